This is an optimization exercise on Yosys and OpenROAD, whose aim is small area, a short achievable clock period and few clock cycles per item, not a production implementation.
The RTL was checked by simulation tests, not by an equivalence proof against the original design.
Runs are listed by start time; runs that overlapped did not see each other's results, and the first one shown may already differ from the original design.
Not every run is shown, and edits may drop behaviour that the tests do not exercise.
Power figures rest on the tool's default switching activity, not on a simulated workload.

[design/flow/design.v]
`default_nettype none
package qstg_pkg;
    localparam int QUEUE_DEPTH = 16;
    localparam int PTR_W       = $clog2(QUEUE_DEPTH);
    localparam int USED_W      = $clog2(QUEUE_DEPTH + 1);
    localparam int SINE_TABLE_SIZE = 1024;
    localparam int SINE_BITS       = $clog2(SINE_TABLE_SIZE);
    localparam int QUARTER_SIZE    = SINE_TABLE_SIZE / 4;
    localparam int QUARTER_BITS    = SINE_BITS - 2;
    localparam int OP_W     = 2;
    localparam int RATE_W   = 16;
    localparam int FREQ_W   = 15;
    localparam int AMP_W    = 15;
    localparam int DUR_W    = 16;
    localparam int SAMPLE_W = 16;
    localparam int COUNT_W  = 5;
    localparam int LEFT_W   = 22;
    localparam int ENTRY_W  = 16;
    localparam logic [RATE_W-1:0] RATE_RESET = 16'd44100;
    localparam int PROD1_W     = DUR_W + RATE_W;
    localparam int RECIP_W     = 29;
    localparam logic [RECIP_W-1:0] RECIP_MAGIC = 29'h10624DD3;
    localparam int RECIP_SHIFT = 38;
    localparam int PROD2_W     = PROD1_W + RECIP_W;
    localparam int COUNT_RAW_W = PROD2_W - RECIP_SHIFT;
    localparam int MOD_W  = RATE_W + 1;
    localparam int DIV_W  = RATE_W + SINE_BITS;
    localparam int STEP_W = $clog2(DIV_W + 1);
    localparam int MAG_PROD_W = AMP_W + ENTRY_W;
    localparam int MAG_SHIFT  = 15;
    typedef enum logic [OP_W-1:0] {
        OP_ENQUEUE = 2'd0,
        OP_SAMPLE  = 2'd1,
        OP_CLEAR   = 2'd2
    } op_t;
    typedef struct packed {
        logic [OP_W-1:0]   op;
        logic [FREQ_W-1:0] tone_frequency;
        logic [AMP_W-1:0]  tone_amplitude;
        logic [DUR_W-1:0]  duration_ms;
    } item_t;
    typedef struct packed {
        logic signed [SAMPLE_W-1:0] sample;
        logic                       sample_valid;
        logic                       queue_drop;
        logic [COUNT_W-1:0]         queue_count;
    } result_t;
    typedef struct packed {
        logic [FREQ_W-1:0] frequency;
        logic [AMP_W-1:0]  amplitude;
        logic [LEFT_W-1:0] remaining;
    } tone_t;
    typedef enum logic [1:0] {
        DIV_WRAP_ACC,
        DIV_INDEX,
        DIV_WRAP_NEXT
    } div_sel_t;
    typedef struct packed {
        logic             load_item;
        logic             mul_duration;
        logic             mul_recip;
        logic             push;
        logic             clear;
        logic             check;
        logic             div_start;
        div_sel_t         div_sel;
        logic             take_phase;
        logic             take_index;
        logic             take_acc;
        logic             rom_read;
        logic             amp_mul;
        logic             countdown;
        logic             result_load;
    } dp_cmd_t;
    typedef struct packed {
        logic queue_empty;
        logic rate_zero;
        logic div_done;
    } dp_status_t;
    typedef struct packed {
        logic              start;
        logic [DIV_W-1:0]  dividend;
        logic [STEP_W-1:0] steps;
    } div_cmd_t;
    typedef enum logic [3:0] {
        S_IDLE,
        S_ENQ_MUL,
        S_ENQ_RECIP,
        S_ENQ_PUSH,
        S_CLEAR,
        S_SMP_CHECK,
        S_SMP_MOD,
        S_SMP_IDX_GO,
        S_SMP_IDX,
        S_SMP_WRAP_GO,
        S_SMP_WRAP,
        S_SMP_ROM,
        S_SMP_MUL,
        S_SMP_END,
        S_FINISH
    } state_t;
    localparam logic [ENTRY_W-1:0] SINE_PEAK = 16'h8000;
endpackage
`default_nettype wire
`default_nettype none
module qstg_sine_rom (
    input  logic      [7:0]  addr,
    output logic      [15:0] data
);
    always_comb
    begin
        case (addr)
            8'd0: data = 16'd0;
            8'd1: data = 16'd201;
            8'd2: data = 16'd402;
            8'd3: data = 16'd603;
            8'd4: data = 16'd804;
            8'd5: data = 16'd1005;
            8'd6: data = 16'd1206;
            8'd7: data = 16'd1407;
            8'd8: data = 16'd1608;
            8'd9: data = 16'd1809;
            8'd10: data = 16'd2009;
            8'd11: data = 16'd2210;
            8'd12: data = 16'd2411;
            8'd13: data = 16'd2611;
            8'd14: data = 16'd2811;
            8'd15: data = 16'd3012;
            8'd16: data = 16'd3212;
            8'd17: data = 16'd3412;
            8'd18: data = 16'd3612;
            8'd19: data = 16'd3812;
            8'd20: data = 16'd4011;
            8'd21: data = 16'd4211;
            8'd22: data = 16'd4410;
            8'd23: data = 16'd4609;
            8'd24: data = 16'd4808;
            8'd25: data = 16'd5007;
            8'd26: data = 16'd5205;
            8'd27: data = 16'd5404;
            8'd28: data = 16'd5602;
            8'd29: data = 16'd5800;
            8'd30: data = 16'd5998;
            8'd31: data = 16'd6195;
            8'd32: data = 16'd6393;
            8'd33: data = 16'd6590;
            8'd34: data = 16'd6787;
            8'd35: data = 16'd6983;
            8'd36: data = 16'd7180;
            8'd37: data = 16'd7376;
            8'd38: data = 16'd7571;
            8'd39: data = 16'd7767;
            8'd40: data = 16'd7962;
            8'd41: data = 16'd8157;
            8'd42: data = 16'd8351;
            8'd43: data = 16'd8546;
            8'd44: data = 16'd8740;
            8'd45: data = 16'd8933;
            8'd46: data = 16'd9127;
            8'd47: data = 16'd9319;
            8'd48: data = 16'd9512;
            8'd49: data = 16'd9704;
            8'd50: data = 16'd9896;
            8'd51: data = 16'd10088;
            8'd52: data = 16'd10279;
            8'd53: data = 16'd10469;
            8'd54: data = 16'd10660;
            8'd55: data = 16'd10850;
            8'd56: data = 16'd11039;
            8'd57: data = 16'd11228;
            8'd58: data = 16'd11417;
            8'd59: data = 16'd11605;
            8'd60: data = 16'd11793;
            8'd61: data = 16'd11980;
            8'd62: data = 16'd12167;
            8'd63: data = 16'd12354;
            8'd64: data = 16'd12540;
            8'd65: data = 16'd12725;
            8'd66: data = 16'd12910;
            8'd67: data = 16'd13095;
            8'd68: data = 16'd13279;
            8'd69: data = 16'd13463;
            8'd70: data = 16'd13646;
            8'd71: data = 16'd13828;
            8'd72: data = 16'd14010;
            8'd73: data = 16'd14192;
            8'd74: data = 16'd14373;
            8'd75: data = 16'd14553;
            8'd76: data = 16'd14733;
            8'd77: data = 16'd14912;
            8'd78: data = 16'd15091;
            8'd79: data = 16'd15269;
            8'd80: data = 16'd15447;
            8'd81: data = 16'd15624;
            8'd82: data = 16'd15800;
            8'd83: data = 16'd15976;
            8'd84: data = 16'd16151;
            8'd85: data = 16'd16326;
            8'd86: data = 16'd16500;
            8'd87: data = 16'd16673;
            8'd88: data = 16'd16846;
            8'd89: data = 16'd17018;
            8'd90: data = 16'd17190;
            8'd91: data = 16'd17361;
            8'd92: data = 16'd17531;
            8'd93: data = 16'd17700;
            8'd94: data = 16'd17869;
            8'd95: data = 16'd18037;
            8'd96: data = 16'd18205;
            8'd97: data = 16'd18372;
            8'd98: data = 16'd18538;
            8'd99: data = 16'd18703;
            8'd100: data = 16'd18868;
            8'd101: data = 16'd19032;
            8'd102: data = 16'd19195;
            8'd103: data = 16'd19358;
            8'd104: data = 16'd19520;
            8'd105: data = 16'd19681;
            8'd106: data = 16'd19841;
            8'd107: data = 16'd20001;
            8'd108: data = 16'd20160;
            8'd109: data = 16'd20318;
            8'd110: data = 16'd20475;
            8'd111: data = 16'd20632;
            8'd112: data = 16'd20788;
            8'd113: data = 16'd20943;
            8'd114: data = 16'd21097;
            8'd115: data = 16'd21251;
            8'd116: data = 16'd21403;
            8'd117: data = 16'd21555;
            8'd118: data = 16'd21706;
            8'd119: data = 16'd21856;
            8'd120: data = 16'd22006;
            8'd121: data = 16'd22154;
            8'd122: data = 16'd22302;
            8'd123: data = 16'd22449;
            8'd124: data = 16'd22595;
            8'd125: data = 16'd22740;
            8'd126: data = 16'd22884;
            8'd127: data = 16'd23028;
            8'd128: data = 16'd23170;
            8'd129: data = 16'd23312;
            8'd130: data = 16'd23453;
            8'd131: data = 16'd23593;
            8'd132: data = 16'd23732;
            8'd133: data = 16'd23870;
            8'd134: data = 16'd24008;
            8'd135: data = 16'd24144;
            8'd136: data = 16'd24279;
            8'd137: data = 16'd24414;
            8'd138: data = 16'd24548;
            8'd139: data = 16'd24680;
            8'd140: data = 16'd24812;
            8'd141: data = 16'd24943;
            8'd142: data = 16'd25073;
            8'd143: data = 16'd25202;
            8'd144: data = 16'd25330;
            8'd145: data = 16'd25457;
            8'd146: data = 16'd25583;
            8'd147: data = 16'd25708;
            8'd148: data = 16'd25833;
            8'd149: data = 16'd25956;
            8'd150: data = 16'd26078;
            8'd151: data = 16'd26199;
            8'd152: data = 16'd26320;
            8'd153: data = 16'd26439;
            8'd154: data = 16'd26557;
            8'd155: data = 16'd26674;
            8'd156: data = 16'd26791;
            8'd157: data = 16'd26906;
            8'd158: data = 16'd27020;
            8'd159: data = 16'd27133;
            8'd160: data = 16'd27246;
            8'd161: data = 16'd27357;
            8'd162: data = 16'd27467;
            8'd163: data = 16'd27576;
            8'd164: data = 16'd27684;
            8'd165: data = 16'd27791;
            8'd166: data = 16'd27897;
            8'd167: data = 16'd28002;
            8'd168: data = 16'd28106;
            8'd169: data = 16'd28209;
            8'd170: data = 16'd28311;
            8'd171: data = 16'd28411;
            8'd172: data = 16'd28511;
            8'd173: data = 16'd28610;
            8'd174: data = 16'd28707;
            8'd175: data = 16'd28803;
            8'd176: data = 16'd28899;
            8'd177: data = 16'd28993;
            8'd178: data = 16'd29086;
            8'd179: data = 16'd29178;
            8'd180: data = 16'd29269;
            8'd181: data = 16'd29359;
            8'd182: data = 16'd29448;
            8'd183: data = 16'd29535;
            8'd184: data = 16'd29622;
            8'd185: data = 16'd29707;
            8'd186: data = 16'd29792;
            8'd187: data = 16'd29875;
            8'd188: data = 16'd29957;
            8'd189: data = 16'd30038;
            8'd190: data = 16'd30118;
            8'd191: data = 16'd30196;
            8'd192: data = 16'd30274;
            8'd193: data = 16'd30350;
            8'd194: data = 16'd30425;
            8'd195: data = 16'd30499;
            8'd196: data = 16'd30572;
            8'd197: data = 16'd30644;
            8'd198: data = 16'd30715;
            8'd199: data = 16'd30784;
            8'd200: data = 16'd30853;
            8'd201: data = 16'd30920;
            8'd202: data = 16'd30986;
            8'd203: data = 16'd31050;
            8'd204: data = 16'd31114;
            8'd205: data = 16'd31177;
            8'd206: data = 16'd31238;
            8'd207: data = 16'd31298;
            8'd208: data = 16'd31357;
            8'd209: data = 16'd31415;
            8'd210: data = 16'd31471;
            8'd211: data = 16'd31527;
            8'd212: data = 16'd31581;
            8'd213: data = 16'd31634;
            8'd214: data = 16'd31686;
            8'd215: data = 16'd31737;
            8'd216: data = 16'd31786;
            8'd217: data = 16'd31834;
            8'd218: data = 16'd31881;
            8'd219: data = 16'd31927;
            8'd220: data = 16'd31972;
            8'd221: data = 16'd32015;
            8'd222: data = 16'd32058;
            8'd223: data = 16'd32099;
            8'd224: data = 16'd32138;
            8'd225: data = 16'd32177;
            8'd226: data = 16'd32214;
            8'd227: data = 16'd32251;
            8'd228: data = 16'd32286;
            8'd229: data = 16'd32319;
            8'd230: data = 16'd32352;
            8'd231: data = 16'd32383;
            8'd232: data = 16'd32413;
            8'd233: data = 16'd32442;
            8'd234: data = 16'd32470;
            8'd235: data = 16'd32496;
            8'd236: data = 16'd32522;
            8'd237: data = 16'd32546;
            8'd238: data = 16'd32568;
            8'd239: data = 16'd32590;
            8'd240: data = 16'd32610;
            8'd241: data = 16'd32629;
            8'd242: data = 16'd32647;
            8'd243: data = 16'd32664;
            8'd244: data = 16'd32679;
            8'd245: data = 16'd32693;
            8'd246: data = 16'd32706;
            8'd247: data = 16'd32718;
            8'd248: data = 16'd32729;
            8'd249: data = 16'd32738;
            8'd250: data = 16'd32746;
            8'd251: data = 16'd32753;
            8'd252: data = 16'd32758;
            8'd253: data = 16'd32762;
            8'd254: data = 16'd32766;
            8'd255: data = 16'd32767;
            default: data = 16'd0;
        endcase
    end
endmodule
`default_nettype wire
`default_nettype none
module qstg_divider (
    input  logic                   clk,
    input  logic                   rst_n,
    input  qstg_pkg::div_cmd_t               cmd,
    input  logic      [qstg_pkg::RATE_W-1:0] divisor,
    output logic                   done,
    output logic [qstg_pkg::DIV_W-1:0]       quotient,
    output logic [qstg_pkg::RATE_W-1:0]      remainder
);
    localparam int RATE_W = qstg_pkg::RATE_W;
    localparam int DIV_W = qstg_pkg::DIV_W;
    localparam int STEP_W = qstg_pkg::STEP_W;
    logic              busy_reg;
    logic              done_reg;
    logic [STEP_W-1:0] count_reg;
    logic [DIV_W-1:0]  quo_reg;
    logic [RATE_W-1:0] rem_reg;
    logic [RATE_W:0]   shifted;
    logic [RATE_W+1:0] diff;
    logic              ge;
    logic [RATE_W-1:0] rem_next;
    always_comb
    begin
        shifted  = {rem_reg, quo_reg[DIV_W-1]};
        diff     = {1'b0, shifted} - {2'b00, divisor};
        ge       = ~diff[RATE_W+1];
        rem_next = ge ? diff[RATE_W-1:0] : shifted[RATE_W-1:0];
    end
    always_ff @(posedge clk or negedge rst_n)
    begin
        if (!rst_n)
        begin
            busy_reg  <= 1'b0;
            done_reg  <= 1'b0;
            count_reg <= '0;
        end
        else
        begin
            done_reg <= 1'b0;
            if (cmd.start)
            begin
                busy_reg  <= 1'b1;
                count_reg <= cmd.steps;
            end
            else if (busy_reg)
            begin
                count_reg <= count_reg - 1'b1;
                if (count_reg == STEP_W'(1))
                begin
                    busy_reg <= 1'b0;
                    done_reg <= 1'b1;
                end
            end
        end
    end
    always_ff @(posedge clk)
    begin
        if (cmd.start)
        begin
            quo_reg <= cmd.dividend;
            rem_reg <= '0;
        end
        else if (busy_reg)
        begin
            quo_reg <= {quo_reg[DIV_W-2:0], ge};
            rem_reg <= rem_next;
        end
    end
    assign done      = done_reg;
    assign quotient  = quo_reg;
    assign remainder = rem_reg;
endmodule
`default_nettype wire
`default_nettype none
module qstg_datapath (
    input  logic                   clk,
    input  logic                   rst_n,
    input  logic                   cfg_write,
    input  logic      [qstg_pkg::RATE_W-1:0] cfg_data,
    input  qstg_pkg::item_t                  item,
    input  qstg_pkg::dp_cmd_t                cmd,
    output qstg_pkg::dp_status_t             status,
    output qstg_pkg::result_t                result
);
    localparam int QUEUE_DEPTH = qstg_pkg::QUEUE_DEPTH;
    localparam int PTR_W = qstg_pkg::PTR_W;
    localparam int USED_W = qstg_pkg::USED_W;
    localparam int SINE_BITS = qstg_pkg::SINE_BITS;
    localparam int QUARTER_BITS = qstg_pkg::QUARTER_BITS;
    localparam int RATE_W = qstg_pkg::RATE_W;
    localparam int SAMPLE_W = qstg_pkg::SAMPLE_W;
    localparam int COUNT_W = qstg_pkg::COUNT_W;
    localparam int LEFT_W = qstg_pkg::LEFT_W;
    localparam int ENTRY_W = qstg_pkg::ENTRY_W;
    localparam logic [qstg_pkg::RATE_W-1:0] RATE_RESET = qstg_pkg::RATE_RESET;
    localparam int PROD1_W = qstg_pkg::PROD1_W;
    localparam logic [qstg_pkg::RECIP_W-1:0] RECIP_MAGIC = qstg_pkg::RECIP_MAGIC;
    localparam int RECIP_SHIFT = qstg_pkg::RECIP_SHIFT;
    localparam int PROD2_W = qstg_pkg::PROD2_W;
    localparam int COUNT_RAW_W = qstg_pkg::COUNT_RAW_W;
    localparam int MOD_W = qstg_pkg::MOD_W;
    localparam int DIV_W = qstg_pkg::DIV_W;
    localparam int STEP_W = qstg_pkg::STEP_W;
    localparam int MAG_PROD_W = qstg_pkg::MAG_PROD_W;
    localparam int MAG_SHIFT = qstg_pkg::MAG_SHIFT;
    localparam int TONE_W = qstg_pkg::FREQ_W + qstg_pkg::AMP_W + qstg_pkg::LEFT_W;
    localparam logic [qstg_pkg::ENTRY_W-1:0] SINE_PEAK = qstg_pkg::SINE_PEAK;
    localparam logic [USED_W-1:0] USED_FULL = USED_W'(QUEUE_DEPTH);
    function automatic logic [PTR_W-1:0] next_slot(input logic [PTR_W-1:0] i);
        logic [PTR_W-1:0] n;
        if (i == PTR_W'(QUEUE_DEPTH - 1))
        begin
            n = '0;
        end
        else
        begin
            n = i + 1'b1;
        end
        next_slot = n;
    endfunction
    logic [RATE_W-1:0]          rate_reg;
    qstg_pkg::item_t                      item_reg;
    logic [PROD1_W-1:0]         prod1_reg;
    logic [PROD2_W-1:0]         prod2_reg;
    logic [TONE_W-1:0]                    mem [QUEUE_DEPTH];
    qstg_pkg::tone_t                      rd_reg;
    logic [PTR_W-1:0]           head_reg, head_next;
    logic [PTR_W-1:0]           tail_reg, tail_next;
    logic [USED_W-1:0]          used_reg, used_next;
    logic [RATE_W-1:0]          phase_acc_reg;
    logic [RATE_W-1:0]          phase_reg;
    logic [SINE_BITS-1:0]       index_reg;
    logic [ENTRY_W-1:0]         entry_mag_reg;
    logic                       entry_neg_reg;
    logic [MAG_PROD_W-1:0]      mag_prod_reg;
    logic signed [SAMPLE_W-1:0] sample_reg;
    logic                       smp_valid_reg;
    logic                       drop_reg;
    qstg_pkg::result_t                    result_reg;
    logic [COUNT_RAW_W-1:0]     count_raw;
    logic [LEFT_W-1:0]          count_sat;
    logic                       count_zero;
    logic                       queue_full;
    logic                       queue_empty;
    logic                       push_write;
    logic [LEFT_W-1:0]          left;
    logic                       pop;
    logic                       wr_en;
    logic [PTR_W-1:0]           wr_addr;
    qstg_pkg::tone_t                      wr_data;
    qstg_pkg::div_cmd_t                   div_cmd;
    logic                       div_done;
    logic [DIV_W-1:0]           div_quotient;
    logic [RATE_W-1:0]          div_remainder;
    logic [MOD_W-1:0]           phase_sum;
    logic                       rom_odd;
    logic [QUARTER_BITS-1:0]    rom_low;
    logic [QUARTER_BITS-1:0]    rom_mirror;
    logic [ENTRY_W-1:0]         rom_value;
    logic [ENTRY_W-1:0]         rom_data;
    logic [SAMPLE_W-1:0]        mag;
    always_comb
    begin
        count_raw  = prod2_reg[PROD2_W-1:RECIP_SHIFT];
        count_sat  = (|count_raw[COUNT_RAW_W-1:LEFT_W]) ? '1 : count_raw[LEFT_W-1:0];
        count_zero = (count_sat == '0);
    end
    always_comb
    begin
        queue_full  = (used_reg == USED_FULL);
        queue_empty = (used_reg == '0);
        push_write  = cmd.push && !count_zero && !queue_full;
        left        = rd_reg.remaining - 1'b1;
        pop         = cmd.countdown && (left == '0);
        wr_en       = push_write || (cmd.countdown && !pop);
        wr_addr     = cmd.push ? tail_reg : head_reg;
        if (cmd.push)
        begin
            wr_data = {item_reg.tone_frequency, item_reg.tone_amplitude, count_sat};
        end
        else
        begin
            wr_data = {rd_reg.frequency, rd_reg.amplitude, left};
        end
    end
    always_comb
    begin
        head_next = head_reg;
        tail_next = tail_reg;
        used_next = used_reg;
        if (cmd.clear)
        begin
            head_next = '0;
            tail_next = '0;
            used_next = '0;
        end
        else if (push_write)
        begin
            tail_next = next_slot(tail_reg);
            used_next = used_reg + 1'b1;
        end
        else if (pop)
        begin
            head_next = next_slot(head_reg);
            used_next = used_reg - 1'b1;
        end
    end
    always_ff @(posedge clk or negedge rst_n)
    begin
        if (!rst_n)
        begin
            head_reg <= '0;
            tail_reg <= '0;
            used_reg <= '0;
        end
        else
        begin
            head_reg <= head_next;
            tail_reg <= tail_next;
            used_reg <= used_next;
        end
    end
    always_ff @(posedge clk)
    begin
        if (wr_en)
        begin
            mem[wr_addr] <= wr_data;
        end
        rd_reg <= mem[head_reg];
    end
    always_ff @(posedge clk or negedge rst_n)
    begin
        if (!rst_n)
        begin
            rate_reg      <= RATE_RESET;
            phase_acc_reg <= '0;
        end
        else
        begin
            if (cfg_write)
            begin
                rate_reg <= cfg_data;
            end
            if (cmd.check && !queue_empty && (rate_reg == '0))
            begin
                phase_acc_reg <= '0;
            end
            else if (cmd.take_acc)
            begin
                phase_acc_reg <= div_remainder;
            end
        end
    end
    always_comb
    begin
        phase_sum        = MOD_W'(phase_reg) + MOD_W'(rd_reg.frequency);
        div_cmd.start    = cmd.div_start;
        unique case (cmd.div_sel)
            qstg_pkg::DIV_INDEX:
            begin
                div_cmd.dividend = {phase_reg, {SINE_BITS{1'b0}}};
                div_cmd.steps    = STEP_W'(DIV_W);
            end
            qstg_pkg::DIV_WRAP_NEXT:
            begin
                div_cmd.dividend = {phase_sum, {(DIV_W - MOD_W){1'b0}}};
                div_cmd.steps    = STEP_W'(MOD_W);
            end
            default:
            begin
                div_cmd.dividend = {1'b0, phase_acc_reg, {(DIV_W - MOD_W){1'b0}}};
                div_cmd.steps    = STEP_W'(MOD_W);
            end
        endcase
    end
    qstg_divider u_divider (
        .clk       (clk),
        .rst_n     (rst_n),
        .cmd       (div_cmd),
        .divisor   (rate_reg),
        .done      (div_done),
        .quotient  (div_quotient),
        .remainder (div_remainder)
    );
    qstg_sine_rom u_rom (
        .addr (rom_odd ? rom_mirror : rom_low),
        .data (rom_data)
    );
    always_comb
    begin
        rom_odd    = index_reg[SINE_BITS-2];
        rom_low    = index_reg[QUARTER_BITS-1:0];
        rom_mirror = '0 - rom_low;
        if (rom_odd && (rom_low == '0))
        begin
            rom_value = SINE_PEAK;
        end
        else
        begin
            rom_value = rom_data;
        end
        mag = mag_prod_reg[MAG_PROD_W-1:MAG_SHIFT];
    end
    always_ff @(posedge clk)
    begin
        if (cmd.load_item)
        begin
            item_reg      <= item;
            sample_reg    <= '0;
            smp_valid_reg <= 1'b0;
            drop_reg      <= 1'b0;
        end
        if (cmd.mul_duration)
        begin
            prod1_reg <= PROD1_W'(item_reg.duration_ms) * PROD1_W'(rate_reg);
        end
        if (cmd.mul_recip)
        begin
            prod2_reg <= PROD2_W'(prod1_reg) * PROD2_W'(RECIP_MAGIC);
        end
        if (cmd.push)
        begin
            drop_reg <= !count_zero && queue_full;
        end
        if (cmd.check)
        begin
            smp_valid_reg <= !queue_empty;
            entry_mag_reg <= '0;
            entry_neg_reg <= 1'b0;
        end
        if (cmd.take_phase)
        begin
            phase_reg <= div_remainder;
        end
        if (cmd.take_index)
        begin
            index_reg <= (|div_quotient[DIV_W-1:SINE_BITS]) ? '1
                                                            : div_quotient[SINE_BITS-1:0];
        end
        if (cmd.rom_read)
        begin
            entry_mag_reg <= rom_value;
            entry_neg_reg <= index_reg[SINE_BITS-1];
        end
        if (cmd.amp_mul)
        begin
            mag_prod_reg <= MAG_PROD_W'(rd_reg.amplitude) * MAG_PROD_W'(entry_mag_reg);
        end
        if (cmd.countdown)
        begin
            sample_reg <= $signed(entry_neg_reg ? ('0 - mag) : mag);
        end
        if (cmd.result_load)
        begin
            result_reg.sample       <= sample_reg;
            result_reg.sample_valid <= smp_valid_reg;
            result_reg.queue_drop   <= drop_reg;
            result_reg.queue_count  <= COUNT_W'(used_reg);
        end
    end
    assign status.queue_empty = queue_empty;
    assign status.rate_zero   = (rate_reg == '0);
    assign status.div_done    = div_done;
    assign result             = result_reg;
endmodule
`default_nettype wire
`default_nettype none
module qstg_ctrl (
    input  logic                 clk,
    input  logic                 rst_n,
    input  logic                 item_valid,
    input  logic      [qstg_pkg::OP_W-1:0] item_op,
    output logic                 item_stall,
    output logic                 result_valid,
    input  logic                 result_stall,
    input  qstg_pkg::dp_status_t           status,
    output qstg_pkg::dp_cmd_t              cmd
);
    qstg_pkg::state_t state_reg, state_next;
    logic   result_valid_reg, result_valid_next;
    logic   out_free;
    assign out_free = !result_valid_reg || !result_stall;
    always_comb
    begin
        state_next = state_reg;
        unique case (state_reg)
            qstg_pkg::S_IDLE:
            begin
                if (item_valid)
                begin
                    unique case (item_op)
                        qstg_pkg::OP_ENQUEUE: state_next = qstg_pkg::S_ENQ_MUL;
                        qstg_pkg::OP_SAMPLE:  state_next = qstg_pkg::S_SMP_CHECK;
                        qstg_pkg::OP_CLEAR:   state_next = qstg_pkg::S_CLEAR;
                        default:    state_next = qstg_pkg::S_FINISH;
                    endcase
                end
            end
            qstg_pkg::S_ENQ_MUL:   state_next = qstg_pkg::S_ENQ_RECIP;
            qstg_pkg::S_ENQ_RECIP: state_next = qstg_pkg::S_ENQ_PUSH;
            qstg_pkg::S_ENQ_PUSH:  state_next = qstg_pkg::S_FINISH;
            qstg_pkg::S_CLEAR:     state_next = qstg_pkg::S_FINISH;
            qstg_pkg::S_SMP_CHECK:
            begin
                priority if (status.queue_empty)
                begin
                    state_next = qstg_pkg::S_FINISH;
                end
                else if (status.rate_zero)
                begin
                    state_next = qstg_pkg::S_SMP_MUL;
                end
                else
                begin
                    state_next = qstg_pkg::S_SMP_MOD;
                end
            end
            qstg_pkg::S_SMP_MOD:
            begin
                if (status.div_done)
                begin
                    state_next = qstg_pkg::S_SMP_IDX_GO;
                end
            end
            qstg_pkg::S_SMP_IDX_GO: state_next = qstg_pkg::S_SMP_IDX;
            qstg_pkg::S_SMP_IDX:
            begin
                if (status.div_done)
                begin
                    state_next = qstg_pkg::S_SMP_WRAP_GO;
                end
            end
            qstg_pkg::S_SMP_WRAP_GO: state_next = qstg_pkg::S_SMP_WRAP;
            qstg_pkg::S_SMP_WRAP:
            begin
                if (status.div_done)
                begin
                    state_next = qstg_pkg::S_SMP_ROM;
                end
            end
            qstg_pkg::S_SMP_ROM: state_next = qstg_pkg::S_SMP_MUL;
            qstg_pkg::S_SMP_MUL: state_next = qstg_pkg::S_SMP_END;
            qstg_pkg::S_SMP_END: state_next = qstg_pkg::S_FINISH;
            qstg_pkg::S_FINISH:
            begin
                if (out_free)
                begin
                    state_next = qstg_pkg::S_IDLE;
                end
            end
            default: state_next = qstg_pkg::S_IDLE;
        endcase
    end
    always_comb
    begin
        cmd = '0;
        unique case (state_reg)
            qstg_pkg::S_IDLE:       cmd.load_item    = item_valid;
            qstg_pkg::S_ENQ_MUL:    cmd.mul_duration = 1'b1;
            qstg_pkg::S_ENQ_RECIP:  cmd.mul_recip    = 1'b1;
            qstg_pkg::S_ENQ_PUSH:   cmd.push         = 1'b1;
            qstg_pkg::S_CLEAR:      cmd.clear        = 1'b1;
            qstg_pkg::S_SMP_CHECK:
            begin
                cmd.check     = 1'b1;
                cmd.div_start = !status.queue_empty && !status.rate_zero;
                cmd.div_sel   = qstg_pkg::DIV_WRAP_ACC;
            end
            qstg_pkg::S_SMP_MOD:    cmd.take_phase   = status.div_done;
            qstg_pkg::S_SMP_IDX_GO:
            begin
                cmd.div_start = 1'b1;
                cmd.div_sel   = qstg_pkg::DIV_INDEX;
            end
            qstg_pkg::S_SMP_IDX:    cmd.take_index   = status.div_done;
            qstg_pkg::S_SMP_WRAP_GO:
            begin
                cmd.div_start = 1'b1;
                cmd.div_sel   = qstg_pkg::DIV_WRAP_NEXT;
            end
            qstg_pkg::S_SMP_WRAP:   cmd.take_acc     = status.div_done;
            qstg_pkg::S_SMP_ROM:    cmd.rom_read     = 1'b1;
            qstg_pkg::S_SMP_MUL:    cmd.amp_mul      = 1'b1;
            qstg_pkg::S_SMP_END:    cmd.countdown    = 1'b1;
            qstg_pkg::S_FINISH:     cmd.result_load  = out_free;
            default:      cmd              = '0;
        endcase
    end
    always_comb
    begin
        priority if (cmd.result_load)
        begin
            result_valid_next = 1'b1;
        end
        else if (!result_stall)
        begin
            result_valid_next = 1'b0;
        end
        else
        begin
            result_valid_next = result_valid_reg;
        end
    end
    always_ff @(posedge clk or negedge rst_n)
    begin
        if (!rst_n)
        begin
            state_reg        <= qstg_pkg::S_IDLE;
            result_valid_reg <= 1'b0;
        end
        else
        begin
            state_reg        <= state_next;
            result_valid_reg <= result_valid_next;
        end
    end
    assign item_stall   = (state_reg != qstg_pkg::S_IDLE);
    assign result_valid = result_valid_reg;
endmodule
`default_nettype wire
`default_nettype none
module queued_sine_tone_generator_core (
    input  logic                   clk,
    input  logic                   rst_n,
    input  logic                   cfg_write,
    input  logic      [qstg_pkg::RATE_W-1:0] cfg_data,
    input  logic                   item_valid,
    output logic                   item_stall,
    input  logic      [47:0]       item,
    output logic                   result_valid,
    input  logic                   result_stall,
    output logic [22:0]            result
);
    qstg_pkg::item_t      item_s;
    qstg_pkg::result_t    result_s;
    assign item_s = qstg_pkg::item_t'(item);
    assign result = result_s;
    qstg_pkg::dp_cmd_t    cmd;
    qstg_pkg::dp_status_t status;
    qstg_ctrl u_ctrl (
        .clk          (clk),
        .rst_n        (rst_n),
        .item_valid   (item_valid),
        .item_op      (item_s.op),
        .item_stall   (item_stall),
        .result_valid (result_valid),
        .result_stall (result_stall),
        .status       (status),
        .cmd          (cmd)
    );
    qstg_datapath u_datapath (
        .clk       (clk),
        .rst_n     (rst_n),
        .cfg_write (cfg_write),
        .cfg_data  (cfg_data),
        .item      (item_s),
        .cmd       (cmd),
        .status    (status),
        .result    (result_s)
    );
endmodule
`default_nettype wire
[design/flow/run.sh]
#!/bin/bash
# synth_recipe.tcl (not shown) runs the flow's synth.tcl, then flattens the netlist and writes it again
# the make line also repeats each setting of config.mk as NAME=value (left out here)
make -C /OpenROAD-flow-scripts/flow DESIGN_CONFIG=/design/flow/config.mk WORK_HOME=/design/flow/orfs CLKGATE_MAP_FILE= SYNTH_SCRIPT=/design/flow/synth_recipe.tcl finish
[design/flow/config.mk]
export PLATFORM = sky130hd
export DESIGN_NAME = queued_sine_tone_generator_core
export DESIGN_NICKNAME = queued_sine_tone_generator_core
export VERILOG_FILES = /design/flow/design.v
export SDC_FILE = /design/flow/constraint.sdc
export NUM_CORES = 4
export LEC_CHECK = 0
export CAP_MARGIN = 20
export CORE_MARGIN = 2
export CORE_UTILIZATION = 40
export SLEW_MARGIN = 20
[design/flow/constraint.sdc]
create_clock -name core_clock -period 10.0 [get_ports {clk}]
set_input_delay 2.0000 -clock core_clock [delete_from_list [all_inputs] [get_ports {clk}]]
set_output_delay 2.0000 -clock core_clock [all_outputs]
set_load 0.01 [all_outputs]
==> flow_summary.json, run 1 <==
{
  "grt_overflow_total": 0,
  "clkLatencyLatePin_ns": 0.79,
  "tritoncts": "done",
  "yosysWarnings": 4,
  "synthFlopType": "edfxtp_1",
  "synth_edf_count": 1059,
  "clock_skew_ns": 0.0652,
  "largest_reg_flops": 832,
  "grt_max_degree": 128,
  "fin_nets": 8168,
  "required_ns": 10.52,
  "dp_hpwl_um": 139000,
  "root_buffer": "clkbuf_16",
  "die_x_um": 452,
  "tightest_slew_ns": 1.17,
  "io_pins": 94,
  "status": "finished clean",
  "drt-initial-drc-count": 4342,
  "postCtsSetupRepairBufs": 0,
  "cts.sink_count": 1184,
  "yosys.area.top_type_share": 0.396,
  "cp_slowest_stage_delay_ns": 0.82,
  "crit_top_cell": "fa_1",
  "synthTopCellsByArea": "edfxtp_1 40%, fa_1 17%, ha_1 10%",
  "antenna_left": 0,
  "postCtsHoldBufs": 0,
  "cp_max_fo": 11,
  "die_area_um2": 204000,
  "final-setup-viol-count": 0,
  "grt_pass1_wl_um": 326000,
  "io_buffers": 93,
  "synthesis.area_um2": 80200,
  "min_period_ns": 8.62,
  "hold_viol_final": 0,
  "synth-seq-cells": 1184,
  "tns_ns": 0,
  "yosysUniqueCellTypes": 74,
  "fill_cells": 18400,
  "row_count": 164,
  "cts.clk_slew.worst_paths_ns": 0.06,
  "reg2reg_slack_ns": 1.38,
  "ctsResizeCount": 0,
  "synthMuxAreaShare": 0.0587,
  "path_class": "flip-flop to flip-flop",
  "synth_compound_gate_area_share": 0.0830,
  "syn_area_per_cell_um2": 11.8,
  "area_delta_synth_final_pct": 10.6,
  "yosys-top-cells-count": "1,059 x edfxtp_1, 987 x inv_1, 745 x nand2_1, 674 x fa_1, 644 x ha_1",
  "track_usage": 0.207,
  "synth_comb_area_leader": "adder cells",
  "multi_input_area_um2": 41100,
  "async_reset_ff_frac": 0.0481,
  "route.detailed.drc": 0,
  "drive_above_1_share": 0.0754,
  "yosys.area_share.adder": 0.269,
  "synth.net_count": 8172,
  "post_drt_wl_per_cell_um": 22.1,
  "synth-seq-area-share": 0.431,
  "coreArea_um2": 199000,
  "rsz0062_at_grt": "no",
  "fmax_mhz": 116,
  "crit_chain": "ha_1, fa_1, fa_1, inv_1, fa_1, inv_1, fa_1, fa_1, fa_1, inv_1, fa_1, inv_1, ha_1, a21oi_1, nand2_1, a221oi_1, a21oi_1, o31ai_1, a21oi_1, a211oi_1, o31ai_1, a21oi_1, o21bai_1",
  "start_util": 0.402,
  "clock_path_buffers": 3,
  "yosysMostFrequentCell": "edfxtp_1",
  "vias_per_cell": 5.43,
  "h-tree-depth": 4,
  "antenna_found_initial": 4,
  "via_count": 51900,
  "numCtsBuffers": 133,
  "synth_xor_area_frac": 0.0152,
  "arrival_ns": 9.14,
  "register_area_um2": 34600,
  "synth_cells": 6785,
  "max_slew_margin": 0.221,
  "grt_pass1_vias": 54000,
  "wirelength_um": 211000,
  "start_kind": "flip-flop",
  "first_pass_iters": 6,
  "crit_path_end_kind": "flip-flop",
  "yosys.area_share.simple": 0.0824,
  "fin_crit_sh": 0.862,
  "cp_slowest_cell": "edfxtp_1",
  "maxCapViolations": 0,
  "die_h_um": 452,
  "routabilityCongestion": 0.929,
  "hold_class": "flip-flop to flip-flop",
  "drv_slew": 0,
  "synth_top_cell_by_area": "edfxtp_1"
}
-- cells in the final DEF (no fill, tap or decap), drive strengths merged, types with 53 or more instances in the layout --
| master | n |
|---|---|
| inv | 996 |
| buf | 75 |
| ha | 644 |
| clkdlybuf4s50 | 92 |
| a22oi | 70 |
| fa | 674 |
| xnor2 | 88 |
| nor2 | 210 |
| mux2i | 161 |
| nand3 | 65 |
| o21ai | 323 |
| clkbuf | 190 |
| nand2 | 745 |
| nor3 | 87 |
| dfxtp | 68 |
| mux4 | 111 |
| a221oi | 65 |
| edfxtp | 1059 |
| a21oi | 273 |
| and2 | 192 |
| mux2 | 53 |
-- critical path: cells and delay by family, from the launching register on --
family | cells | cell delay [ns]
flip-flops | 1 | 0.82
AO/OA/AOI/OAI | 9 | 3.24
adder cells (fa/ha/maj) | 9 | 4.03
buffers and inverters | 4 | 0.20
AND/OR/NAND/NOR | 1 | 0.08
-- kinds of logic (layout without fill, tap and decap cells) --
family | count (synthesis) | after routing
AND/OR/NAND/NOR | 1458 | 1458
adder cells (fa/ha/maj) | 1318 | 1318
buffers and inverters | 1293 | 1402
flip-flops | 1184 | 1184
AO/OA/AOI/OAI | 1068 | 1068
multiplexers | 325 | 325
XOR/XNOR | 139 | 139
other | 0 | 3
-- layer usage --
layer	share of wire	wire [um]	GRT usage
met2	0.48	101000	0.343
met1	0.44	92300	0.283
met5	0	0	0
met3	0.054	11400	0.0267
met4	0.028	5940	0.0633
-- final cells by class --
class | count | share of cell area
inverters | 987 | 0.0418
well taps | 2656 | 0.0375
clock inverters | 58 | 0.00934
repair buffers | 167 | 0.0170
clock buffers | 190 | 0.0415
multi-input cells | 4308 | 0.463
diodes | 3 | 0.0000846
flip-flops and latches | 1184 | 0.390
-- path summary, 6_finish.rpt --
kind | start | to | cells after the start
worst max-delay path | u_datapath.prod1_reg[10] | u_datapath.prod2_reg[60] | 23
worst min-delay path | u_datapath.sample_reg[6] | u_datapath.result_reg[13] | 0
worst max register to register | u_datapath.prod1_reg[10] | u_datapath.prod2_reg[60] | 23
worst min register to register | u_datapath.sample_reg[6] | u_datapath.result_reg[13] | 0
max in group asynchronous | rst_n | u_datapath.head_reg[0] | 2
min in group asynchronous | rst_n | u_datapath.rate_reg[3] | 2
-- metrics by stage --
| stage | hold slack (ns) | cell area, um^2 | utilization | cells | setup WS, ns |
|---|---|---|---|---|---|
| 5_1_grt | 0.424 | 88700 | 0.445 | 9553 | 1.13 |
| 6_report | 0.417 | 88700 | 0.445 | 9553 | 1.38 |
| 3_3_place_gp | 0.402 | 84100 | 0.422 | 9300 | 1.40 |
| 4_1_cts | 0.419 | 88700 | 0.444 | 9550 | 1.41 |
| 2_1_floorplan | 0.400 | 80200 | - | 6785 | 3.09 |
| 3_5_place_dp | 0.405 | 84100 | 0.422 | 9302 | 1.42 |
Testbench counts, summed over its fixed seeds: cycles 107,703, items 2,048.
Power of run 1 is left out: the tool's default activity adds up to more than one toggle a clock period on the data nets, which glitch-free logic cannot reach.
==> run 2: changes to the inputs <==
==> design/flow/design.v (replaced) <==
`default_nettype none
package qstg_pkg;
    localparam int QUEUE_DEPTH = 16;
    localparam logic [15:0] RATE_RESET = 16'd44100;
    localparam logic [15:0] BIG_LIMIT = 16'd64000;
endpackage
`default_nettype wire
`default_nettype none
module qstg_sine_rom (
    input  logic      [7:0]  addr,
    output logic      [14:0] data
);
    always_comb
    begin
        case (addr)
            8'd0: data = 15'd0;
            8'd1: data = 15'd201;
            8'd2: data = 15'd402;
            8'd3: data = 15'd603;
            8'd4: data = 15'd804;
            8'd5: data = 15'd1005;
            8'd6: data = 15'd1206;
            8'd7: data = 15'd1407;
            8'd8: data = 15'd1608;
            8'd9: data = 15'd1809;
            8'd10: data = 15'd2009;
            8'd11: data = 15'd2210;
            8'd12: data = 15'd2411;
            8'd13: data = 15'd2611;
            8'd14: data = 15'd2811;
            8'd15: data = 15'd3012;
            8'd16: data = 15'd3212;
            8'd17: data = 15'd3412;
            8'd18: data = 15'd3612;
            8'd19: data = 15'd3812;
            8'd20: data = 15'd4011;
            8'd21: data = 15'd4211;
            8'd22: data = 15'd4410;
            8'd23: data = 15'd4609;
            8'd24: data = 15'd4808;
            8'd25: data = 15'd5007;
            8'd26: data = 15'd5205;
            8'd27: data = 15'd5404;
            8'd28: data = 15'd5602;
            8'd29: data = 15'd5800;
            8'd30: data = 15'd5998;
            8'd31: data = 15'd6195;
            8'd32: data = 15'd6393;
            8'd33: data = 15'd6590;
            8'd34: data = 15'd6787;
            8'd35: data = 15'd6983;
            8'd36: data = 15'd7180;
            8'd37: data = 15'd7376;
            8'd38: data = 15'd7571;
            8'd39: data = 15'd7767;
            8'd40: data = 15'd7962;
            8'd41: data = 15'd8157;
            8'd42: data = 15'd8351;
            8'd43: data = 15'd8546;
            8'd44: data = 15'd8740;
            8'd45: data = 15'd8933;
            8'd46: data = 15'd9127;
            8'd47: data = 15'd9319;
            8'd48: data = 15'd9512;
            8'd49: data = 15'd9704;
            8'd50: data = 15'd9896;
            8'd51: data = 15'd10088;
            8'd52: data = 15'd10279;
            8'd53: data = 15'd10469;
            8'd54: data = 15'd10660;
            8'd55: data = 15'd10850;
            8'd56: data = 15'd11039;
            8'd57: data = 15'd11228;
            8'd58: data = 15'd11417;
            8'd59: data = 15'd11605;
            8'd60: data = 15'd11793;
            8'd61: data = 15'd11980;
            8'd62: data = 15'd12167;
            8'd63: data = 15'd12354;
            8'd64: data = 15'd12540;
            8'd65: data = 15'd12725;
            8'd66: data = 15'd12910;
            8'd67: data = 15'd13095;
            8'd68: data = 15'd13279;
            8'd69: data = 15'd13463;
            8'd70: data = 15'd13646;
            8'd71: data = 15'd13828;
            8'd72: data = 15'd14010;
            8'd73: data = 15'd14192;
            8'd74: data = 15'd14373;
            8'd75: data = 15'd14553;
            8'd76: data = 15'd14733;
            8'd77: data = 15'd14912;
            8'd78: data = 15'd15091;
            8'd79: data = 15'd15269;
            8'd80: data = 15'd15447;
            8'd81: data = 15'd15624;
            8'd82: data = 15'd15800;
            8'd83: data = 15'd15976;
            8'd84: data = 15'd16151;
            8'd85: data = 15'd16326;
            8'd86: data = 15'd16500;
            8'd87: data = 15'd16673;
            8'd88: data = 15'd16846;
            8'd89: data = 15'd17018;
            8'd90: data = 15'd17190;
            8'd91: data = 15'd17361;
            8'd92: data = 15'd17531;
            8'd93: data = 15'd17700;
            8'd94: data = 15'd17869;
            8'd95: data = 15'd18037;
            8'd96: data = 15'd18205;
            8'd97: data = 15'd18372;
            8'd98: data = 15'd18538;
            8'd99: data = 15'd18703;
            8'd100: data = 15'd18868;
            8'd101: data = 15'd19032;
            8'd102: data = 15'd19195;
            8'd103: data = 15'd19358;
            8'd104: data = 15'd19520;
            8'd105: data = 15'd19681;
            8'd106: data = 15'd19841;
            8'd107: data = 15'd20001;
            8'd108: data = 15'd20160;
            8'd109: data = 15'd20318;
            8'd110: data = 15'd20475;
            8'd111: data = 15'd20632;
            8'd112: data = 15'd20788;
            8'd113: data = 15'd20943;
            8'd114: data = 15'd21097;
            8'd115: data = 15'd21251;
            8'd116: data = 15'd21403;
            8'd117: data = 15'd21555;
            8'd118: data = 15'd21706;
            8'd119: data = 15'd21856;
            8'd120: data = 15'd22006;
            8'd121: data = 15'd22154;
            8'd122: data = 15'd22302;
            8'd123: data = 15'd22449;
            8'd124: data = 15'd22595;
            8'd125: data = 15'd22740;
            8'd126: data = 15'd22884;
            8'd127: data = 15'd23028;
            8'd128: data = 15'd23170;
            8'd129: data = 15'd23312;
            8'd130: data = 15'd23453;
            8'd131: data = 15'd23593;
            8'd132: data = 15'd23732;
            8'd133: data = 15'd23870;
            8'd134: data = 15'd24008;
            8'd135: data = 15'd24144;
            8'd136: data = 15'd24279;
            8'd137: data = 15'd24414;
            8'd138: data = 15'd24548;
            8'd139: data = 15'd24680;
            8'd140: data = 15'd24812;
            8'd141: data = 15'd24943;
            8'd142: data = 15'd25073;
            8'd143: data = 15'd25202;
            8'd144: data = 15'd25330;
            8'd145: data = 15'd25457;
            8'd146: data = 15'd25583;
            8'd147: data = 15'd25708;
            8'd148: data = 15'd25833;
            8'd149: data = 15'd25956;
            8'd150: data = 15'd26078;
            8'd151: data = 15'd26199;
            8'd152: data = 15'd26320;
            8'd153: data = 15'd26439;
            8'd154: data = 15'd26557;
            8'd155: data = 15'd26674;
            8'd156: data = 15'd26791;
            8'd157: data = 15'd26906;
            8'd158: data = 15'd27020;
            8'd159: data = 15'd27133;
            8'd160: data = 15'd27246;
            8'd161: data = 15'd27357;
            8'd162: data = 15'd27467;
            8'd163: data = 15'd27576;
            8'd164: data = 15'd27684;
            8'd165: data = 15'd27791;
            8'd166: data = 15'd27897;
            8'd167: data = 15'd28002;
            8'd168: data = 15'd28106;
            8'd169: data = 15'd28209;
            8'd170: data = 15'd28311;
            8'd171: data = 15'd28411;
            8'd172: data = 15'd28511;
            8'd173: data = 15'd28610;
            8'd174: data = 15'd28707;
            8'd175: data = 15'd28803;
            8'd176: data = 15'd28899;
            8'd177: data = 15'd28993;
            8'd178: data = 15'd29086;
            8'd179: data = 15'd29178;
            8'd180: data = 15'd29269;
            8'd181: data = 15'd29359;
            8'd182: data = 15'd29448;
            8'd183: data = 15'd29535;
            8'd184: data = 15'd29622;
            8'd185: data = 15'd29707;
            8'd186: data = 15'd29792;
            8'd187: data = 15'd29875;
            8'd188: data = 15'd29957;
            8'd189: data = 15'd30038;
            8'd190: data = 15'd30118;
            8'd191: data = 15'd30196;
            8'd192: data = 15'd30274;
            8'd193: data = 15'd30350;
            8'd194: data = 15'd30425;
            8'd195: data = 15'd30499;
            8'd196: data = 15'd30572;
            8'd197: data = 15'd30644;
            8'd198: data = 15'd30715;
            8'd199: data = 15'd30784;
            8'd200: data = 15'd30853;
            8'd201: data = 15'd30920;
            8'd202: data = 15'd30986;
            8'd203: data = 15'd31050;
            8'd204: data = 15'd31114;
            8'd205: data = 15'd31177;
            8'd206: data = 15'd31238;
            8'd207: data = 15'd31298;
            8'd208: data = 15'd31357;
            8'd209: data = 15'd31415;
            8'd210: data = 15'd31471;
            8'd211: data = 15'd31527;
            8'd212: data = 15'd31581;
            8'd213: data = 15'd31634;
            8'd214: data = 15'd31686;
            8'd215: data = 15'd31737;
            8'd216: data = 15'd31786;
            8'd217: data = 15'd31834;
            8'd218: data = 15'd31881;
            8'd219: data = 15'd31927;
            8'd220: data = 15'd31972;
            8'd221: data = 15'd32015;
            8'd222: data = 15'd32058;
            8'd223: data = 15'd32099;
            8'd224: data = 15'd32138;
            8'd225: data = 15'd32177;
            8'd226: data = 15'd32214;
            8'd227: data = 15'd32251;
            8'd228: data = 15'd32286;
            8'd229: data = 15'd32319;
            8'd230: data = 15'd32352;
            8'd231: data = 15'd32383;
            8'd232: data = 15'd32413;
            8'd233: data = 15'd32442;
            8'd234: data = 15'd32470;
            8'd235: data = 15'd32496;
            8'd236: data = 15'd32522;
            8'd237: data = 15'd32546;
            8'd238: data = 15'd32568;
            8'd239: data = 15'd32590;
            8'd240: data = 15'd32610;
            8'd241: data = 15'd32629;
            8'd242: data = 15'd32647;
            8'd243: data = 15'd32664;
            8'd244: data = 15'd32679;
            8'd245: data = 15'd32693;
            8'd246: data = 15'd32706;
            8'd247: data = 15'd32718;
            8'd248: data = 15'd32729;
            8'd249: data = 15'd32738;
            8'd250: data = 15'd32746;
            8'd251: data = 15'd32753;
            8'd252: data = 15'd32758;
            8'd253: data = 15'd32762;
            8'd254: data = 15'd32766;
            8'd255: data = 15'd32767;
            default: data = 15'd0;
        endcase
    end
endmodule
`default_nettype wire
`default_nettype none
module qstg_divider (
    input  logic [15:0] rem_in,
    input  logic [31:0] dq_in,
    input  logic [15:0] divisor,
    output logic [15:0] rem_out,
    output logic [31:0] dq_out
);
    logic [15:0] rem [5];
    logic [31:0] dq  [5];
    logic [16:0] shifted [4];
    logic [17:0] diff    [4];
    always_comb
    begin
        rem[0] = rem_in;
        dq[0]  = dq_in;
        for (int k = 0; k < 4; k++)
        begin
            shifted[k] = {rem[k], dq[k][31]};
            diff[k]    = {1'b0, shifted[k]} - {2'b00, divisor};
            if (!diff[k][17])
            begin
                rem[k+1] = diff[k][15:0];
                dq[k+1]  = {dq[k][30:0], 1'b1};
            end
            else
            begin
                rem[k+1] = shifted[k][15:0];
                dq[k+1]  = {dq[k][30:0], 1'b0};
            end
        end
        rem_out = rem[4];
        dq_out  = dq[4];
    end
endmodule
`default_nettype wire
`default_nettype none
module qstg_datapath (
    input  logic        clk,
    input  logic        rst_n,
    input  logic        hold,
    input  logic        in_valid,
    input  logic [14:0] amp,
    input  logic [14:0] entry,
    input  logic        peak,
    input  logic        neg,
    input  logic [6:0]  info,
    output logic        out_valid,
    output logic [22:0] out_data
);
    logic        v1;
    logic [14:0] amp1;
    logic [14:0] entry1;
    logic        peak1;
    logic        neg1;
    logic [6:0]  info1;
    logic        v2;
    logic [14:0] mag2;
    logic        neg2;
    logic [6:0]  info2;
    logic [29:0] prod;
    logic [14:0] mag;
    logic [15:0] smp;
    always_comb
    begin
        prod = amp1 * entry1;
        mag  = peak1 ? amp1 : prod[29:15];
        smp  = neg2 ? (16'd0 - {1'b0, mag2}) : {1'b0, mag2};
    end
    always_ff @(posedge clk or negedge rst_n)
    begin
        if (!rst_n)
        begin
            v1 <= 1'b0;
            v2 <= 1'b0;
        end
        else if (!hold)
        begin
            v1 <= in_valid;
            v2 <= v1;
        end
    end
    always_ff @(posedge clk)
    begin
        if (!hold)
        begin
            amp1   <= amp;
            entry1 <= entry;
            peak1  <= peak;
            neg1   <= neg;
            info1  <= info;
            mag2   <= mag;
            neg2   <= neg1;
            info2  <= info1;
        end
    end
    assign out_valid = v2 && !hold;
    assign out_data  = {smp, info2};
endmodule
`default_nettype wire
`default_nettype none
module qstg_ctrl (
    input  logic        clk,
    input  logic        rst_n,
    input  logic        in_valid,
    input  logic [22:0] in_data,
    output logic        hold,
    output logic        result_valid,
    input  logic        result_stall,
    output logic [22:0] result
);
    logic        out_v;
    logic [22:0] out_d;
    logic        skid_v;
    logic [22:0] skid_d;
    logic        deq;
    assign deq = out_v && !result_stall;
    always_ff @(posedge clk or negedge rst_n)
    begin
        if (!rst_n)
        begin
            out_v  <= 1'b0;
            skid_v <= 1'b0;
        end
        else
        begin
            if (!out_v || deq)
            begin
                out_v  <= skid_v || in_valid;
                skid_v <= 1'b0;
            end
            else if (in_valid)
            begin
                skid_v <= 1'b1;
            end
        end
    end
    always_ff @(posedge clk)
    begin
        if (!out_v || deq)
        begin
            out_d <= skid_v ? skid_d : in_data;
        end
        if (in_valid)
        begin
            skid_d <= in_data;
        end
    end
    assign hold         = skid_v;
    assign result_valid = out_v;
    assign result       = out_d;
endmodule
`default_nettype wire
`default_nettype none
module queued_sine_tone_generator_core (
    input  logic                   clk,
    input  logic                   rst_n,
    input  logic                   cfg_write,
    input  logic      [15:0]       cfg_data,
    input  logic                   item_valid,
    output logic                   item_stall,
    input  logic      [47:0]       item,
    output logic                   result_valid,
    input  logic                   result_stall,
    output logic [22:0]            result
);
    localparam logic [15:0] RATE_RESET = qstg_pkg::RATE_RESET;
    localparam logic [15:0] BIG_LIMIT  = qstg_pkg::BIG_LIMIT;
    localparam logic [2:0] J_E3 = 3'd0;   
    localparam logic [2:0] J_E4 = 3'd1;   
    localparam logic [2:0] J_AB = 3'd2;   
    localparam logic [2:0] J_PH = 3'd3;   
    localparam logic [2:0] J_HD = 3'd4;   
    localparam logic [2:0] J_EN = 3'd5;   
    logic        v0;
    logic [47:0] it0;
    logic [1:0]  op0;
    logic [14:0] f0;
    logic [14:0] a0;
    logic [15:0] d0;
    assign op0 = it0[47:46];
    assign f0  = it0[45:31];
    assign a0  = it0[30:16];
    assign d0  = it0[15:0];
    logic [15:0] rate;
    logic        rz;         
    logic        rbig;       
    logic [9:0]  ab_a;       
    logic [9:0]  ab_b;
    logic [9:0]  thr;        
    logic        abv;
    logic [3:0]  hp;
    logic [3:0]  tp;
    logic [4:0]  used;
    logic [21:0] hm;
    logic [15:0] he;
    logic [9:0]  idx;
    logic [15:0] r;          
    logic        pint;
    logic        prev;
    logic [9:0]  qf;
    logic [15:0] rf;
    logic [16*15-1:0] mf;
    logic [16*15-1:0] ma;
    logic [16*22-1:0] mc;
    logic [15:0]      mm;
    logic [15:0] rc;
    logic        ebusy;
    logic [2:0]  ejob;
    logic        emul;
    logic [4:0]  ecnt;
    logic        eh;
    logic [15:0] er;
    logic [31:0] dq;
    logic        ediv1000;
    logic        phn;
    logic        cpend;
    logic        cstep;      
    logic [3:0]  cp;
    logic [4:0]  cleft;
    logic        hold;
    logic        conv_busy;
    assign conv_busy = ebusy && ((ejob == J_PH) || (ejob == J_HD) || (ejob == J_EN));
    logic [14:0] rd_f;
    logic [14:0] rd_a;
    logic [21:0] rd_c;
    logic        rd_m;
    logic        nx_m;
    assign rd_f = mf[hp*15 +: 15];
    assign rd_a = ma[hp*15 +: 15];
    assign rd_c = mc[hp*22 +: 22];
    assign rd_m = mm[hp];
    assign nx_m = mm[4'(hp + 4'd1)];
    logic q_ne;
    logic smp_blk;
    logic blk_all;
    logic go;
    logic is_enq;
    logic is_smp;
    logic is_clr;
    logic nzero;
    logic full;
    logic push;
    logic dropf;
    logic big;
    logic smp_do;
    assign q_ne    = (used != 5'd0);
    assign smp_blk = q_ne && !rz && (!prev || pint);
    assign blk_all = phn || cpend || !abv || conv_busy;
    assign go      = v0 && !hold && !blk_all && !((op0 == 2'd1) && smp_blk);
    assign item_stall = v0 && !go;
    assign is_enq = go && (op0 == 2'd0);
    assign is_smp = go && (op0 == 2'd1);
    assign is_clr = go && (op0 == 2'd2);
    assign nzero  = rz || (d0 < {6'd0, thr});
    assign full   = used[4];
    assign push   = is_enq && !nzero && !full;
    assign dropf  = is_enq && !nzero && full;
    assign big    = rbig && (d0 > BIG_LIMIT);
    assign smp_do = is_smp && q_ne;
    logic [16:0] e1;
    logic [17:0] e1m;
    logic        c2;
    logic [15:0] e2;
    logic [21:0] m2;
    logic        cont;
    logic        pop;
    always_comb
    begin
        e1   = {1'b0, he} + (rd_m ? 17'd0 : {7'd0, ab_b});
        e1m  = {1'b0, e1} - {2'b00, rate};
        c2   = !rd_m && !e1m[17];
        e2   = c2 ? e1m[15:0] : e1[15:0];
        m2   = hm + (rd_m ? 22'd1 : {12'd0, ab_a}) + {21'd0, c2};
        cont = (m2 < rd_c) || ((m2 == rd_c) && (e2 == 16'd0));
    end
    assign pop = smp_do && !cont;
    logic [16:0] s1;
    logic [17:0] s1m;
    logic        c1;
    logic [15:0] r2;
    logic [9:0]  idx2;
    always_comb
    begin
        s1   = {1'b0, r} + {1'b0, rf};
        s1m  = {1'b0, s1} - {2'b00, rate};
        c1   = !s1m[17];
        r2   = c1 ? s1m[15:0] : s1[15:0];
        idx2 = idx + qf + {9'd0, c1};
    end
    logic [7:0]  rom_addr;
    logic [14:0] rom_data;
    logic        peak;
    assign rom_addr = idx[8] ? (8'd0 - idx[7:0]) : idx[7:0];
    assign peak     = idx[8] && (idx[7:0] == 8'd0);
    qstg_sine_rom u_rom (
        .addr (rom_addr),
        .data (rom_data)
    );
    logic [4:0] used_nx;
    always_comb
    begin
        if (is_clr)
        begin
            used_nx = 5'd0;
        end
        else
        begin
            used_nx = used + {4'd0, push} - {4'd0, pop};
        end
    end
    logic [15:0] div_d;
    logic [15:0] div_r;
    logic [31:0] div_dq;
    logic [17:0] mul_sum;
    logic [21:0] div_n;
    assign div_d = ediv1000 ? 16'd1000 : rate;
    qstg_divider u_div (
        .rem_in  (er),
        .dq_in   (dq),
        .divisor (div_d),
        .rem_out (div_r),
        .dq_out  (div_dq)
    );
    assign mul_sum = {1'b0, eh, er} + (dq[0] ? {2'b00, rc} : 18'd0);
    assign div_n   = div_dq[22] ? 22'h3FFFFF : div_dq[21:0];
    logic last;
    logic fin_e3;
    logic fin_e4;
    logic fin_ab;
    logic fin_ph;
    logic fin_hd;
    logic fin_en;
    logic mul2div;
    logic cancel;
    assign last    = ebusy && (ecnt == 5'd1);
    assign cancel  = ebusy && ((ejob == J_E3) || (ejob == J_AB)) &&
                     (cfg_write || ((ejob == J_E3) && is_clr));
    assign fin_e3  = last && !emul && (ejob == J_E3) && !cancel;
    assign fin_e4  = last && !emul && (ejob == J_E4);
    assign fin_ab  = last && !emul && (ejob == J_AB) && !cancel;
    assign fin_ph  = last && emul && (ejob == J_PH);
    assign mul2div = last && emul && (ejob != J_PH);
    assign fin_hd  = last && !emul && (ejob == J_HD);
    assign fin_en  = last && !emul && (ejob == J_EN);
    logic        need_e4;
    logic        early_e3;
    logic        need_e3;
    logic        st_any;
    logic        st_ph;
    logic        st_hd;
    logic        st_en;
    logic        st_ab;
    logic        st_e4;
    logic        st_e3;
    logic        conv_skip;
    logic [15:0] dx;
    logic        dx_s2;
    logic        dx_s6;
    assign need_e4  = v0 && (op0 == 2'd1) && q_ne && !rz && pint;
    assign early_e3 = push && (used == 5'd0);
    assign need_e3  = !prev && q_ne && !rz && !is_clr;
    assign st_any   = !ebusy && !cfg_write;
    assign st_ph    = st_any && phn;
    assign st_hd    = st_any && !phn && cpend && !cstep && q_ne && !rd_m;
    assign st_en    = st_any && !phn && cpend && cstep && (cleft != 5'd0) && !rd_m;
    assign conv_skip = st_any && !phn && cpend && !st_hd && !st_en;
    assign st_ab    = st_any && !phn && !cpend && !abv;
    assign st_e4    = st_any && !phn && !cpend && abv && need_e4;
    assign st_e3    = st_any && !phn && !cpend && abv && !need_e4 && (need_e3 || early_e3);
    assign dx    = st_e4 ? r : (early_e3 ? {1'b0, f0} : {1'b0, rd_f});
    assign dx_s2 = ({2'b00, dx[15:2]} < rate);
    assign dx_s6 = ({6'd0, dx[15:6]} < rate);
    always_ff @(posedge clk or negedge rst_n)
    begin
        if (!rst_n)
        begin
            ebusy <= 1'b0;
        end
        else if (cancel || fin_e3 || fin_e4 || fin_ab || fin_ph || fin_hd || fin_en)
        begin
            ebusy <= 1'b0;
        end
        else if (st_ph || st_hd || st_en || st_ab || st_e4 || st_e3)
        begin
            ebusy <= 1'b1;
        end
    end
    always_ff @(posedge clk)
    begin
        if (st_ph || st_hd || st_en)
        begin
            emul <= 1'b1;
            ecnt <= 5'd16;
            eh   <= 1'b0;
            if (st_ph)
            begin
                ejob <= J_PH;
                er   <= r;
                dq   <= {16'd0, 6'd0, idx};
            end
            else if (st_hd)
            begin
                ejob <= J_HD;
                er   <= he;
                dq   <= {16'd0, hm[15:0]};
            end
            else
            begin
                ejob <= J_EN;
                er   <= 16'd0;
                dq   <= {16'd0, rd_c[15:0]};
            end
        end
        else if (st_ab)
        begin
            ejob     <= J_AB;
            emul     <= 1'b0;
            ediv1000 <= 1'b0;
            ecnt     <= 5'd3;
            er       <= 16'd0;
            dq       <= {12'd1000, 20'd0};
        end
        else if (st_e4 || st_e3)
        begin
            ejob     <= st_e4 ? J_E4 : J_E3;
            emul     <= 1'b0;
            ediv1000 <= 1'b0;
            if (dx_s2)
            begin
                ecnt <= 5'd3;
                er   <= {2'b00, dx[15:2]};
                dq   <= {dx[1:0], 30'd0};
            end
            else if (dx_s6)
            begin
                ecnt <= 5'd4;
                er   <= {6'd0, dx[15:6]};
                dq   <= {dx[5:0], 26'd0};
            end
            else
            begin
                ecnt <= 5'd7;
                er   <= 16'd0;
                dq   <= {2'b00, dx, 14'd0};
            end
        end
        else if (mul2div)
        begin
            emul     <= 1'b0;
            ediv1000 <= 1'b1;
            ecnt     <= 5'd8;
            er       <= 16'd0;
            dq       <= {mul_sum[16:1], mul_sum[0], dq[15:1]};
        end
        else if (ebusy && emul)
        begin
            ecnt       <= ecnt - 5'd1;
            {eh, er}   <= mul_sum[17:1];
            dq[15:0]   <= {mul_sum[0], dq[15:1]};
        end
        else if (ebusy)
        begin
            ecnt <= ecnt - 5'd1;
            er   <= div_r;
            dq   <= div_dq;
        end
    end
    always_ff @(posedge clk or negedge rst_n)
    begin
        if (!rst_n)
        begin
            rc <= RATE_RESET;
        end
        else if (!phn && !cpend && !conv_busy)
        begin
            rc <= rate;
        end
    end
    always_ff @(posedge clk or negedge rst_n)
    begin
        if (!rst_n)
        begin
            v0    <= 1'b0;
            rate  <= RATE_RESET;
            rz    <= 1'b0;
            rbig  <= 1'b0;
            ab_a  <= 10'd0;
            ab_b  <= 10'd1000;
            thr   <= 10'd1;
            abv   <= 1'b1;
            hp    <= 4'd0;
            tp    <= 4'd0;
            used  <= 5'd0;
            idx   <= 10'd0;
            r     <= 16'd0;
            pint  <= 1'b0;
            prev  <= 1'b0;
            phn   <= 1'b0;
            cpend <= 1'b0;
            cstep <= 1'b0;
            cp    <= 4'd0;
            cleft <= 5'd0;
        end
        else
        begin
            if (!item_stall)
            begin
                v0 <= item_valid;
            end
            if (cfg_write)
            begin
                rate <= cfg_data;
                rz   <= (cfg_data == 16'd0);
                rbig <= (cfg_data > BIG_LIMIT);
                if ((cfg_data > 16'd1000) || (cfg_data == 16'd0))
                begin
                    ab_a <= 10'd0;
                    ab_b <= 10'd1000;
                    thr  <= 10'd1;
                    abv  <= 1'b1;
                end
                else
                begin
                    abv <= 1'b0;
                end
                if (!pint && !(ebusy && (ejob == J_PH)) && ((idx != 10'd0) || (r != 16'd0)))
                begin
                    phn <= 1'b1;
                end
                if (q_ne && !cpend)
                begin
                    cpend <= 1'b1;
                    cstep <= 1'b0;
                end
            end
            else if (fin_ab)
            begin
                ab_a <= div_dq[9:0];
                ab_b <= div_r[9:0];
                thr  <= div_dq[9:0] + {9'd0, (div_r != 16'd0)};
                abv  <= 1'b1;
            end
            if (is_clr)
            begin
                hp   <= 4'd0;
                tp   <= 4'd0;
                used <= 5'd0;
            end
            else
            begin
                if (push)
                begin
                    tp <= tp + 4'd1;
                end
                if (pop)
                begin
                    hp <= hp + 4'd1;
                end
                used <= used_nx;
                if (push && big)
                begin
                    cpend <= 1'b1;
                    cstep <= 1'b0;
                end
            end
            if (st_ph)
            begin
                phn <= 1'b0;
            end
            if (conv_skip)
            begin
                if (!cstep)
                begin
                    cstep <= 1'b1;
                    cp    <= hp;
                    cleft <= used;
                end
                else if (cleft == 5'd0)
                begin
                    hp    <= cp;
                    cpend <= 1'b0;
                end
                else
                begin
                    hp    <= hp + 4'd1;
                    cleft <= cleft - 5'd1;
                end
            end
            if (fin_hd)
            begin
                cstep <= 1'b1;
                cp    <= hp;
                cleft <= used;
            end
            if (fin_en)
            begin
                hp    <= hp + 4'd1;
                cleft <= cleft - 5'd1;
            end
            if (smp_do)
            begin
                if (rz)
                begin
                    idx  <= 10'd0;
                    r    <= 16'd0;
                    pint <= 1'b0;
                end
                else
                begin
                    idx <= idx2;
                    r   <= r2;
                end
            end
            if (fin_ph)
            begin
                r    <= {mul_sum[10:1], mul_sum[0], dq[15:11]};
                pint <= 1'b1;
            end
            if (fin_e4)
            begin
                idx  <= div_dq[9:0];
                r    <= div_r;
                pint <= 1'b0;
            end
            if (cfg_write || is_clr || pop)
            begin
                prev <= 1'b0;
            end
            else if (fin_e3)
            begin
                prev <= 1'b1;
            end
        end
    end
    always_ff @(posedge clk)
    begin
        if (!item_stall)
        begin
            it0 <= item;
        end
        if (fin_e3)
        begin
            qf <= div_dq[9:0];
            rf <= div_r;
        end
        if (push && (used == 5'd0))
        begin
            hm <= {12'd0, ab_a};
            he <= {6'd0, ab_b};
        end
        else if (smp_do)
        begin
            if (pop)
            begin
                hm <= nx_m ? 22'd1 : {12'd0, ab_a};
                he <= nx_m ? 16'd0 : {6'd0, ab_b};
            end
            else
            begin
                hm <= m2;
                he <= e2;
            end
        end
        else if (fin_hd)
        begin
            hm <= div_dq[21:0];
            he <= 16'd0;
        end
    end
    logic [21:0] wc;
    assign wc = push ? {6'd0, d0} : div_n;
    for (genvar i = 0; i < 16; i++)
    begin : g_q
        always_ff @(posedge clk)
        begin
            if (push && (tp == 4'(i)))
            begin
                mf[i*15 +: 15] <= f0;
                ma[i*15 +: 15] <= a0;
            end
            if ((push && (tp == 4'(i))) || (fin_en && (hp == 4'(i))))
            begin
                mc[i*22 +: 22] <= wc;
                mm[i]          <= !push;
            end
        end
    end
    logic        dp_valid;
    logic [22:0] dp_data;
    qstg_datapath u_dp (
        .clk       (clk),
        .rst_n     (rst_n),
        .hold      (hold),
        .in_valid  (go),
        .amp       ((smp_do && !rz) ? rd_a : 15'd0),
        .entry     (rom_data),
        .peak      (peak),
        .neg       (idx[9]),
        .info      ({smp_do, dropf, used_nx}),
        .out_valid (dp_valid),
        .out_data  (dp_data)
    );
    qstg_ctrl u_out (
        .clk          (clk),
        .rst_n        (rst_n),
        .in_valid     (dp_valid),
        .in_data      (dp_data),
        .hold         (hold),
        .result_valid (result_valid),
        .result_stall (result_stall),
        .result       (result)
    );
endmodule
`default_nettype wire
==> run 2 against run 1 <==
Against the previous run:
- via count shrank 3.2%
- clock skew rose by 0.026 ns
- routed wire length rose by 6.0%
- critical endpoint is now thr[5]
- final cell count down 11%
- synthesized area is 12% lower
- sequential cell count is 67 higher
- the layout now fails its checks (setup timing)
- non-clock buffer count grew 432
- critical path depth rose by 29
==> flow_summary.json, run 2 <==
{
  "antenna_left": 0,
  "yosysUniqueCellTypes": 103,
  "cts.sink_count": 1251,
  "post_drt_wl_per_cell_um": 26.1,
  "yosys-top-cells-count": "1,086 x edfxtp_1, 582 x nand2_1, 336 x ha_1, 336 x nor2_1, 310 x o21ai_0",
  "synth-seq-area-share": 0.517,
  "maxCapViolations": 0,
  "synthesis.area_um2": 70700,
  "start_util": 0.402,
  "crit_top_cell": "ha_4",
  "largest_reg_flops": 352,
  "rsz0062_at_grt": "yes",
  "crit_path_end_kind": "flip-flop",
  "yosys.area_share.simple": 0.100,
  "clock_path_buffers": 3,
  "yosysWarnings": 9,
  "yosysMostFrequentCell": "edfxtp_1",
  "hold_viol_final": 0,
  "grt_overflow_total": 0,
  "synthTopCellsByArea": "edfxtp_1 46%, mux4_2 8.7%, ha_1 5.9%",
  "syn_area_per_cell_um2": 12.5,
  "min_period_ns": 10.18,
  "synth_xor_area_frac": 0.0228,
  "drv_slew": 0,
  "die_h_um": 424,
  "final-setup-viol-count": 8,
  "tightest_slew_ns": 1.20,
  "synth_cells": 5661,
  "multi_input_area_um2": 32900,
  "grt_max_degree": 97,
  "start_kind": "flip-flop",
  "register_area_um2": 36600,
  "dp_hpwl_um": 149000,
  "track_usage": 0.247,
  "io_buffers": 93,
  "synth_top_cell_by_area": "edfxtp_1",
  "busiest_layer": "met2",
  "die_area_um2": 180000,
  "antenna_found_initial": 9,
  "post-place-ws_ns": -0.666,
  "fin_nets": 6675,
  "cp_slowest_stage_delay_ns": 0.50,
  "root_buffer": "clkbuf_16",
  "coreArea_um2": 176000,
  "tns_ns": -0.689,
  "route.detailed.drc": 0,
  "numCtsBuffers": 136,
  "async_reset_ff_frac": 0.0991,
  "use_met1": 0.332,
  "fill_cells": 15500,
  "hold_class": "flip-flop to flip-flop",
  "max_slew_margin": 0.199,
  "row_count": 154,
  "check.faults": "setup timing",
  "io_pins": 94,
  "met2_usage": 0.398,
  "synthMuxAreaShare": 0.105,
  "vias_per_cell": 5.88,
  "synth_compound_gate_area_share": 0.109,
  "synth.net_count": 6246,
  "final_cell_mix": "1,086 x edfxtp_1, 572 x nand2_1, 482 x buf_4",
  "drive_above_1_share": 0.213,
  "cp_max_fo": 8,
  "utilization": 0.473,
  "yosys.area_share.adder": 0.110,
  "routabilityCongestion": 0.987,
  "status": "failed layout checks",
  "largest-register": "mc",
  "die_x_um": 424,
  "yosys.area.top_type_share": 0.462,
  "layout.cells.most_common": "edfxtp_1",
  "area_delta_synth_final_pct": 17.7,
  "grt_pass1_wl_um": 332000,
  "required_ns": 10.71,
  "synth_edf_count": 1086,
  "drt-initial-drc-count": 5503,
  "grt_pass1_vias": 50300,
  "met3_usage": 0.0406,
  "clkLatencyLatePin_ns": 0.82,
  "cts.clk_slew.worst_paths_ns": 0.06,
  "h-tree-depth": 4,
  "first_pass_iters": 6,
  "wirelength_um": 224000,
  "worst_slack_ns": -0.177,
  "clock_skew_ns": 0.0914,
  "via_count": 50300,
  "tritoncts": "done",
  "cp_slowest_cell": "edfxtp_1",
  "synth-seq-cells": 1251,
  "fin_crit_sh": 1.02,
  "path_class": "flip-flop to flip-flop",
  "synth_comb_area_leader": "adder cells",
  "arrival_ns": 10.88,
  "fmax_mhz": 98.3,
  "synthFlopType": "edfxtp_1"
}
## run 2: cell count changes after synthesis, sizes merged, moves of 53 or more
cell	previous run	this run
dfrtp	51	104
and2	192	133
a22oi	70	13
fa	674	180
inv	987	310
nand2	745	582
nor2	210	337
mux4	111	274
mux2i	161	59
ha	644	336
## run 2: cells by family after synthesis
group,Yosys count
adder cells (fa/ha/maj),516
AND/OR/NAND/NOR,1511
XOR/XNOR,184
AO/OA/AOI/OAI,1187
multiplexers,393
flip-flops,1251
buffers and inverters,619
## run 2: critical path: cells and delay by family (launching register included)
kind	cells	cell delay, ns
adder cells (fa/ha/maj)	5	0.98
multiplexers	3	0.95
XOR/XNOR	1	0.12
flip-flops	1	0.50
AO/OA/AOI/OAI	20	4.33
buffers and inverters	10	1.18
AND/OR/NAND/NOR	13	2.03
## run 2: stage by stage
step / hold WS, ns / area [um^2] / std cells
after global routing: 0.420 / 83200 / 8541
after floorplan: 0.400 / 71000 / 5661
final: 0.407 / 83200 / 8548
after global placement: 0.404 / 77300 / 8232
after detailed placement: 0.412 / 77300 / 8232
after CTS: 0.409 / 82700 / 8528
## run 2: final cells by class
type / count / share of cell area
sequential: 1251 / 0.440
multi-input combinational: 3791 / 0.396
tap: 2340 / 0.0352
antenna: 7 / 0.000211
clock buffer: 165 / 0.0428
timing repair buffer: 599 / 0.0589
inverter: 311 / 0.0143
clock inverter: 84 / 0.0133
## run 2: metal layers
metal	up-vias	routed length, um
met3	480	16500
met1	25500	92000
met4	0	10100
met2	2140	105000
li1	22200	-
met5	-	0
## run 2: final timing paths
kind,end,cells after the start,start,slack (ns)
worst min register to register,u_dp.neg2,0,u_dp.neg1,0.41
worst max-delay path,thr[5],52,ediv1000,-0.18
worst max register to register,thr[5],52,ediv1000,-0.18
min in group asynchronous,rbig,1,rst_n,1.28
max in group asynchronous,hp[3],2,rst_n,7.30
worst min-delay path,u_dp.neg2,0,u_dp.neg1,0.41
## run 2: timing repair
action	CTS	global route
endpoints found under the setup margin	20	72
pin swaps	63	64
cloned	2	1
gates resized for setup	86	69
setup buffers	45	18
hold buffers	0	0
Testbench counts for the RTL of run 2, summed over its fixed seeds: cycles 2,200, items 2,048.
Power of run 2 is left out for the same reason.
==> run 3: changes to the inputs <==
--- a/design/flow/design.v
+++ b/design/flow/design.v
@@ -279,34 +279,40 @@
     input  logic [15:0] rem_in,
     input  logic [31:0] dq_in,
     input  logic [15:0] divisor,
+    input  logic [17:0] divisor3,
     output logic [15:0] rem_out,
     output logic [31:0] dq_out
 );
-    logic [15:0] rem [5];
-    logic [31:0] dq  [5];
-    logic [16:0] shifted [4];
-    logic [17:0] diff    [4];
+    logic [17:0] rr;
+    logic [18:0] d1;
+    logic [18:0] d2;
+    logic [18:0] d3;
     always_comb
     begin
-        rem[0] = rem_in;
-        dq[0]  = dq_in;
-        for (int k = 0; k < 4; k++)
-        begin
-            shifted[k] = {rem[k], dq[k][31]};
-            diff[k]    = {1'b0, shifted[k]} - {2'b00, divisor};
-            if (!diff[k][17])
-            begin
-                rem[k+1] = diff[k][15:0];
-                dq[k+1]  = {dq[k][30:0], 1'b1};
-            end
-            else
-            begin
-                rem[k+1] = shifted[k][15:0];
-                dq[k+1]  = {dq[k][30:0], 1'b0};
-            end
+        rr = {rem_in, dq_in[31:30]};
+        d1 = {1'b0, rr} - {3'b000, divisor};
+        d2 = {1'b0, rr} - {2'b00, divisor, 1'b0};
+        d3 = {1'b0, rr} - {1'b0, divisor3};
+        if (!d3[18])
+        begin
+            rem_out = d3[15:0];
+            dq_out  = {dq_in[29:0], 2'd3};
+        end
+        else if (!d2[18])
+        begin
+            rem_out = d2[15:0];
+            dq_out  = {dq_in[29:0], 2'd2};
+        end
+        else if (!d1[18])
+        begin
+            rem_out = d1[15:0];
+            dq_out  = {dq_in[29:0], 2'd1};
+        end
+        else
+        begin
+            rem_out = rr[15:0];
+            dq_out  = {dq_in[29:0], 2'd0};
         end
-        rem_out = rem[4];
-        dq_out  = dq[4];
     end
 endmodule
 `default_nettype wire
@@ -317,8 +323,7 @@
     input  logic        hold,
     input  logic        in_valid,
     input  logic [14:0] amp,
-    input  logic [14:0] entry,
-    input  logic        peak,
+    input  logic [15:0] entry,
     input  logic        neg,
     input  logic [6:0]  info,
     output logic        out_valid,
@@ -326,22 +331,26 @@
 );
     logic        v1;
     logic [14:0] amp1;
-    logic [14:0] entry1;
-    logic        peak1;
+    logic [15:0] entry1;
     logic        neg1;
     logic [6:0]  info1;
     logic        v2;
-    logic [14:0] mag2;
+    logic [21:0] hi2;
+    logic [14:0] lo2;
     logic        neg2;
     logic [6:0]  info2;
-    logic [29:0] prod;
+    logic [22:0] prod_hi;
+    logic [22:0] prod_lo;
+    logic [21:0] sum;
     logic [14:0] mag;
     logic [15:0] smp;
     always_comb
     begin
-        prod = amp1 * entry1;
-        mag  = peak1 ? amp1 : prod[29:15];
-        smp  = neg2 ? (16'd0 - {1'b0, mag2}) : {1'b0, mag2};
+        prod_hi = amp1 * entry1[15:8];
+        prod_lo = amp1 * entry1[7:0];
+        sum     = hi2 + {7'd0, lo2};
+        mag     = sum[21:7];
+        smp     = neg2 ? (16'd0 - {1'b0, mag}) : {1'b0, mag};
     end
     always_ff @(posedge clk or negedge rst_n)
     begin
@@ -362,10 +371,10 @@
         begin
             amp1   <= amp;
             entry1 <= entry;
-            peak1  <= peak;
             neg1   <= neg;
             info1  <= info;
-            mag2   <= mag;
+            hi2    <= prod_hi[21:0];
+            lo2    <= prod_lo[22:8];
             neg2   <= neg1;
             info2  <= info1;
         end
@@ -448,6 +457,7 @@
     localparam logic [2:0] J_PH = 3'd3;   
     localparam logic [2:0] J_HD = 3'd4;   
     localparam logic [2:0] J_EN = 3'd5;   
+    localparam logic [2:0] J_BG = 3'd6;   
     logic        v0;
     logic [47:0] it0;
     logic [1:0]  op0;
@@ -459,6 +469,7 @@
     assign a0  = it0[30:16];
     assign d0  = it0[15:0];
     logic [15:0] rate;
+    logic [17:0] rate3;      
     logic        rz;         
     logic        rbig;       
     logic [9:0]  ab_a;       
@@ -468,9 +479,12 @@
     logic [3:0]  hp;
     logic [3:0]  tp;
     logic [4:0]  used;
-    logic [21:0] hm;
-    logic [15:0] he;
+    logic [22:0] dm;         
+    logic [15:0] ee;
+    logic        hinit;      
+    logic        hadv;       
     logic [9:0]  idx;
+    logic [7:0]  nidx;       
     logic [15:0] r;          
     logic        pint;
     logic        prev;
@@ -489,6 +503,7 @@
     logic [15:0] er;
     logic [31:0] dq;
     logic        ediv1000;
+    logic        bigrdy;
     logic        phn;
     logic        cpend;
     logic        cstep;      
@@ -501,15 +516,26 @@
     logic [14:0] rd_a;
     logic [21:0] rd_c;
     logic        rd_m;
-    logic        nx_m;
-    assign rd_f = mf[hp*15 +: 15];
-    assign rd_a = ma[hp*15 +: 15];
-    assign rd_c = mc[hp*22 +: 22];
-    assign rd_m = mm[hp];
-    assign nx_m = mm[4'(hp + 4'd1)];
+    always_comb
+    begin
+        rd_f = '0;
+        rd_a = '0;
+        rd_c = '0;
+        rd_m = 1'b0;
+        for (int i = 0; i < 16; i++)
+        begin
+            rd_f = rd_f | ({15{hp == 4'(i)}} & mf[i*15 +: 15]);
+            rd_a = rd_a | ({15{hp == 4'(i)}} & ma[i*15 +: 15]);
+            rd_c = rd_c | ({22{hp == 4'(i)}} & mc[i*22 +: 22]);
+            rd_m = rd_m | ((hp == 4'(i)) & mm[i]);
+        end
+    end
     logic q_ne;
+    logic h_rdy;
     logic smp_blk;
     logic blk_all;
+    logic big0;
+    logic big_blk;
     logic go;
     logic is_enq;
     logic is_smp;
@@ -518,12 +544,14 @@
     logic full;
     logic push;
     logic dropf;
-    logic big;
     logic smp_do;
     assign q_ne    = (used != 5'd0);
-    assign smp_blk = q_ne && !rz && (!prev || pint);
+    assign h_rdy   = !hinit && !hadv;
+    assign smp_blk = q_ne && (!h_rdy || (!rz && (!prev || pint)));
     assign blk_all = phn || cpend || !abv || conv_busy;
-    assign go      = v0 && !hold && !blk_all && !((op0 == 2'd1) && smp_blk);
+    assign big0    = rbig && (d0 > BIG_LIMIT);
+    assign big_blk = (op0 == 2'd0) && big0 && !bigrdy;
+    assign go      = v0 && !hold && !blk_all && !((op0 == 2'd1) && smp_blk) && !big_blk;
     assign item_stall = v0 && !go;
     assign is_enq = go && (op0 == 2'd0);
     assign is_smp = go && (op0 == 2'd1);
@@ -532,42 +560,63 @@
     assign full   = used[4];
     assign push   = is_enq && !nzero && !full;
     assign dropf  = is_enq && !nzero && full;
-    assign big    = rbig && (d0 > BIG_LIMIT);
     assign smp_do = is_smp && q_ne;
-    logic [16:0] e1;
-    logic [17:0] e1m;
-    logic        c2;
-    logic [15:0] e2;
-    logic [21:0] m2;
     logic        cont;
     logic        pop;
+    assign cont = !dm[22] && ((dm != 23'd0) || (ee == 16'd0));
+    assign pop  = smp_do && !cont;
+    logic [9:0]  h_a;
+    logic [9:0]  h_b;
+    logic [17:0] cs_s;
+    logic [17:0] cs_k;
+    logic [17:0] cs_t;
+    logic        c2;
+    logic [16:0] e_pl;
+    logic [15:0] ee_nx;
+    logic [22:0] dm_a;
+    logic [22:0] dm_a1;
+    logic [22:0] dm_nx;
     always_comb
     begin
-        e1   = {1'b0, he} + (rd_m ? 17'd0 : {7'd0, ab_b});
-        e1m  = {1'b0, e1} - {2'b00, rate};
-        c2   = !rd_m && !e1m[17];
-        e2   = c2 ? e1m[15:0] : e1[15:0];
-        m2   = hm + (rd_m ? 22'd1 : {12'd0, ab_a}) + {21'd0, c2};
-        cont = (m2 < rd_c) || ((m2 == rd_c) && (e2 == 16'd0));
-    end
-    assign pop = smp_do && !cont;
-    logic [16:0] s1;
-    logic [17:0] s1m;
+        h_a   = rd_m ? 10'd1 : ab_a;
+        h_b   = rd_m ? 10'd0 : ab_b;
+        cs_s  = {2'b00, ee ^ {6'd0, ab_b} ^ ~rate};
+        cs_k  = {1'b0, (ee & {6'd0, ab_b}) | (ee & ~rate) | ({6'd0, ab_b} & ~rate), 1'b1};
+        cs_t  = cs_s + cs_k;
+        c2    = !rd_m && (cs_t[17] || cs_t[16]);
+        e_pl  = {1'b0, ee} + {7'd0, h_b};
+        ee_nx = c2 ? cs_t[15:0] : e_pl[15:0];
+        dm_a  = dm - {13'd0, h_a};
+        dm_a1 = dm - {13'd0, h_a} - 23'd1;
+        dm_nx = c2 ? dm_a1 : dm_a;
+    end
+    logic [17:0] ps_s;
+    logic [17:0] ps_k;
+    logic [17:0] ps_t;
     logic        c1;
+    logic [15:0] r_pl;
     logic [15:0] r2;
-    logic [9:0]  idx2;
+    logic [9:0]  idx_a;
+    logic [9:0]  idx_a1;
+    logic [7:0]  nidx_a;
+    logic [7:0]  nidx_a1;
     always_comb
     begin
-        s1   = {1'b0, r} + {1'b0, rf};
-        s1m  = {1'b0, s1} - {2'b00, rate};
-        c1   = !s1m[17];
-        r2   = c1 ? s1m[15:0] : s1[15:0];
-        idx2 = idx + qf + {9'd0, c1};
+        ps_s    = {2'b00, r ^ rf ^ ~rate};
+        ps_k    = {1'b0, (r & rf) | (r & ~rate) | (rf & ~rate), 1'b1};
+        ps_t    = ps_s + ps_k;
+        c1      = ps_t[17] || ps_t[16];
+        r_pl    = r + rf;
+        r2      = c1 ? ps_t[15:0] : r_pl;
+        idx_a   = idx + qf;
+        idx_a1  = idx + qf + 10'd1;
+        nidx_a  = nidx - qf[7:0];
+        nidx_a1 = nidx - qf[7:0] - 8'd1;
     end
     logic [7:0]  rom_addr;
     logic [14:0] rom_data;
     logic        peak;
-    assign rom_addr = idx[8] ? (8'd0 - idx[7:0]) : idx[7:0];
+    assign rom_addr = idx[8] ? nidx : idx[7:0];
     assign peak     = idx[8] && (idx[7:0] == 8'd0);
     qstg_sine_rom u_rom (
         .addr (rom_addr),
@@ -586,20 +635,21 @@
         end
     end
     logic [15:0] div_d;
+    logic [17:0] div_d3;
     logic [15:0] div_r;
     logic [31:0] div_dq;
     logic [17:0] mul_sum;
-    logic [21:0] div_n;
-    assign div_d = ediv1000 ? 16'd1000 : rate;
+    assign div_d  = ediv1000 ? 16'd1000 : rate;
+    assign div_d3 = ediv1000 ? 18'd3000 : rate3;
     qstg_divider u_div (
-        .rem_in  (er),
-        .dq_in   (dq),
-        .divisor (div_d),
-        .rem_out (div_r),
-        .dq_out  (div_dq)
+        .rem_in   (er),
+        .dq_in    (dq),
+        .divisor  (div_d),
+        .divisor3 (div_d3),
+        .rem_out  (div_r),
+        .dq_out   (div_dq)
     );
     assign mul_sum = {1'b0, eh, er} + (dq[0] ? {2'b00, rc} : 18'd0);
-    assign div_n   = div_dq[22] ? 22'h3FFFFF : div_dq[21:0];
     logic last;
     logic fin_e3;
     logic fin_e4;
@@ -607,11 +657,12 @@
     logic fin_ph;
     logic fin_hd;
     logic fin_en;
+    logic fin_bg;
     logic mul2div;
     logic cancel;
     assign last    = ebusy && (ecnt == 5'd1);
-    assign cancel  = ebusy && ((ejob == J_E3) || (ejob == J_AB)) &&
-                     (cfg_write || ((ejob == J_E3) && is_clr));
+    assign cancel  = ebusy && (((ejob == J_E3) && (cfg_write || is_clr)) ||
+                               ((ejob == J_AB) && cfg_write));
     assign fin_e3  = last && !emul && (ejob == J_E3) && !cancel;
     assign fin_e4  = last && !emul && (ejob == J_E4);
     assign fin_ab  = last && !emul && (ejob == J_AB) && !cancel;
@@ -619,32 +670,42 @@
     assign mul2div = last && emul && (ejob != J_PH);
     assign fin_hd  = last && !emul && (ejob == J_HD);
     assign fin_en  = last && !emul && (ejob == J_EN);
-    logic        need_e4;
-    logic        early_e3;
-    logic        need_e3;
+    assign fin_bg  = last && !emul && (ejob == J_BG);
     logic        st_any;
     logic        st_ph;
+    logic        hd_eng;
+    logic        hd_set;
     logic        st_hd;
     logic        st_en;
+    logic        conv_skip;
     logic        st_ab;
+    logic        st_bg;
+    logic        need_e4;
+    logic        spec_e3;
+    logic        need_e3;
     logic        st_e4;
     logic        st_e3;
-    logic        conv_skip;
     logic [15:0] dx;
+    logic        dx_s0;
     logic        dx_s2;
     logic        dx_s6;
-    assign need_e4  = v0 && (op0 == 2'd1) && q_ne && !rz && pint;
-    assign early_e3 = push && (used == 5'd0);
-    assign need_e3  = !prev && q_ne && !rz && !is_clr;
-    assign st_any   = !ebusy && !cfg_write;
+    assign st_any   = !ebusy && !cfg_write && !bigrdy;
     assign st_ph    = st_any && phn;
-    assign st_hd    = st_any && !phn && cpend && !cstep && q_ne && !rd_m;
+    assign hd_eng   = !dm[22] && (dm != 23'd0);
+    assign hd_set   = st_any && !phn && cpend && !cstep && q_ne && !rd_m && !hd_eng;
+    assign st_hd    = st_any && !phn && cpend && !cstep && q_ne && !rd_m && hd_eng;
     assign st_en    = st_any && !phn && cpend && cstep && (cleft != 5'd0) && !rd_m;
     assign conv_skip = st_any && !phn && cpend && !st_hd && !st_en;
     assign st_ab    = st_any && !phn && !cpend && !abv;
-    assign st_e4    = st_any && !phn && !cpend && abv && need_e4;
-    assign st_e3    = st_any && !phn && !cpend && abv && !need_e4 && (need_e3 || early_e3);
-    assign dx    = st_e4 ? r : (early_e3 ? {1'b0, f0} : {1'b0, rd_f});
+    assign st_bg    = st_any && !phn && !cpend && abv && v0 && big_blk;
+    assign need_e4  = v0 && (op0 == 2'd1) && q_ne && !rz && pint;
+    assign spec_e3  = !prev && !q_ne && v0 && (op0 == 2'd0) && !nzero && !big0;
+    assign need_e3  = !prev && q_ne && !rz && !is_clr;
+    assign st_e4    = st_any && !phn && !cpend && abv && !st_bg && need_e4;
+    assign st_e3    = st_any && !phn && !cpend && abv && !st_bg && !need_e4 &&
+                      (need_e3 || spec_e3);
+    assign dx    = st_e4 ? r : (q_ne ? {1'b0, rd_f} : {1'b0, f0});
+    assign dx_s0 = (dx < rate);
     assign dx_s2 = ({2'b00, dx[15:2]} < rate);
     assign dx_s6 = ({6'd0, dx[15:6]} < rate);
     always_ff @(posedge clk or negedge rst_n)
@@ -653,18 +714,18 @@
         begin
             ebusy <= 1'b0;
         end
-        else if (cancel || fin_e3 || fin_e4 || fin_ab || fin_ph || fin_hd || fin_en)
+        else if (cancel || fin_e3 || fin_e4 || fin_ab || fin_ph || fin_hd || fin_en || fin_bg)
         begin
             ebusy <= 1'b0;
         end
-        else if (st_ph || st_hd || st_en || st_ab || st_e4 || st_e3)
+        else if (st_ph || st_hd || st_en || st_ab || st_bg || st_e4 || st_e3)
         begin
             ebusy <= 1'b1;
         end
     end
     always_ff @(posedge clk)
     begin
-        if (st_ph || st_hd || st_en)
+        if (st_ph || st_hd || st_en || st_bg)
         begin
             emul <= 1'b1;
             ecnt <= 5'd16;
@@ -678,45 +739,57 @@
             else if (st_hd)
             begin
                 ejob <= J_HD;
-                er   <= he;
-                dq   <= {16'd0, hm[15:0]};
+                er   <= rc - ee;
+                dq   <= {16'd0, dm[15:0] - 16'd1};
             end
-            else
+            else if (st_en)
             begin
                 ejob <= J_EN;
                 er   <= 16'd0;
                 dq   <= {16'd0, rd_c[15:0]};
             end
+            else
+            begin
+                ejob <= J_BG;
+                er   <= 16'd0;
+                dq   <= {16'd0, d0};
+            end
         end
         else if (st_ab)
         begin
             ejob     <= J_AB;
             emul     <= 1'b0;
             ediv1000 <= 1'b0;
-            ecnt     <= 5'd3;
+            ecnt     <= 5'd5;
             er       <= 16'd0;
-            dq       <= {12'd1000, 20'd0};
+            dq       <= {10'd1000, 22'd0};
         end
         else if (st_e4 || st_e3)
         begin
             ejob     <= st_e4 ? J_E4 : J_E3;
             emul     <= 1'b0;
             ediv1000 <= 1'b0;
-            if (dx_s2)
+            if (dx_s0)
+            begin
+                ecnt <= 5'd5;
+                er   <= dx;
+                dq   <= 32'd0;
+            end
+            else if (dx_s2)
             begin
-                ecnt <= 5'd3;
+                ecnt <= 5'd6;
                 er   <= {2'b00, dx[15:2]};
                 dq   <= {dx[1:0], 30'd0};
             end
             else if (dx_s6)
             begin
-                ecnt <= 5'd4;
+                ecnt <= 5'd8;
                 er   <= {6'd0, dx[15:6]};
                 dq   <= {dx[5:0], 26'd0};
             end
             else
             begin
-                ecnt <= 5'd7;
+                ecnt <= 5'd14;
                 er   <= 16'd0;
                 dq   <= {2'b00, dx, 14'd0};
             end
@@ -725,15 +798,15 @@
         begin
             emul     <= 1'b0;
             ediv1000 <= 1'b1;
-            ecnt     <= 5'd8;
+            ecnt     <= 5'd16;
             er       <= 16'd0;
             dq       <= {mul_sum[16:1], mul_sum[0], dq[15:1]};
         end
         else if (ebusy && emul)
         begin
-            ecnt       <= ecnt - 5'd1;
-            {eh, er}   <= mul_sum[17:1];
-            dq[15:0]   <= {mul_sum[0], dq[15:1]};
+            ecnt     <= ecnt - 5'd1;
+            {eh, er} <= mul_sum[17:1];
+            dq[15:0] <= {mul_sum[0], dq[15:1]};
         end
         else if (ebusy)
         begin
@@ -742,6 +815,23 @@
             dq   <= div_dq;
         end
     end
+    logic [21:0] big_n;
+    assign big_n = dq[22] ? 22'h3FFFFF : dq[21:0];
+    always_ff @(posedge clk or negedge rst_n)
+    begin
+        if (!rst_n)
+        begin
+            bigrdy <= 1'b0;
+        end
+        else if (fin_bg)
+        begin
+            bigrdy <= 1'b1;
+        end
+        else if (is_enq)
+        begin
+            bigrdy <= 1'b0;
+        end
+    end
     always_ff @(posedge clk or negedge rst_n)
     begin
         if (!rst_n)
@@ -768,7 +858,10 @@
             hp    <= 4'd0;
             tp    <= 4'd0;
             used  <= 5'd0;
+            hinit <= 1'b0;
+            hadv  <= 1'b0;
             idx   <= 10'd0;
+            nidx  <= 8'd0;
             r     <= 16'd0;
             pint  <= 1'b0;
             prev  <= 1'b0;
@@ -819,9 +912,11 @@
             end
             if (is_clr)
             begin
-                hp   <= 4'd0;
-                tp   <= 4'd0;
-                used <= 5'd0;
+                hp    <= 4'd0;
+                tp    <= 4'd0;
+                used  <= 5'd0;
+                hinit <= 1'b0;
+                hadv  <= 1'b0;
             end
             else
             begin
@@ -834,10 +929,18 @@
                     hp <= hp + 4'd1;
                 end
                 used <= used_nx;
-                if (push && big)
+                if ((push && !q_ne) || (pop && (used != 5'd1)))
                 begin
-                    cpend <= 1'b1;
-                    cstep <= 1'b0;
+                    hinit <= 1'b1;
+                end
+                else if (hinit)
+                begin
+                    hinit <= 1'b0;
+                    hadv  <= 1'b1;
+                end
+                else if (hadv)
+                begin
+                    hadv <= 1'b0;
                 end
             end
             if (st_ph)
@@ -879,13 +982,15 @@
                 if (rz)
                 begin
                     idx  <= 10'd0;
+                    nidx <= 8'd0;
                     r    <= 16'd0;
                     pint <= 1'b0;
                 end
                 else
                 begin
-                    idx <= idx2;
-                    r   <= r2;
+                    idx  <= c1 ? idx_a1 : idx_a;
+                    nidx <= c1 ? nidx_a1 : nidx_a;
+                    r    <= r2;
                 end
             end
             if (fin_ph)
@@ -896,6 +1001,7 @@
             if (fin_e4)
             begin
                 idx  <= div_dq[9:0];
+                nidx <= 8'd0 - div_dq[7:0];
                 r    <= div_r;
                 pint <= 1'b0;
             end
@@ -920,32 +1026,31 @@
             qf <= div_dq[9:0];
             rf <= div_r;
         end
-        if (push && (used == 5'd0))
+        if (hinit)
         begin
-            hm <= {12'd0, ab_a};
-            he <= {6'd0, ab_b};
+            dm <= {1'b0, rd_c} - {13'd0, h_a};
+            ee <= {6'd0, h_b};
         end
-        else if (smp_do)
+        else if (hadv || (smp_do && !pop))
         begin
-            if (pop)
-            begin
-                hm <= nx_m ? 22'd1 : {12'd0, ab_a};
-                he <= nx_m ? 16'd0 : {6'd0, ab_b};
-            end
-            else
-            begin
-                hm <= m2;
-                he <= e2;
-            end
+            dm <= dm_nx;
+            ee <= ee_nx;
+        end
+        else if (hd_set)
+        begin
+            dm <= (!dm[22] && (ee == 16'd0)) ? 23'd0 : 23'h7FFFFF;
+            ee <= 16'd0;
         end
         else if (fin_hd)
         begin
-            hm <= div_dq[21:0];
-            he <= 16'd0;
+            dm <= {1'b0, div_dq[21:0]};
+            ee <= 16'd0;
         end
     end
     logic [21:0] wc;
-    assign wc = push ? {6'd0, d0} : div_n;
+    logic        wm;
+    assign wc = push ? (big0 ? big_n : {6'd0, d0}) : div_dq[21:0];
+    assign wm = push ? big0 : 1'b1;
     for (genvar i = 0; i < 16; i++)
     begin : g_q
         always_ff @(posedge clk)
@@ -958,10 +1063,14 @@
             if ((push && (tp == 4'(i))) || (fin_en && (hp == 4'(i))))
             begin
                 mc[i*22 +: 22] <= wc;
-                mm[i]          <= !push;
+                mm[i]          <= wm;
             end
         end
     end
+    always_ff @(posedge clk)
+    begin
+        rate3 <= {1'b0, rate, 1'b0} + {2'b00, rate};
+    end
     logic        dp_valid;
     logic [22:0] dp_data;
     qstg_datapath u_dp (
@@ -970,8 +1079,7 @@
         .hold      (hold),
         .in_valid  (go),
         .amp       ((smp_do && !rz) ? rd_a : 15'd0),
-        .entry     (rom_data),
-        .peak      (peak),
+        .entry     (peak ? 16'h8000 : {1'b0, rom_data}),
         .neg       (idx[9]),
         .info      ({smp_do, dropf, used_nx}),
         .out_valid (dp_valid),
==> run 3 against run 2 <==
Against the previous run:
- the run now finishes clean
- non-clock buffer count down 340
- critical path type unchanged
- largest cell class unchanged
- global-route usage grew 2.5 points
- via count rose by 17%
- critical path depth shrank 32
- design area is 1.8% higher
- die area grew 7.0%
==> flow_summary.json, run 3 <==
{
  "status": "finished clean",
  "cellPowerDensity_nw_per_um2": 271,
  "vdd_ir_drop_max_mv": 0.205,
  "rsz0062_at_grt": "no",
  "synth_cells": 6824,
  "cts.clk_slew.worst_paths_ns": 0.06,
  "yosysUniqueCellTypes": 95,
  "synthTopCellsByArea": "edfxtp_1 44%, ha_1 6.4%, fa_1 5.2%",
  "io_buffers": 93,
  "first_pass_iters": 27,
  "largest-register": "mc",
  "io_pins": 94,
  "max_slew_margin": 0.187,
  "async_reset_ff_frac": 0.104,
  "numCtsBuffers": 146,
  "synthFlopType": "edfxtp_1",
  "synth-seq-area-share": 0.502,
  "fin_nets": 7517,
  "antenna_left": 0,
  "synthesis.area_um2": 75700,
  "ctsResizeCount": 0,
  "die_h_um": 439,
  "largest_reg_flops": 352,
  "clock_skew_ns": 0.0710,
  "finalInstanceArea_um2": 84700,
  "final_cell_mix": "1,121 x edfxtp_1, 550 x nand2_1, 422 x nor2_1",
  "row_count": 159,
  "synth_comb_area_leader": "compound AO/OA/AOI/OAI gates",
  "drv_slew": 0,
  "die_area_um2": 193000,
  "final-setup-viol-count": 0,
  "synth_compound_gate_area_share": 0.171,
  "vias_per_cell": 6.18,
  "post_drt_wl_per_cell_um": 28.2,
  "critPathBufInv": 3,
  "drt-initial-drc-count": 7187,
  "grt_pass1_wl_um": 389000,
  "worst_slack_ns": 2.69,
  "routabilityCongestion": 0.983,
  "coreArea_um2": 188000,
  "place_area_um2": 79700,
  "start_util": 0.403,
  "root_buffer": "clkbuf_16",
  "syn_area_per_cell_um2": 11.1,
  "synth.net_count": 7474,
  "required_ns": 10.63,
  "p_leak_nw": 31.4,
  "die_x_um": 439,
  "grt_max_degree": 86,
  "reg2reg_slack_ns": 2.69,
  "synth-seq-cells": 1303,
  "synth_top_cell_by_area": "edfxtp_1",
  "hold_viol_final": 0,
  "clock_path_buffers": 3,
  "layout.cells.most_common": "edfxtp_1",
  "maxCapViolations": 0,
  "cp_slowest_stage_delay_ns": 1.02,
  "h-tree-depth": 4,
  "power.total_mw": 23.0,
  "hold_class": "flip-flop to flip-flop",
  "start_kind": "flip-flop",
  "via_count": 58600,
  "postCtsSetupRepairBufs": 0,
  "fmax_mhz": 137,
  "crit_path_end_kind": "flip-flop",
  "cts.sink_count": 1303,
  "antenna_found_initial": 7,
  "dp_hpwl_um": 183000,
  "wirelength_um": 268000,
  "cp_slowest_cell": "and3_2",
  "yosys.area_share.adder": 0.115,
  "yosysWarnings": 5,
  "yosys.area_share.simple": 0.121,
  "yosys.area.top_type_share": 0.445,
  "arrival_ns": 7.94,
  "cp_max_fo": 34,
  "post-place-ws_ns": 2.06,
  "grt_overflow_total": 0,
  "yosys-top-cells-count": "1,121 x edfxtp_1, 551 x nand2_1, 426 x nor2_1, 410 x inv_1, 386 x ha_1",
  "tightest_slew_ns": 1.21,
  "utilization": 0.451,
  "area_delta_synth_final_pct": 11.9,
  "crit_chain": "inv_1, ha_2, buf_4, and3_2, a221oi_1, and3_1, a41oi_1, a21oi_1, inv_1, ha_1, a21o_1, a21o_1, a21oi_1, o211ai_1, o31ai_1, o211ai_1, o211ai_1, nor2_1, a221oi_1, a21oi_1",
  "route.detailed.drc": 0,
  "synth_edf_count": 1121,
  "tns_ns": 0,
  "synth_xor_area_frac": 0.0323,
  "drive_above_1_share": 0.0840,
  "track_usage": 0.273,
  "fin_crit_sh": 0.731,
  "postCtsHoldBufs": 0,
  "min_period_ns": 7.31,
  "path_class": "flip-flop to flip-flop",
  "clkLatencyLatePin_ns": 0.82,
  "synthMuxAreaShare": 0.0191,
  "grt_pass1_vias": 55700,
  "tritoncts": "done",
  "crit_family": "compound AO/OA/AOI/OAI gates",
  "yosysMostFrequentCell": "edfxtp_1"
}
-- run 3: stage by stage --
stage	std cells	hold WS, ns
6_report	9485	0.419
5_1_grt	9482	0.421
4_1_cts	9481	0.419
3_5_place_dp	9213	0.405
3_3_place_gp	9213	0.404
2_1_floorplan	6824	0.400
-- run 3: final timing paths --
path | start | end | cells after the start
min in group asynchronous | rst_n | ab_a[0] | 1
hold / removal | u_dp.info1[5] | u_dp.info2[5] | 0
setup reg to reg | hp[0] | dq[31] | 20
setup / recovery | hp[0] | dq[31] | 20
hold reg to reg | u_dp.info1[5] | u_dp.info2[5] | 0
max in group asynchronous | rst_n | hp[3] | 2
-- run 3: layout make-up --
cell class / instances / area (um^2)
Clock buffer: 195 / 4000
Inverter: 414 / 1560
Sequential cell: 1303 / 38000
Tap cell: 2495 / 3120
Clock inverter: 73 / 910
Multi-Input combinational cell: 4743 / 34900
Fill cell: 17400 / 103000
Antenna cell: 3 / 7.51
Timing Repair Buffer: 259 / 2200
-- run 3: cell families (layout without fill, tap and decap cells) --
group	Yosys count	in the layout
compound gates	1866	1866
xor+xnor	279	279
fa+ha+maj	581	581
buf+inv	778	941
flops	1303	1303
mux	134	134
other cells	0	3
simple gates	1883	1883
-- run 3: power breakdown --
part / switching, mW / internal [mW]
clock: 2.35 / 3.16
combinational: 6.71 / 3.41
sequential: 0.738 / 6.58
-- run 3: per-layer routing --
| metal | GRT usage | share of wire |
|---|---|---|
| met1 | 0.379 | 0.42 |
| met2 | 0.427 | 0.45 |
| met3 | 0.0423 | 0.081 |
| met4 | 0.107 | 0.043 |
| met5 | 0 | 0.000090 |
Testbench counts for the RTL of run 3, summed over its fixed seeds: cycles 2,299, items 2,048.
==> run 4: changes to the inputs <==
--- a/design/flow/config.mk
+++ b/design/flow/config.mk
@@ -7,5 +7,6 @@
 export LEC_CHECK = 0
 export CAP_MARGIN = 20
 export CORE_MARGIN = 2
-export CORE_UTILIZATION = 40
+export CORE_UTILIZATION = 50
+export SETUP_SLACK_MARGIN = 5
 export SLEW_MARGIN = 20
==> run 4 against run 3 <==
Against the previous run:
- clock skew decreased by 0.012 ns
- synthesized cell count unchanged
- count of clock-buffer cells in the layout decreased by 2
- non-clock buffer count increased by 348
- clock power decreased by 3%
- design area increased by 6.5%
- global-route usage increased by 8.6 points
- die area decreased by 20%
- largest power group unchanged
==> flow_summary.json, run 4 <==
{
  "largest-register": "mc",
  "via_count": 61300,
  "p_leak_nw": 34.0,
  "min_period_ns": 5.21,
  "dp_hpwl_um": 181000,
  "power.total_mw": 24.9,
  "p_seq_frac": 0.292,
  "holdPathStages": 0,
  "synthFlopType": "edfxtp_1",
  "syn_area_per_cell_um2": 11.1,
  "h-tree-depth": 4,
  "yosysWarnings": 5,
  "cts.sink_count": 1303,
  "status": "finished clean",
  "wirelength_um": 284000,
  "async_reset_ff_frac": 0.104,
  "track_usage": 0.359,
  "path_class": "input pin to flip-flop",
  "hold_path.startpoint": "u_dp.neg1",
  "grt_overflow_total": 0,
  "yosys-top-cells-count": "1,121 x edfxtp_1, 551 x nand2_1, 426 x nor2_1, 410 x inv_1, 386 x ha_1",
  "cts.clk_slew.worst_paths_ns": 0.06,
  "die_x_um": 393,
  "yosysUniqueCellTypes": 95,
  "p_switching_mw": 10.7,
  "hold_class": "flip-flop to flip-flop",
  "synth_top_cell_by_area": "edfxtp_1",
  "yosys.area_share.simple": 0.121,
  "yosysMostFrequentCell": "edfxtp_1",
  "grt_pass1_wl_um": 404000,
  "tightest_slew_ns": 1.22,
  "synth_edf_count": 1121,
  "coreArea_um2": 150000,
  "drive_above_1_share": 0.176,
  "die_area_um2": 154000,
  "tns_ns": 0,
  "yosys.area_share.adder": 0.115,
  "tritoncts": "done",
  "rsz0062_at_grt": "yes",
  "antenna_found_initial": 13,
  "fmax_mhz": 192,
  "fin_nets": 7864,
  "antenna_left": 0,
  "synth-seq-cells": 1303,
  "routabilityCongestion": 1.00,
  "area_delta_synth_final_pct": 19.2,
  "synth_comb_area_leader": "compound AO/OA/AOI/OAI gates",
  "drt-initial-drc-count": 7111,
  "synth-seq-area-share": 0.502,
  "arrival_ns": 5.71,
  "vias_per_cell": 6.55,
  "layout.cells.most_common": "edfxtp_1",
  "cp_max_fo": 7,
  "grt_pass1_vias": 58500,
  "route.detailed.drc": 0,
  "required_ns": 10.50,
  "start_kind": "input pin",
  "numCtsBuffers": 142,
  "crit_path_end_kind": "flip-flop",
  "max_slew_margin": 0.188,
  "synth_cells": 6824,
  "clock_skew_ns": 0.0590,
  "p_int_mw": 14.3,
  "final-setup-viol-count": 0,
  "r2r-start": "hp[0]",
  "reg2reg_to": "dm[12]",
  "netSwitchingFraction": 0.428,
  "synthesis.area_um2": 75700,
  "vdd_ir_drop_max_mv": 0.168,
  "fin_crit_sh": 0.521,
  "cellPowerDensity_nw_per_um2": 276,
  "yosys.area.top_type_share": 0.445,
  "postCtsHoldBufs": 0,
  "fill_cells": 12400,
  "pwr-share-clk": 0.213,
  "synth_xor_area_frac": 0.0323,
  "synth_compound_gate_area_share": 0.171,
  "synthTopCellsByArea": "edfxtp_1 44%, ha_1 6.4%, fa_1 5.2%",
  "root_buffer": "clkbuf_16",
  "synthMuxAreaShare": 0.0191,
  "clkLatencyLatePin_ns": 0.81,
  "post_drt_wl_per_cell_um": 30.3,
  "dp_cells": 8733,
  "first_pass_iters": 9,
  "maxCapViolations": 0,
  "pwr-share-comb": 0.494,
  "row_count": 142,
  "grt_max_degree": 78,
  "reg2reg_slack_ns": 4.85,
  "layout.cells.non_filler": 9353,
  "synth.net_count": 7474,
  "drv_slew": 0,
  "largest_reg_flops": 352,
  "clock_path_buffers": 3,
  "hold_viol_final": 0,
  "io_pins": 94,
  "start_util": 0.505,
  "final_cell_mix": "1,121 x edfxtp_1, 531 x nand2_1, 410 x buf_4",
  "hold_end": "u_dp.neg2",
  "r2r_cells": 22,
  "die_h_um": 393,
  "io_buffers": 93
}
run 4: cell count changes in the layout (fill, tap and decap cells not counted), moves of 19 or more:
cell	before	now
o21ai_0	322	284
a21oi_1	356	325
buf_12	1	37
buf_4	164	410
nand2_1	550	531
inv_2	4	24
ha_1	382	338
buf_6	1	40
a21oi_2	0	22
nor2_1	422	394
ha_4	0	41
inv_1	408	383
o21ai_2	4	25
run 4: worst max path at each step:
| stage | start | endpoint | slack, ns |
|---|---|---|---|
| floorplan | cfg_write | er[15] | 4.64 |
| global placement | hp[3] | dm[19] | 3.11 |
| detailed placement | cfg_write | dq[21] | 3.05 |
| CTS | u_dp.entry1[2] | u_dp.lo2[14] | 4.85 |
| global route | u_dp.entry1[3] | u_dp.lo2[13] | 4.69 |
| finish | cfg_write | er[13] | 4.79 |
run 4: power groups by stage:
stage / logic [mW] / registers, mW / clock network, mW
after global placement: 9.82 / 7.41 / 0
after CTS: 11.2 / 7.23 / 5.36
final: 12.3 / 7.28 / 5.32
after detailed placement: 9.87 / 7.41 / 0
after floorplan: 6.42 / 6.92 / 0
after global routing: 13.0 / 7.28 / 5.57
run 4: cells by family (layout without fill, tap and decap cells):
kind of cell,count (synthesis),in the layout
other,0,4
flip-flops,1303,1303
adder cells (fa/ha/maj),581,581
AND/OR/NAND/NOR,1883,1886
multiplexers,134,134
buffers and inverters,778,1284
AO/OA/AOI/OAI,1866,1866
XOR/XNOR,279,279
run 4: layer usage:
metal,share of wire,vias to the layer above,track usage
met5,0.000025,-,0
met4,0.057,2,0.171
met3,0.10,761,0.0748
met2,0.45,3553,0.558
met1,0.39,30500,0.481
li1,-,26500,-
run 4: final cells by class:
class                   instances  area (um^2)  area share
multi-input cells            4746        37400       0.415
clock inverters                70          813     0.00902
flip-flops and latches       1303        38000       0.422
well taps                    2016         2520      0.0280
repair buffers                607         5910      0.0655
diodes                          4         10.0    0.000111
clock buffers                 193         3890      0.0431
inverters                     414         1590      0.0176
run 4: repair_timing:
action / 4_1_cts / 5_1_grt
setup buffers: 199 / 130
cloned: 14 / 10
setup endpoints to repair: 804 / 258
pin swaps: 103 / 184
resized for setup: 319 / 346
run 4: worst max-delay path, stage by stage:
cell       delay [ns]
buf_12           0.10
buf_12           0.13
nor3_4           0.18
nand3_2          0.11
or2_4            0.33
o211ai_1         0.23
a21boi_4         0.31
clkinv_4         0.10
ha_4             0.28
nand4_1          0.16
o21ai_2          0.27
a2111oi_4        0.08
a221oi_2         0.26
o31ai_2          0.12
o211a_1          0.23
o211ai_1         0.16
buf_4            0.22
buf_6            0.13
o22ai_2          0.06
a21oi_2          0.14
o311ai_1         0.10
run 4: stage by stage:
stage	setup WS (ns)	cell area, um^2	util	hold WS, ns
global route	4.69	90200	0.601	0.433
finish	4.79	90200	0.602	0.422
floorplan	4.64	75900	-	0.400
global placement	3.11	79300	0.529	0.402
detailed placement	3.05	79300	0.529	0.407
CTS	4.85	87300	0.582	0.419
==> run 5: changes to the inputs <==
--- a/design/flow/design.v
+++ b/design/flow/design.v
@@ -287,32 +287,23 @@
     logic [18:0] d1;
     logic [18:0] d2;
     logic [18:0] d3;
+    logic        s0;
+    logic        s1;
+    logic        s2;
+    logic        s3;
     always_comb
     begin
         rr = {rem_in, dq_in[31:30]};
         d1 = {1'b0, rr} - {3'b000, divisor};
         d2 = {1'b0, rr} - {2'b00, divisor, 1'b0};
         d3 = {1'b0, rr} - {1'b0, divisor3};
-        if (!d3[18])
-        begin
-            rem_out = d3[15:0];
-            dq_out  = {dq_in[29:0], 2'd3};
-        end
-        else if (!d2[18])
-        begin
-            rem_out = d2[15:0];
-            dq_out  = {dq_in[29:0], 2'd2};
-        end
-        else if (!d1[18])
-        begin
-            rem_out = d1[15:0];
-            dq_out  = {dq_in[29:0], 2'd1};
-        end
-        else
-        begin
-            rem_out = rr[15:0];
-            dq_out  = {dq_in[29:0], 2'd0};
-        end
+        s3 = !d3[18];
+        s2 = d3[18] && !d2[18];
+        s1 = d2[18] && !d1[18];
+        s0 = d1[18];
+        rem_out = ({16{s3}} & d3[15:0]) | ({16{s2}} & d2[15:0]) |
+                  ({16{s1}} & d1[15:0]) | ({16{s0}} & rr[15:0]);
+        dq_out  = {dq_in[29:0], s3 | s2, s3 | s1};
     end
 endmodule
 `default_nettype wire
@@ -335,22 +326,37 @@
     logic        neg1;
     logic [6:0]  info1;
     logic        v2;
-    logic [21:0] hi2;
-    logic [14:0] lo2;
+    logic [19:0] x2;
+    logic [19:0] y2;
+    logic [14:0] z2;
     logic        neg2;
     logic [6:0]  info2;
-    logic [22:0] prod_hi;
-    logic [22:0] prod_lo;
-    logic [21:0] sum;
-    logic [14:0] mag;
-    logic [15:0] smp;
+    logic [20:0] px;
+    logic [19:0] py;
+    logic [19:0] pz;
+    logic [25:0] o1;
+    logic [25:0] o2;
+    logic [25:0] o3;
+    logic [25:0] o4;
+    logic [25:0] s1;
+    logic [25:0] k1;
+    logic [25:0] s2;
+    logic [25:0] k2;
+    logic [25:0] tot;
     always_comb
     begin
-        prod_hi = amp1 * entry1[15:8];
-        prod_lo = amp1 * entry1[7:0];
-        sum     = hi2 + {7'd0, lo2};
-        mag     = sum[21:7];
-        smp     = neg2 ? (16'd0 - {1'b0, mag}) : {1'b0, mag};
+        px = amp1 * entry1[15:10];
+        py = amp1 * entry1[9:5];
+        pz = amp1 * entry1[4:0];
+        o1 = {{1{neg2}}, ({20{neg2}} ^ x2), {5{neg2}}};
+        o2 = {{6{neg2}}, ({20{neg2}} ^ y2)};
+        o3 = {{11{neg2}}, ({15{neg2}} ^ z2)};
+        o4 = neg2 ? 26'd1026 : 26'd0;
+        s1  = o1 ^ o2 ^ o3;
+        k1  = {((o1[24:0] & o2[24:0]) | (o1[24:0] & o3[24:0]) | (o2[24:0] & o3[24:0])), 1'b0};
+        s2  = s1 ^ k1 ^ o4;
+        k2  = {((s1[24:0] & k1[24:0]) | (s1[24:0] & o4[24:0]) | (k1[24:0] & o4[24:0])), 1'b0};
+        tot = s2 + k2;
     end
     always_ff @(posedge clk or negedge rst_n)
     begin
@@ -373,14 +379,15 @@
             entry1 <= entry;
             neg1   <= neg;
             info1  <= info;
-            hi2    <= prod_hi[21:0];
-            lo2    <= prod_lo[22:8];
+            x2     <= px[19:0];
+            y2     <= py;
+            z2     <= pz[19:5];
             neg2   <= neg1;
             info2  <= info1;
         end
     end
     assign out_valid = v2 && !hold;
-    assign out_data  = {smp, info2};
+    assign out_data  = {tot[25:10], info2};
 endmodule
 `default_nettype wire
 `default_nettype none
@@ -390,6 +397,7 @@
     input  logic        in_valid,
     input  logic [22:0] in_data,
     output logic        hold,
+    output logic        hold_nx,
     output logic        result_valid,
     input  logic        result_stall,
     output logic [22:0] result
@@ -432,6 +440,7 @@
         end
     end
     assign hold         = skid_v;
+    assign hold_nx      = (!out_v || deq) ? 1'b0 : (in_valid || skid_v);
     assign result_valid = out_v;
     assign result       = out_d;
 endmodule
@@ -458,12 +467,14 @@
     localparam logic [2:0] J_HD = 3'd4;   
     localparam logic [2:0] J_EN = 3'd5;   
     localparam logic [2:0] J_BG = 3'd6;   
+    localparam logic [2:0] J_XL = 3'd7;   
     logic        v0;
     logic [47:0] it0;
     logic [1:0]  op0;
     logic [14:0] f0;
     logic [14:0] a0;
     logic [15:0] d0;
+    logic        d0big;      
     assign op0 = it0[47:46];
     assign f0  = it0[45:31];
     assign a0  = it0[30:16];
@@ -476,13 +487,19 @@
     logic [9:0]  ab_b;
     logic [9:0]  thr;        
     logic        abv;
+    logic        abw;        
+    logic        cfg_d;      
+    logic        clr_d;      
     logic [3:0]  hp;
     logic [3:0]  tp;
     logic [4:0]  used;
+    logic        q_ne;       
+    logic        full;       
     logic [22:0] dm;         
     logic [15:0] ee;
     logic        hinit;      
-    logic        hadv;       
+    logic [1:0]  hadv;       
+    logic        hmode;      
     logic [9:0]  idx;
     logic [7:0]  nidx;       
     logic [15:0] r;          
@@ -530,7 +547,6 @@
             rd_m = rd_m | ((hp == 4'(i)) & mm[i]);
         end
     end
-    logic q_ne;
     logic h_rdy;
     logic smp_blk;
     logic blk_all;
@@ -541,23 +557,23 @@
     logic is_smp;
     logic is_clr;
     logic nzero;
-    logic full;
     logic push;
     logic dropf;
     logic smp_do;
-    assign q_ne    = (used != 5'd0);
-    assign h_rdy   = !hinit && !hadv;
+    logic stall_now;
+    logic stall_r;
+    logic hold_nx;
+    assign h_rdy   = !hinit && (hadv == 2'd0);
     assign smp_blk = q_ne && (!h_rdy || (!rz && (!prev || pint)));
     assign blk_all = phn || cpend || !abv || conv_busy;
-    assign big0    = rbig && (d0 > BIG_LIMIT);
+    assign big0    = rbig && d0big;
     assign big_blk = (op0 == 2'd0) && big0 && !bigrdy;
     assign go      = v0 && !hold && !blk_all && !((op0 == 2'd1) && smp_blk) && !big_blk;
-    assign item_stall = v0 && !go;
+    assign stall_now = v0 && !go;
     assign is_enq = go && (op0 == 2'd0);
     assign is_smp = go && (op0 == 2'd1);
     assign is_clr = go && (op0 == 2'd2);
     assign nzero  = rz || (d0 < {6'd0, thr});
-    assign full   = used[4];
     assign push   = is_enq && !nzero && !full;
     assign dropf  = is_enq && !nzero && full;
     assign smp_do = is_smp && q_ne;
@@ -578,12 +594,12 @@
     logic [22:0] dm_nx;
     always_comb
     begin
-        h_a   = rd_m ? 10'd1 : ab_a;
-        h_b   = rd_m ? 10'd0 : ab_b;
+        h_a   = hmode ? 10'd1 : ab_a;
+        h_b   = hmode ? 10'd0 : ab_b;
         cs_s  = {2'b00, ee ^ {6'd0, ab_b} ^ ~rate};
         cs_k  = {1'b0, (ee & {6'd0, ab_b}) | (ee & ~rate) | ({6'd0, ab_b} & ~rate), 1'b1};
         cs_t  = cs_s + cs_k;
-        c2    = !rd_m && (cs_t[17] || cs_t[16]);
+        c2    = !hmode && (cs_t[17] || cs_t[16]);
         e_pl  = {1'b0, ee} + {7'd0, h_b};
         ee_nx = c2 ? cs_t[15:0] : e_pl[15:0];
         dm_a  = dm - {13'd0, h_a};
@@ -623,17 +639,93 @@
         .data (rom_data)
     );
     logic [4:0] used_nx;
+    logic [4:0] used_p1;
+    logic [4:0] used_m1;
+    logic       u1;
+    logic       u15;
     always_comb
     begin
+        used_p1 = used + 5'd1;
+        used_m1 = used - 5'd1;
+        u1      = (used == 5'd1);
+        u15     = (used == 5'd15);
         if (is_clr)
         begin
             used_nx = 5'd0;
         end
+        else if (pop)
+        begin
+            used_nx = used_m1;
+        end
+        else if (push)
+        begin
+            used_nx = used_p1;
+        end
+        else
+        begin
+            used_nx = used;
+        end
+    end
+    logic       v0_n;
+    logic [1:0] op0_n;
+    logic       d0big_n;
+    logic       phn_n;
+    logic       cpend_n;
+    logic       abv_n;
+    logic       convb_n;
+    logic       q_ne_n;
+    logic       hini_c;
+    logic       hinit_n;
+    logic       hadv_n;
+    logic       rz_n;
+    logic       prev_n;
+    logic       pint_n;
+    logic       rbig_n;
+    logic       bigrdy_n;
+    logic       smpb_n;
+    logic       blka_n;
+    logic       bigb_n;
+    logic       go_n;
+    logic       stall_nx;
+    always_comb
+    begin
+        v0_n     = item_stall || item_valid;
+        op0_n    = item_stall ? op0 : item[47:46];
+        d0big_n  = item_stall ? d0big : (item[15:0] > BIG_LIMIT);
+        phn_n    = st_ph ? 1'b0 :
+                   ((cfg_write && !pint && !(ebusy && (ejob == J_PH)) &&
+                     ((idx != 10'd0) || (r != 16'd0))) ? 1'b1 : phn);
+        cpend_n  = (conv_skip && cstep && (cleft == 5'd0)) ? 1'b0 :
+                   ((cfg_write && q_ne && !cpend) ? 1'b1 : cpend);
+        abv_n    = cfg_write ? ((cfg_data > 16'd1000) || (cfg_data == 16'd0)) : (abw || abv);
+        convb_n  = st_ph || st_hd || st_en || (conv_busy && !(fin_ph || fin_hd || fin_en));
+        q_ne_n   = !is_clr && (push || (q_ne && !(pop && u1)));
+        hini_c   = (push && !q_ne) || (pop && !u1);
+        hinit_n  = !is_clr && hini_c;
+        hadv_n   = !is_clr && !hini_c && (hinit || (hadv == 2'd2));
+        rz_n     = cfg_write ? (cfg_data == 16'd0) : rz;
+        prev_n   = (cfg_write || is_clr || pop) ? 1'b0 : (fin_e3 || prev);
+        pint_n   = fin_ph ? 1'b1 : ((fin_e4 || (smp_do && rz)) ? 1'b0 : pint);
+        rbig_n   = cfg_write ? (cfg_data > BIG_LIMIT) : rbig;
+        bigrdy_n = fin_bg || (bigrdy && !is_enq);
+        smpb_n   = q_ne_n && (hinit_n || hadv_n || (!rz_n && (!prev_n || pint_n)));
+        blka_n   = phn_n || cpend_n || !abv_n || convb_n;
+        bigb_n   = (op0_n == 2'd0) && rbig_n && d0big_n && !bigrdy_n;
+        go_n     = v0_n && !hold_nx && !blka_n && !((op0_n == 2'd1) && smpb_n) && !bigb_n;
+        stall_nx = v0_n && !go_n;
+    end
+    always_ff @(posedge clk or negedge rst_n)
+    begin
+        if (!rst_n)
+        begin
+            stall_r <= 1'b0;
+        end
         else
         begin
-            used_nx = used + {4'd0, push} - {4'd0, pop};
+            stall_r <= stall_nx;
         end
     end
+    assign item_stall = stall_r;
     logic [15:0] div_d;
     logic [17:0] div_d3;
     logic [15:0] div_r;
@@ -660,9 +752,14 @@
     logic fin_bg;
     logic mul2div;
     logic cancel;
+    logic cancel_d;
+    logic ekeep;             
     assign last    = ebusy && (ecnt == 5'd1);
-    assign cancel  = ebusy && (((ejob == J_E3) && (cfg_write || is_clr)) ||
-                               ((ejob == J_AB) && cfg_write));
+    assign cancel_d = ebusy && ((((ejob == J_E3) || (ejob == J_XL)) && (cfg_d || (clr_d && !ekeep))) ||
+                                ((ejob == J_AB) && cfg_d));
+    assign cancel   = cancel_d ||
+                      (ebusy && ((((ejob == J_E3) || (ejob == J_XL)) && (cfg_write || is_clr)) ||
+                                 ((ejob == J_AB) && cfg_write)));
     assign fin_e3  = last && !emul && (ejob == J_E3) && !cancel;
     assign fin_e4  = last && !emul && (ejob == J_E4);
     assign fin_ab  = last && !emul && (ejob == J_AB) && !cancel;
@@ -685,11 +782,16 @@
     logic        need_e3;
     logic        st_e4;
     logic        st_e3;
+    logic        st_xl;
+    logic        pq_emp;
+    logic        pspec;
+    logic        st_pe3;
+    logic        xl_go;
     logic [15:0] dx;
     logic        dx_s0;
     logic        dx_s2;
     logic        dx_s6;
-    assign st_any   = !ebusy && !cfg_write && !bigrdy;
+    assign st_any   = (!ebusy || cancel_d) && !bigrdy;
     assign st_ph    = st_any && phn;
     assign hd_eng   = !dm[22] && (dm != 23'd0);
     assign hd_set   = st_any && !phn && cpend && !cstep && q_ne && !rd_m && !hd_eng;
@@ -700,11 +802,17 @@
     assign st_bg    = st_any && !phn && !cpend && abv && v0 && big_blk;
     assign need_e4  = v0 && (op0 == 2'd1) && q_ne && !rz && pint;
     assign spec_e3  = !prev && !q_ne && v0 && (op0 == 2'd0) && !nzero && !big0;
-    assign need_e3  = !prev && q_ne && !rz && !is_clr;
+    assign need_e3  = !prev && q_ne && !rz;
     assign st_e4    = st_any && !phn && !cpend && abv && !st_bg && need_e4;
-    assign st_e3    = st_any && !phn && !cpend && abv && !st_bg && !need_e4 &&
-                      (need_e3 || spec_e3);
-    assign dx    = st_e4 ? r : (q_ne ? {1'b0, rd_f} : {1'b0, f0});
+    assign st_e3    = st_any && !phn && !cpend && abv && !st_bg && !need_e4 && spec_e3;
+    assign pq_emp   = (v0 && (op0 == 2'd2)) || (!q_ne && !(v0 && (op0 == 2'd0)));
+    assign pspec    = item_valid && !item_stall && (item[47:46] == 2'd0) && !prev && !rz &&
+                      !(item[15:0] < {6'd0, thr}) && !(rbig && (item[15:0] > BIG_LIMIT)) &&
+                      ({1'b0, item[45:31]} < rate) && pq_emp;
+    assign st_pe3   = st_any && !phn && !cpend && abv && !st_bg && !need_e4 && !spec_e3 && pspec;
+    assign st_xl    = st_any && !phn && !cpend && abv && !st_bg && !need_e4 && need_e3 && !pspec;
+    assign xl_go    = ebusy && (ejob == J_XL) && !cancel_d;
+    assign dx    = xl_go ? er : (need_e4 ? r : {1'b0, f0});
     assign dx_s0 = (dx < rate);
     assign dx_s2 = ({2'b00, dx[15:2]} < rate);
     assign dx_s6 = ({6'd0, dx[15:6]} < rate);
@@ -714,13 +822,13 @@
         begin
             ebusy <= 1'b0;
         end
-        else if (cancel || fin_e3 || fin_e4 || fin_ab || fin_ph || fin_hd || fin_en || fin_bg)
+        else if (st_ph || st_hd || st_en || st_ab || st_bg || st_e4 || st_e3 || st_xl || st_pe3)
         begin
-            ebusy <= 1'b0;
+            ebusy <= 1'b1;
         end
-        else if (st_ph || st_hd || st_en || st_ab || st_bg || st_e4 || st_e3)
+        else if (cancel || fin_e3 || fin_e4 || fin_ab || fin_ph || fin_hd || fin_en || fin_bg)
         begin
-            ebusy <= 1'b1;
+            ebusy <= 1'b0;
         end
     end
     always_ff @(posedge clk)
@@ -764,7 +872,21 @@
             er       <= 16'd0;
             dq       <= {10'd1000, 22'd0};
         end
-        else if (st_e4 || st_e3)
+        else if (st_xl)
+        begin
+            ejob <= J_XL;
+            er   <= {1'b0, rd_f};
+        end
+        else if (st_pe3)
+        begin
+            ejob     <= J_E3;
+            emul     <= 1'b0;
+            ediv1000 <= 1'b0;
+            ecnt     <= 5'd5;
+            er       <= {1'b0, item[45:31]};
+            dq       <= 32'd0;
+        end
+        else if (st_e4 || st_e3 || xl_go)
         begin
             ejob     <= st_e4 ? J_E4 : J_E3;
             emul     <= 1'b0;
@@ -815,6 +937,17 @@
             dq   <= div_dq;
         end
     end
+    always_ff @(posedge clk or negedge rst_n)
+    begin
+        if (!rst_n)
+        begin
+            ekeep <= 1'b0;
+        end
+        else
+        begin
+            ekeep <= st_pe3;
+        end
+    end
     logic [21:0] big_n;
     assign big_n = dq[22] ? 22'h3FFFFF : dq[21:0];
     always_ff @(posedge clk or negedge rst_n)
@@ -855,11 +988,16 @@
             ab_b  <= 10'd1000;
             thr   <= 10'd1;
             abv   <= 1'b1;
+            abw   <= 1'b0;
+            cfg_d <= 1'b0;
+            clr_d <= 1'b0;
+            q_ne  <= 1'b0;
+            full  <= 1'b0;
             hp    <= 4'd0;
             tp    <= 4'd0;
             used  <= 5'd0;
             hinit <= 1'b0;
-            hadv  <= 1'b0;
+            hadv  <= 2'd0;
             idx   <= 10'd0;
             nidx  <= 8'd0;
             r     <= 16'd0;
@@ -886,7 +1024,6 @@
                 begin
                     ab_a <= 10'd0;
                     ab_b <= 10'd1000;
-                    thr  <= 10'd1;
                     abv  <= 1'b1;
                 end
                 else
@@ -907,16 +1044,24 @@
             begin
                 ab_a <= div_dq[9:0];
                 ab_b <= div_r[9:0];
-                thr  <= div_dq[9:0] + {9'd0, (div_r != 16'd0)};
-                abv  <= 1'b1;
             end
+            else if (abw)
+            begin
+                abv <= 1'b1;
+            end
+            abw   <= fin_ab && !cfg_write;
+            cfg_d <= cfg_write;
+            clr_d <= is_clr;
+            thr <= ab_a + {9'd0, (ab_b != 10'd0)};
+            q_ne <= !is_clr && (push || (q_ne && !(pop && u1)));
+            full <= !is_clr && ((push && u15) || (full && !pop));
             if (is_clr)
             begin
                 hp    <= 4'd0;
                 tp    <= 4'd0;
                 used  <= 5'd0;
                 hinit <= 1'b0;
-                hadv  <= 1'b0;
+                hadv  <= 2'd0;
             end
             else
             begin
@@ -929,18 +1074,18 @@
                     hp <= hp + 4'd1;
                 end
                 used <= used_nx;
-                if ((push && !q_ne) || (pop && (used != 5'd1)))
+                if ((push && !q_ne) || (pop && !u1))
                 begin
                     hinit <= 1'b1;
                 end
                 else if (hinit)
                 begin
                     hinit <= 1'b0;
-                    hadv  <= 1'b1;
+                    hadv  <= 2'd2;
                 end
-                else if (hadv)
+                else if (hadv != 2'd0)
                 begin
-                    hadv <= 1'b0;
+                    hadv <= hadv - 2'd1;
                 end
             end
             if (st_ph)
@@ -1019,7 +1164,8 @@
     begin
         if (!item_stall)
         begin
-            it0 <= item;
+            it0   <= item;
+            d0big <= (item[15:0] > BIG_LIMIT);
         end
         if (fin_e3)
         begin
@@ -1028,39 +1174,44 @@
         end
         if (hinit)
         begin
-            dm <= {1'b0, rd_c} - {13'd0, h_a};
-            ee <= {6'd0, h_b};
+            dm    <= {1'b0, rd_c};
+            ee    <= 16'd0;
+            hmode <= rd_m;
         end
-        else if (hadv || (smp_do && !pop))
+        else if ((hadv != 2'd0) || (smp_do && !pop))
         begin
             dm <= dm_nx;
             ee <= ee_nx;
         end
         else if (hd_set)
         begin
-            dm <= (!dm[22] && (ee == 16'd0)) ? 23'd0 : 23'h7FFFFF;
-            ee <= 16'd0;
+            dm    <= (!dm[22] && (ee == 16'd0)) ? 23'd0 : 23'h7FFFFF;
+            ee    <= 16'd0;
+            hmode <= 1'b1;
         end
         else if (fin_hd)
         begin
-            dm <= {1'b0, div_dq[21:0]};
-            ee <= 16'd0;
+            dm    <= {1'b0, div_dq[21:0]};
+            ee    <= 16'd0;
+            hmode <= 1'b1;
         end
     end
+    logic        wspec;
     logic [21:0] wc;
     logic        wm;
-    assign wc = push ? (big0 ? big_n : {6'd0, d0}) : div_dq[21:0];
-    assign wm = push ? big0 : 1'b1;
+    assign wspec = v0 && (op0 == 2'd0) && !full && !cpend;
+    assign wc    = cpend ? div_dq[21:0] : (big0 ? big_n : {6'd0, d0});
+    assign wm    = cpend || big0;
     for (genvar i = 0; i < 16; i++)
     begin : g_q
         always_ff @(posedge clk)
         begin
-            if (push && (tp == 4'(i)))
+            if (wspec && (tp == 4'(i)))
             begin
                 mf[i*15 +: 15] <= f0;
                 ma[i*15 +: 15] <= a0;
             end
-            if ((push && (tp == 4'(i))) || (fin_en && (hp == 4'(i))))
+            if ((wspec && (tp == 4'(i))) || (fin_en && (hp == 4'(i))))
             begin
                 mc[i*22 +: 22] <= wc;
                 mm[i]          <= wm;
@@ -1091,6 +1242,7 @@
         .in_valid     (dp_valid),
         .in_data      (dp_data),
         .hold         (hold),
+        .hold_nx      (hold_nx),
         .result_valid (result_valid),
         .result_stall (result_stall),
         .result       (result)
--- a/design/flow/config.mk
+++ b/design/flow/config.mk
@@ -7,6 +7,7 @@
 export LEC_CHECK = 0
 export CAP_MARGIN = 20
 export CORE_MARGIN = 2
-export CORE_UTILIZATION = 50
+export CORE_UTILIZATION = 60
+export CTS_BUF_LIST = sky130_fd_sc_hd__clkbuf_8
 export SETUP_SLACK_MARGIN = 5
 export SLEW_MARGIN = 20
==> run 5 against run 4 <==
Against the previous run:
- still clean on timing, DRC and antenna
- sequential cell count rose by 28
- synthesized cell count grew 1.4%
- count of clock-buffer cells in the layout increased by 32
- total power down 4.1%
- non-clock buffer count fell by 324
- register-to-register slack improved by 0.21 ns
- critical path depth decreased by 11
- clock power is 11% lower
- sequential power up 12%
- largest cell class unchanged
==> flow_summary.json, run 5 <==
{
  "largest_reg_flops": 352,
  "post_drt_wl_per_cell_um": 30.1,
  "yosysMostFrequentCell": "edfxtp_1",
  "root_buffer": "clkbuf_8",
  "grt_max_degree": 75,
  "via_count": 61000,
  "numCtsBuffers": 212,
  "tns_ns": 0,
  "cp_slowest_stage_delay_ns": 0.62,
  "yosys-top-cells-count": "1,129 x edfxtp_1, 626 x nand2_1, 427 x ha_1, 409 x nor2_1, 391 x inv_1",
  "synthTopCellsByArea": "edfxtp_1 44%, ha_1 7.0%, fa_1 4.7%",
  "drt-initial-drc-count": 8117,
  "postCtsHoldBufs": 0,
  "drv_slew": 0,
  "status": "finished clean",
  "antenna_found_initial": 6,
  "fin_nets": 7728,
  "synthesis.area_um2": 76700,
  "yosys.area.top_type_share": 0.442,
  "utilization": 0.665,
  "async_reset_ff_frac": 0.107,
  "min_period_ns": 4.98,
  "synth-seq-area-share": 0.504,
  "rsz0062_at_grt": "no",
  "path_class": "input pin to flip-flop",
  "required_ns": 10.64,
  "cellPowerDensity_nw_per_um2": 283,
  "area_delta_synth_final_pct": 10.2,
  "antenna_left": 0,
  "arrival_ns": 5.62,
  "yosysUniqueCellTypes": 111,
  "tritoncts": "done",
  "fmax_mhz": 201,
  "hold_class": "flip-flop to flip-flop",
  "max_slew_margin": 0.0733,
  "die_h_um": 362,
  "synth_cells": 6922,
  "cts.clk_slew.worst_paths_ns": 0.06,
  "final_cell_mix": "1,129 x edfxtp_1, 621 x nand2_1, 460 x inv_1",
  "synth_edf_count": 1129,
  "clock_path_buffers": 3,
  "start_kind": "input pin",
  "cp_max_fo": 25,
  "synthFlopType": "edfxtp_1",
  "h-tree-depth": 4,
  "routabilityCongestion": 1.06,
  "grt_pass1_vias": 58300,
  "yosysWarnings": 5,
  "tightest_slew_ns": 1.38,
  "vdd_ir_drop_max_mv": 0.185,
  "wirelength_um": 268000,
  "grt_pass1_wl_um": 388000,
  "coreArea_um2": 127000,
  "first_pass_iters": 7,
  "cp_slowest_cell": "clkdlybuf4s50_1",
  "layout.cells.most_common": "edfxtp_1",
  "io_buffers": 93,
  "die_x_um": 362,
  "synth_top_cell_by_area": "edfxtp_1",
  "hold_viol_final": 0,
  "start_util": 0.603,
  "crit_path_end_kind": "flip-flop",
  "cts.sink_count": 1331,
  "track_usage": 0.406,
  "route.detailed.drc": 0,
  "clock_skew_ns": 0.0754,
  "final-setup-viol-count": 0,
  "maxCapViolations": 0,
  "vias_per_cell": 6.85,
  "clkLatencyLatePin_ns": 1.01,
  "syn_area_per_cell_um2": 11.1,
  "synth-seq-cells": 1331,
  "drive_above_1_share": 0.0960,
  "crit_chain": "clkdlybuf4s50_1, ha_1, a21oi_2, o2111a_1, o221ai_1, a31oi_1, a21bo_4, and3_2, nand2_2, or2_2",
  "io_pins": 94,
  "p_leak_nw": 32.8,
  "fin_crit_sh": 0.498,
  "die_area_um2": 131000,
  "dp_hpwl_um": 181000,
  "row_count": 131,
  "largest-register": "mc",
  "synth.net_count": 7597,
  "grt_overflow_total": 0
}
## run 5: changes by cell type after synthesis, sizes merged, moves of 29 or more
cell / change
and2: -33
mux2i: -41
a22oi: +45
xnor2: +50
nand3: +35
nand2: +77
ha: +41
buf: +29
## run 5: metal layers
layer	track usage	wire [um]
met1	0.544	101000
met2	0.610	117000
met3	0.0940	31500
met4	0.230	17800
met5	0	11
## run 5: worst max-delay path: cells and delay by family
family,cells,cell delay (ns)
adder cells (fa/ha/maj),1,0.43
buffers and inverters,1,0.62
AND/OR/NAND/NOR,3,1.10
AO/OA/AOI/OAI,5,1.43
## run 5: cell families (layout without fill, tap and decap cells)
logic type | after synthesis | in the layout | synth area share
buf+inv | 762 | 1069 | 0.0390
fa+ha+maj | 606 | 606 | 0.116
compound gates | 1917 | 1917 | 0.173
flops | 1331 | 1331 | 0.504
simple gates | 1901 | 1901 | 0.119
xor+xnor | 330 | 330 | 0.0377
mux | 75 | 75 | 0.0104
other cells | 0 | 5 | 0
## run 5: report_power, final
group | internal [mW] | leakage (nW) | switching, mW
Clock | 2.38 | 2.44 | 2.33
Sequential | 7.14 | 13.0 | 1.02
Combinational | 3.67 | 17.4 | 7.36
## run 5: path summary, 6_finish.rpt
check,from,to,slack [ns],cells past startpoint
max reg2reg,ediv1000,r[2],5.06,15
min in group asynchronous,rst_n,rate[14],0.91,1
max in group asynchronous,rst_n,cpend,7.80,2
max,item[45],er[14],5.02,10
min,u_dp.info1[4],u_dp.info2[4],0.42,0
min reg2reg,u_dp.info1[4],u_dp.info2[4],0.42,0
## run 5: cell type report
| cell class | count | area (um^2) |
|---|---|---|
| Antenna cell | 5 | 12.5 |
| Clock buffer | 225 | 3100 |
| Clock inverter | 165 | 1210 |
| Fill cell | 9553 | 42700 |
| Inverter | 396 | 1500 |
| Multi-Input combinational cell | 4829 | 35500 |
| Sequential cell | 1331 | 38700 |
| Tap cell | 1662 | 2080 |
| Timing Repair Buffer | 283 | 2410 |
## run 5: repair_timing
action	in CTS	in global routing
setup endpoints to repair	45	86
setup buffers	15	25
endpoints found under the hold margin	0	0
resized for setup	8	25
## run 5: stage by stage
step	hold slack, ns	cell area [um^2]	worst slack, ns	total power [mW]	std cells
after detailed placement	0.407	79700	3.47	18.6	8460
after floorplan	0.400	76700	5.49	14.5	6922
final	0.422	84500	5.02	23.9	8896
after CTS	0.416	84100	5.01	23.3	8865
after global placement	0.402	79700	3.54	18.5	8460
after global routing	0.435	84500	5.00	24.7	8892
Testbench counts for the RTL of run 5, summed over its fixed seeds: cycles 2,272, items 2,048.
==> run 6: changes to the inputs <==
==> design/flow/flow/run.sh (new file) <==
#!/bin/bash
set -o pipefail
{ echo "== standard.sh"; cat standard.sh; echo "== config.mk"; cat config.mk; echo "== constraint.sdc"; cat constraint.sdc; } > flow_info.log 2>&1
export SETUP_SLACK_MARGIN=6
bash standard.sh > standard.log 2>&1
==> design/flow/standard.sh (new file) <==
#!/bin/bash
# synth_recipe.tcl (not shown) runs the flow's synth.tcl, then flattens the netlist and writes it again
# the make line also repeats each setting of config.mk as NAME=value (left out here)
make -C /OpenROAD-flow-scripts/flow DESIGN_CONFIG=/design/flow/config.mk WORK_HOME=/design/flow/orfs CLKGATE_MAP_FILE= SYNTH_SCRIPT=/design/flow/synth_recipe.tcl "${@:-finish}"
--- a/design/flow/config.mk
+++ b/design/flow/config.mk
@@ -8,6 +8,4 @@
 export CAP_MARGIN = 20
 export CORE_MARGIN = 2
 export CORE_UTILIZATION = 60
-export CTS_BUF_LIST = sky130_fd_sc_hd__clkbuf_8
-export SETUP_SLACK_MARGIN = 5
 export SLEW_MARGIN = 20
removed: design/flow/run.sh
==> run 6 against run 5 <==
Against the previous run:
- global-route usage is 1.4 points higher
- core utilization rose by 5.7 points
- fmax rose by 10%
- clock power up 12%
- count of clock-buffer cells in the layout fell by 49
- first-iteration DRC count increased by 14%
- synthesized area unchanged
- sequential share of layout area fell by 3.6 points
- register-to-register slack better by 0.43 ns
- worst hold slack hardly changed
- final cell count up 2.7%
- synthesized cell count did not move
- largest cell class unchanged
- largest power group unchanged
- highest routed layer unchanged
==> flow_summary.json, run 6 <==
{
  "yosysUniqueCellTypes": 111,
  "final-setup-viol-count": 0,
  "antenna_found_initial": 17,
  "row_count": 131,
  "drv_slew": 0,
  "start_util": 0.603,
  "antenna_left": 0,
  "pwr-share-comb": 0.507,
  "fmax_mhz": 222,
  "wirelength_um": 286000,
  "finalInstanceArea_um2": 91800,
  "dp_hpwl_um": 180000,
  "grt_pass1_wl_um": 401000,
  "p_int_mw": 15.3,
  "maxCapViolations": 0,
  "power.total_mw": 27.2,
  "clkLatencyLatePin_ns": 0.83,
  "fin_nets": 8022,
  "root_buffer": "clkbuf_16",
  "clock_path_buffers": 3,
  "required_ns": 10.53,
  "p_seq_frac": 0.299,
  "synth_cells": 6922,
  "place_area_um2": 80000,
  "path_class": "flip-flop to flip-flop",
  "routabilityCongestion": 1.04,
  "max_slew_margin": 0.235,
  "worst_slack_ns": 5.49,
  "route.detailed.drc": 0,
  "reg2reg_to": "u_dp.y2[19]",
  "synthMuxAreaShare": 0.0104,
  "hold_end": "u_dp.info2[0]",
  "yosys.area_share.simple": 0.119,
  "yosysWarnings": 5,
  "tightest_slew_ns": 1.14,
  "netSwitchingFraction": 0.438,
  "yosys-top-cells-count": "1,129 x edfxtp_1, 626 x nand2_1, 427 x ha_1, 409 x nor2_1, 391 x inv_1",
  "synth_comb_area_leader": "compound AO/OA/AOI/OAI gates",
  "drive_above_1_share": 0.197,
  "area_delta_synth_final_pct": 19.6,
  "hold_class": "flip-flop to flip-flop",
  "io_pins": 94,
  "async_reset_ff_frac": 0.107,
  "synth_edf_count": 1129,
  "grt_pass1_vias": 59900,
  "numCtsBuffers": 140,
  "via_count": 63900,
  "pwr-share-clk": 0.193,
  "clock_skew_ns": 0.102,
  "vias_per_cell": 6.99,
  "post_drt_wl_per_cell_um": 31.3,
  "synthTopCellsByArea": "edfxtp_1 44%, ha_1 7.0%, fa_1 4.7%",
  "grt_overflow_total": 0,
  "p_leak_nw": 35.3,
  "crit_path_end_kind": "flip-flop",
  "start_kind": "flip-flop",
  "status": "finished clean",
  "hold_viol_final": 0,
  "synth-seq-area-share": 0.504,
  "first_pass_iters": 8,
  "syn_area_per_cell_um2": 11.1,
  "yosys.area.top_type_share": 0.442,
  "p_switching_mw": 11.9,
  "die_area_um2": 131000,
  "track_usage": 0.420,
  "synth_xor_area_frac": 0.0377,
  "largest-register": "mc",
  "grt_max_degree": 82,
  "tritoncts": "done",
  "vdd_ir_drop_max_mv": 0.361,
  "holdWs_ns": 0.422,
  "post-place-ws_ns": 3.97,
  "rsz0062_at_grt": "yes",
  "h-tree-depth": 4,
  "synth_top_cell_by_area": "edfxtp_1",
  "yosysMostFrequentCell": "edfxtp_1",
  "io_buffers": 93,
  "layout.cells.most_common": "edfxtp_1",
  "synthFlopType": "edfxtp_1",
  "cts.clk_slew.worst_paths_ns": 0.07,
  "postCtsHoldBufs": 0,
  "largest_reg_flops": 352,
  "drt-initial-drc-count": 9266,
  "r2r_cells": 18,
  "fin_crit_sh": 0.451,
  "yosys.area_share.adder": 0.116,
  "synthesis.area_um2": 76700,
  "hold_path.startpoint": "u_dp.info1[0]",
  "fill_cells": 8566,
  "die_h_um": 362,
  "cts.sink_count": 1331,
  "coreArea_um2": 127000,
  "holdPathStages": 0,
  "cp_max_fo": 3,
  "arrival_ns": 5.04,
  "final_cell_mix": "1,129 x edfxtp_1, 601 x nand2_1, 411 x buf_4",
  "reg2reg_slack_ns": 5.49,
  "r2r-start": "u_dp.amp1[1]",
  "die_x_um": 362,
  "synth_compound_gate_area_share": 0.173,
  "cellPowerDensity_nw_per_um2": 296,
  "synth-seq-cells": 1331,
  "tns_ns": 0,
  "min_period_ns": 4.51,
  "synth.net_count": 7597
}
-- run 6: power groups by stage --
stage	clock network, mW	logic (mW)	registers, mW
final	5.26	13.8	8.14
after global routing	5.47	14.3	8.14
after CTS	5.26	11.9	8.04
after detailed placement	0	10.5	8.21
after global placement	0	10.4	8.19
after floorplan	0	6.88	7.63
-- run 6: cell type report --
cell class | instances | area (um^2) | area share
inverter | 396 | 1530 | 0.0166
timing repair inverter | 2 | 10.0 | 0.000109
multi-input combinational | 4838 | 38700 | 0.422
clock buffer | 176 | 3710 | 0.0404
antenna | 7 | 17.5 | 0.000191
timing repair buffer | 638 | 6000 | 0.0654
sequential | 1331 | 38700 | 0.422
tap | 1662 | 2080 | 0.0227
clock inverter | 85 | 972 | 0.0106
-- run 6: timing repair --
action | CTS | global route
setup buffers | 218 | 153
endpoints found under the hold margin | 0 | 0
resized for setup | 365 | 445
pin swaps | 137 | 287
cloned | 15 | 11
endpoints found under the setup margin | 335 | 282
-- run 6: logic make-up after synthesis --
kind of cell | after synthesis
buffers and inverters | 762
adder cells (fa/ha/maj) | 606
multiplexers | 75
XOR/XNOR | 330
AO/OA/AOI/OAI | 1917
flip-flops | 1331
AND/OR/NAND/NOR | 1901
-- run 6: metrics by stage --
stage	instances	utilization
6_report	9135	0.722
5_1_grt	9129	0.721
4_1_cts	8963	0.694
3_5_place_dp	8469	0.629
3_3_place_gp	8468	0.629
2_1_floorplan	6922	-
-- run 6: layer usage --
layer	global-route usage	vias to the layer above	routed length, um
met5	0	-	27
li1	-	26900	-
met2	0.628	4656	124000
met1	0.572	31300	106000
met4	0.198	4	17000
met3	0.112	943	37800
-- run 6: worst max-delay path by stage --
stage,startpoint,to,slack [ns],cells after the start
after global routing,u_dp.amp1[1],u_dp.y2[19],5.33,18
after CTS,u_dp.amp1[2],u_dp.y2[16],5.54,18
after floorplan,u_dp.amp1[5],u_dp.x2[19],5.79,17
after detailed placement,item[45],dq[11],3.97,11
final,u_dp.amp1[1],u_dp.y2[19],5.49,18
after global placement,item[45],dq[11],3.97,11
-- run 6: critical path, stage by stage (launching register included) --
cell,delay [ns]
edfxtp_1,0.41
buf_6,0.15
and2_4,0.15
fa_1,0.54
inv_2,0.05
fa_1,0.49
fa_1,0.54
inv_2,0.05
ha_4,0.21
buf_6,0.12
a21oi_4,0.12
nor2b_1,0.06
o21a_1,0.19
o22a_1,0.22
a41oi_2,0.28
a211oi_4,0.12
a211o_1,0.29
a21oi_2,0.15
xnor2_1,0.09
==> run 7: changes to the inputs <==
--- a/design/flow/design.v
+++ b/design/flow/design.v
@@ -726,16 +726,18 @@
         end
     end
     assign item_stall = stall_r;
+    logic        eact;
     logic [15:0] div_d;
     logic [17:0] div_d3;
     logic [15:0] div_r;
     logic [31:0] div_dq;
     logic [17:0] mul_sum;
-    assign div_d  = ediv1000 ? 16'd1000 : rate;
-    assign div_d3 = ediv1000 ? 18'd3000 : rate3;
+    assign eact   = ebusy;
+    assign div_d  = (eact && ediv1000) ? 16'd1000 : rate;
+    assign div_d3 = (eact && ediv1000) ? 18'd3000 : rate3;
     qstg_divider u_div (
-        .rem_in   (er),
-        .dq_in    (dq),
+        .rem_in   (eact ? er : {1'b0, item[45:31]}),
+        .dq_in    (eact ? dq : 32'd0),
         .divisor  (div_d),
         .divisor3 (div_d3),
         .rem_out  (div_r),
@@ -809,7 +811,7 @@
     assign pspec    = item_valid && !item_stall && (item[47:46] == 2'd0) && !prev && !rz &&
                       !(item[15:0] < {6'd0, thr}) && !(rbig && (item[15:0] > BIG_LIMIT)) &&
                       ({1'b0, item[45:31]} < rate) && pq_emp;
-    assign st_pe3   = st_any && !phn && !cpend && abv && !st_bg && !need_e4 && !spec_e3 && pspec;
+    assign st_pe3   = st_any && !ebusy && !phn && !cpend && abv && !st_bg && !need_e4 && !spec_e3 && pspec;
     assign st_xl    = st_any && !phn && !cpend && abv && !st_bg && !need_e4 && need_e3 && !pspec;
     assign xl_go    = ebusy && (ejob == J_XL) && !cancel_d;
     assign dx    = xl_go ? er : (need_e4 ? r : {1'b0, f0});
@@ -831,9 +833,17 @@
             ebusy <= 1'b0;
         end
     end
+    logic div_run;
+    assign div_run = ebusy && !emul && (ejob != J_XL) && !cancel_d;
     always_ff @(posedge clk)
     begin
-        if (st_ph || st_hd || st_en || st_bg)
+        if (div_run)
+        begin
+            ecnt <= ecnt - 5'd1;
+            er   <= div_r;
+            dq   <= div_dq;
+        end
+        else if (st_ph || st_hd || st_en || st_bg)
         begin
             emul <= 1'b1;
             ecnt <= 5'd16;
@@ -882,9 +892,9 @@
             ejob     <= J_E3;
             emul     <= 1'b0;
             ediv1000 <= 1'b0;
-            ecnt     <= 5'd5;
-            er       <= {1'b0, item[45:31]};
-            dq       <= 32'd0;
+            ecnt     <= 5'd4;
+            er       <= div_r;
+            dq       <= div_dq;
         end
         else if (st_e4 || st_e3 || xl_go)
         begin
@@ -930,12 +940,6 @@
             {eh, er} <= mul_sum[17:1];
             dq[15:0] <= {mul_sum[0], dq[15:1]};
         end
-        else if (ebusy)
-        begin
-            ecnt <= ecnt - 5'd1;
-            er   <= div_r;
-            dq   <= div_dq;
-        end
     end
     always_ff @(posedge clk or negedge rst_n)
     begin
@@ -1218,9 +1222,16 @@
             end
         end
     end
-    always_ff @(posedge clk)
+    always_ff @(posedge clk or negedge rst_n)
     begin
-        rate3 <= {1'b0, rate, 1'b0} + {2'b00, rate};
+        if (!rst_n)
+        begin
+            rate3 <= 18'd132300;
+        end
+        else if (cfg_write)
+        begin
+            rate3 <= {1'b0, cfg_data, 1'b0} + {2'b00, cfg_data};
+        end
     end
     logic        dp_valid;
     logic [22:0] dp_data;
==> design/flow/flow/run.sh (replaced) <==
#!/bin/bash
set -o pipefail
{ echo "== standard.sh"; cat standard.sh; echo "== config.mk"; cat config.mk; echo "== constraint.sdc"; cat constraint.sdc; } > flow_info.log 2>&1
export SETUP_SLACK_MARGIN=5.5
bash standard.sh > standard.log 2>&1
--- a/design/flow/config.mk
+++ b/design/flow/config.mk
@@ -7,5 +7,6 @@
 export LEC_CHECK = 0
 export CAP_MARGIN = 20
 export CORE_MARGIN = 2
-export CORE_UTILIZATION = 60
+export CORE_UTILIZATION = 55
+export CTS_BUF_LIST = sky130_fd_sc_hd__clkbuf_8
 export SLEW_MARGIN = 20
==> run 7 against run 6 <==
Against the previous run:
- sequential power shrank 2%
- sequential share of layout area grew 1.2 points
- first-iteration DRC count shrank 19%
- clock skew grew 0.014 ns
- die area grew 9.2%
- critical endpoint is now u_dp.x2[17]
- count of clock-buffer cells in the layout grew 58
- via count shrank 3.3%
- core utilization shrank 7.6 points
- total power shrank 2.1%
- combinational power is essentially flat
==> flow_summary.json, run 7 <==
{
  "io_pins": 94,
  "yosys.area.top_type_share": 0.450,
  "layout.cells.most_common": "edfxtp_1",
  "cellPowerDensity_nw_per_um2": 297,
  "synth_edf_count": 1152,
  "via_count": 61700,
  "vdd_ir_drop_max_mv": 0.255,
  "cts.clk_slew.worst_paths_ns": 0.06,
  "wirelength_um": 280000,
  "cts.sink_count": 1330,
  "maxCapViolations": 0,
  "clkLatencyLatePin_ns": 1.03,
  "power.total_mw": 26.6,
  "p_leak_nw": 34.9,
  "track_usage": 0.380,
  "synth.net_count": 7577,
  "die_area_um2": 143000,
  "area_delta_synth_final_pct": 16.8,
  "numCtsBuffers": 214,
  "synth-seq-area-share": 0.507,
  "max_slew_margin": 0.164,
  "yosysUniqueCellTypes": 108,
  "coreArea_um2": 139000,
  "dp_hpwl_um": 180000,
  "final-setup-viol-count": 0,
  "final_cell_mix": "1,152 x edfxtp_1, 611 x nand2_1, 497 x inv_1",
  "largest-register": "mc",
  "grt_max_degree": 109,
  "post_drt_wl_per_cell_um": 30.0,
  "drv_slew": 0,
  "fin_nets": 7935,
  "synthTopCellsByArea": "edfxtp_1 45%, ha_1 7.2%, fa_1 4.7%",
  "first_pass_iters": 8,
  "route.detailed.drc": 0,
  "tightest_slew_ns": 1.25,
  "grt_pass1_vias": 58300,
  "arrival_ns": 5.37,
  "die_h_um": 378,
  "tns_ns": 0,
  "yosysMostFrequentCell": "edfxtp_1",
  "reg2reg_slack_ns": 5.35,
  "clock_path_buffers": 3,
  "synthFlopType": "edfxtp_1",
  "synth-seq-cells": 1330,
  "routabilityCongestion": 1.05,
  "yosysWarnings": 5,
  "hold_class": "flip-flop to flip-flop",
  "start_kind": "flip-flop",
  "async_reset_ff_frac": 0.120,
  "vias_per_cell": 6.63,
  "antenna_found_initial": 11,
  "syn_area_per_cell_um2": 11.2,
  "fmax_mhz": 215,
  "cp_max_fo": 3,
  "die_x_um": 378,
  "tritoncts": "done",
  "rsz0062_at_grt": "yes",
  "row_count": 137,
  "yosys-top-cells-count": "1,152 x edfxtp_1, 638 x nand2_1, 444 x ha_1, 428 x inv_1, 418 x nor2_1",
  "hold_viol_final": 0,
  "status": "finished clean",
  "synth_top_cell_by_area": "edfxtp_1",
  "drive_above_1_share": 0.165,
  "min_period_ns": 4.65,
  "h-tree-depth": 4,
  "postCtsHoldBufs": 0,
  "required_ns": 10.72,
  "path_class": "flip-flop to flip-flop",
  "grt_overflow_total": 0,
  "fin_crit_sh": 0.465,
  "io_buffers": 93,
  "grt_pass1_wl_um": 395000,
  "antenna_left": 0,
  "clock_skew_ns": 0.115,
  "start_util": 0.552,
  "crit_path_end_kind": "flip-flop",
  "drt-initial-drc-count": 7536,
  "root_buffer": "clkbuf_8",
  "largest_reg_flops": 352,
  "synth_cells": 6885,
  "synthesis.area_um2": 76900
}
[run 7: changes by cell type after synthesis, sizes merged, moves of 23 or more]
cell    delta
a22oi     -32
and3      -24
buf       -36
clkbuf    +25
dfxtp     -41
edfxtp    +23
inv       +37
nand3     -25
[run 7: worst max-delay path: stages, from the launching register on]
cell	delay, ns
edfxtp_1	0.40
buf_8	0.16
and2_4	0.14
fa_1	0.54
inv_2	0.04
fa_1	0.48
fa_1	0.51
inv_2	0.05
ha_4	0.21
a21o_1	0.19
a21oi_2	0.14
o21bai_1	0.10
a21oi_2	0.24
o21ai_2	0.09
a41o_1	0.24
o41ai_4	0.29
buf_4	0.18
o21bai_1	0.06
a211oi_1	0.22
nor2_1	0.08
[run 7: kinds of logic (layout without fill, tap and decap cells)]
logic type      count (synthesis)  count (layout)  share of synthesized area
simple gates                 1850            1852                      0.115
xor+xnor                      335             335                     0.0382
compound gates               1860            1863                      0.168
flops                        1330            1330                      0.507
mux                           100             100                     0.0143
fa+ha+maj                     623             623                      0.119
buf+inv                       787            1320                     0.0390
other cells                     0               9                          0
[run 7: layout make-up]
type                    count  area (um^2)
multi-input cells        4773        37500
repair buffers            492         4860
diodes                      9         22.5
well taps                1876         2350
clock inverters           162         1230
fillers                 11000        49400
inverters                 432         1630
flip-flops and latches   1330        39000
clock buffers             234         3220
[run 7: stage by stage]
stage / cells / util / cell area, um^2 / hold WS, ns / worst slack [ns]
final: 9308 / 0.645 / 89800 / 0.417 / 5.35
after global routing: 9301 / 0.645 / 89800 / 0.431 / 5.24
after CTS: 9174 / 0.629 / 87500 / 0.419 / 5.38
after detailed placement: 8625 / 0.578 / 80500 / 0.407 / 3.05
after global placement: 8625 / 0.578 / 80400 / 0.402 / 3.08
after floorplan: 6885 / - / 77400 / 0.400 / 5.02
[run 7: timing repair]
item / CTS / global route
pin swaps: 84 / 134
gates cloned: 12 / 13
resized for setup: 241 / 236
setup endpoints to repair: 324 / 210
setup buffers: 141 / 112
[run 7: final timing paths]
path,from,depth (start not counted),to
setup / recovery,u_dp.amp1[5],19,u_dp.x2[17]
setup reg to reg,u_dp.amp1[5],19,u_dp.x2[17]
max in group asynchronous,rst_n,2,u_out.skid_v
min in group asynchronous,rst_n,1,rate[3]
hold reg to reg,u_dp.info1[4],0,u_dp.info2[4]
hold / removal,u_dp.info1[4],0,u_dp.info2[4]
[run 7: per-layer routing]
metal | up-vias | wire length [um] | track usage
met3 | 885 | 29100 | 0.0852
li1 | 26600 | - | -
met1 | 30500 | 107000 | 0.501
met4 | 10 | 19700 | 0.228
met2 | 3753 | 124000 | 0.577
met5 | - | 187 | 0
[run 7: power by group]
group          total, mW  switching (mW)  internal, mW  leakage [nW]
Clock               4.83            2.37          2.46          2.54
Combinational       13.8            8.72          5.12          19.3
Sequential          7.96           0.792          7.17          13.0
Testbench counts for the RTL of run 7, summed over its fixed seeds: cycles 2,245, items 2,048.
==> run 8: changes to the inputs <==
==> design/flow/flow/run.sh (replaced) <==
#!/bin/bash
set -o pipefail
{ echo "== standard.sh"; cat standard.sh; echo "== config.mk"; cat config.mk; echo "== constraint.sdc"; cat constraint.sdc; } > flow_info.log 2>&1
export SETUP_SLACK_MARGIN=6
bash standard.sh > standard.log 2>&1
==> run 8 against run 7 <==
Against the previous run:
- count of clock-buffer cells in the layout fell by 3
- clock skew decreased by 0.031 ns
- first-iteration DRC count is 7.8% higher
- sequential share of layout area fell by 1.8 points
- critical endpoint is now nidx[7]
- die area is the same
- critical path type unchanged
- combinational power rose by 15%
- global-route usage grew 2.4 points
- core utilization rose by 2.8 points
==> flow_summary.json, run 8 <==
{
  "clock_skew_ns": 0.0841,
  "hold_viol_final": 0,
  "numCtsBuffers": 215,
  "io_buffers": 93,
  "reg2reg_to": "nidx[7]",
  "synth_cells": 6885,
  "maxCapViolations": 0,
  "pwr-share-comb": 0.554,
  "p_leak_nw": 36.3,
  "first_pass_iters": 7,
  "start_util": 0.552,
  "via_count": 63300,
  "synth-seq-cells": 1330,
  "startpoint": "r[8]",
  "synth_top_cell_by_area": "edfxtp_1",
  "rsz0062_at_grt": "yes",
  "yosysUniqueCellTypes": 108,
  "drv_slew": 0,
  "area_delta_synth_final_pct": 22.0,
  "p_switching_mw": 12.8,
  "antenna_found_initial": 10,
  "die_x_um": 378,
  "pwr-share-clk": 0.167,
  "async_reset_ff_frac": 0.120,
  "syn_area_per_cell_um2": 11.2,
  "hold_class": "flip-flop to flip-flop",
  "tightest_slew_ns": 1.24,
  "drive_above_1_share": 0.225,
  "p_int_mw": 15.9,
  "yosysMostFrequentCell": "edfxtp_1",
  "synth.net_count": 7577,
  "p_seq_frac": 0.279,
  "fin_nets": 8108,
  "path_class": "flip-flop to flip-flop",
  "synth-seq-area-share": 0.507,
  "fin_crit_sh": 0.458,
  "synthFlopType": "edfxtp_1",
  "tns_ns": 0,
  "start_kind": "flip-flop",
  "coreArea_um2": 139000,
  "cts.clk_slew.worst_paths_ns": 0.07,
  "routabilityCongestion": 1.04,
  "crit_chain": "inv_1, fa_1, inv_1, ha_1, inv_1, o22ai_2, a31oi_2, o2111ai_2, a31oi_4, buf_12, buf_12, buf_16, or4_4, xnor2_2, nor2_1, a221o_1",
  "dp_hpwl_um": 187000,
  "grt_pass1_vias": 60800,
  "largest-register": "mc",
  "synthTopCellsByArea": "edfxtp_1 45%, ha_1 7.2%, fa_1 4.7%",
  "required_ns": 10.88,
  "wirelength_um": 294000,
  "route.detailed.drc": 0,
  "min_period_ns": 4.58,
  "cellPowerDensity_nw_per_um2": 306,
  "post_drt_wl_per_cell_um": 31.0,
  "cp_slowest_stage_delay_ns": 0.68,
  "cts.sink_count": 1330,
  "max_slew_margin": 0.171,
  "cp_max_fo": 6,
  "vdd_ir_drop_max_mv": 0.301,
  "grt_overflow_total": 0,
  "clkLatencyLatePin_ns": 0.99,
  "grt_max_degree": 74,
  "status": "finished clean",
  "cp_slowest_cell": "dfrtp_1",
  "r2r_cells": 16,
  "holdWs_ns": 0.419,
  "drt-initial-drc-count": 8121,
  "fill_cells": 10500,
  "power.total_mw": 28.7,
  "arrival_ns": 5.46,
  "synth_edf_count": 1152,
  "grt_pass1_wl_um": 416000,
  "fmax_mhz": 218,
  "yosys.area.top_type_share": 0.450,
  "crit_path_end": "nidx[7]",
  "die_area_um2": 143000,
  "r2r-start": "r[8]",
  "clock_path_buffers": 3,
  "root_buffer": "clkbuf_8",
  "largest_reg_flops": 352,
  "reg2reg_slack_ns": 5.42,
  "final-setup-viol-count": 0,
  "crit_path_end_kind": "flip-flop",
  "postCtsHoldBufs": 0,
  "vias_per_cell": 6.69,
  "utilization": 0.674,
  "antenna_left": 0,
  "crit_top_cell": "inv_1",
  "final_cell_mix": "1,152 x edfxtp_1, 584 x nand2_1, 466 x inv_1",
  "yosysWarnings": 5,
  "netSwitchingFraction": 0.446,
  "track_usage": 0.404,
  "row_count": 137,
  "die_h_um": 378,
  "tritoncts": "done",
  "layout.cells.most_common": "edfxtp_1",
  "synthesis.area_um2": 76900,
  "io_pins": 94,
  "h-tree-depth": 4,
  "yosys-top-cells-count": "1,152 x edfxtp_1, 638 x nand2_1, 444 x ha_1, 428 x inv_1, 418 x nor2_1"
}
[run 8: how the worst min path moves through the flow]
stage	from	end	slack, ns	cells past startpoint
after floorplan	u_dp.info1[0]	u_dp.info2[0]	0.40	0
after global placement	u_dp.neg1	u_dp.neg2	0.41	0
after detailed placement	u_dp.info1[2]	u_dp.info2[2]	0.40	0
after CTS	u_dp.info1[2]	u_dp.info2[2]	0.42	0
after global routing	u_dp.neg1	u_dp.neg2	0.43	0
final	u_dp.info1[2]	u_dp.info2[2]	0.42	0
[run 8: stage by stage]
step / setup WS [ns] / instances / area, um^2
2_1_floorplan: 5.02 / 6885 / 77800
3_3_place_gp: 3.05 / 8626 / 80800
3_5_place_dp: 3.03 / 8626 / 80800
4_1_cts: 5.49 / 9382 / 91500
5_1_grt: 5.30 / 9473 / 93700
6_report: 5.42 / 9474 / 93700
[run 8: cell families after synthesis]
logic type	count (synthesis)	share of synthesized area
AO/OA/AOI/OAI	1860	0.168
AND/OR/NAND/NOR	1850	0.115
adder cells (fa/ha/maj)	623	0.119
multiplexers	100	0.0143
buffers and inverters	787	0.0390
flip-flops	1330	0.507
XOR/XNOR	335	0.0382
[run 8: metal layers]
metal / wire length (um) / vias to the layer above / global-route usage
met5: 32 / - / 0
met4: 23100 / 6 / 0.258
met3: 33200 / 1032 / 0.0978
met2: 130000 / 4070 / 0.624
met1: 107000 / 31300 / 0.511
li1: - / 27000 / -
[run 8: power by group through the flow]
stage	Sequential [mW]	Combinational (mW)	Clock, mW
floorplan	7.60	7.59	0
global placement	8.11	11.3	0
detailed placement	8.12	11.3	0
CTS	7.94	14.4	4.82
global route	8.01	16.5	5.07
finish	7.99	15.9	4.79
[run 8: what timing repair did]
action / 4_1_cts / 5_1_grt
gates resized for setup: 711 / 316
cloned: 27 / 5
endpoints found under the setup margin: 438 / 345
endpoints found under the hold margin: 0 / 0
pin swaps: 235 / 167
setup buffers: 333 / 83
[run 8: layout make-up]
class,instances,area (um^2),share of cell area
clock buffers,231,3180,0.0339
multi-input cells,4780,39700,0.423
diodes,3,7.51,0.0000801
repair buffers,657,6650,0.0709
well taps,1876,2350,0.0250
flip-flops and latches,1330,39000,0.416
inverters,432,1670,0.0179
clock inverters,165,1190,0.0127
[run 8: worst max-delay path: cells and delay by family (launching register included)]
family / cells / cell delay, ns
buffers and inverters: 6 / 0.69
DFF: 1 / 0.68
adders and majority gates: 2 / 1.11
xor gates and xnor gates: 1 / 0.16
AOI/OAI and AO/OA: 5 / 1.22
and+or+nand+nor: 2 / 0.60
==> run 9: changes to the inputs <==
--- a/design/flow/design.v
+++ b/design/flow/design.v
@@ -314,6 +314,7 @@
     input  logic        hold,
     input  logic        in_valid,
     input  logic [14:0] amp,
+    input  logic [16:0] amp3,
     input  logic [15:0] entry,
     input  logic        neg,
     input  logic [6:0]  info,
@@ -322,6 +323,7 @@
 );
     logic        v1;
     logic [14:0] amp1;
+    logic [16:0] amp31;
     logic [15:0] entry1;
     logic        neg1;
     logic [6:0]  info1;
@@ -334,6 +336,33 @@
     logic [20:0] px;
     logic [19:0] py;
     logic [19:0] pz;
+    logic [20:0] py_w;
+    logic [20:0] pz_w;
+    function automatic logic [16:0] pp(input logic [1:0] d, input logic [14:0] a,
+                                       input logic [16:0] a3);
+        logic [16:0] v;
+        case (d)
+            2'd0: v = 17'd0;
+            2'd1: v = {2'b00, a};
+            2'd2: v = {1'b0, a, 1'b0};
+            default: v = a3;
+        endcase
+        pp = v;
+    endfunction
+    function automatic logic [20:0] sum3(input logic [16:0] r0, input logic [16:0] r1,
+                                         input logic [16:0] r2);
+        logic [20:0] a;
+        logic [20:0] b;
+        logic [20:0] c;
+        logic [20:0] sv;
+        logic [20:0] cv;
+        a  = {4'd0, r0};
+        b  = {2'd0, r1, 2'd0};
+        c  = {r2, 4'd0};
+        sv = a ^ b ^ c;
+        cv = {((a[19:0] & b[19:0]) | (a[19:0] & c[19:0]) | (b[19:0] & c[19:0])), 1'b0};
+        sum3 = sv + cv;
+    endfunction
     logic [25:0] o1;
     logic [25:0] o2;
     logic [25:0] o3;
@@ -345,9 +374,14 @@
     logic [25:0] tot;
     always_comb
     begin
-        px = amp1 * entry1[15:10];
-        py = amp1 * entry1[9:5];
-        pz = amp1 * entry1[4:0];
+        px = sum3(pp(entry1[11:10], amp1, amp31), pp(entry1[13:12], amp1, amp31),
+                  pp(entry1[15:14], amp1, amp31));
+        py_w = sum3(pp(entry1[6:5], amp1, amp31), pp(entry1[8:7], amp1, amp31),
+                    pp({1'b0, entry1[9]}, amp1, amp31));
+        pz_w = sum3(pp(entry1[1:0], amp1, amp31), pp(entry1[3:2], amp1, amp31),
+                    pp({1'b0, entry1[4]}, amp1, amp31));
+        py = py_w[19:0];
+        pz = pz_w[19:0];
         o1 = {{1{neg2}}, ({20{neg2}} ^ x2), {5{neg2}}};
         o2 = {{6{neg2}}, ({20{neg2}} ^ y2)};
         o3 = {{11{neg2}}, ({15{neg2}} ^ z2)};
@@ -376,6 +410,7 @@
         if (!hold)
         begin
             amp1   <= amp;
+            amp31  <= amp3;
             entry1 <= entry;
             neg1   <= neg;
             info1  <= info;
@@ -1235,12 +1270,15 @@
     end
     logic        dp_valid;
     logic [22:0] dp_data;
+    logic [14:0] dp_amp;
+    assign dp_amp = (smp_do && !rz) ? rd_a : 15'd0;
     qstg_datapath u_dp (
         .clk       (clk),
         .rst_n     (rst_n),
         .hold      (hold),
         .in_valid  (go),
-        .amp       ((smp_do && !rz) ? rd_a : 15'd0),
+        .amp       (dp_amp),
+        .amp3      ({1'b0, dp_amp, 1'b0} + {2'b00, dp_amp}),
         .entry     (peak ? 16'h8000 : {1'b0, rom_data}),
         .neg       (idx[9]),
         .info      ({smp_do, dropf, used_nx}),
==> design/flow/run.sh (new file) <==
#!/bin/bash
# synth_recipe.tcl (not shown) runs the flow's synth.tcl, then flattens the netlist and writes it again
# the make line also repeats each setting of config.mk as NAME=value (left out here)
make -C /OpenROAD-flow-scripts/flow DESIGN_CONFIG=/design/flow/config.mk WORK_HOME=/design/flow/orfs CLKGATE_MAP_FILE= SYNTH_SCRIPT=/design/flow/synth_recipe.tcl finish
--- a/design/flow/config.mk
+++ b/design/flow/config.mk
@@ -7,6 +7,7 @@
 export LEC_CHECK = 0
 export CAP_MARGIN = 20
 export CORE_MARGIN = 2
-export CORE_UTILIZATION = 55
+export CORE_UTILIZATION = 60
 export CTS_BUF_LIST = sky130_fd_sc_hd__clkbuf_8
+export SETUP_SLACK_MARGIN = 5
 export SLEW_MARGIN = 20
removed: design/flow/flow/run.sh
removed: design/flow/standard.sh
==> run 9 against run 8 <==
Against the previous run:
- still clean on timing, DRC and antenna
- sequential cell count rose by 16
- first-iteration DRC count grew 17%
- clock power down 1%
- count of clock-buffer cells in the layout is 12 lower
- routed wire length fell by 8.4%
- via count decreased by 2.5%
- non-clock buffer count down 345
- core utilization shrank 0.15 points
- critical endpoint is now u_dp.amp31[15]
- largest power group unchanged
==> flow_summary.json, run 9 <==
{
  "vdd_ir_drop_max_mv": 0.226,
  "final_cell_mix": "1,168 x edfxtp_1, 456 x nand2_1, 427 x ha_1",
  "drt-initial-drc-count": 9524,
  "largest-register": "mc",
  "row_count": 131,
  "use_met1": 0.554,
  "first_pass_iters": 7,
  "largest_reg_flops": 352,
  "yosysUniqueCellTypes": 110,
  "rsz0062_at_grt": "yes",
  "grt_max_degree": 91,
  "cts.sink_count": 1346,
  "cts.clk_slew.worst_paths_ns": 0.06,
  "tightest_slew_ns": 1.34,
  "busiest_layer": "met2",
  "clkLatencyLatePin_ns": 1.00,
  "synth_cells": 6835,
  "die_x_um": 362,
  "numCtsBuffers": 212,
  "worst_slack_ns": 4.92,
  "drive_above_1_share": 0.126,
  "die_area_um2": 131000,
  "met2_usage": 0.596,
  "tns_ns": 0,
  "reg2reg_to": "u_dp.amp31[15]",
  "cellPowerDensity_nw_per_um2": 291,
  "r2r_cells": 21,
  "antenna_found_initial": 7,
  "yosysWarnings": 5,
  "fin_nets": 7580,
  "clock_path_buffers": 3,
  "max_slew_margin": 0.104,
  "holdPathStages": 0,
  "h-tree-depth": 4,
  "hold_path.startpoint": "u_dp.neg1",
  "synth_edf_count": 1168,
  "yosysMostFrequentCell": "edfxtp_1",
  "grt_pass1_wl_um": 389000,
  "p_leak_nw": 32.8,
  "fin_crit_sh": 0.508,
  "synth-seq-area-share": 0.512,
  "synth-seq-cells": 1346,
  "coreArea_um2": 128000,
  "grt_pass1_vias": 58200,
  "synth_top_cell_by_area": "edfxtp_1",
  "start_kind": "flip-flop",
  "async_reset_ff_frac": 0.119,
  "grt_overflow_total": 0,
  "die_h_um": 362,
  "post-place-ws_ns": 3.09,
  "via_count": 61700,
  "synthFlopType": "edfxtp_1",
  "yosys.area.top_type_share": 0.455,
  "yosys-top-cells-count": "1,168 x edfxtp_1, 462 x nand2_1, 442 x nor2_1, 432 x ha_1, 344 x inv_1",
  "cp_max_fo": 26,
  "tritoncts": "done",
  "layout.cells.most_common": "edfxtp_1",
  "syn_area_per_cell_um2": 11.3,
  "dp_hpwl_um": 183000,
  "hold_end": "u_dp.neg2",
  "final-setup-viol-count": 0,
  "min_period_ns": 5.08,
  "clock_skew_ns": 0.109,
  "vias_per_cell": 6.99,
  "hold_viol_final": 0,
  "io_pins": 94,
  "fmax_mhz": 197,
  "wirelength_um": 269000,
  "routabilityCongestion": 1.05,
  "post_drt_wl_per_cell_um": 30.5,
  "drv_slew": 0,
  "reg2reg_slack_ns": 4.92,
  "synthTopCellsByArea": "edfxtp_1 46%, ha_1 7.0%, dfrtp_1 4.4%",
  "start_util": 0.604,
  "io_buffers": 93,
  "root_buffer": "clkbuf_8",
  "required_ns": 10.75,
  "path_class": "flip-flop to flip-flop",
  "maxCapViolations": 0,
  "crit_path_end_kind": "flip-flop",
  "hold_class": "flip-flop to flip-flop",
  "antenna_left": 0,
  "synthesis.area_um2": 77100,
  "synth.net_count": 7428,
  "track_usage": 0.403,
  "r2r-start": "hp[3]",
  "arrival_ns": 5.83,
  "status": "finished clean",
  "route.detailed.drc": 0,
  "met3_usage": 0.111,
  "area_delta_synth_final_pct": 11.2
}
run 9: cell types whose count changed in the layout (fill, tap and decap cells not counted), moves of 48 or more:
| cell | before | now |
|---|---|---|
| o21ai_0 | 246 | 318 |
| nand2_1 | 584 | 456 |
| a22oi_1 | 176 | 264 |
| mux2_2 | 38 | 152 |
| fa_1 | 168 | 92 |
| buf_12 | 53 | 5 |
| nor2_1 | 366 | 424 |
| buf_6 | 101 | 9 |
| inv_1 | 466 | 394 |
| buf_4 | 383 | 197 |
| ha_4 | 57 | 5 |
run 9: what timing repair did:
item                                    4_1_cts  5_1_grt
gates cloned                                  3        2
pin swaps                                    14       27
gates resized for setup                     107       70
hold buffers                                  0        0
setup buffers                                20       34
endpoints found under the setup margin      214      172
run 9: cells by family (layout without fill, tap and decap cells):
family | after synthesis | in the layout | share of synthesized area
AOI/OAI and AO/OA | 2042 | 2043 | 0.187
and+or+nand+nor | 1672 | 1675 | 0.105
DFF | 1346 | 1346 | 0.512
buffers and inverters | 729 | 1059 | 0.0364
adders and majority gates | 524 | 524 | 0.0940
xor gates and xnor gates | 330 | 330 | 0.0376
muxes | 192 | 192 | 0.0274
other | 0 | 4 | 0
run 9: how the worst max path moves through the flow:
stage                        start  slack [ns]             end  cells after the start
final                        hp[3]        4.92  u_dp.amp31[15]                     21
after global placement    item[31]        3.17         mc[330]                     15
after floorplan           item[36]        5.01           er[5]                     12
after detailed placement  item[31]        3.09         mc[242]                     15
after CTS                    hp[1]        4.87  u_dp.amp31[15]                     15
after global routing       ejob[1]        4.78  u_dp.amp31[15]                     22
run 9: power by group:
part	internal (mW)	leakage (nW)	switching (mW)
logic	4.21	17.3	8.02
registers	7.23	13.2	0.742
clock network	2.37	2.37	2.35
run 9: layer usage:
metal / routed length (um) / part of all wire
met1: 103000 / 0.38
met2: 116000 / 0.43
met3: 35500 / 0.13
met4: 14300 / 0.053
met5: 30 / 0.00011
run 9: area by class of cell:
cell class	instances	area [um^2]
clock inverters	177	1280
multi-input cells	4764	35800
flip-flops and latches	1346	39500
fillers	9710	41800
well taps	1662	2080
repair buffers	312	2750
inverters	351	1330
diodes	4	10.0
clock buffers	219	3010
run 9: stage by stage:
stage	cell area, um^2	hold WS (ns)	utilization	instances	power (mW)
after floorplan	77100	0.400	-	6835	15.2
after global placement	80100	0.402	0.628	8375	19.0
after detailed placement	80100	0.405	0.628	8375	19.1
after CTS	85000	0.420	0.667	8794	24.1
after global routing	85700	0.425	0.672	8832	25.9
final	85700	0.419	0.672	8835	24.9
run 9: critical path, cell delays in order (launching register included):
cell and delay (ns):
dfrtp_1 0.32, buf_4 0.33, nor2b_2 0.16, and2_2 0.24, buf_4 0.23, a22o_1 0.23
a221oi_2 0.23, nand4_1 0.62, nand2_2 0.29, buf_4 0.14, inv_2 0.05, ha_4 0.25
nor2b_1 0.13, o21ai_2 0.14, a21boi_1 0.10, o21ai_1 0.20, a21boi_1 0.12, o21ai_1 0.16
a21oi_1 0.13, o41ai_2 0.35, nor4b_1 0.11, a311o_1 0.30
Testbench counts for the RTL of run 9, summed over its fixed seeds: cycles 2,245, items 2,048.
==> run 10: changes to the inputs <==
==> design/flow/flow/run.sh (new file) <==
#!/bin/bash
set -o pipefail
{ echo "== standard.sh"; cat standard.sh; echo "== config.mk"; cat config.mk; echo "== constraint.sdc"; cat constraint.sdc; } > flow_info.log 2>&1
export SETUP_SLACK_MARGIN=5.5
bash standard.sh > standard.log 2>&1
==> design/flow/standard.sh (new file) <==
#!/bin/bash
# synth_recipe.tcl (not shown) runs the flow's synth.tcl, then flattens the netlist and writes it again
# the make line also repeats each setting of config.mk as NAME=value (left out here)
make -C /OpenROAD-flow-scripts/flow DESIGN_CONFIG=/design/flow/config.mk WORK_HOME=/design/flow/orfs CLKGATE_MAP_FILE= SYNTH_SCRIPT=/design/flow/synth_recipe.tcl "${@:-finish}"
--- a/design/flow/config.mk
+++ b/design/flow/config.mk
@@ -7,7 +7,6 @@
 export LEC_CHECK = 0
 export CAP_MARGIN = 20
 export CORE_MARGIN = 2
-export CORE_UTILIZATION = 60
+export CORE_UTILIZATION = 55
 export CTS_BUF_LIST = sky130_fd_sc_hd__clkbuf_8
-export SETUP_SLACK_MARGIN = 5
 export SLEW_MARGIN = 20
removed: design/flow/run.sh
==> run 10 against run 9 <==
Against the previous run:
- still clean
- final cell count is 3.8% higher
- sequential share of layout area is 1.5 points lower
- design area grew 3.3%
- first-iteration DRC count shrank 6.0%
- core utilization down 3.7 points
- non-clock buffer count increased by 131
- global-route usage shrank 1.3 points
- sequential cell count unchanged
- die area increased by 9.0%
- routed wire length grew 6.2%
==> flow_summary.json, run 10 <==
{
  "reg2reg_slack_ns": 5.41,
  "yosys.area_share.adder": 0.0940,
  "maxCapViolations": 0,
  "vias_per_cell": 6.82,
  "r2r-start": "hp[0]",
  "wirelength_um": 286000,
  "row_count": 137,
  "yosysMostFrequentCell": "edfxtp_1",
  "yosysUniqueCellTypes": 110,
  "holdPathStages": 0,
  "drt-initial-drc-count": 8957,
  "yosysWarnings": 5,
  "grt_pass1_wl_um": 405000,
  "clock_path_buffers": 3,
  "vdd_ir_drop_max_mv": 0.226,
  "synth_top_cell_by_area": "edfxtp_1",
  "cts.sink_count": 1346,
  "post_drt_wl_per_cell_um": 31.2,
  "largest-register": "mc",
  "netSwitchingFraction": 0.448,
  "synthesis.area_um2": 77100,
  "cp_max_fo": 16,
  "fin_crit_sh": 0.459,
  "yosys.area_share.simple": 0.105,
  "final-setup-viol-count": 0,
  "max_slew_margin": 0.202,
  "pwr-share-clk": 0.177,
  "die_area_um2": 143000,
  "yosys.area.top_type_share": 0.455,
  "area_delta_synth_final_pct": 14.8,
  "drv_slew": 0,
  "start_util": 0.553,
  "p_leak_nw": 34.0,
  "io_pins": 94,
  "synth-seq-area-share": 0.512,
  "status": "finished clean",
  "cts.clk_slew.worst_paths_ns": 0.06,
  "async_reset_ff_frac": 0.119,
  "synthTopCellsByArea": "edfxtp_1 46%, ha_1 7.0%, dfrtp_1 4.4%",
  "die_h_um": 378,
  "antenna_found_initial": 11,
  "antenna_left": 0,
  "route.detailed.drc": 0,
  "final_cell_mix": "1,168 x edfxtp_1, 452 x nand2_1, 422 x nor2_1",
  "track_usage": 0.390,
  "root_buffer": "clkbuf_8",
  "hold_class": "flip-flop to flip-flop",
  "fill_cells": 11200,
  "via_count": 62500,
  "reg2reg_to": "u_dp.amp31[15]",
  "required_ns": 10.72,
  "synth-seq-cells": 1346,
  "layout.cells.most_common": "edfxtp_1",
  "io_buffers": 93,
  "syn_area_per_cell_um2": 11.3,
  "grt_max_degree": 88,
  "met3_usage": 0.0979,
  "r2r_cells": 15,
  "synth_compound_gate_area_share": 0.187,
  "synth.net_count": 7428,
  "tightest_slew_ns": 1.19,
  "h-tree-depth": 4,
  "p_int_mw": 14.4,
  "arrival_ns": 5.32,
  "crit_path_end_kind": "flip-flop",
  "fmax_mhz": 218,
  "path_class": "flip-flop to flip-flop",
  "worst_slack_ns": 5.41,
  "largest_reg_flops": 352,
  "hold_viol_final": 0,
  "clock_skew_ns": 0.131,
  "grt_pass1_vias": 58500,
  "grt_overflow_total": 0,
  "routabilityCongestion": 1.03,
  "pwr-share-comb": 0.516,
  "post-place-ws_ns": 3.76,
  "synth_edf_count": 1168,
  "numCtsBuffers": 216,
  "yosys-top-cells-count": "1,168 x edfxtp_1, 462 x nand2_1, 442 x nor2_1, 432 x ha_1, 344 x inv_1",
  "synthFlopType": "edfxtp_1",
  "p_switching_mw": 11.7,
  "use_met1": 0.536,
  "tns_ns": 0,
  "min_period_ns": 4.59,
  "busiest_layer": "met2",
  "postCtsHoldBufs": 0,
  "synth_xor_area_frac": 0.0376,
  "tritoncts": "done",
  "hold_end": "u_dp.info2[3]",
  "clkLatencyLatePin_ns": 1.02,
  "synthMuxAreaShare": 0.0274,
  "fin_nets": 7719,
  "rsz0062_at_grt": "yes",
  "met2_usage": 0.589,
  "die_x_um": 378,
  "dp_hpwl_um": 187000,
  "p_seq_frac": 0.307,
  "coreArea_um2": 139000,
  "drive_above_1_share": 0.157,
  "hold_path.startpoint": "u_dp.info1[3]",
  "cellPowerDensity_nw_per_um2": 295,
  "first_pass_iters": 8,
  "synth_cells": 6835,
  "synth_comb_area_leader": "compound AO/OA/AOI/OAI gates",
  "start_kind": "flip-flop"
}
==> run 10: cell counts after synthesis <==
No cell type changed its count.
==> run 10: worst max-delay path by stage <==
| stage | startpoint | end | slack (ns) | cells past startpoint |
|---|---|---|---|---|
| 4_1_cts | hp[1] | u_dp.amp31[15] | 5.36 | 21 |
| 6_report | hp[0] | u_dp.amp31[15] | 5.41 | 15 |
| 3_3_place_gp | item[3] | er[4] | 3.80 | 11 |
| 2_1_floorplan | item[31] | er[15] | 5.24 | 12 |
| 5_1_grt | hp[3] | u_dp.amp31[15] | 5.35 | 18 |
| 3_5_place_dp | item[3] | er[4] | 3.76 | 11 |
==> run 10: metal layers <==
metal / vias to the layer above / wire length, um
met5: - / 24
met3: 814 / 35700
li1: 26800 / -
met1: 30900 / 111000
met2: 4069 / 125000
met4: 4 / 14000
==> run 10: cells by family (layout without fill, tap and decap cells) <==
kind of cell / Yosys count / after routing
buffers and inverters: 729 / 1180
xor gates and xnor gates: 330 / 330
adders and majority gates: 524 / 524
AOI/OAI and AO/OA: 2042 / 2045
muxes: 192 / 192
DFF: 1346 / 1346
and+or+nand+nor: 1672 / 1677
other: 0 / 5
==> run 10: what timing repair did <==
action	4_1_cts	5_1_grt
gates resized for setup	202	143
setup buffers	96	83
cloned	12	10
pin swaps	42	65
setup endpoints to repair	334	249
==> run 10: metrics by stage <==
step / power [mW] / hold slack (ns) / instances / cell area [um^2] / util
2_1_floorplan: 15.5 / 0.400 / 6835 / 77700 / -
3_3_place_gp: 19.6 / 0.402 / 8582 / 80800 / 0.580
3_5_place_dp: 19.7 / 0.406 / 8582 / 80800 / 0.580
4_1_cts: 25.1 / 0.418 / 9076 / 87000 / 0.624
5_1_grt: 27.0 / 0.421 / 9173 / 88500 / 0.635
6_report: 26.1 / 0.415 / 9175 / 88500 / 0.635
==> run 10: final cells by class <==
| type | count | area (um^2) | area share |
|---|---|---|---|
| timing repair buffer | 443 | 4400 | 0.0498 |
| inverter | 351 | 1350 | 0.0152 |
| clock inverter | 154 | 1050 | 0.0119 |
| clock buffer | 232 | 3190 | 0.0361 |
| tap | 1876 | 2350 | 0.0265 |
| antenna | 5 | 12.5 | 0.000141 |
| sequential | 1346 | 39500 | 0.446 |
| multi-input combinational | 4768 | 36700 | 0.414 |
==> run 10: power groups by stage <==
stage | Combinational, mW | Sequential [mW] | Clock (mW)
global route | 14.1 | 8.01 | 4.90
finish | 13.5 | 8.00 | 4.62
global placement | 11.4 | 8.13 | 0
CTS | 12.5 | 7.98 | 4.66
detailed placement | 11.5 | 8.15 | 0
floorplan | 7.87 | 7.67 | 0
==> run 10: worst max-delay path, stage by stage, from the launching register on <==
cell	delay [ns]
dfrtp_2	0.40
inv_1	0.10
ha_4	0.24
and3_4	0.22
buf_8	0.19
buf_16	0.22
a22o_1	0.19
a221oi_1	0.31
nand3_1	0.33
o21ai_0	0.82
inv_1	0.23
ha_1	0.47
nor3_1	0.08
o21ai_0	0.16
nand2_1	0.08
a311o_1	0.31
==> run 11: changes to the inputs <==
==> design/flow/run.sh (new file) <==
#!/bin/bash
# synth_recipe.tcl (not shown) runs the flow's synth.tcl, then flattens the netlist and writes it again
# the make line also repeats each setting of config.mk as NAME=value (left out here)
make -C /OpenROAD-flow-scripts/flow DESIGN_CONFIG=/design/flow/config.mk WORK_HOME=/design/flow/orfs CLKGATE_MAP_FILE= SYNTH_SCRIPT=/design/flow/synth_recipe.tcl finish
--- a/design/flow/config.mk
+++ b/design/flow/config.mk
@@ -5,8 +5,10 @@
 export SDC_FILE = /design/flow/constraint.sdc
 export NUM_CORES = 4
 export LEC_CHECK = 0
+export ABC_AREA = 1
 export CAP_MARGIN = 20
 export CORE_MARGIN = 2
-export CORE_UTILIZATION = 55
+export CORE_UTILIZATION = 60
 export CTS_BUF_LIST = sky130_fd_sc_hd__clkbuf_8
+export SETUP_SLACK_MARGIN = 5
 export SLEW_MARGIN = 20
removed: design/flow/flow/run.sh
removed: design/flow/standard.sh
==> run 11 against run 10 <==
Against the previous run:
- design area is 2.3% lower
- sequential cell count stayed put
- fmax is 7.8% lower
- die area is 7.2% lower
- sequential share of layout area is 1.0 points higher
- core utilization is 3.4 points higher
- setup slack worse by 0.39 ns
- routed wire length hardly changed
- clock skew is 0.052 ns lower
- critical path type unchanged
- first-iteration DRC count is 2.7% higher
- via count is 7.8% higher
==> flow_summary.json, run 11 <==
{
  "status": "finished clean",
  "synth-seq-area-share": 0.506,
  "clock_skew_ns": 0.0789,
  "syn_area_per_cell_um2": 9.46,
  "yosysWarnings": 5,
  "cts.clk_slew.worst_paths_ns": 0.06,
  "antenna_found_initial": 15,
  "synthFlopType": "edfxtp_1",
  "final-setup-viol-count": 0,
  "crit_family": "simple AND/OR/NAND/NOR gates",
  "fin_crit_sh": 0.498,
  "clkLatencyLatePin_ns": 1.00,
  "yosys.area_share.simple": 0.163,
  "synthTopCellsByArea": "edfxtp_1 45%, nand2_1 8.6%, ha_1 6.9%",
  "drv_slew": 0,
  "h-tree-depth": 4,
  "required_ns": 10.76,
  "die_x_um": 364,
  "clock_path_buffers": 3,
  "yosys.area.top_type_share": 0.450,
  "hold_class": "flip-flop to flip-flop",
  "reg2reg_slack_ns": 5.02,
  "rsz0062_at_grt": "yes",
  "drive_above_1_share": 0.0834,
  "start_util": 0.604,
  "io_buffers": 93,
  "yosys-top-cells-count": "1,788 x nand2_1, 1,168 x edfxtp_1, 872 x inv_1, 549 x nor2_1, 541 x a21oi_1",
  "synth.net_count": 8836,
  "hold_viol_final": 0,
  "row_count": 132,
  "dp_hpwl_um": 201000,
  "start_kind": "flip-flop",
  "tightest_slew_ns": 1.20,
  "yosysUniqueCellTypes": 77,
  "first_pass_iters": 6,
  "area_delta_synth_final_pct": 10.9,
  "cp_max_fo": 56,
  "antenna_left": 0,
  "fin_nets": 9040,
  "yosys.area_share.adder": 0.0930,
  "max_slew_margin": 0.190,
  "routabilityCongestion": 1.12,
  "fmax_mhz": 201,
  "synth_comb_area_leader": "simple AND/OR/NAND/NOR gates",
  "track_usage": 0.425,
  "largest_reg_flops": 352,
  "synth_compound_gate_area_share": 0.147,
  "cp_slowest_cell": "nor2_1",
  "drt-initial-drc-count": 9196,
  "tns_ns": 0,
  "synthMuxAreaShare": 0,
  "root_buffer": "clkbuf_8",
  "synth_edf_count": 1168,
  "largest-register": "mc",
  "arrival_ns": 5.74,
  "cts.sink_count": 1346,
  "synth_cells": 8243,
  "io_pins": 94,
  "route.detailed.drc": 0,
  "synth-seq-cells": 1346,
  "via_count": 67400,
  "grt_pass1_wl_um": 413000,
  "cp_slowest_stage_delay_ns": 0.89,
  "numCtsBuffers": 209,
  "vias_per_cell": 6.50,
  "coreArea_um2": 129000,
  "crit_path_end_kind": "flip-flop",
  "crit_chain": "nand2_1, o21ai_2, buf_4, inv_1, buf_4, nor2_1, inv_1, nor2_1, nand2_1, o21ai_0, o21ai_0, a21oi_1",
  "maxCapViolations": 0,
  "synth_xor_area_frac": 0.0320,
  "layout.cells.most_common": "nand2_1",
  "wirelength_um": 286000,
  "tritoncts": "done",
  "grt_max_degree": 91,
  "final_cell_mix": "1,780 x nand2_1, 1,168 x edfxtp_1, 922 x inv_1",
  "critPathBufInv": 4,
  "async_reset_ff_frac": 0.119,
  "die_h_um": 364,
  "synth_top_cell_by_area": "edfxtp_1",
  "grt_pass1_vias": 63400,
  "postCtsHoldBufs": 0,
  "synthesis.area_um2": 78000,
  "yosysMostFrequentCell": "nand2_1",
  "path_class": "flip-flop to flip-flop",
  "post_drt_wl_per_cell_um": 27.6,
  "grt_overflow_total": 0,
  "die_area_um2": 133000,
  "min_period_ns": 4.98
}
==> run 11: worst paths after layout <==
kind	start	endpoint	depth (start not counted)
worst max-delay path	idx[8]	u_dp.entry1[2]	12
worst min-delay path	u_dp.info1[5]	u_dp.info2[5]	0
worst max register to register	idx[8]	u_dp.entry1[2]	12
worst min register to register	u_dp.info1[5]	u_dp.info2[5]	0
max in group asynchronous	rst_n	idx[8]	2
min in group asynchronous	rst_n	rate3[11]	1
==> run 11: logic make-up (layout without fill, tap and decap cells) <==
| logic type | count (synthesis) | in the layout |
|---|---|---|
| xor gates and xnor gates | 285 | 285 |
| other | 0 | 8 |
| AOI/OAI and AO/OA | 1846 | 1846 |
| and+or+nand+nor | 3036 | 3038 |
| DFF | 1346 | 1346 |
| buffers and inverters | 1206 | 1579 |
| adders and majority gates | 524 | 524 |
==> run 11: cell type report <==
type                            instances  area, um^2
Tap cell                             1742        2180
Timing Repair Buffer                  291        2610
Antenna cell                            8        20.0
Clock inverter                        160        1090
Timing Repair inverter                  2        15.0
Fill cell                           10200       42700
Multi-Input combinational cell       5693       34600
Inverter                              904        3430
Sequential cell                      1346       39500
Clock buffer                          222        3060
==> run 11: through the flow <==
| stage | utilization | hold slack [ns] | std cells | cell area [um^2] | worst slack [ns] |
|---|---|---|---|---|---|
| 3_3_place_gp | 0.631 | 0.401 | 9936 | 81500 | 3.29 |
| 6_report | 0.670 | 0.416 | 10400 | 86500 | 5.02 |
| 3_5_place_dp | 0.631 | 0.405 | 9937 | 81500 | 3.38 |
| 2_1_floorplan | - | 0.400 | 8243 | 78000 | 5.22 |
| 4_1_cts | 0.665 | 0.417 | 10300 | 85900 | 5.01 |
| 5_1_grt | 0.669 | 0.428 | 10400 | 86500 | 4.82 |
==> run 11: layer usage <==
layer  GRT usage  share of wire  vias up
li1            -              -    29500
met1       0.539           0.35    32000
met2       0.646           0.44     4750
met3       0.108           0.13     1148
met4       0.288          0.083       12
met5           0        0.00026        -
==> run 11: timing repair <==
action / 4_1_cts / 5_1_grt
setup buffers: 7 / 29
pin swaps: 5 / 10
endpoints found under the setup margin: 142 / 138
gates cloned: 1 / 4
resized for setup: 53 / 70
Power of run 11 is not shown: the default activity estimate is doubtful for this run.
==> run 12: changes to the inputs <==
==> design/flow/flow/run.sh (new file) <==
#!/bin/bash
set -o pipefail
{ echo "== standard.sh"; cat standard.sh; echo "== config.mk"; cat config.mk; echo "== constraint.sdc"; cat constraint.sdc; } > flow_info.log 2>&1
export SETUP_SLACK_MARGIN=5.3
bash standard.sh > standard.log 2>&1
==> design/flow/standard.sh (new file) <==
#!/bin/bash
# synth_recipe.tcl (not shown) runs the flow's synth.tcl, then flattens the netlist and writes it again
# the make line also repeats each setting of config.mk as NAME=value (left out here)
make -C /OpenROAD-flow-scripts/flow DESIGN_CONFIG=/design/flow/config.mk WORK_HOME=/design/flow/orfs CLKGATE_MAP_FILE= SYNTH_SCRIPT=/design/flow/synth_recipe.tcl "${@:-finish}"
--- a/design/flow/config.mk
+++ b/design/flow/config.mk
@@ -5,10 +5,8 @@
 export SDC_FILE = /design/flow/constraint.sdc
 export NUM_CORES = 4
 export LEC_CHECK = 0
-export ABC_AREA = 1
 export CAP_MARGIN = 20
 export CORE_MARGIN = 2
 export CORE_UTILIZATION = 60
 export CTS_BUF_LIST = sky130_fd_sc_hd__clkbuf_8
-export SETUP_SLACK_MARGIN = 5
 export SLEW_MARGIN = 20
removed: design/flow/run.sh
==> run 12 against run 11 <==
Against the previous run:
- count of clock-buffer cells in the layout up 7
- clock skew down 0.0010 ns
- register-to-register slack better by 0.24 ns
- core utilization up 0.80 points
- global-route usage down 1.9 points
- still clean on timing, DRC and antenna
- sequential cell count unchanged
- worst hold slack worse by 0.0045 ns
- critical path depth up 3
- fmax up 5.2%
- sequential share of layout area about the same
- setup slack better by 0.24 ns
- via count down 7.8%
- largest cell class unchanged
==> flow_summary.json, run 12 <==
{
  "status": "finished clean",
  "fin_crit_sh": 0.474,
  "io_pins": 94,
  "start_util": 0.604,
  "post_drt_wl_per_cell_um": 30.8,
  "largest-register": "mc",
  "p_leak_nw": 33.1,
  "maxCapViolations": 0,
  "holdWs_ns": 0.412,
  "yosysMostFrequentCell": "edfxtp_1",
  "cellPowerDensity_nw_per_um2": 293,
  "synthesis.area_um2": 77100,
  "synth_edf_count": 1168,
  "first_pass_iters": 9,
  "dr_wl_met3_um": 34900,
  "grt_max_degree": 94,
  "crit_top_cell": "buf_4",
  "cts.clk_slew.worst_paths_ns": 0.09,
  "clock_path_buffers": 3,
  "top_layer_used": "met5",
  "track_usage": 0.406,
  "r2r_cells": 15,
  "p_int_mw": 14.0,
  "hold_end": "u_dp.info2[2]",
  "fin_nets": 7611,
  "synth-seq-cells": 1346,
  "drv_slew": 0,
  "utilization": 0.677,
  "final_cell_mix": "1,168 x edfxtp_1, 454 x nand2_1, 424 x nor2_1",
  "clock_skew_ns": 0.0779,
  "reg2reg_to": "u_dp.amp31[15]",
  "yosys.area.top_type_share": 0.455,
  "yosys-top-cells-count": "1,168 x edfxtp_1, 462 x nand2_1, 442 x nor2_1, 432 x ha_1, 344 x inv_1",
  "tritoncts": "done",
  "drive_above_1_share": 0.138,
  "clkLatencyLatePin_ns": 1.01,
  "synthTopCellsByArea": "edfxtp_1 46%, ha_1 7.0%, dfrtp_1 4.4%",
  "power.total_mw": 25.3,
  "max_slew_margin": 0.198,
  "route.met2.wl_um": 120000,
  "die_area_um2": 131000,
  "required_ns": 10.73,
  "hold_viol_final": 0,
  "yosysWarnings": 5,
  "h-tree-depth": 4,
  "pwr-share-clk": 0.184,
  "arrival_ns": 5.47,
  "antenna_left": 0,
  "route.detailed.drc": 0,
  "min_period_ns": 4.74,
  "drt-initial-drc-count": 9090,
  "rsz0062_at_grt": "yes",
  "crit_path_end_kind": "flip-flop",
  "p_seq_frac": 0.316,
  "synth_top_cell_by_area": "edfxtp_1",
  "grt_overflow_total": 0,
  "io_buffers": 93,
  "pwr-share-comb": 0.501,
  "coreArea_um2": 128000,
  "grt_pass1_vias": 58700,
  "fmax_mhz": 211,
  "cp_slowest_stage_delay_ns": 0.60,
  "cts.sink_count": 1346,
  "p_switching_mw": 11.3,
  "crit_chain": "buf_4, ha_1, buf_4, and3_2, buf_4, buf_6, a221oi_1, a31oi_2, ha_1, a21boi_2, o21ai_2, a21oi_2, o41ai_2, nor4b_1, a311o_1",
  "holdPathStages": 0,
  "area_delta_synth_final_pct": 12.1,
  "postCtsHoldBufs": 0,
  "antenna_found_initial": 8,
  "grt_pass1_wl_um": 391000,
  "dp_hpwl_um": 182000,
  "reg2reg_slack_ns": 5.26,
  "syn_area_per_cell_um2": 11.3,
  "synth.net_count": 7428,
  "largest_reg_flops": 352,
  "hold_class": "flip-flop to flip-flop",
  "layout.cells.most_common": "edfxtp_1",
  "row_count": 131,
  "startpoint": "hp[1]",
  "synthFlopType": "edfxtp_1",
  "tns_ns": 0,
  "die_h_um": 362,
  "die_x_um": 362,
  "final-setup-viol-count": 0,
  "via_count": 62200,
  "path_class": "flip-flop to flip-flop",
  "synth_cells": 6835,
  "yosysUniqueCellTypes": 110,
  "cp_slowest_cell": "a31oi_2",
  "r2r-start": "hp[1]",
  "netSwitchingFraction": 0.448,
  "vias_per_cell": 7.01,
  "vdd_ir_drop_max_mv": 0.272,
  "start_kind": "flip-flop",
  "numCtsBuffers": 213,
  "synth-seq-area-share": 0.512,
  "async_reset_ff_frac": 0.119,
  "routabilityCongestion": 1.06,
  "tightest_slew_ns": 1.20,
  "cp_max_fo": 33,
  "hold_path.startpoint": "u_dp.info1[2]",
  "wirelength_um": 273000,
  "root_buffer": "clkbuf_8",
  "met1_length_um": 102000
}
-- run 12: changes by cell type in the layout (fill, tap and decap cells not counted), sizes merged, moves of 152 or more --
cell / before / now
inv: 961 / 422
a21oi: 543 / 337
a22oi: 50 / 265
o21ai: 551 / 358
nand3: 356 / 145
nand2: 1804 / 465
mux2: 0 / 152
-- run 12: timing repair --
action / 4_1_cts / 5_1_grt
pin swaps: 24 / 38
setup buffers: 33 / 48
resized for setup: 141 / 101
gates cloned: 5 / 4
endpoints found under the setup margin: 300 / 204
-- run 12: metrics by stage --
step / instances / worst slack (ns) / instance area (um^2)
after floorplan: 6835 / 5.09 / 77400
after global placement: 8375 / 3.81 / 80400
after detailed placement: 8375 / 3.54 / 80400
after CTS: 8817 / 5.18 / 85500
after global routing: 8871 / 5.14 / 86400
final: 8873 / 5.26 / 86400
-- run 12: cells by family after synthesis --
kind of cell | count (synthesis) | synth area share
adders and majority gates | 524 | 0.0940
DFF | 1346 | 0.512
buffers and inverters | 729 | 0.0364
muxes | 192 | 0.0274
xor gates and xnor gates | 330 | 0.0376
and+or+nand+nor | 1672 | 0.105
AOI/OAI and AO/OA | 2042 | 0.187
-- run 12: critical path, delay by kind of cell, from the launching register on --
family / cells / cell delay (ns)
flip-flops: 1 / 0.41
AND/OR/NAND/NOR: 2 / 0.38
AO/OA/AOI/OAI: 7 / 1.85
buffers and inverters: 4 / 1.27
adder cells (fa/ha/maj): 2 / 0.54
-- run 12: worst max-delay path by stage --
stage,depth (start not counted),endpoint
2_1_floorplan,9,stall_r
3_3_place_gp,21,u_dp.amp31[15]
3_5_place_dp,21,u_dp.amp31[15]
4_1_cts,22,u_dp.amp31[15]
5_1_grt,22,u_dp.amp31[15]
6_report,15,u_dp.amp31[15]
-- run 12: metal layers --
metal | up-vias | track usage
li1 | 26600 | -
met1 | 30200 | 0.543
met2 | 4411 | 0.620
met3 | 909 | 0.104
met4 | 2 | 0.196
met5 | - | 0
-- run 12: layout make-up --
cell class                      count  area [um^2]
Inverter                          351         1340
Multi-Input combinational cell   4766        36200
Tap cell                         1662         2080
Fill cell                        9615        41100
Clock buffer                      229         3150
Sequential cell                  1346        39500
Clock inverter                    175         1080
Timing Repair Buffer              340         3080
Antenna cell                        4         10.0
-- run 12: power groups by stage --
| stage | Combinational [mW] | Clock [mW] | Sequential [mW] |
|---|---|---|---|
| 2_1_floorplan | 7.70 | 0 | 7.67 |
| 3_3_place_gp | 11.2 | 0 | 8.05 |
| 3_5_place_dp | 11.3 | 0 | 8.06 |
| 4_1_cts | 11.8 | 4.66 | 7.94 |
| 5_1_grt | 13.3 | 4.89 | 8.00 |
| 6_report | 12.7 | 4.64 | 7.98 |
==> run 13: changes to the inputs <==
--- a/design/flow/design.v
+++ b/design/flow/design.v
@@ -827,7 +827,6 @@
     logic [15:0] dx;
     logic        dx_s0;
     logic        dx_s2;
-    logic        dx_s6;
     assign st_any   = (!ebusy || cancel_d) && !bigrdy;
     assign st_ph    = st_any && phn;
     assign hd_eng   = !dm[22] && (dm != 23'd0);
@@ -852,7 +851,6 @@
     assign dx    = xl_go ? er : (need_e4 ? r : {1'b0, f0});
     assign dx_s0 = (dx < rate);
     assign dx_s2 = ({2'b00, dx[15:2]} < rate);
-    assign dx_s6 = ({6'd0, dx[15:6]} < rate);
     always_ff @(posedge clk or negedge rst_n)
     begin
         if (!rst_n)
@@ -948,12 +946,6 @@
                 er   <= {2'b00, dx[15:2]};
                 dq   <= {dx[1:0], 30'd0};
             end
-            else if (dx_s6)
-            begin
-                ecnt <= 5'd8;
-                er   <= {6'd0, dx[15:6]};
-                dq   <= {dx[5:0], 26'd0};
-            end
             else
             begin
                 ecnt <= 5'd14;
==> design/flow/flow/run.sh (replaced) <==
#!/bin/bash
set -o pipefail
{ echo "== standard.sh"; cat standard.sh; echo "== config.mk"; cat config.mk; echo "== constraint.sdc"; cat constraint.sdc; } > flow_info.log 2>&1
export SETUP_SLACK_MARGIN=5.5
bash standard.sh > standard.log 2>&1
==> run 13 against run 12 <==
Against the previous run:
- worst hold slack worse by 0.0015 ns
- first-iteration DRC count is 3.0% lower
- die area is 0.42% lower
- sequential cell count stayed put
- still clean on timing, DRC and antenna
- clock skew is 0.031 ns higher
- total power is 5.7% higher
- critical path type unchanged
==> flow_summary.json, run 13 <==
{
  "status": "finished clean",
  "cellPowerDensity_nw_per_um2": 303,
  "reg2reg_to": "u_dp.amp31[6]",
  "synthTopCellsByArea": "edfxtp_1 46%, ha_1 7.0%, dfrtp_1 4.4%",
  "cts.sink_count": 1346,
  "h-tree-depth": 4,
  "grt_pass1_wl_um": 397000,
  "synth_compound_gate_area_share": 0.183,
  "syn_area_per_cell_um2": 11.2,
  "place_area_um2": 80300,
  "fin_crit_sh": 0.463,
  "r2r_cells": 25,
  "coreArea_um2": 127000,
  "yosysMostFrequentCell": "edfxtp_1",
  "yosysUniqueCellTypes": 102,
  "cp_max_fo": 13,
  "arrival_ns": 5.35,
  "die_h_um": 362,
  "tritoncts": "done",
  "dp_cells": 8372,
  "antenna_found_initial": 10,
  "cts.clk_slew.worst_paths_ns": 0.08,
  "yosysWarnings": 5,
  "busiest_layer": "met2",
  "grt_max_degree": 76,
  "track_usage": 0.413,
  "numCtsBuffers": 212,
  "final-setup-viol-count": 0,
  "synth_edf_count": 1168,
  "finalInstanceArea_um2": 88300,
  "clkLatencyLatePin_ns": 1.03,
  "hold_class": "flip-flop to flip-flop",
  "post_drt_wl_per_cell_um": 31.0,
  "largest_reg_flops": 352,
  "first_pass_iters": 6,
  "synth_top_cell_by_area": "edfxtp_1",
  "fin_nets": 7735,
  "crit_path_end": "u_dp.amp31[6]",
  "synth_comb_area_leader": "compound AO/OA/AOI/OAI gates",
  "synth-seq-area-share": 0.514,
  "required_ns": 10.71,
  "grt_pass1_vias": 59800,
  "start_util": 0.603,
  "dp_hpwl_um": 184000,
  "r2r-start": "hp[0]",
  "largest-register": "mc",
  "die_area_um2": 131000,
  "final_cell_mix": "1,168 x edfxtp_1, 471 x nand2_1, 434 x nor2_1",
  "antenna_left": 0,
  "use_met1": 0.533,
  "tightest_slew_ns": 1.20,
  "async_reset_ff_frac": 0.119,
  "startpoint": "hp[0]",
  "clock_path_buffers": 3,
  "worst_slack_ns": 5.37,
  "crit_path_end_kind": "flip-flop",
  "min_period_ns": 4.63,
  "utilization": 0.694,
  "routabilityCongestion": 1.05,
  "reg2reg_slack_ns": 5.37,
  "synth-seq-cells": 1346,
  "holdPathStages": 0,
  "drv_slew": 0,
  "synthMuxAreaShare": 0.0292,
  "root_buffer": "clkbuf_8",
  "die_x_um": 362,
  "met3_usage": 0.102,
  "post-place-ws_ns": 3.31,
  "clock_skew_ns": 0.109,
  "max_slew_margin": 0.190,
  "layout.cells.non_filler": 9000,
  "postCtsHoldBufs": 0,
  "rsz0062_at_grt": "yes",
  "io_pins": 94,
  "yosys.area_share.simple": 0.106,
  "drive_above_1_share": 0.169,
  "p_leak_nw": 33.8,
  "row_count": 131,
  "synthesis.area_um2": 76800,
  "synth.net_count": 7430,
  "area_delta_synth_final_pct": 15.1,
  "power.total_mw": 26.7,
  "yosys-top-cells-count": "1,168 x edfxtp_1, 485 x nand2_1, 461 x nor2_1, 427 x ha_1, 367 x o21ai_0",
  "route.detailed.drc": 0,
  "vdd_ir_drop_max_mv": 0.249,
  "yosys.area.top_type_share": 0.457,
  "hold_viol_final": 0,
  "fmax_mhz": 216,
  "synth_xor_area_frac": 0.0378,
  "maxCapViolations": 0,
  "drt-initial-drc-count": 8815,
  "synth_cells": 6842,
  "yosys.area_share.adder": 0.0936,
  "grt_overflow_total": 0,
  "vias_per_cell": 6.98,
  "holdWs_ns": 0.410,
  "start_kind": "flip-flop",
  "tns_ns": 0,
  "io_buffers": 93,
  "path_class": "flip-flop to flip-flop",
  "wirelength_um": 279000,
  "via_count": 62800,
  "met2_usage": 0.640,
  "layout.cells.most_common": "edfxtp_1",
  "synthFlopType": "edfxtp_1"
}
-- run 13: worst max-delay path, cell delays in order, from the launching register on --
cell     delay [ns]
dfrtp_2        0.45
inv_4          0.07
ha_1           0.21
buf_6          0.16
and3_4         0.22
buf_12         0.17
a22oi_1        0.14
nand4_1        0.33
o21ai_2        0.33
inv_2          0.08
buf_4          0.14
ha_1           0.29
a21o_1         0.14
a21oi_2        0.07
o21ai_2        0.17
a21oi_2        0.11
buf_4          0.15
buf_4          0.13
buf_4          0.13
buf_4          0.13
buf_4          0.12
buf_4          0.11
buf_4          0.12
buf_4          0.13
buf_4          0.13
xnor2_1        0.12
-- run 13: timing repair --
item	4_1_cts	5_1_grt
hold endpoints to repair	0	0
pin swaps	34	76
gates resized for setup	215	190
setup endpoints to repair	324	240
gates cloned	7	10
setup buffers	106	100
-- run 13: metal layers --
metal  wire length, um  vias up
met5                71        -
met4             18900       10
met3             34300      907
met2            124000     4439
met1            101000    30600
li1                  -    26800
-- run 13: cells by family (layout without fill, tap and decap cells) --
family / after synthesis / in the layout
AO/OA/AOI/OAI: 2014 / 2015
adder cells (fa/ha/maj): 519 / 519
multiplexers: 202 / 202
other: 0 / 8
AND/OR/NAND/NOR: 1710 / 1715
flip-flops: 1346 / 1346
buffers and inverters: 720 / 1202
XOR/XNOR: 331 / 331
-- run 13: power breakdown --
part / internal, mW / switching (mW) / leakage [nW] / total [mW]
clock: 2.36 / 2.37 / 2.42 / 4.73
combinational: 5.08 / 8.89 / 18.2 / 14.0
sequential: 7.27 / 0.762 / 13.2 / 8.03
total: 14.7 / 12.0 / 33.8 / 26.7
-- run 13: worst min path at each step --
stage | endpoint | startpoint | slack, ns
floorplan | u_dp.info2[0] | u_dp.info1[0] | 0.40
global placement | u_dp.info2[0] | u_dp.info1[0] | 0.40
detailed placement | u_dp.neg2 | u_dp.neg1 | 0.41
CTS | u_dp.neg2 | u_dp.neg1 | 0.41
global route | u_dp.neg2 | u_dp.neg1 | 0.42
finish | u_dp.neg2 | u_dp.neg1 | 0.41
-- run 13: layout make-up --
type / count / area (um^2)
multi-input combinational: 4782 / 36800
clock buffer: 224 / 3080
timing repair buffer: 469 / 4350
tap: 1662 / 2080
sequential: 1346 / 39500
inverter: 336 / 1300
antenna: 8 / 20.0
clock inverter: 173 / 1190
fill: 9149 / 38900
Testbench counts for the RTL of run 13, summed over its fixed seeds: cycles 2,245, items 2,048.
==> run 14: changes to the inputs <==
--- a/design/flow/config.mk
+++ b/design/flow/config.mk
@@ -7,6 +7,6 @@
 export LEC_CHECK = 0
 export CAP_MARGIN = 20
 export CORE_MARGIN = 2
-export CORE_UTILIZATION = 60
+export CORE_UTILIZATION = 55
 export CTS_BUF_LIST = sky130_fd_sc_hd__clkbuf_8
 export SLEW_MARGIN = 20
==> run 14 against run 13 <==
Against the previous run:
- sequential cell count stayed put
- sequential power hardly changed
- synthesized cell count stayed put
- global-route usage is 2.9 points lower
- design area hardly changed
- via count is 1.3% lower
- core utilization is 5.9 points lower
- setup slack better by 0.11 ns
- critical path depth is 11 lower
- clock skew hardly changed
- register-to-register slack better by 0.12 ns
- critical path type is now input pin to flip-flop
- largest cell class unchanged
==> flow_summary.json, run 14 <==
{
  "clock_skew_ns": 0.110,
  "cp_slowest_cell": "clkdlybuf4s50_1",
  "io_pins": 94,
  "synth-seq-cells": 1346,
  "fin_crit_sh": 0.452,
  "clock_path_buffers": 3,
  "fill_cells": 11000,
  "post_drt_wl_per_cell_um": 30.6,
  "p_leak_nw": 33.7,
  "yosysUniqueCellTypes": 102,
  "path_class": "input pin to flip-flop",
  "required_ns": 10.74,
  "row_count": 137,
  "root_buffer": "clkbuf_8",
  "maxCapViolations": 0,
  "antenna_found_initial": 14,
  "drt-initial-drc-count": 7347,
  "clkLatencyLatePin_ns": 1.04,
  "max_slew_margin": 0.0828,
  "coreArea_um2": 139000,
  "arrival_ns": 5.26,
  "largest-register": "mc",
  "hold_viol_final": 0,
  "die_area_um2": 143000,
  "vias_per_cell": 6.76,
  "h-tree-depth": 4,
  "grt_pass1_wl_um": 399000,
  "synth_top_cell_by_area": "edfxtp_1",
  "cp_slowest_stage_delay_ns": 0.49,
  "synthTopCellsByArea": "edfxtp_1 46%, ha_1 7.0%, dfrtp_1 4.4%",
  "grt_overflow_total": 0,
  "first_pass_iters": 7,
  "postCtsHoldBufs": 0,
  "final-setup-viol-count": 0,
  "antenna_left": 0,
  "critPathBufInv": 3,
  "synth_edf_count": 1168,
  "final_cell_mix": "1,168 x edfxtp_1, 471 x nand2_1, 437 x nor2_1",
  "yosys.area.top_type_share": 0.457,
  "synth.net_count": 7430,
  "syn_area_per_cell_um2": 11.2,
  "synthFlopType": "edfxtp_1",
  "area_delta_synth_final_pct": 15.1,
  "status": "finished clean",
  "via_count": 62000,
  "rsz0062_at_grt": "yes",
  "die_x_um": 378,
  "tightest_slew_ns": 1.38,
  "dp_hpwl_um": 186000,
  "start_kind": "input pin",
  "grt_max_degree": 99,
  "yosysMostFrequentCell": "edfxtp_1",
  "largest_reg_flops": 352,
  "cts.sink_count": 1346,
  "grt_pass1_vias": 58400,
  "wirelength_um": 281000,
  "drive_above_1_share": 0.165,
  "numCtsBuffers": 217,
  "cp_max_fo": 5,
  "tritoncts": "done",
  "routabilityCongestion": 1.01,
  "crit_top_cell": "buf_4",
  "tns_ns": 0,
  "yosys-top-cells-count": "1,168 x edfxtp_1, 485 x nand2_1, 461 x nor2_1, 427 x ha_1, 367 x o21ai_0",
  "crit_path_end_kind": "flip-flop",
  "layout.cells.most_common": "edfxtp_1",
  "cts.clk_slew.worst_paths_ns": 0.07,
  "fmax_mhz": 221,
  "holdWs_ns": 0.423,
  "track_usage": 0.384,
  "async_reset_ff_frac": 0.119,
  "min_period_ns": 4.52,
  "die_h_um": 378,
  "yosysWarnings": 5,
  "synth_cells": 6842,
  "cellPowerDensity_nw_per_um2": 302,
  "vdd_ir_drop_max_mv": 0.225,
  "io_buffers": 93,
  "crit_chain": "clkdlybuf4s50_1, mux2_4, ha_4, and2_4, o31ai_2, buf_4, a211o_1, a21oi_4, buf_4, a21oi_2, a222oi_1, nand2_2, a31oi_1, o221ai_1",
  "fin_nets": 7702,
  "start_util": 0.552,
  "utilization": 0.636,
  "synth-seq-area-share": 0.514,
  "route.detailed.drc": 0,
  "drv_slew": 0,
  "synthesis.area_um2": 76800,
  "hold_class": "flip-flop to flip-flop",
  "crit_family": "compound AO/OA/AOI/OAI gates"
}
-- run 14: worst reg2reg max path, stage by stage (launching register included) --
cell,delay [ns]
edfxtp_1,0.51
ha_1,0.36
a211oi_1,0.23
o21ai_0,0.12
a41oi_1,0.67
nor3_1,0.23
o31ai_1,0.47
nand2_1,0.50
o21ai_0,0.89
a31oi_1,0.20
o221ai_1,0.21
-- run 14: cell families (layout without fill, tap and decap cells) --
logic type               count (synthesis)  after routing  share of synthesized area
AO/OA/AOI/OAI                         2014           2016                      0.183
AND/OR/NAND/NOR                       1710           1716                      0.106
flip-flops                            1346           1346                      0.514
buffers and inverters                  720           1153                     0.0357
adder cells (fa/ha/maj)                519            519                     0.0936
XOR/XNOR                               331            331                     0.0378
multiplexers                           202            202                     0.0292
other                                    0             13                          0
-- run 14: path summary, 6_finish.rpt --
path | startpoint | to | slack [ns] | cells after the start
setup / recovery | item[37] | er[3] | 5.48 | 14
hold / removal | u_dp.neg1 | u_dp.neg2 | 0.42 | 0
setup reg to reg | it0[7] | er[3] | 5.49 | 10
hold reg to reg | u_dp.neg1 | u_dp.neg2 | 0.42 | 0
max in group asynchronous | rst_n | hp[2] | 7.24 | 2
min in group asynchronous | rst_n | rate[3] | 1.04 | 1
-- run 14: repair_timing --
| item | 4_1_cts | 5_1_grt |
|---|---|---|
| endpoints found under the setup margin | 325 | 233 |
| resized for setup | 224 | 204 |
| pin swaps | 31 | 72 |
| gates cloned | 9 | 8 |
| setup buffers | 52 | 118 |
-- run 14: cell type report --
type / count / area [um^2] / area share
Inverter: 336 / 1290 / 0.0147
Clock buffer: 235 / 3230 / 0.0366
Multi-Input combinational cell: 4784 / 36800 / 0.416
Timing Repair Buffer: 429 / 4030 / 0.0456
Antenna cell: 13 / 32.5 / 0.000368
Tap cell: 1876 / 2350 / 0.0266
Sequential cell: 1346 / 39500 / 0.447
Clock inverter: 153 / 1130 / 0.0127
-- run 14: routing by layer --
layer,GRT usage,up-vias,wire length (um)
li1,-,26800,-
met1,0.524,30800,111000
met2,0.585,3679,125000
met3,0.0728,747,28800
met4,0.200,6,16400
met5,0,-,45
-- run 14: power by group --
group	total [mW]	switching, mW	internal, mW
sequential	8.04	0.773	7.27
clock	4.74	2.37	2.37
combinational	13.9	8.93	5.01
-- run 14: through the flow --
step	power, mW	worst slack (ns)	instances	instance area (um^2)
2_1_floorplan	15.8	5.25	6842	77400
3_3_place_gp	20.1	3.78	8584	80500
3_5_place_dp	20.2	3.75	8584	80500
4_1_cts	25.6	5.36	9033	86300
5_1_grt	27.8	5.41	9166	88300
6_report	26.7	5.48	9172	88400

==> re-timing with driven ports <==
No port has a modelled driver above. Below, the same layouts with a new extraction and two added sets of constraints. Step 1: set_driving_cell puts a clkbuf_16 on clk and a buf_2 on each other input, an assumption about the parent block. Step 2, shift: input delay + t, output delay - t, t = (earliest + latest rising clock arrival at the registers) / 2. This alone moves slack from input paths to output paths. Slacks: ideal / step 1 / step 2; pairs: ideal / step 1.
run | shift t [ns] | setup slack, ns | hold slack, ns | clock arrival spread, ns
run 1 | 0.847 | 1.383 / 1.383 / 1.383 | 0.417 / 0.417 / 0.417 | 0.066 / 0.065
run 2 | 0.861 | -0.177 / -0.177 / -0.177 | 0.407 / 0.407 / 0.407 | 0.098 / 0.098
run 3 | 0.867 | 2.689 / 2.689 / 2.195 | 0.419 / 0.419 / 0.419 | 0.071 / 0.071
run 4 | 0.869 | 4.789 / 4.829 / 3.960 | 0.422 / 0.422 / 0.422 | 0.060 / 0.060
run 5 | 1.046 | 5.024 / 5.056 / 4.027 | 0.422 / 0.422 / 0.422 | 0.075 / 0.075
run 6 | 0.869 | 5.486 / 5.486 / 5.139 | 0.422 / 0.422 / 0.422 | 0.103 / 0.103
run 7 | 1.053 | 5.353 / 5.303 / 4.250 | 0.417 / 0.417 / 0.417 | 0.123 / 0.122
run 8 | 1.036 | 5.422 / 5.422 / 4.451 | 0.419 / 0.419 / 0.419 | 0.086 / 0.086
run 9 | 1.019 | 4.920 / 4.920 / 4.053 | 0.419 / 0.419 / 0.419 | 0.112 / 0.112
run 10 | 1.032 | 5.406 / 5.406 / 4.496 | 0.415 / 0.415 / 0.415 | 0.137 / 0.137
run 11 | 1.038 | 5.020 / 5.020 / 4.158 | 0.416 / 0.416 / 0.416 | 0.083 / 0.083
run 12 | 1.038 | 5.264 / 5.253 / 4.215 | 0.412 / 0.412 / 0.412 | 0.084 / 0.084
run 13 | 1.050 | 5.366 / 5.366 / 4.385 | 0.410 / 0.410 / 0.410 | 0.122 / 0.122
run 14 | 1.079 | 5.480 / 5.463 / 4.455 | 0.423 / 0.423 / 0.423 | 0.110 / 0.110
For run 7, which loses most, drivers alone change the setup slack by -0.050 ns; drivers and shift together by -1.103 ns.
